This is an optimization exercise on Yosys and OpenROAD, whose aim is small area, not a production implementation. The RTL was checked by simulation tests, not by an equivalence proof against the original design. Runs are listed by start time; runs that overlapped did not see each other's results, and the first one shown may already differ from the original design. Some runs may be left out. An edit can pass the tests and still lose a function that they never use. The flow treats the clock pin as an ideal source, which a real chip does not have. Power is estimated from default activity; no workload was simulated.

--- config.mk ---
export PLATFORM = sky130hd
export DESIGN_NAME = fir_symm_tdm
export DESIGN_NICKNAME = fir_symm_tdm
export VERILOG_FILES = /design/flow/design.v
export SDC_FILE = /design/flow/constraint.sdc
export NUM_CORES = 4
export LEC_CHECK = 0
export CAP_MARGIN = 20
export CORE_MARGIN = 2
export CORE_UTILIZATION = 40
export SLEW_MARGIN = 20
--- constraint.sdc ---
create_clock -name core_clock -period 12.0 [get_ports {clk}]
set_input_delay 2.4000 -clock core_clock [delete_from_list [all_inputs] [get_ports {clk}]]
set_output_delay 2.4000 -clock core_clock [all_outputs]
set_load 0.01 [all_outputs]
--- design.v ---
package fir_pkg;
  localparam int unsigned DEF_DATA_W = 16;
  localparam int unsigned DEF_COEF_W = 18;
  localparam int unsigned DEF_TAPS   = 102;
  localparam int unsigned NDIG  = DEF_COEF_W / 2;
  localparam int unsigned ACC_W = 25;
endpackage
module fir_coef_ram #(
  parameter int unsigned DEPTH  = 4,
  parameter int unsigned COEF_W = 18,
  parameter int unsigned AW     = 2
) (
  input  logic              clk,
  input  logic              rst,
  input  logic              we,
  input  logic [AW-1:0]     waddr,
  input  logic [COEF_W-1:0] wdata,
  input  logic [AW-1:0]     raddr,
  output logic [COEF_W-1:0] rdata
);
  logic [DEPTH-1:0][COEF_W-1:0] mem_q;
  logic [DEPTH-1:0]             vld_q;
  always_ff @(posedge clk) begin
    for (int unsigned i = 0; i < DEPTH; i++) begin
      if (we && (waddr == AW'(i))) mem_q[i] <= wdata;
    end
  end
  always_ff @(posedge clk or posedge rst) begin
    if (rst) begin
      vld_q <= '0;
    end else begin
      for (int unsigned i = 0; i < DEPTH; i++) begin
        if (we && (waddr == AW'(i))) vld_q[i] <= 1'b1;
      end
    end
  end
  always_comb begin
    rdata = '0;
    for (int unsigned i = 0; i < DEPTH; i++) begin
      if (raddr == AW'(i)) rdata = vld_q[i] ? mem_q[i] : '0;
    end
  end
endmodule
module fir_symm_tdm #(
  parameter int unsigned DATA_W    = fir_pkg::DEF_DATA_W,
  parameter int unsigned COEF_W    = fir_pkg::DEF_COEF_W,
  parameter int unsigned TAPS      = fir_pkg::DEF_TAPS,
  parameter int unsigned OUT_SHIFT = 16
) (
  input  logic                          clk,
  input  logic                          rst,
  input  logic                          clear,
  input  logic                          in_valid,
  output logic                          in_ready,
  input  logic [DATA_W-1:0]             in_data,
  input  logic                          coef_we,
  input  logic [5:0]                    coef_addr,
  input  logic [COEF_W-1:0]             coef_wdata,
  output logic                          out_valid,
  output logic [DATA_W-1:0]             out_data,
  output logic                          out_sat
);
  localparam int unsigned H     = TAPS / 2;
  localparam int unsigned AW    = 6;
  localparam int unsigned PW    = 7;
  localparam int unsigned NDIG  = fir_pkg::NDIG;
  localparam int unsigned ACC_W = fir_pkg::ACC_W;
  localparam logic signed [ACC_W-1:0] RND_C = ACC_W'(1) << (OUT_SHIFT - 1);
  logic [TAPS-1:0][DATA_W-1:0] ring_q;
  logic [DATA_W-1:0]           wrap_d;
  logic [PW-1:0] ph_q;       
  logic          zero_q;     
  logic          busy_q;     
  logic [3:0]    dig_q;      
  logic          out_valid_q;
  logic signed [ACC_W-1:0] acc_q;
  logic accept;
  logic ph_last;
  logic last_step;
  assign ph_last   = (ph_q == PW'(TAPS - 1));
  assign last_step = busy_q && ph_last && (dig_q == 4'(NDIG - 1));
  assign in_ready  = !busy_q && !zero_q && (ph_q == '0) && !clear && !rst;
  assign accept    = in_valid && in_ready;
  assign wrap_d = accept ? in_data : (zero_q ? '0 : ring_q[0]);
  always_ff @(posedge clk) begin
    for (int unsigned i = 0; i + 1 < TAPS; i++) ring_q[i] <= ring_q[i+1];
    ring_q[TAPS-1] <= wrap_d;
  end
  always_ff @(posedge clk or posedge rst) begin
    if (rst) begin
      ph_q        <= '0;
      zero_q      <= 1'b1;
      busy_q      <= 1'b0;
      dig_q       <= '0;
      out_valid_q <= 1'b0;
    end else if (clear) begin
      ph_q        <= '0;
      zero_q      <= 1'b1;
      busy_q      <= 1'b0;
      dig_q       <= '0;
      out_valid_q <= 1'b0;
    end else begin
      out_valid_q <= last_step;
      if (!accept) ph_q <= ph_last ? '0 : ph_q + PW'(1);
      if (ph_last) zero_q <= 1'b0;
      if (accept) begin
        busy_q <= 1'b1;
        dig_q  <= '0;
      end else if (busy_q && ph_last) begin
        if (dig_q == 4'(NDIG - 1)) busy_q <= 1'b0;
        dig_q <= dig_q + 4'd1;
      end
    end
  end
  logic [AW-1:0]     kidx;
  logic [COEF_W-1:0] coef_rd;
  logic [COEF_W:0]   coef_x;     
  logic [2:0]        bwin;
  assign kidx = (ph_q < PW'(H)) ? AW'(ph_q) : AW'(PW'(TAPS - 1) - ph_q);
  fir_coef_ram #(
    .DEPTH  (H),
    .COEF_W (COEF_W),
    .AW     (AW)
  ) u_coef_ram (
    .clk   (clk),
    .rst   (rst),
    .we    (coef_we),
    .waddr (coef_addr),
    .wdata (coef_wdata),
    .raddr (kidx),
    .rdata (coef_rd)
  );
  assign coef_x = {coef_rd, 1'b0};
  always_comb begin
    bwin = '0;
    for (int unsigned d = 0; d < NDIG; d++) begin
      if (dig_q == 4'(d)) bwin = coef_x[2*d +: 3];
    end
  end
  logic                    b_neg, b_two, b_one;
  logic signed [DATA_W:0]  pmag;
  logic signed [ACC_W-1:0] acc_src, acc_add;
  logic signed [DATA_W-1:0] xs;
  assign xs    = $signed(ring_q[0]);
  assign b_neg = bwin[2] && !(bwin[1] && bwin[0]);
  assign b_one = bwin[1] ^ bwin[0];
  assign b_two = (bwin == 3'b011) || (bwin == 3'b100);
  always_comb begin
    if (b_two)      pmag = {xs, 1'b0};
    else if (b_one) pmag = {xs[DATA_W-1], xs};
    else            pmag = '0;
    acc_add = ACC_W'(pmag) ^ {ACC_W{b_neg}};
    if (!busy_q || (ph_q == '0 && dig_q == '0)) acc_src = RND_C;
    else if (ph_q == '0)                        acc_src = acc_q >>> 2;
    else                                        acc_src = acc_q;
  end
  always_ff @(posedge clk) begin
    acc_q <= acc_src + acc_add + ACC_W'(b_neg);
  end
  logic sat_hi, sat_lo;
  assign sat_hi    = !acc_q[ACC_W-1] && (acc_q[ACC_W-2:DATA_W-1] != '0);
  assign sat_lo    =  acc_q[ACC_W-1] && (acc_q[ACC_W-2:DATA_W-1] != '1);
  assign out_valid = out_valid_q;
  assign out_sat   = sat_hi || sat_lo;
  assign out_data  = sat_hi ? {1'b0, {(DATA_W-1){1'b1}}} :
                     sat_lo ? {1'b1, {(DATA_W-1){1'b0}}} : acc_q[DATA_W-1:0];
endmodule
--- run.sh ---
#!/bin/bash
# synth_recipe.tcl (not shown) runs the flow's synth.tcl, then flattens the netlist and writes it again
# the make line also repeats each setting of config.mk as NAME=value (left out here)
make -C /OpenROAD-flow-scripts/flow DESIGN_CONFIG=/design/flow/config.mk WORK_HOME=/design/flow/orfs CLKGATE_MAP_FILE= SYNTH_SCRIPT=/design/flow/synth_recipe.tcl finish
==> impl_metrics.ini, run 1 <==
[clocking]
cts_resized = 0
cts_setup_buffers = 0
cts_buffers = 237
hold_buffers = 0
clock_latency_ns = 0.90
clk_pin_slew_ns = 0.06
cts_htree_levels = 4
cts_root_buf = clkbuf_16
cts_sinks = 2640
clockBufferDepth = 3
cts_tree = built

[synthesis]
synth.distinct_cells = 99
syn_inst = 4430
syn_avg_cell_area_sq_um = 16.6
synth_edf_count = 918
seq_area_frac_synth = 0.846
synthArstFlopShare = 0.0246
netlist_area_sq_um = 73700
yosys_warnings = 2
ys_seq_elements = 2640
synth_top_flop_cell = dfxtp_1
syn_nets = 4503

[drt]
wirelength_um = 198000
drt_iter0_drc = 5475
dr.pass1.iters = 8
viasPerCell = 5.28
drc = 0
detail-route-antenna-nets = 0
wl_per_cell_um = 26.7
vias = 39063

[power]
p_switching_mw = 3.77
finalPower_mw = 17.8
seq_power_share = 0.528
p_per_area_nw_per_um2 = 206
switching_share = 0.212
power.internal_mw = 14.0
clock_power_share = 0.440
pwr-share-comb = 0.032
ir_drop_v = 0.000145
p_leak_nw = 31.1

[global_route]
grt_pass1_vias = 37938
grt_pass1_wl_um = 279000
grt_overflow = 0
antenna_found_initial = 3
grtUsageTotal = 0.208
grt_max_degree = 53

[setup_path]
cpMostUsedCell = o21ai_0
critPathKind = reg2reg
crit_slowest_cell = nor4_1
r2r_setup_slack_ns = 0.75
startpoint = ph_q[3]$_DFFE_PP0N_
max_stage_delay_ns = 0.94
crit_fanout = 20
cp.required_ns = 12.77
critPathCaptureType = flop
cp-start-kind = flop
reg2reg_from = ph_q[3]$_DFFE_PP0N_
arrival_ns = 12.02

[cells_and_area]
area_delta_synth_final_pct = 17.1
layout.nets = 4801
final_util = 0.472
final_common_cell = dfxtp_1
mostFrequentLayoutCells = dfxtp_1, edfxtp_1, clkbuf_16
drive_gt1_frac = 0.132

[floorplan]
die_y_um = 433
die_area_sq_um = 188000
core_sq_um = 183000
die_x_um = 433
initial_core_util = 0.403
pin_count = 64
rows = 157

[place]
gp_congestion = 0.951
dp_hpwl_um = 123000
io_buffers = 63
place_ws_ns = 1.03

[timing]
finalClockSkew_ns = 0.107
finalWorstSetupSlack_ns = 0.749
setup_viol = 0
slew_viol_final = 0
fin_setup_tns_ns = 0
slew_headroom = 0.198
hold_viol_final = 0
fmax_ghz = 0.0889
rsz0062_at_grt = false
tightest_slew_ns = 1.20
finalCritPeriodShare = 0.938
finalCriticalPeriod_ns = 11.25

[min_path]
hold_class = reg2reg
min-delay-start = ring_q[867]$_DFF_P_

[run_status]
status = complete, no violations

[flow_run]
drv_cap = 0
-- final cells by class --
| cell class | count | area [sq um] |
|---|---|---|
| Antenna cell | 1 | 2.50 |
| Clock buffer | 320 | 6640 |
| Clock inverter | 123 | 1700 |
| Fill cell | 15544 | 96700 |
| Inverter | 43 | 161 |
| Multi-Input combinational cell | 1586 | 10600 |
| Sequential cell | 2640 | 62400 |
| Tap cell | 2464 | 3080 |
| Timing Repair Buffer | 220 | 1800 |
-- through the flow --
step | cell area, sq um | hold slack (ns) | cells
global route | 86300 | 0.244 | 7396
CTS | 86300 | 0.239 | 7396
global placement | 78000 | 0.310 | 6953
floorplan | 73700 | 0.310 | 4430
detailed placement | 78000 | 0.312 | 6953
finish | 86300 | 0.254 | 7397
-- cells by family (layout without fill, tap and decap cells) --
group / after synthesis / after routing / share of synthesized area
AOI/OAI and AO/OA: 771 / 771 / 0.0788
xor gates and xnor gates: 44 / 44 / 0.00523
adders and majority gates: 28 / 28 / 0.00485
buffers and inverters: 204 / 706 / 0.0126
DFF: 2640 / 2640 / 0.846
muxes: 14 / 14 / 0.00197
other: 0 / 1 / 0
and+or+nand+nor: 729 / 729 / 0.0506
-- flip-flops by register name, summed over array words and instances, names as in the netlist --
| register | flops |
|---|---|
| ring_q | 1632 |
| ph_q | 7 |
| u_coef_ram.mem_q | 918 |
| out_valid_q | 1 |
| u_coef_ram.vld_q | 51 |
| dig_q | 4 |
| acc_q | 25 |
| zero_q | 1 |
| busy_q | 1 |
-- synthesized netlist by cell type (all sizes together), types with 9 or more instances --
cell | n | share of area
o21a | 22 | 0.0022
nor3 | 33 | 0.0026
or2 | 46 | 0.0039
a211oi | 23 | 0.0025
a32oi | 30 | 0.0038
mux2i | 13 | 0.0018
a221oi | 63 | 0.0077
o221ai | 9 | 0.0011
nand4 | 64 | 0.0055
xor2 | 23 | 0.0027
o21ai | 89 | 0.0062
ha | 27 | 0.0046
and3 | 48 | 0.0041
a22oi | 150 | 0.016
a22o | 56 | 0.0067
nor4 | 20 | 0.0021
a222oi | 42 | 0.0057
edfxtp | 918 | 0.37
o22ai | 12 | 0.0010
and2 | 19 | 0.0016
nor2 | 105 | 0.0054
nand2 | 230 | 0.012
a2111oi | 9 | 0.0015
nand3 | 90 | 0.0061
and4 | 15 | 0.0018
buf | 86 | 0.0066
nor2b | 27 | 0.0023
a21oi | 117 | 0.0080
a31oi | 43 | 0.0037
a221o | 10 | 0.0014
dfxtp | 1657 | 0.45
xnor2 | 21 | 0.0025
o211ai | 14 | 0.0016
inv | 41 | 0.0021
a21o | 12 | 0.0012
a32o | 18 | 0.0024
dfrtp | 64 | 0.022
clkbuf | 75 | 0.0038
-- critical path, delay by kind of cell, from the launching register on --
| kind | cells | cell delay (ns) |
|---|---|---|
| buffers and inverters | 4 | 1.14 |
| adders and majority gates | 2 | 0.63 |
| DFF | 1 | 0.62 |
| AOI/OAI and AO/OA | 23 | 5.59 |
| and+or+nand+nor | 9 | 2.77 |
| xor gates and xnor gates | 2 | 0.33 |
-- routing by layer --
layer  share of wire  vias up  track usage
met5        0.000086        -            0
met2            0.44     2240        0.311
met1            0.41    19374        0.285
li1                -    16916            -
met4           0.055        2        0.108
met3           0.098      531       0.0465
-- power groups by stage --
stage               sequential (mW)  combinational (mW)  clock [mW]
detailed placement             9.59               0.555           0
CTS                            9.39               0.557        7.97
global placement               9.59               0.553           0
finish                         9.40               0.566        7.82
floorplan                      9.54               0.277           0
global route                   9.39               0.590        8.32
-- final timing paths --
kind / end / cells past startpoint
setup / recovery: acc_q[22]$_DFF_P_ / 40
hold / removal: ring_q[851]$_DFF_P_ / 0
setup reg to reg: acc_q[22]$_DFF_P_ / 40
hold reg to reg: ring_q[851]$_DFF_P_ / 0
max in group asynchronous: u_coef_ram.vld_q[36]$_DFFE_PP0P_ / 3
min in group asynchronous: u_coef_ram.vld_q[42]$_DFFE_PP0P_ / 2
==> run 2, diff against run 1 <==
--- a/config.mk
+++ b/config.mk
@@ -5,7 +5,9 @@
 export SDC_FILE = /design/flow/constraint.sdc
 export NUM_CORES = 4
 export LEC_CHECK = 0
+export ABC_AREA = 1
 export CAP_MARGIN = 20
 export CORE_MARGIN = 2
-export CORE_UTILIZATION = 40
+export CORE_UTILIZATION = 60
+export CTS_BUF_LIST = sky130_fd_sc_hd__clkbuf_8
 export SLEW_MARGIN = 20
==> run 2 against run 1 <==
Against the previous run: maximum frequency grew 7.5%; clock skew is 0.041 ns lower; routed wire length is 32% lower; still clean on timing, DRC and antenna; critical path depth up 23; total power fell by 6.5%; largest cell class unchanged.
==> impl_metrics.ini, run 2 <==
[synthesis]
yosys-top-cells-area = dfxtp_1, edfxtp_1, nand2_1
yosysTopAreaCell = dfxtp_1
synth_xor_area_frac = 0.00438
synth_edf_count = 918
synthMuxAreaShare = 0
synthArstFlopShare = 0.0246
synth.distinct_cells = 58
ys_top_cells_by_count = dfxtp_1, nand2_1, edfxtp_1
seq_area_frac_synth = 0.844
yosysMostFrequentCell = dfxtp_1
synth_compound_area_frac = 0.0214
netlist_area_sq_um = 73900
yosys.area_share.simple = 0.105
synth_top_area_share = 0.449
yosys_warnings = 2
ys_seq_elements = 2640
syn_nets = 5265
syn_avg_cell_area_sq_um = 14.2
synth_top_flop_cell = dfxtp_1
synth_comb_area_leader = simple AND/OR/NAND/NOR gates
syn_inst = 5192
synthAdderAreaFrac = 0.00484

[setup_path]
crit_fanout = 15
cpMostUsedCell = nand2_1
crit_slowest_cell = dfrtp_1
cp-start-kind = flop
arrival_ns = 11.30
crit_family = simple AND/OR/NAND/NOR gates
max_stage_delay_ns = 0.46
cp.required_ns = 12.84
critPathKind = reg2reg
critPathBufInv = 4
critPathCaptureType = flop

[cells_and_area]
layout.nets = 5733
top_regs = ring_q: 1632 flops, u_coef_ram.mem_q: 918 flops, u_coef_ram.vld_q: 51 flops
fin_area_sq_um = 84500
final_common_cell = dfxtp_1
largest_reg_flops = 1632
mostFrequentLayoutCells = dfxtp_1, nand2_1, edfxtp_1
final_util = 0.692
top_register = ring_q
area_delta_synth_final_pct = 14.3
drive_gt1_frac = 0.118
fillers = 8553

[run_status]
status = complete, no violations

[drt]
wirelength_um = 135000
vias = 37536
dr.pass1.iters = 5
detail-route-antenna-nets = 0
drt_iter0_drc = 3021
wl_per_cell_um = 17.8
drc = 0
viasPerCell = 4.95

[power]
seq_power_share = 0.560
p_switching_mw = 3.46
clock_power_share = 0.411
power.internal_mw = 13.2
p_per_area_nw_per_um2 = 197
finalPower_mw = 16.6
switching_share = 0.208
pwr-share-comb = 0.028
p_leak_nw = 33.2
ir_drop_v = 0.000160

[clocking]
cts_tree = built
clock_latency_ns = 0.98
cts_htree_levels = 5
clockBufferDepth = 4
clk_pin_slew_ns = 0.06
cts_root_buf = clkbuf_8
cts_resized = 0
cts_sinks = 2640
cts_buffers = 394
cts_setup_buffers = 0
hold_buffers = 0

[timing]
setup_viol = 0
fmax_ghz = 0.0956
rsz0062_at_grt = false
slew_headroom = 0.231
finalClockSkew_ns = 0.0665
tightest_slew_ns = 1.15
hold_viol_final = 0
fin_setup_tns_ns = 0
finalCriticalPeriod_ns = 10.47
slew_viol_final = 0
finalCritPeriodShare = 0.872

[global_route]
grt_pass1_wl_um = 210000
grt_max_degree = 52
grtUsageTotal = 0.217
grt_overflow = 0
grt_pass1_vias = 36905
antenna_found_initial = 5

[flow_run]
drv_cap = 0

[min_path]
hold_class = reg2reg

[place]
gp_congestion = 0.865
dp_hpwl_um = 79200
post_dp_cell_area_sq_um = 76900
io_buffers = 63

[floorplan]
pin_count = 64
rows = 128
die_y_um = 355
die_area_sq_um = 126000
core_sq_um = 122000
initial_core_util = 0.606
die_x_um = 355
run 2: cell count changes in the layout (fill, tap and decap cells not counted), moves of 97 or more:
cell       previous run  this run
nand2_1             229      1014
clkbuf_8             27       466
inv_1                40       450
nor2_1               90       370
clkbuf_16           243         0
a22oi_1             146        17
nand4_1              63       162
nand3_1              90       187
run 2: path summary, 6_finish.rpt:
kind                                      from                                to  slack [ns]  depth (start not counted)
hold reg to reg            ring_q[117]$_DFF_P_               ring_q[101]$_DFF_P_        0.28                          0
hold / removal             ring_q[117]$_DFF_P_               ring_q[101]$_DFF_P_        0.28                          0
setup / recovery           ph_q[2]$_DFFE_PP0N_                 acc_q[22]$_DFF_P_        1.53                         63
setup reg to reg           ph_q[2]$_DFFE_PP0N_                 acc_q[22]$_DFF_P_        1.53                         63
max in group asynchronous                  rst  u_coef_ram.vld_q[32]$_DFFE_PP0P_        8.84                          3
min in group asynchronous                  rst              dig_q[3]$_DFFE_PP0P_        1.94                          2
run 2: power groups by stage:
| stage | Sequential (mW) | Combinational [mW] | Clock [mW] |
|---|---|---|---|
| global route | 9.32 | 0.521 | 7.45 |
| global placement | 9.51 | 0.462 | 0 |
| floorplan | 9.51 | 0.252 | 0 |
| CTS | 9.32 | 0.470 | 7.04 |
| detailed placement | 9.52 | 0.467 | 0 |
| finish | 9.32 | 0.469 | 6.85 |
run 2: stage by stage:
stage / cells / setup slack, ns / hold WS [ns]
final: 7578 / 1.53 / 0.282
after global routing: 7577 / 0.156 / 0.279
after CTS: 7574 / 1.43 / 0.277
after detailed placement: 6888 / 1.47 / 0.312
after global placement: 6888 / 1.50 / 0.310
after floorplan: 5192 / 3.94 / 0.310
run 2: layer usage:
metal	vias to the layer above	part of all wire	track usage
li1	18357	-	-
met1	17847	0.48	0.325
met2	1052	0.43	0.311
met3	278	0.064	0.0462
met4	2	0.029	0.0877
met5	-	0.000096	0
run 2: cell families (layout without fill, tap and decap cells):
| group | Yosys count | in the layout |
|---|---|---|
| DFF | 2640 | 2640 |
| and+or+nand+nor | 1820 | 1820 |
| buffers and inverters | 403 | 1161 |
| AOI/OAI and AO/OA | 264 | 264 |
| xor gates and xnor gates | 37 | 37 |
| adders and majority gates | 28 | 28 |
| other | 0 | 3 |
run 2: layout make-up:
cell class	count	area (sq um)	share of cell area
clock buffer	466	6410	0.0759
clock inverter	220	1190	0.0141
multi-input combinational	2149	10000	0.119
antenna	3	7.51	0.0000888
inverter	322	1210	0.0143
tap	1625	2030	0.0241
timing repair buffer	153	1250	0.0147
sequential	2640	62400	0.738
==> run 3, diff against run 2 <==
==> design.v (replaced) <==
package fir_pkg;
  localparam int unsigned DEF_DATA_W = 16;
  localparam int unsigned DEF_COEF_W = 18;
  localparam int unsigned DEF_TAPS   = 102;
  localparam int unsigned NDIG  = DEF_COEF_W / 2;
  localparam int unsigned ACC_W = 25;
endpackage
module fir_coef_ram #(
  parameter int unsigned DEPTH  = 4,
  parameter int unsigned COEF_W = 18,
  parameter int unsigned AW     = 2
) (
  input  logic              clk,
  input  logic              rst,
  input  logic              we,
  input  logic [AW-1:0]     waddr,
  input  logic [COEF_W-1:0] wdata,
  input  logic [AW-1:0]     ph_next,    
  output logic [COEF_W-1:0] head
);
  logic [DEPTH-1:0][COEF_W-1:0] mem_q;
  logic [AW:0]                  diff;
  logic [AW-1:0]                wslot;
  logic                         wvalid;
  logic [COEF_W-1:0]            wd;
  assign diff   = {1'b0, waddr} - {1'b0, ph_next};
  assign wslot  = diff[AW] ? AW'(diff[AW-1:0] + AW'(DEPTH)) : diff[AW-1:0];
  assign wvalid = we && (waddr < AW'(DEPTH));
  assign wd     = wdata & {COEF_W{!rst}};
  assign head   = mem_q[0];
  always_ff @(posedge clk) begin
    for (int unsigned i = 0; i < DEPTH; i++) begin
      if (rst || (wvalid && (wslot == AW'(i)))) mem_q[i] <= wd;
      else                                      mem_q[i] <= mem_q[(i + 1) % DEPTH];
    end
  end
endmodule
module fir_symm_tdm #(
  parameter int unsigned DATA_W    = fir_pkg::DEF_DATA_W,
  parameter int unsigned COEF_W    = fir_pkg::DEF_COEF_W,
  parameter int unsigned TAPS      = fir_pkg::DEF_TAPS,
  parameter int unsigned OUT_SHIFT = 16
) (
  input  logic                          clk,
  input  logic                          rst,
  input  logic                          clear,
  input  logic                          in_valid,
  output logic                          in_ready,
  input  logic [DATA_W-1:0]             in_data,
  input  logic                          coef_we,
  input  logic [5:0]                    coef_addr,
  input  logic [COEF_W-1:0]             coef_wdata,
  output logic                          out_valid,
  output logic [DATA_W-1:0]             out_data,
  output logic                          out_sat
);
  localparam int unsigned H     = TAPS / 2;
  localparam int unsigned AW    = 6;
  localparam int unsigned NDIG  = fir_pkg::NDIG;
  localparam int unsigned ACC_W = fir_pkg::ACC_W;
  localparam logic signed [ACC_W-1:0] RND_C = ACC_W'(1) << (OUT_SHIFT - 1);
  typedef enum logic [1:0] {
    ST_IDLE = 2'd0,
    ST_ZERO = 2'd1,
    ST_ADJ  = 2'd2,
    ST_PASS = 2'd3
  } state_e;
  state_e        st_q;
  logic [AW-1:0] ph_q, ph_d;    
  logic [6:0]    cnt_q;         
  logic [3:0]    dig_q;         
  logic          out_valid_q;
  logic          accept;
  logic          ph_last;
  logic          len_a;         
  logic          ld_b;          
  logic          short_b;       
  assign ph_last  = (ph_q == AW'(H - 1));
  assign ph_d     = ph_last ? '0 : ph_q + AW'(1);
  assign in_ready = (st_q == ST_IDLE) && ph_last && !clear && !rst;
  assign accept   = in_valid && in_ready;
  assign len_a    = (st_q == ST_ADJ) && (cnt_q < 7'(H + 1));
  assign ld_b     = (st_q == ST_ZERO) || ((st_q == ST_ADJ) && (cnt_q == '0));
  assign short_b  = (st_q == ST_ADJ) && (cnt_q != '0) && (cnt_q < 7'(H));
  always_ff @(posedge clk or posedge rst) begin
    if (rst) begin
      st_q        <= ST_ZERO;
      ph_q        <= '0;
      cnt_q       <= '0;
      dig_q       <= '0;
      out_valid_q <= 1'b0;
    end else begin
      ph_q        <= ph_d;
      out_valid_q <= 1'b0;
      if (clear) begin
        st_q  <= ST_ZERO;
        cnt_q <= '0;
      end else begin
        case (st_q)
          ST_ZERO: begin
            cnt_q <= cnt_q + 7'd1;
            if (cnt_q == 7'(TAPS + 2)) st_q <= ST_IDLE;
          end
          ST_IDLE: begin
            if (accept) begin
              st_q  <= ST_ADJ;
              cnt_q <= '0;
            end
          end
          ST_ADJ: begin
            cnt_q <= cnt_q + 7'd1;
            if (cnt_q == 7'(TAPS - 1)) begin
              st_q  <= ST_PASS;
              dig_q <= '0;
            end
          end
          default: begin   
            if (ph_last) begin
              dig_q <= dig_q + 4'd1;
              if (dig_q == 4'(NDIG - 1)) begin
                st_q        <= ST_IDLE;
                out_valid_q <= 1'b1;
              end
            end
          end
        endcase
      end
    end
  end
  logic [H-1:0][DATA_W-1:0] ra_q;
  logic [DATA_W-1:0]        xa_q;
  logic [H-2:0][DATA_W-1:0] rb_q;
  logic [DATA_W-1:0]        yb_q;
  logic [DATA_W-1:0]        a_in;
  always_comb begin
    if (st_q == ST_ZERO) a_in = '0;
    else if (len_a)      a_in = xa_q;
    else if (accept)     a_in = in_data;
    else                 a_in = ra_q[0];
  end
  always_ff @(posedge clk) begin
    for (int unsigned i = 0; i + 1 < H; i++) ra_q[i] <= ra_q[i+1];
    ra_q[H-1] <= a_in;
    xa_q      <= ra_q[0];
    for (int unsigned i = 0; i + 2 < H; i++) rb_q[i] <= rb_q[i+1];
    rb_q[H-2] <= short_b ? rb_q[0] : yb_q;
    if (ld_b)          yb_q <= xa_q;
    else if (!short_b) yb_q <= rb_q[0];
  end
  logic [COEF_W-1:0] c_head;
  logic [COEF_W:0]   coef_x;     
  logic [2:0]        bwin;
  fir_coef_ram #(
    .DEPTH  (H),
    .COEF_W (COEF_W),
    .AW     (AW)
  ) u_coef_ram (
    .clk     (clk),
    .rst     (rst),
    .we      (coef_we),
    .waddr   (coef_addr),
    .wdata   (coef_wdata),
    .ph_next (ph_d),
    .head    (c_head)
  );
  assign coef_x = {c_head, 1'b0};
  always_comb begin
    bwin = '0;
    for (int unsigned d = 0; d < NDIG; d++) begin
      if (dig_q == 4'(d)) bwin = coef_x[2*d +: 3];
    end
  end
  logic signed [DATA_W:0]   pre;
  logic                     b_neg, b_two, b_one;
  logic signed [DATA_W+1:0] pmag;
  logic signed [ACC_W-1:0]  acc_q, acc_src, acc_add;
  assign pre   = $signed({ra_q[0][DATA_W-1], ra_q[0]}) + $signed({rb_q[0][DATA_W-1], rb_q[0]});
  assign b_neg = bwin[2] && !(bwin[1] && bwin[0]);
  assign b_one = bwin[1] ^ bwin[0];
  assign b_two = (bwin == 3'b011) || (bwin == 3'b100);
  always_comb begin
    if (b_two)      pmag = {pre, 1'b0};
    else if (b_one) pmag = {pre[DATA_W], pre};
    else            pmag = '0;
    acc_add = ACC_W'(pmag) ^ {ACC_W{b_neg}};
    if (st_q != ST_PASS || (ph_q == '0 && dig_q == '0)) acc_src = RND_C;
    else if (ph_q == '0)                                acc_src = acc_q >>> 2;
    else                                                acc_src = acc_q;
  end
  always_ff @(posedge clk) begin
    acc_q <= acc_src + acc_add + ACC_W'(b_neg);
  end
  logic sat_hi, sat_lo;
  assign sat_hi    = !acc_q[ACC_W-1] && (acc_q[ACC_W-2:DATA_W-1] != '0);
  assign sat_lo    =  acc_q[ACC_W-1] && (acc_q[ACC_W-2:DATA_W-1] != '1);
  assign out_valid = out_valid_q;
  assign out_sat   = sat_hi || sat_lo;
  assign out_data  = sat_hi ? {1'b0, {(DATA_W-1){1'b1}}} :
                     sat_lo ? {1'b1, {(DATA_W-1){1'b0}}} : acc_q[DATA_W-1:0];
endmodule
--- a/config.mk
+++ b/config.mk
@@ -9,5 +9,4 @@
 export CAP_MARGIN = 20
 export CORE_MARGIN = 2
 export CORE_UTILIZATION = 60
-export CTS_BUF_LIST = sky130_fd_sc_hd__clkbuf_8
 export SLEW_MARGIN = 20
==> run 3 against run 2 <==
Against the previous run: largest cell class unchanged; synthesized cell count grew 12%; non-clock buffer count fell by 64; clock power up 7.9%.
==> impl_metrics.ini, run 3 <==
[floorplan]
pin_count = 64
initial_core_util = 0.605
die_x_um = 341
die_area_sq_um = 116000
rows = 123
die_y_um = 341
core_sq_um = 113000

[cells_and_area]
drive_gt1_frac = 0.0791
mostFrequentLayoutCells = dfxtp_1, nand2_1, o21ai_0
final_util = 0.688
top_register = u_coef_ram.mem_q
fin_cells = 7557
layout.nets = 5968
area_delta_synth_final_pct = 13.7
top_regs = u_coef_ram.mem_q: 918 flops, ra_q: 816 flops, rb_q: 800 flops
final_common_cell = dfxtp_1
largest_reg_flops = 918

[setup_path]
crit_slowest_cell = clkdlybuf4s50_1
worstPathCellList = clkdlybuf4s50_1 > inv_1 > nand2_1 > nor3_2 > buf_4 > clkdlybuf4s50_1
max_stage_delay_ns = 0.57
crit_family = buffers and inverters
arrival_ns = 4.22
reg2reg_to = acc_q[24]$_DFF_P_
critPathCaptureType = output port
rr_worst_depth = 26
cp.required_ns = 9.60
reg2reg_from = dig_q[2]$_DFFE_PP0P_
cpMostUsedCell = clkdlybuf4s50_1
critPathKind = in2out
r2r_setup_slack_ns = 6.61
cp-start-kind = input pin
crit_fanout = 17
critPathBufInv = 4

[synthesis]
netlist_area_sq_um = 68200
yosys.area_share.simple = 0.0810
yosysMostFrequentCell = dfxtp_1
yosys_warnings = 2
synth_comb_area_leader = compound AO/OA/AOI/OAI gates
yosysTopAreaCell = dfxtp_1
seq_area_frac_synth = 0.770
syn_inst = 5831
synth_top_area_share = 0.756
syn_avg_cell_area_sq_um = 11.7
synthMuxAreaShare = 0
synthArstFlopShare = 0.00766
synthAdderAreaFrac = 0.0119
ys_top_cells_by_count = dfxtp_1, nand2_1, o21ai_0
synth_edf_count = 16
syn_nets = 5939
synth_top_flop_cell = dfxtp_1
yosys-top-cells-area = dfxtp_1, nand2_1, o21ai_0
synth_xor_area_frac = 0.00844
synth.distinct_cells = 60
ys_seq_elements = 2611
synth_compound_area_frac = 0.0965

[flow_run]
drv_cap = 0

[timing]
slew_headroom = 0.217
holdWs_ns = 0.271
finalCritPeriodShare = 0.552
fin_setup_tns_ns = 0
hold_viol_final = 0
finalCriticalPeriod_ns = 6.62
tightest_slew_ns = 1.16
slew_viol_final = 0
rsz0062_at_grt = false
finalWorstSetupSlack_ns = 5.38
finalClockSkew_ns = 0.0631
setup_viol = 0
fmax_ghz = 0.151

[clocking]
clk_pin_slew_ns = 0.06
hold_buffers = 0
cts_sinks = 2611
clockBufferDepth = 3
cts_tree = built
cts_resized = 0
cts_root_buf = clkbuf_16
clock_latency_ns = 0.82
cts_buffers = 223
cts_htree_levels = 4
cts_setup_buffers = 0

[min_path]
min-delay-start = ra_q[753]$_DFF_P_
hold_depth = 0
hold_class = reg2reg
holdPathEnd = ra_q[737]$_DFF_P_

[place]
io_buffers = 63
gp_congestion = 0.895
place_ws_ns = 5.40
dp_hpwl_um = 67200
dp_cells = 7130

[drt]
wl_per_cell_um = 15.3
dr.pass1.iters = 5
drc = 0
wirelength_um = 116000
vias = 36801
viasPerCell = 4.87
detail-route-antenna-nets = 0
drt_iter0_drc = 2174

[global_route]
grt_pass1_wl_um = 188000
grt_overflow = 0
antenna_found_initial = 2
grtUsageTotal = 0.201
grt_max_degree = 51
grt_pass1_vias = 35470

[run_status]
status = complete, no violations

[power]
p_leak_nw = 31.8
ir_drop_v = 0.000179
p_per_area_nw_per_um2 = 269
-- run 3: how the worst max path moves through the flow --
| stage | start | end | slack (ns) | cells past startpoint |
|---|---|---|---|---|
| after floorplan | rst | in_ready | 6.30 | 3 |
| after global placement | clear | in_ready | 5.40 | 6 |
| after detailed placement | clear | in_ready | 5.40 | 6 |
| after CTS | clear | in_ready | 5.39 | 6 |
| after global routing | clear | in_ready | 5.31 | 6 |
| final | clear | in_ready | 5.38 | 6 |
-- run 3: layout make-up --
type | count | area [sq um]
tap | 1500 | 1880
fill | 8361 | 35100
multi-input combinational | 2719 | 13600
clock buffer | 324 | 6430
timing repair buffer | 89 | 880
clock inverter | 93 | 1410
antenna | 5 | 12.5
inverter | 216 | 811
sequential | 2611 | 52500
-- run 3: kinds of logic (layout without fill, tap and decap cells) --
logic type | after synthesis | after routing
buffers and inverters | 501 | 722
DFF | 2611 | 2611
xor gates and xnor gates | 61 | 61
other | 0 | 5
and+or+nand+nor | 1402 | 1402
adders and majority gates | 63 | 63
AOI/OAI and AO/OA | 1193 | 1193
-- run 3: layer usage --
layer	global-route usage	up-vias	share of wire	wire length (um)
met4	0.0677	0	0.022	2600
met5	0	-	0	0
met3	0.0310	199	0.038	4390
met2	0.314	536	0.44	51200
li1	-	18854	-	-
met1	0.288	17212	0.50	57400
-- run 3: power breakdown --
group | switching, mW | internal [mW] | leakage (nW)
clock network | 3.10 | 4.29 | 3.83
registers | 0.607 | 11.1 | 21.8
logic | 1.19 | 0.586 | 6.15
total | 4.90 | 16.0 | 31.8
-- run 3: through the flow --
step	power (mW)	cell area [sq um]
floorplan	12.9	68200
global placement	13.6	69600
detailed placement	13.6	69600
CTS	21.1	77400
global route	21.9	77500
finish	20.9	77500
-- run 3: worst reg2reg max path: cells and delay by family (launching register included) --
| family | cells | cell delay (ns) |
|---|---|---|
| xor gates and xnor gates | 3 | 0.69 |
| adders and majority gates | 1 | 0.37 |
| and+or+nand+nor | 13 | 2.16 |
| AOI/OAI and AO/OA | 7 | 1.31 |
| buffers and inverters | 2 | 0.32 |
| DFF | 1 | 0.46 |
==> run 4, diff against run 3 <==
==> flow/run.sh (new file) <==
#!/bin/bash
# Standard layout, with clock tree synthesis told not to add dummy loads.
set -euo pipefail
export CTS_ARGS="-sink_clustering_enable -repair_clock_nets -dont_use_dummy_load"
bash standard.sh > standard_flow.log 2>&1
==> standard.sh (new file) <==
#!/bin/bash
# synth_recipe.tcl (not shown) runs the flow's synth.tcl, then flattens the netlist and writes it again
# the make line also repeats each setting of config.mk as NAME=value (left out here)
make -C /OpenROAD-flow-scripts/flow DESIGN_CONFIG=/design/flow/config.mk WORK_HOME=/design/flow/orfs CLKGATE_MAP_FILE= SYNTH_SCRIPT=/design/flow/synth_recipe.tcl "${@:-finish}"
removed: run.sh
==> run 4 against run 3 <==
Against the previous run: utilization shrank 2.0 points; critical path depth is the same; global-route usage is 0.083 points lower; routed wire length decreased by 0.75%; hold slack worse by 0.020 ns; cell area decreased by 2.9%; combinational power about the same.
==> impl_metrics.ini, run 4 <==
[run_status]
status = complete, no violations

[cells_and_area]
fillers = 8605
mostFrequentLayoutCells = dfxtp_1, nand2_1, o21ai_0
top_register = u_coef_ram.mem_q
layout.nets = 5968
fin_area_sq_um = 75300
largest_reg_flops = 918
final_common_cell = dfxtp_1
top_regs = u_coef_ram.mem_q: 918 flops, ra_q: 816 flops, rb_q: 800 flops
final_util = 0.668
area_delta_synth_final_pct = 10.4
drive_gt1_frac = 0.0584

[synthesis]
syn_avg_cell_area_sq_um = 11.7
yosys_warnings = 2
seq_area_frac_synth = 0.770
netlist_area_sq_um = 68200
synth_top_area_share = 0.756
yosysTopAreaCell = dfxtp_1
syn_inst = 5831
synth_top_flop_cell = dfxtp_1
ys_top_cells_by_count = dfxtp_1, nand2_1, o21ai_0
syn_nets = 5939
yosysMostFrequentCell = dfxtp_1
yosys-top-cells-area = dfxtp_1, nand2_1, o21ai_0
ys_seq_elements = 2611
synthArstFlopShare = 0.00766
synth.distinct_cells = 60
synth_edf_count = 16

[clocking]
cts_sinks = 2611
cts_resized = 0
cts_tree = built
hold_buffers = 0
cts_setup_buffers = 0
clock_latency_ns = 0.81
cts_root_buf = clkbuf_16
clk_pin_slew_ns = 0.06
cts_buffers = 223
clockBufferDepth = 3
cts_htree_levels = 4

[global_route]
grt.met3_usage = 0.0330
antenna_found_initial = 2
busiest_layer = met2
grt_pass1_vias = 35104
grt_overflow = 0
grt_max_degree = 51
gr-usage-met1 = 0.287
grtUsageTotal = 0.201
grt_use_met2 = 0.313
grt_pass1_wl_um = 187000

[timing]
finalWorstSetupSlack_ns = 5.39
setup_viol = 0
finalCritPeriodShare = 0.551
fmax_ghz = 0.151
slew_headroom = 0.171
hold_viol_final = 0
finalClockSkew_ns = 0.0973
slew_viol_final = 0
finalCriticalPeriod_ns = 6.61
fin_setup_tns_ns = 0
rsz0062_at_grt = false
tightest_slew_ns = 1.23

[setup_path]
r2r_setup_slack_ns = 6.56
arrival_ns = 4.21
critPathKind = in2out
crit_fanout = 17
cp.required_ns = 9.60
cp-start-kind = input pin
critPathCaptureType = output port

[place]
io_buffers = 63
post_dp_cell_area_sq_um = 69600
place_ws_ns = 5.40
dp_hpwl_um = 67200
gp_congestion = 0.895

[floorplan]
initial_core_util = 0.605
die_x_um = 341
pin_count = 64
core_sq_um = 113000
rows = 123
die_y_um = 341
die_area_sq_um = 116000

[power]
ir_drop_v = 0.000189
power.internal_mw = 14.9
finalPower_mw = 19.4
p_per_area_nw_per_um2 = 258
p_switching_mw = 4.52
clock_power_share = 0.306
pwr-share-comb = 0.092
p_leak_nw = 30.7
switching_share = 0.232
seq_power_share = 0.602

[drt]
vias = 36411
wl_per_cell_um = 15.6
viasPerCell = 4.95
detail-route-antenna-nets = 0
dr.pass1.iters = 5
wirelength_um = 115000
drc = 0
drt_iter0_drc = 2257

[min_path]
hold_class = reg2reg

[flow_run]
drv_cap = 0
-- run 4: cell counts after synthesis --
No cell type changed its count.
-- run 4: path summary, 6_finish.rpt --
path,cells past startpoint,start,endpoint
setup / recovery,6,clear,in_ready
max in group asynchronous,3,rst,ph_q[3]$_DFF_PP0_
hold reg to reg,0,ra_q[78]$_DFF_P_,ra_q[62]$_DFF_P_
setup reg to reg,28,ra_q[0]$_DFF_P_,acc_q[24]$_DFF_P_
hold / removal,0,ra_q[78]$_DFF_P_,ra_q[62]$_DFF_P_
min in group asynchronous,2,rst,cnt_q[3]$_DFFE_PP0P_
-- run 4: cells by family after synthesis --
family / share of synthesized area
XOR/XNOR: 0.00844
AND/OR/NAND/NOR: 0.0810
flip-flops: 0.770
adder cells (fa/ha/maj): 0.0119
buffers and inverters: 0.0319
AO/OA/AOI/OAI: 0.0965
-- run 4: through the flow --
stage	hold WS, ns	std cells
after floorplan	0.310	5831
after global placement	0.310	7130
after detailed placement	0.312	7130
after CTS	0.244	7353
after global routing	0.249	7358
final	0.252	7361
-- run 4: area by class of cell --
class	count	area [sq um]	area share
clock buffers	223	5580	0.0741
repair buffers	89	880	0.0117
diodes	3	7.51	0.0000997
multi-input cells	2719	13600	0.181
inverters	216	811	0.0108
flip-flops and latches	2611	52500	0.698
well taps	1500	1880	0.0249
-- run 4: power by group through the flow --
stage	clock network, mW	logic [mW]	registers, mW
finish	5.95	1.78	11.7
global route	6.46	2.01	11.9
CTS	6.11	1.78	11.8
detailed placement	0	1.76	11.9
global placement	0	1.75	11.8
floorplan	0	1.29	11.6
-- run 4: metal layers --
layer | up-vias | share of wire
met1 | 16992 | 0.50
li1 | 18676 | -
met3 | 204 | 0.037
met4 | 0 | 0.023
met5 | - | 0
met2 | 539 | 0.44
-- run 4: worst max-delay path, cell delays in order --
cell	delay (ns)
clkdlybuf4s50_1	0.58
inv_1	0.19
nand2_1	0.08
nor3_2	0.14
buf_4	0.25
clkdlybuf4s50_1	0.57
==> run 5, diff against run 4 <==
==> flow/run.sh (replaced) <==
#!/bin/bash
# Standard layout, with clock tree synthesis told not to add dummy loads.
set -euo pipefail
export CTS_ARGS="-sink_clustering_enable -repair_clock_nets -dont_use_dummy_load -sink_clustering_size 20 -sink_clustering_max_diameter 50"
bash standard.sh > standard_flow.log 2>&1
==> run 5 against run 4 <==
Against the previous run: highest routed layer unchanged; clock skew shrank 0.020 ns; synthesized cell count is the same; setup slack lost 0.011 ns; global-route usage shrank 0.49 points; largest cell class unchanged; utilization shrank 1.2 points; critical path type unchanged; synthesized area is the same; critical endpoint unchanged.
==> impl_metrics.ini, run 5 <==
[drt]
viasPerCell = 4.93
wirelength_um = 112000
dr.pass1.iters = 5
drc = 0
drt_iter0_drc = 2161
wl_per_cell_um = 15.4
vias = 36034
detail-route-antenna-nets = 0

[clocking]
clk_pin_slew_ns = 0.07
hold_buffers = 0
cts_sinks = 2611
cts_tree = built
cts_root_buf = clkbuf_16
clockBufferDepth = 3
cts_htree_levels = 4
cts_resized = 0
cts_buffers = 169
clock_latency_ns = 0.77
cts_setup_buffers = 0

[setup_path]
crit_slowest_cell = clkdlybuf4s50_1
max_stage_delay_ns = 0.58
cp.required_ns = 9.60
cp-start-kind = input pin
critPathBufInv = 4
arrival_ns = 4.23
critPathKind = in2out
worstPathCellList = clkdlybuf4s50_1 > inv_1 > nand2_1 > nor3_2 > buf_4 > clkdlybuf4s50_1
crit_family = buffers and inverters
critPathCaptureType = output port
cpMostUsedCell = clkdlybuf4s50_1
crit_fanout = 17

[synthesis]
synth_top_flop_cell = dfxtp_1
synth_edf_count = 16
yosysTopAreaCell = dfxtp_1
synthArstFlopShare = 0.00766
syn_inst = 5831
ys_seq_elements = 2611
netlist_area_sq_um = 68200
synth.distinct_cells = 60
syn_nets = 5939
ys_top_cells_by_count = dfxtp_1, nand2_1, o21ai_0
yosys-top-cells-area = dfxtp_1, nand2_1, o21ai_0
seq_area_frac_synth = 0.770
yosys_warnings = 2
synth_top_area_share = 0.756
yosysMostFrequentCell = dfxtp_1
syn_avg_cell_area_sq_um = 11.7

[place]
gp_congestion = 0.895
dp_hpwl_um = 67200
io_buffers = 63

[floorplan]
die_area_sq_um = 116000
die_y_um = 341
rows = 123
pin_count = 64
core_sq_um = 113000
die_x_um = 341
initial_core_util = 0.605

[global_route]
grtUsageTotal = 0.196
grt.met3_usage = 0.0305
busiest_layer = met2
grt_pass1_vias = 34210
grt_max_degree = 51
antenna_found_initial = 1
grt_use_met2 = 0.304
gr-usage-met1 = 0.284
grt_overflow = 0
grt_pass1_wl_um = 183000

[cells_and_area]
top_regs = u_coef_ram.mem_q: 918 flops, ra_q: 816 flops, rb_q: 800 flops
top_register = u_coef_ram.mem_q
largest_reg_flops = 918
mostFrequentLayoutCells = dfxtp_1, nand2_1, o21ai_0
area_delta_synth_final_pct = 8.43
final_common_cell = dfxtp_1
drive_gt1_frac = 0.0498
layout.nets = 5915
final_util = 0.656

[run_status]
status = complete, no violations

[power]
p_leak_nw = 30.0
ir_drop_v = 0.000182
p_per_area_nw_per_um2 = 250

[timing]
fmax_ghz = 0.151
fin_setup_tns_ns = 0
setup_viol = 0
finalClockSkew_ns = 0.0777
finalCritPeriodShare = 0.552
slew_headroom = 0.177
hold_viol_final = 0
rsz0062_at_grt = false
slew_viol_final = 0
finalCriticalPeriod_ns = 6.63
tightest_slew_ns = 1.22

[flow_run]
drv_cap = 0

[min_path]
hold_class = reg2reg
## run 5: cell count changes in the layout (fill, tap and decap cells not counted), sizes merged
cell,previous run,this run
diode,3,4
clkbuf,223,169
buf,27,28
## run 5: through the flow
stage | instance area, sq um | setup WS (ns) | cells | hold slack, ns | power (mW)
global route | 73900 | 5.31 | 7305 | 0.283 | 19.4
detailed placement | 69600 | 5.40 | 7130 | 0.312 | 13.6
finish | 73900 | 5.37 | 7309 | 0.289 | 18.5
floorplan | 68200 | 6.30 | 5831 | 0.310 | 12.9
global placement | 69600 | 5.40 | 7130 | 0.310 | 13.6
CTS | 73800 | 5.39 | 7299 | 0.280 | 18.7
## run 5: metal layers
| metal | vias to the layer above | part of all wire |
|---|---|---|
| met5 | - | 0 |
| li1 | 18574 | - |
| met4 | 0 | 0.024 |
| met2 | 480 | 0.44 |
| met1 | 16789 | 0.51 |
| met3 | 191 | 0.035 |
## run 5: area by class of cell
type,count,area [sq um]
Timing Repair Buffer,90,907
Sequential cell,2611,52500
Clock buffer,169,4230
Fill cell,8777,38700
Multi-Input combinational cell,2719,13600
Inverter,216,811
Tap cell,1500,1880
Antenna cell,4,10.0
## run 5: path summary, 6_finish.rpt
kind / end / slack, ns / depth (start not counted) / startpoint
max reg2reg: acc_q[24]$_DFF_P_ / 6.63 / 28 / ra_q[0]$_DFF_P_
min: rb_q[135]$_DFF_P_ / 0.29 / 0 / rb_q[151]$_DFF_P_
max in group asynchronous: ph_q[2]$_DFF_PP0_ / 9.27 / 3 / rst
max: in_ready / 5.37 / 6 / clear
min in group asynchronous: cnt_q[3]$_DFFE_PP0P_ / 1.67 / 2 / rst
min reg2reg: rb_q[135]$_DFF_P_ / 0.29 / 0 / rb_q[151]$_DFF_P_
## run 5: where the power goes
part | total [mW] | switching (mW) | internal (mW)
clock | 5.02 | 2.54 | 2.48
sequential | 11.7 | 0.596 | 11.1
combinational | 1.78 | 1.19 | 0.587
## run 5: cell families (layout without fill, tap and decap cells)
logic type | after synthesis | count (layout) | synth area share
adder cells (fa/ha/maj) | 63 | 63 | 0.0119
buffers and inverters | 501 | 475 | 0.0319
other | 0 | 4 | 0
AND/OR/NAND/NOR | 1402 | 1402 | 0.0810
AO/OA/AOI/OAI | 1193 | 1193 | 0.0965
XOR/XNOR | 61 | 61 | 0.00844
flip-flops | 2611 | 2611 | 0.770
==> run 6, diff against run 5 <==
==> flow/run.sh (replaced) <==
#!/bin/bash
# Standard layout, with clock tree synthesis told not to add dummy loads.
set -euo pipefail
export CTS_ARGS="-sink_clustering_enable -repair_clock_nets -dont_use_dummy_load -sink_clustering_size 28 -sink_clustering_max_diameter 60"
bash standard.sh > standard_flow.log 2>&1
==> run 6 against run 5 <==
Against the previous run: still clean; via count down 0.42%; routed wire length shrank 0.62%; hold slack lost 0.010 ns; critical path depth stayed put; setup slack improved by 0.0021 ns; global-route usage is 0.18 points lower; first-iteration DRC count rose by 2.6%; sequential share of layout area rose by 0.77 points; non-clock buffer count is 1 lower; cell area down 1.1%; sequential power about the same; register-to-register slack lost 0.02 ns; critical path type unchanged; critical endpoint unchanged.
==> impl_metrics.ini, run 6 <==
[power]
power.internal_mw = 13.7
p_per_area_nw_per_um2 = 245
p_switching_mw = 4.24
ir_drop_v = 0.000192
switching_share = 0.236
seq_power_share = 0.650
pwr-share-comb = 0.099
p_leak_nw = 29.6
finalPower_mw = 17.9
clock_power_share = 0.251

[setup_path]
cp-start-kind = input pin
crit_fanout = 17
cp.depth = 6
arrival_ns = 4.22
critPathKind = in2out
rr_worst_depth = 26
cp.required_ns = 9.60
worstPathCellList = clkdlybuf4s50_1 > inv_1 > nand2_1 > nor3_2 > buf_4 > clkdlybuf4s50_1
critPathCaptureType = output port
crit_family = buffers and inverters
crit_slowest_cell = clkdlybuf4s50_1
max_stage_delay_ns = 0.58
critPathBufInv = 4
cpMostUsedCell = clkdlybuf4s50_1

[synthesis]
yosys_warnings = 2
syn_nets = 5939
synth_top_flop_cell = dfxtp_1
synth_edf_count = 16
synthArstFlopShare = 0.00766
yosysMostFrequentCell = dfxtp_1
seq_area_frac_synth = 0.770
syn_inst = 5831
synth_top_area_share = 0.756
ys_seq_elements = 2611
ys_top_cells_by_count = dfxtp_1, nand2_1, o21ai_0
yosys-top-cells-area = dfxtp_1, nand2_1, o21ai_0
synth.distinct_cells = 60
yosysTopAreaCell = dfxtp_1
netlist_area_sq_um = 68200
syn_avg_cell_area_sq_um = 11.7

[timing]
tightest_slew_ns = 1.11
slew_viol_final = 0
fin_setup_tns_ns = 0
fmax_ghz = 0.151
rsz0062_at_grt = false
finalCritPeriodShare = 0.552
slew_headroom = 0.259
finalClockSkew_ns = 0.0767
finalCriticalPeriod_ns = 6.62
setup_viol = 0
hold_viol_final = 0

[clocking]
cts_buffers = 138
cts_sinks = 2611
clockBufferDepth = 3
hold_buffers = 0
cts_resized = 0
clk_pin_slew_ns = 0.10
cts_htree_levels = 4
cts_root_buf = clkbuf_16
cts_tree = built
clock_latency_ns = 0.77
cts_setup_buffers = 0

[global_route]
grt_pass1_wl_um = 181000
grt_max_degree = 51
grtUsageTotal = 0.194
grt_overflow = 0
antenna_found_initial = 1
grt_pass1_vias = 33770

[floorplan]
die_y_um = 341
die_x_um = 341
initial_core_util = 0.605
pin_count = 64
die_area_sq_um = 116000
rows = 123
core_sq_um = 113000

[cells_and_area]
area_delta_synth_final_pct = 7.26
final_common_cell = dfxtp_1
layout.nets = 5883
multiInputGateArea_sq_um = 13600
largest_reg_flops = 918
fillers = 8895
drive_gt1_frac = 0.0445
regArea_sq_um = 52500
top_register = u_coef_ram.mem_q
fin_area_sq_um = 73200
final_util = 0.649
mostFrequentLayoutCells = dfxtp_1, nand2_1, o21ai_0
fin_cells = 7278
top_regs = u_coef_ram.mem_q: 918 flops, ra_q: 816 flops, rb_q: 800 flops

[drt]
dr.pass1.iters = 7
wl_per_cell_um = 15.3
drc = 0
drt_iter0_drc = 2217
wirelength_um = 112000
viasPerCell = 4.93
vias = 35881
detail-route-antenna-nets = 0

[place]
gp_congestion = 0.895
dp_cells = 7130
post_dp_cell_area_sq_um = 69600
dp_hpwl_um = 67200
io_buffers = 63

[flow_run]
drv_cap = 0

[min_path]
hold_depth = 0
hold_class = reg2reg

[run_status]
status = complete, no violations
[run 6: cell counts after synthesis]
Identical to the previous run, type by type.
[run 6: cells by family (layout without fill, tap and decap cells)]
logic type	Yosys count	after routing	synth area share
flops	2611	2611	0.770
other cells	0	5	0
buf+inv	501	443	0.0319
xor+xnor	61	61	0.00844
fa+ha+maj	63	63	0.0119
simple gates	1402	1402	0.0810
compound gates	1193	1193	0.0965
[run 6: cell type report]
type	count	area share
sequential	2611	0.718
clock buffer	138	0.0472
tap	1500	0.0257
timing repair buffer	89	0.0121
antenna	5	0.000171
inverter	216	0.0111
multi-input combinational	2719	0.186
[run 6: power groups by stage]
| stage | Clock (mW) | Combinational, mW | Sequential [mW] |
|---|---|---|---|
| 2_1_floorplan | 0 | 1.29 | 11.6 |
| 3_3_place_gp | 0 | 1.75 | 11.8 |
| 3_5_place_dp | 0 | 1.76 | 11.9 |
| 4_1_cts | 4.65 | 1.77 | 11.7 |
| 5_1_grt | 4.95 | 2.01 | 11.9 |
| 6_report | 4.50 | 1.77 | 11.7 |
[run 6: through the flow]
stage                     setup WS (ns)  hold slack (ns)
after CTS                          5.39            0.270
final                              5.38            0.279
after global placement             5.40            0.310
after floorplan                    6.30            0.310
after detailed placement           5.40            0.312
after global routing               5.31            0.273
[run 6: per-layer routing]
layer  share of wire  global-route usage
met5               0                   0
met3           0.036              0.0281
met4           0.025              0.0590
met2            0.43               0.302
met1            0.51               0.282
[run 6: worst paths after layout]
kind	start	to	slack (ns)
setup reg to reg	dig_q[2]$_DFFE_PP0P_	acc_q[24]$_DFF_P_	6.61
setup / recovery	clear	in_ready	5.38
max in group asynchronous	rst	ph_q[3]$_DFF_PP0_	9.25
hold / removal	rb_q[409]$_DFF_P_	rb_q[393]$_DFF_P_	0.28
hold reg to reg	rb_q[409]$_DFF_P_	rb_q[393]$_DFF_P_	0.28
min in group asynchronous	rst	cnt_q[3]$_DFFE_PP0P_	1.69
==> run 7, diff against run 6 <==
==> flow/run.sh (replaced) <==
#!/bin/bash
# Standard layout, with clock tree synthesis told not to add dummy loads and to
# cluster up to 34 flip-flops per leaf buffer, and the smallest buffer on the ports.
set -euo pipefail
export CTS_ARGS="-sink_clustering_enable -repair_clock_nets -dont_use_dummy_load -sink_clustering_size 34 -sink_clustering_max_diameter 60"
export BUFFER_PORTS_ARGS="-buffer_cell sky130_fd_sc_hd__buf_1"
bash standard.sh > standard_flow.log 2>&1
--- a/config.mk
+++ b/config.mk
@@ -8,5 +8,5 @@
 export ABC_AREA = 1
 export CAP_MARGIN = 20
 export CORE_MARGIN = 2
-export CORE_UTILIZATION = 60
+export CORE_UTILIZATION = 70
 export SLEW_MARGIN = 20
==> run 7 against run 6 <==
Against the previous run: still clean on timing, DRC and antenna; combinational power shrank 2%; maximum frequency is 13% higher; synthesized cell count stayed put; highest routed layer is now met5.
==> impl_metrics.ini, run 7 <==
[run_status]
status = complete, no violations

[clocking]
cts_root_buf = clkbuf_16
cts_buffers = 120
cts_resized = 0
clk_pin_slew_ns = 0.11
cts_tree = built
cts_htree_levels = 3
cts_setup_buffers = 0
clock_latency_ns = 0.74
cts_sinks = 2611
hold_buffers = 0
clockBufferDepth = 3

[power]
switching_share = 0.245
finalPower_mw = 17.7
p_switching_mw = 4.34
p_leak_nw = 29.2
pwr-share-comb = 0.098
p_per_area_nw_per_um2 = 246
seq_power_share = 0.665
power.internal_mw = 13.4
clock_power_share = 0.238
ir_drop_v = 0.000171

[synthesis]
yosys.area_share.simple = 0.0810
synthArstFlopShare = 0.00766
ys_top_cells_by_count = dfxtp_1, nand2_1, o21ai_0
syn_nets = 5939
synth_compound_area_frac = 0.0965
yosysMostFrequentCell = dfxtp_1
synthMuxAreaShare = 0
seq_area_frac_synth = 0.770
synth_xor_area_frac = 0.00844
synthAdderAreaFrac = 0.0119
syn_avg_cell_area_sq_um = 11.7
synth_top_flop_cell = dfxtp_1
synth_edf_count = 16
synth_comb_area_leader = compound AO/OA/AOI/OAI gates
ys_seq_elements = 2611
synth.distinct_cells = 60
syn_inst = 5831
yosys_warnings = 2
netlist_area_sq_um = 68200
synth_top_area_share = 0.756
yosys-top-cells-area = dfxtp_1, nand2_1, o21ai_0
yosysTopAreaCell = dfxtp_1

[floorplan]
initial_core_util = 0.706
pin_count = 64
die_y_um = 316
die_x_um = 316
rows = 114
core_sq_um = 96600
die_area_sq_um = 99900

[flow_run]
drv_cap = 0

[timing]
hold_viol_final = 0
finalCritPeriodShare = 0.488
setup_viol = 0
fin_setup_tns_ns = 0
fmax_ghz = 0.171
slew_viol_final = 0
rsz0062_at_grt = false
finalCriticalPeriod_ns = 5.85
tightest_slew_ns = 1.14
slew_headroom = 0.232
finalClockSkew_ns = 0.0893

[cells_and_area]
area_delta_synth_final_pct = 5.52
mostFrequentLayoutCells = dfxtp_1, nand2_1, o21ai_0
drive_gt1_frac = 0.0405
top_regs = u_coef_ram.mem_q: 918 flops, ra_q: 816 flops, rb_q: 800 flops
final_common_cell = dfxtp_1
layout.nets = 5860
top_register = u_coef_ram.mem_q
largest_reg_flops = 918

[setup_path]
arrival_ns = 3.45
critPathBufInv = 3
crit_slowest_cell = clkbuf_4
crit_fanout = 18
cp.required_ns = 9.60
worstPathCellList = clkbuf_4 > nor3_2 > buf_4 > buf_1
crit_family = buffers and inverters
critPathKind = in2out
r2r_setup_slack_ns = 6.54
max_stage_delay_ns = 0.32
critPathCaptureType = output port
cp-start-kind = input pin

[global_route]
antenna_found_initial = 5
grt_pass1_wl_um = 189000
grt_pass1_vias = 35238
grtUsageTotal = 0.239
grt_max_degree = 51
grt_overflow = 0

[min_path]
hold_class = reg2reg

[drt]
wl_per_cell_um = 16.9
viasPerCell = 5.20
drc = 0
wirelength_um = 119000
dr.pass1.iters = 5
detail-route-antenna-nets = 0
vias = 36515
drt_iter0_drc = 2447

[place]
gp_congestion = 0.859
dp_hpwl_um = 69100
io_buffers = 63
run 7: changes by cell type in the layout (fill, tap and decap cells not counted), sizes merged:
cell           delta
buf              +56
clkbuf           -17
clkdlybuf4s50    -62
diode             -4
run 7: routing by layer:
metal,share of wire,wire length (um),global-route usage
met3,0.040,4730,0.0337
met1,0.47,55400,0.331
met2,0.47,56100,0.399
met5,0.00021,25,0
met4,0.023,2740,0.0616
run 7: power groups by stage:
stage / clock network (mW) / logic (mW) / registers (mW)
2_1_floorplan: 0 / 1.29 / 11.6
3_3_place_gp: 0 / 1.68 / 11.8
3_5_place_dp: 0 / 1.71 / 11.9
4_1_cts: 4.30 / 1.72 / 11.8
5_1_grt: 4.58 / 1.95 / 12.0
6_report: 4.21 / 1.73 / 11.8
run 7: cell type report:
class	instances	area, sq um
diodes	1	2.50
clock buffers	120	3000
fillers	6426	24600
inverters	216	811
multi-input cells	2719	13600
flip-flops and latches	2611	52500
well taps	1276	1600
repair buffers	84	414
run 7: per-stage QoR:
step | cells | instance area, sq um | util | setup slack (ns) | hold WS [ns]
3_3_place_gp | 6904 | 68900 | 0.713 | 5.95 | 0.310
5_1_grt | 7026 | 72000 | 0.745 | 6.06 | 0.251
6_report | 7027 | 72000 | 0.745 | 6.15 | 0.257
2_1_floorplan | 5831 | 68200 | - | 6.30 | 0.310
3_5_place_dp | 6904 | 68900 | 0.714 | 5.96 | 0.312
4_1_cts | 7024 | 71900 | 0.745 | 6.13 | 0.245
run 7: logic make-up after synthesis:
| group | after synthesis |
|---|---|
| DFF | 2611 |
| xor gates and xnor gates | 61 |
| and+or+nand+nor | 1402 |
| AOI/OAI and AO/OA | 1193 |
| buffers and inverters | 501 |
| adders and majority gates | 63 |
run 7: path summary, 6_finish.rpt:
kind,from,endpoint,depth (start not counted)
worst max-delay path,rst,in_ready,4
worst min-delay path,ra_q[483]$_DFF_P_,ra_q[467]$_DFF_P_,0
worst max register to register,ra_q[0]$_DFF_P_,acc_q[24]$_DFF_P_,24
worst min register to register,ra_q[483]$_DFF_P_,ra_q[467]$_DFF_P_,0
max in group asynchronous,rst,ph_q[3]$_DFF_PP0_,3
min in group asynchronous,rst,dig_q[3]$_DFFE_PP0P_,2
==> run 8, diff against run 7 <==
--- a/design.v
+++ b/design.v
@@ -30,8 +30,9 @@
   assign head   = mem_q[0];
   always_ff @(posedge clk) begin
     for (int unsigned i = 0; i < DEPTH; i++) begin
-      if (rst || (wvalid && (wslot == AW'(i)))) mem_q[i] <= wd;
-      else                                      mem_q[i] <= mem_q[(i + 1) % DEPTH];
+      if (rst || (wvalid && (wslot == AW'(i)))) mem_q[i] <= (i % 2 == 1) ? ~wd : wd;
+      else if (i + 1 == DEPTH)                  mem_q[i] <= mem_q[0];
+      else                                      mem_q[i] <= ~mem_q[i + 1];
     end
   end
 endmodule
==> flow/run.sh (replaced) <==
#!/bin/bash
# The standard layout (standard.sh) with three changes:
#  - synthesis is the standard flow's own script, except that ABC maps the logic with
#    flow/abc_area.script, an area-only mapping (flip-flops are not touched);
#  - clock tree synthesis adds no dummy loads and clusters up to 30 flip-flops
#    within 55 um per leaf buffer;
#  - the port buffers are the smallest buffer cell.
# All tool output goes to standard_flow.log and to the ORFS logs under orfs/logs.
set -euo pipefail
work=$PWD
std=$(sed -n 's/.* SYNTH_SCRIPT=\([^ ]*\) .*/\1/p' standard.sh)
[[ -n "$std" ]]
cat > my_synth.tcl <<TCL
proc abc {args} {
  set i [lsearch -exact \$args -script]
  if {\$i >= 0} { lset args [expr {\$i + 1}] $work/flow/abc_area.script }
  yosys abc {*}\$args
}
source $std
TCL
sed "s# SYNTH_SCRIPT=[^ ]* # SYNTH_SCRIPT=$work/my_synth.tcl #" standard.sh > my_standard.sh
grep -q "SYNTH_SCRIPT=$work/my_synth.tcl" my_standard.sh
export CTS_ARGS="-sink_clustering_enable -repair_clock_nets -dont_use_dummy_load -sink_clustering_size 30 -sink_clustering_max_diameter 55"
export BUFFER_PORTS_ARGS="-buffer_cell sky130_fd_sc_hd__buf_1"
bash my_standard.sh > standard_flow.log 2>&1
==> flow/abc_area.script (new file) <==
strash;dch;map -a;amap
==> run 8 against run 7 <==
Against the previous run: clock skew is 0.00069 ns lower; first-iteration DRC count grew 26%; clock-buffer cell count grew 16; routed wire length up 6.6%; setup slack got worse by 1.8 ns.
==> impl_metrics.ini, run 8 <==
[timing]
finalCritPeriodShare = 0.639
hold_viol_final = 0
finalClockSkew_ns = 0.0886
fin_setup_tns_ns = 0
finalCriticalPeriod_ns = 7.67
holdWs_ns = 0.270
fmax_ghz = 0.130
setup_viol = 0
tightest_slew_ns = 1.22
slew_viol_final = 0
rsz0062_at_grt = false
slew_headroom = 0.180

[power]
ir_drop_v = 0.000230
p_per_area_nw_per_um2 = 258
clock_power_share = 0.252
power.internal_mw = 13.5
pwr-share-comb = 0.110
p_leak_nw = 27.2
switching_share = 0.248
p_switching_mw = 4.45
seq_power_share = 0.639

[clocking]
cts_tree = built
cts_setup_buffers = 0
cts_buffers = 136
clk_pin_slew_ns = 0.09
cts_root_buf = clkbuf_16
cts_resized = 0
clock_latency_ns = 0.76
clockBufferDepth = 3
hold_buffers = 0
cts_sinks = 2611
cts_htree_levels = 4

[synthesis]
synthArstFlopShare = 0.00766
ys_top_cells_by_count = dfxtp_1, o22ai_1, clkinv_1
syn_nets = 4595
synth_top_area_share = 0.810
synth_edf_count = 16
yosys-top-cells-area = dfxtp_1, o22ai_1, clkinv_1
seq_area_frac_synth = 0.826
synth.distinct_cells = 49
yosysMostFrequentCell = dfxtp_1
ys_seq_elements = 2611
yosysTopAreaCell = dfxtp_1
syn_avg_cell_area_sq_um = 14.2
syn_inst = 4487
netlist_area_sq_um = 63600
yosys_warnings = 2
synth_top_flop_cell = dfxtp_1

[place]
gp_congestion = 0.913
dp_hpwl_um = 72500
io_buffers = 63

[floorplan]
die_area_sq_um = 93300
rows = 110
die_y_um = 305
core_sq_um = 90000
initial_core_util = 0.707
pin_count = 64
die_x_um = 305

[setup_path]
crit_fanout = 29
reg2reg_to = acc_q[24]$_DFF_P_
cp.required_ns = 12.60
critPathCaptureType = flop
crit_path_end = acc_q[24]$_DFF_P_
startpoint = dig_q[3]$_DFFE_PP0P_
arrival_ns = 8.27
max_stage_delay_ns = 0.64
reg2reg_from = dig_q[3]$_DFFE_PP0P_
r2r_setup_slack_ns = 4.33
critPathKind = reg2reg
crit_slowest_cell = clkinv_1
rr_worst_depth = 35
cp-start-kind = flop
cpMostUsedCell = clkinv_1

[drt]
detail-route-antenna-nets = 0
drc = 0
vias = 34378
dr.pass1.iters = 6
drt_iter0_drc = 3079
viasPerCell = 5.78
wl_per_cell_um = 21.3
wirelength_um = 127000

[cells_and_area]
final_common_cell = dfxtp_1
layout.nets = 4881
mostFrequentLayoutCells = dfxtp_1, o22ai_1, clkinv_1
top_register = u_coef_ram.mem_q
largest_reg_flops = 918
drive_gt1_frac = 0.0528
top_regs = u_coef_ram.mem_q: 918 flops, ra_q: 816 flops, rb_q: 800 flops
area_delta_synth_final_pct = 9.24

[min_path]
hold_class = reg2reg

[global_route]
grt_max_degree = 68
grt_overflow = 0
antenna_found_initial = 5
grtUsageTotal = 0.270
grt_pass1_wl_um = 194000
grt_pass1_vias = 33490

[run_status]
status = complete, no violations

[flow_run]
drv_cap = 0
==> run 8: worst min path at each step <==
stage	start	end	slack [ns]	cells after the start
floorplan	ra_q[16]$_DFF_P_	ra_q[0]$_DFF_P_	0.31	0
global placement	rb_q[115]$_DFF_P_	rb_q[99]$_DFF_P_	0.31	0
detailed placement	ra_q[122]$_DFF_P_	ra_q[106]$_DFF_P_	0.31	0
CTS	ra_q[812]$_SDFF_PP0_	ra_q[796]$_DFF_P_	0.26	0
global route	ra_q[812]$_SDFF_PP0_	ra_q[796]$_DFF_P_	0.27	0
finish	ra_q[812]$_SDFF_PP0_	ra_q[796]$_DFF_P_	0.27	0
==> run 8: worst max-delay path: cells and delay by family (launching register included) <==
kind                     cells  cell delay [ns]
AND/OR/NAND/NOR              9             1.65
buffers and inverters        8             1.55
AO/OA/AOI/OAI               17             3.63
adder cells (fa/ha/maj)      1             0.27
flip-flops                   1             0.43
==> run 8: per-stage QoR <==
step | area, sq um | power (mW) | utilization | worst slack (ns) | cells
floorplan | 63600 | 12.7 | - | 2.96 | 4487
global placement | 66000 | 13.4 | 0.734 | 3.82 | 5809
detailed placement | 66100 | 13.5 | 0.734 | 3.88 | 5811
CTS | 69500 | 18.0 | 0.772 | 4.43 | 5947
global route | 69500 | 18.7 | 0.772 | 3.43 | 5947
finish | 69500 | 18.0 | 0.772 | 4.33 | 5950
==> run 8: cell families (layout without fill, tap and decap cells) <==
group | after synthesis | after routing | synth area share
AND/OR/NAND/NOR | 325 | 325 | 0.0218
AO/OA/AOI/OAI | 1262 | 1262 | 0.126
adder cells (fa/ha/maj) | 63 | 63 | 0.0127
other | 0 | 3 | 0
XOR/XNOR | 2 | 2 | 0.000275
buffers and inverters | 224 | 508 | 0.0132
flip-flops | 2611 | 2611 | 0.826
==> run 8: layout make-up <==
cell class | count | area [sq um]
Sequential cell | 2611 | 52500
Multi-Input combinational cell | 1652 | 10400
Inverter | 223 | 837
Tap cell | 1176 | 1470
Clock buffer | 136 | 3400
Timing Repair Buffer | 149 | 897
Antenna cell | 3 | 7.51
Fill cell | 5482 | 20500
==> run 8: power by group through the flow <==
stage	clock, mW	sequential [mW]	combinational (mW)
final	4.52	11.5	1.97
after global routing	4.87	11.6	2.21
after CTS	4.58	11.5	1.95
after detailed placement	0	11.6	1.92
after global placement	0	11.5	1.88
after floorplan	0	11.3	1.40
==> run 8: metal layers <==
| metal | up-vias | share of wire | track usage |
|---|---|---|---|
| li1 | 16500 | - | - |
| met1 | 16517 | 0.46 | 0.391 |
| met2 | 1126 | 0.44 | 0.410 |
| met3 | 233 | 0.073 | 0.0545 |
| met4 | 2 | 0.028 | 0.0933 |
| met5 | - | 0.00012 | 0 |
==> run 9, diff against run 8 <==
--- a/config.mk
+++ b/config.mk
@@ -8,5 +8,6 @@
 export ABC_AREA = 1
 export CAP_MARGIN = 20
 export CORE_MARGIN = 2
-export CORE_UTILIZATION = 70
+export CORE_UTILIZATION = 75
+export PLACE_DENSITY = 0.8
 export SLEW_MARGIN = 20
==> run 9 against run 8 <==
Against the previous run: utilization grew 5.5 points; highest routed layer unchanged; global-route usage grew 6.2 points; first-iteration DRC count grew 28%; hold slack gained 0.023 ns; via count grew 7.4%; clock skew shrank 0.029 ns; routed wire length grew 14%; sequential share of layout area grew 0.22 points; critical path type unchanged; register-to-register slack lost 1.3 ns.
==> impl_metrics.ini, run 9 <==
[drt]
drt_iter0_drc = 3941
wirelength_um = 145000
wl_per_cell_um = 24.5
viasPerCell = 6.25
dr.pass1.iters = 14
drc = 0
vias = 36919
detail-route-antenna-nets = 0

[timing]
fmax_ghz = 0.111
tightest_slew_ns = 1.18
rsz0062_at_grt = false
finalCriticalPeriod_ns = 9.02
hold_viol_final = 0
slew_headroom = 0.207
finalClockSkew_ns = 0.0594
fin_setup_tns_ns = 0
finalCritPeriodShare = 0.751
setup_viol = 0
slew_viol_final = 0

[setup_path]
cp-start-kind = flop
crit_slowest_cell = clkinv_1
cp.required_ns = 12.64
reg2reg_from = dig_q[3]$_DFFE_PP0P_
crit_family = compound AO/OA/AOI/OAI gates
critPathBufInv = 8
crit_fanout = 29
rr_worst_depth = 36
r2r_setup_slack_ns = 2.98
cp.depth = 36
critPathCaptureType = flop
cpMostUsedCell = clkinv_1
max_stage_delay_ns = 0.67
arrival_ns = 9.66
critPathKind = reg2reg
reg2reg_to = acc_q[24]$_DFF_P_

[synthesis]
yosysMostFrequentCell = dfxtp_1
yosys_warnings = 2
ys_top_cells_by_count = dfxtp_1, o22ai_1, clkinv_1
yosysTopAreaCell = dfxtp_1
syn_avg_cell_area_sq_um = 14.2
ys_seq_elements = 2611
synth.distinct_cells = 49
synth_top_flop_cell = dfxtp_1
synth_top_area_share = 0.810
synth_edf_count = 16
seq_area_frac_synth = 0.826
netlist_area_sq_um = 63600
syn_nets = 4595
yosys-top-cells-area = dfxtp_1, o22ai_1, clkinv_1
synthArstFlopShare = 0.00766
syn_inst = 4487

[clocking]
clockBufferDepth = 3
cts_resized = 0
hold_buffers = 0
cts_buffers = 131
cts_setup_buffers = 0
cts_htree_levels = 4
cts_root_buf = clkbuf_16
clock_latency_ns = 0.76
clk_pin_slew_ns = 0.09
cts_sinks = 2611
cts_tree = built

[global_route]
antenna_found_initial = 10
grtUsageTotal = 0.332
grt_pass1_wl_um = 218000
grt_max_degree = 69
grt_overflow = 0
grt_pass1_vias = 36855

[floorplan]
die_y_um = 295
die_area_sq_um = 87200
die_x_um = 295
rows = 106
pin_count = 64
initial_core_util = 0.759
core_sq_um = 83800

[cells_and_area]
area_delta_synth_final_pct = 8.92
drive_gt1_frac = 0.0495
final_util = 0.827
fin_area_sq_um = 69300
fillers = 4047
layout.nets = 4879
top_regs = u_coef_ram.mem_q: 918 flops, ra_q: 816 flops, rb_q: 800 flops
final_common_cell = dfxtp_1
mostFrequentLayoutCells = dfxtp_1, o22ai_1, clkinv_1
top_register = u_coef_ram.mem_q
largest_reg_flops = 918

[power]
ir_drop_v = 0.000189
finalPower_mw = 18.2
p_per_area_nw_per_um2 = 263
p_leak_nw = 27.2

[place]
io_buffers = 63
post_dp_cell_area_sq_um = 66000
gp_congestion = 0.967
dp_hpwl_um = 80100

[run_status]
status = complete, no violations

[min_path]
min-delay-start = rb_q[669]$_DFF_P_
holdPathEnd = rb_q[653]$_DFF_P_
hold_class = reg2reg
hold_depth = 0

[flow_run]
drv_cap = 0
-- run 9: changes by cell type in the layout (fill, tap and decap cells not counted) --
| cell | previous run | this run |
|---|---|---|
| nand2_2 | 9 | 7 |
| nand2_1 | 93 | 95 |
| clkbuf_16 | 136 | 131 |
| a41oi_1 | 0 | 2 |
| buf_16 | 0 | 1 |
| diode_2 | 3 | 5 |
| o21ai_1 | 34 | 39 |
| a41oi_2 | 2 | 0 |
| o21ai_2 | 15 | 5 |
| buf_8 | 2 | 0 |
| o21ai_0 | 76 | 81 |
| buf_4 | 84 | 88 |
-- run 9: metrics by stage --
step,std cells,hold slack [ns],setup slack [ns]
floorplan,4487,0.310,2.96
global placement,5771,0.309,4.21
detailed placement,5771,0.312,3.89
CTS,5902,0.288,3.40
global route,5905,0.296,2.67
finish,5908,0.293,2.98
-- run 9: worst max path at each step --
stage	to	slack (ns)	from
final	acc_q[24]$_DFF_P_	2.98	dig_q[3]$_DFFE_PP0P_
after floorplan	acc_q[24]$_DFF_P_	2.96	ph_q[0]$_DFF_PP0_
after CTS	acc_q[24]$_DFF_P_	3.40	dig_q[3]$_DFFE_PP0P_
after detailed placement	u_coef_ram.mem_q[315]$_DFF_P_	3.89	coef_addr[0]
after global placement	u_coef_ram.mem_q[315]$_DFF_P_	4.21	coef_addr[0]
after global routing	acc_q[24]$_DFF_P_	2.67	dig_q[0]$_DFFE_PP0P_
-- run 9: per-layer routing --
metal  up-vias  part of all wire  GRT usage
li1      16500                 -          -
met4         8             0.060      0.187
met3       616             0.090     0.0725
met1     17525              0.39      0.428
met5         -           0.00035          0
met2      2270              0.46      0.525
-- run 9: final cells by class --
class,instances,area [sq um],area share
diodes,5,12.5,0.000181
well taps,1134,1420,0.0205
multi-input cells,1652,10300,0.149
repair buffers,152,925,0.0133
clock buffers,131,3280,0.0473
flip-flops and latches,2611,52500,0.758
inverters,223,837,0.0121
-- run 9: cells by family after synthesis --
family | synth area share
DFF | 0.826
AOI/OAI and AO/OA | 0.126
and+or+nand+nor | 0.0218
buffers and inverters | 0.0132
adders and majority gates | 0.0127
xor gates and xnor gates | 0.000275
-- run 9: worst reg2reg max path, delay by kind of cell (launching register included) --
| family | cells | cell delay, ns |
|---|---|---|
| AO/OA/AOI/OAI | 17 | 4.23 |
| buffers and inverters | 8 | 1.82 |
| AND/OR/NAND/NOR | 10 | 2.17 |
| adder cells (fa/ha/maj) | 1 | 0.27 |
| flip-flops | 1 | 0.46 |
-- run 9: power breakdown --
part           leakage [nW]  switching, mW  internal, mW
clock                  1.61           2.53          1.95
combinational          3.73           1.49         0.675
sequential             21.8          0.747          10.8
==> run 10, diff against run 9 <==
--- a/design.v
+++ b/design.v
@@ -3,7 +3,7 @@
   localparam int unsigned DEF_COEF_W = 18;
   localparam int unsigned DEF_TAPS   = 102;
   localparam int unsigned NDIG  = DEF_COEF_W / 2;
-  localparam int unsigned ACC_W = 25;
+  localparam int unsigned ACC_W = 24;
 endpackage
 module fir_coef_ram #(
   parameter int unsigned DEPTH  = 4,
@@ -68,7 +68,6 @@
   } state_e;
   state_e        st_q;
   logic [AW-1:0] ph_q, ph_d;    
-  logic [6:0]    cnt_q;         
   logic [3:0]    dig_q;         
   logic          out_valid_q;
   logic          accept;
@@ -80,14 +79,13 @@
   assign ph_d     = ph_last ? '0 : ph_q + AW'(1);
   assign in_ready = (st_q == ST_IDLE) && ph_last && !clear && !rst;
   assign accept   = in_valid && in_ready;
-  assign len_a    = (st_q == ST_ADJ) && (cnt_q < 7'(H + 1));
-  assign ld_b     = (st_q == ST_ZERO) || ((st_q == ST_ADJ) && (cnt_q == '0));
-  assign short_b  = (st_q == ST_ADJ) && (cnt_q != '0) && (cnt_q < 7'(H));
+  assign len_a    = (st_q == ST_ADJ) && ((dig_q == '0) || (ph_q == '0));
+  assign ld_b     = (st_q == ST_ZERO) || ((st_q == ST_ADJ) && (dig_q == '0) && ph_last);
+  assign short_b  = (st_q == ST_ADJ) && (dig_q == '0) && (ph_q != '0);
   always_ff @(posedge clk or posedge rst) begin
     if (rst) begin
       st_q        <= ST_ZERO;
       ph_q        <= '0;
-      cnt_q       <= '0;
       dig_q       <= '0;
       out_valid_q <= 1'b0;
     end else begin
@@ -95,24 +93,28 @@
       out_valid_q <= 1'b0;
       if (clear) begin
         st_q  <= ST_ZERO;
-        cnt_q <= '0;
+        dig_q <= '0;
       end else begin
         case (st_q)
           ST_ZERO: begin
-            cnt_q <= cnt_q + 7'd1;
-            if (cnt_q == 7'(TAPS + 2)) st_q <= ST_IDLE;
+            if (ph_last) begin
+              dig_q <= dig_q + 4'd1;
+              if (dig_q == 4'd3) begin
+                st_q  <= ST_IDLE;
+                dig_q <= '0;
+              end
+            end
           end
           ST_IDLE: begin
-            if (accept) begin
-              st_q  <= ST_ADJ;
-              cnt_q <= '0;
-            end
+            if (accept) st_q <= ST_ADJ;
           end
           ST_ADJ: begin
-            cnt_q <= cnt_q + 7'd1;
-            if (cnt_q == 7'(TAPS - 1)) begin
-              st_q  <= ST_PASS;
-              dig_q <= '0;
+            if (ph_last) begin
+              dig_q <= dig_q + 4'd1;
+              if (dig_q == 4'd1) begin
+                st_q  <= ST_PASS;
+                dig_q <= '0;
+              end
             end
           end
           default: begin   
@@ -120,6 +122,7 @@
               dig_q <= dig_q + 4'd1;
               if (dig_q == 4'(NDIG - 1)) begin
                 st_q        <= ST_IDLE;
+                dig_q       <= '0;
                 out_valid_q <= 1'b1;
               end
             end
@@ -145,8 +148,7 @@
     xa_q      <= ra_q[0];
     for (int unsigned i = 0; i + 2 < H; i++) rb_q[i] <= rb_q[i+1];
     rb_q[H-2] <= short_b ? rb_q[0] : yb_q;
-    if (ld_b)          yb_q <= xa_q;
-    else if (!short_b) yb_q <= rb_q[0];
+    yb_q      <= ld_b ? ra_q[1] : rb_q[0];
   end
   logic [COEF_W-1:0] c_head;
   logic [COEF_W:0]   coef_x;     
--- a/config.mk
+++ b/config.mk
@@ -8,6 +8,5 @@
 export ABC_AREA = 1
 export CAP_MARGIN = 20
 export CORE_MARGIN = 2
-export CORE_UTILIZATION = 75
-export PLACE_DENSITY = 0.8
+export CORE_UTILIZATION = 70
 export SLEW_MARGIN = 20
==> run 10 against run 9 <==
Against the previous run: still clean; cell area shrank 0.58%; flip-flop and latch count shrank 8; synthesized area shrank 1.0%; largest cell class unchanged; highest routed layer is now met4.
==> impl_metrics.ini, run 10 <==
[synthesis]
netlist_area_sq_um = 63000
synthArstFlopShare = 0.00499
syn_nets = 4525
ys_top_cells_by_count = dfxtp_1, o22ai_1, clkinv_1
synth.distinct_cells = 48
ys_seq_elements = 2603
synth_top_flop_cell = dfxtp_1
synth_edf_count = 0
yosys-top-cells-area = dfxtp_1, o22ai_1, clkinv_1
yosysMostFrequentCell = dfxtp_1
seq_area_frac_synth = 0.828
yosys_warnings = 2
syn_avg_cell_area_sq_um = 14.2
syn_inst = 4421
yosysTopAreaCell = dfxtp_1
synth_top_area_share = 0.823

[clocking]
cts_htree_levels = 4
cts_resized = 0
clock_latency_ns = 0.76
hold_buffers = 0
cts_tree = built
cts_setup_buffers = 0
clk_pin_slew_ns = 0.09
cts_sinks = 2603
clockBufferDepth = 3
cts_root_buf = clkbuf_16
cts_buffers = 139

[power]
p_per_area_nw_per_um2 = 230
p_switching_mw = 3.87
seq_power_share = 0.600
pwr-share-comb = 0.115
power.internal_mw = 12.0
switching_share = 0.244
finalPower_mw = 15.9
p_leak_nw = 26.7
clock_power_share = 0.286
ir_drop_v = 0.000186

[timing]
slew_viol_final = 0
rsz0062_at_grt = false
finalWorstSetupSlack_ns = 4.77
slew_headroom = 0.166
finalCriticalPeriod_ns = 7.23
fmax_ghz = 0.138
finalCritPeriodShare = 0.602
finalClockSkew_ns = 0.0822
tightest_slew_ns = 1.24
setup_viol = 0
hold_viol_final = 0
fin_setup_tns_ns = 0

[cells_and_area]
layout.nets = 4812
top_register = u_coef_ram.mem_q
mostFrequentLayoutCells = dfxtp_1, o22ai_1, clkinv_1
fin_cells = 5883
fin_area_sq_um = 68900
final_common_cell = dfxtp_1
area_delta_synth_final_pct = 9.39
drive_gt1_frac = 0.0548
top_regs = u_coef_ram.mem_q: 918 flops, ra_q: 816 flops, rb_q: 800 flops
largest_reg_flops = 918

[drt]
wl_per_cell_um = 21.7
vias = 34262
viasPerCell = 5.82
drc = 0
detail-route-antenna-nets = 0
wirelength_um = 128000
dr.pass1.iters = 6
drt_iter0_drc = 2786

[place]
post_dp_cell_area_sq_um = 65400
gp_congestion = 0.904
dp_cells = 5743
dp_hpwl_um = 71200
io_buffers = 63
place_ws_ns = 3.56

[global_route]
grt_pass1_wl_um = 195000
grt_max_degree = 36
grtUsageTotal = 0.274
grt_pass1_vias = 33350
antenna_found_initial = 3
grt_overflow = 0

[setup_path]
max_stage_delay_ns = 0.70
crit_slowest_cell = o21ai_0
arrival_ns = 7.86
worstPathCellList = buf_1 > clkinv_1 > ha_1 > clkinv_1 > fa_1 > a21oi_1 > o21bai_1 > a21oi_1 > nor2_1 > nor2_1 > clkinv_1 > o21ai_0 > clkinv_1 > nor2_1 > clkinv_1 > or3_1 > o21ai_2 > clkinv_1 > o22ai_1
critPathCaptureType = flop
cp.required_ns = 12.64
critPathBufInv = 7
r2r_setup_slack_ns = 4.88
cpMostUsedCell = clkinv_1
crit_fanout = 19
crit_family = compound AO/OA/AOI/OAI gates
startpoint = coef_addr[0]
cp-start-kind = input pin
critPathKind = in2reg
reg2reg_from = dig_q[0]$_DFFE_PP0P_

[min_path]
hold_class = reg2reg
min-delay-start = rb_q[181]$_DFF_P_

[run_status]
status = complete, no violations

[floorplan]
pin_count = 64
die_x_um = 304
die_y_um = 304
core_sq_um = 89600
rows = 110
initial_core_util = 0.703
die_area_sq_um = 92400

[flow_run]
drv_cap = 0
[run 10: cell count changes after synthesis, sizes merged, moves of 7 or more]
| cell | change |
|---|---|
| nand3 | -10 |
| nand2 | -22 |
| a22o | +30 |
| o221a | -17 |
| a22oi | -44 |
| o21a | +16 |
| clkinv | -13 |
| o22a | -8 |
| o22ai | +34 |
| a21oi | -17 |
| dfxtp | +15 |
| o221ai | +14 |
| dfrtp | -7 |
| edfxtp | -16 |
[run 10: worst register-to-register path, delay by kind of cell (launching register included)]
family	cells	cell delay, ns
adder cells (fa/ha/maj)	2	0.54
buffers and inverters	8	0.98
flip-flops	1	0.40
AO/OA/AOI/OAI	14	3.21
AND/OR/NAND/NOR	10	1.87
[run 10: cell type report]
| type | count | area [sq um] |
|---|---|---|
| antenna | 1 | 2.50 |
| clock buffer | 139 | 3480 |
| fill | 5440 | 20700 |
| inverter | 210 | 790 |
| multi-input combinational | 1607 | 10100 |
| sequential | 2603 | 52200 |
| tap | 1176 | 1470 |
| timing repair buffer | 147 | 867 |
[run 10: through the flow]
stage	hold slack, ns	util
2_1_floorplan	0.310	-
3_3_place_gp	0.309	0.730
3_5_place_dp	0.312	0.730
4_1_cts	0.267	0.769
5_1_grt	0.273	0.769
6_report	0.276	0.769
[run 10: layer usage]
| metal | part of all wire | GRT usage | up-vias |
|---|---|---|---|
| met4 | 0.036 | 0.108 | 0 |
| li1 | - | - | 16276 |
| met3 | 0.070 | 0.0487 | 289 |
| met1 | 0.45 | 0.395 | 16347 |
| met2 | 0.44 | 0.417 | 1350 |
| met5 | 0 | 0 | - |
[run 10: worst paths after layout]
path,to,cells past startpoint
setup / recovery,u_coef_ram.mem_q[305]$_DFF_P_,19
hold / removal,rb_q[165]$_DFF_P_,0
setup reg to reg,acc_q[22]$_DFF_P_,34
hold reg to reg,rb_q[165]$_DFF_P_,0
max in group asynchronous,st_q[0]$_DFFE_PP1P_,2
min in group asynchronous,st_q[1]$_DFFE_PP0P_,2
[run 10: cell families (layout without fill, tap and decap cells)]
family                   count (synthesis)  count (layout)  share of synthesized area
AO/OA/AOI/OAI                         1259            1259                      0.127
XOR/XNOR                                 2               2                   0.000278
adder cells (fa/ha/maj)                 59              59                     0.0121
buffers and inverters                  211             496                     0.0126
flip-flops                            2603            2603                      0.828
other                                    0               1                          0
AND/OR/NAND/NOR                        287             287                     0.0196
[run 10: power groups by stage]
stage                     Sequential, mW  Combinational, mW  Clock [mW]
after floorplan                     9.60               1.30           0
after global placement              9.69               1.74           0
after detailed placement            9.69               1.77           0
after CTS                           9.52               1.79        4.61
after global routing                9.57               2.03        4.90
final                               9.52               1.82        4.53
==> run 11, diff against run 10 <==
==> flow/run.sh (replaced) <==
#!/bin/bash
# The standard layout (standard.sh) with three changes:
#  - synthesis is the standard flow's own script, except that ABC maps the logic with
#    flow/abc_area.script, an area-only mapping (flip-flops are not touched);
#  - clock tree synthesis adds no dummy loads and clusters up to 36 flip-flops
#    within 50 um per leaf buffer;
#  - the port buffers are the smallest buffer cell.
# All tool output goes to standard_flow.log and to the ORFS logs under orfs/logs.
set -euo pipefail
work=$PWD
std=$(sed -n 's/.* SYNTH_SCRIPT=\([^ ]*\) .*/\1/p' standard.sh)
[[ -n "$std" ]]
cat > my_synth.tcl <<TCL
proc abc {args} {
  set i [lsearch -exact \$args -script]
  if {\$i >= 0} { lset args [expr {\$i + 1}] $work/flow/abc_area.script }
  yosys abc {*}\$args
}
source $std
TCL
sed "s# SYNTH_SCRIPT=[^ ]* # SYNTH_SCRIPT=$work/my_synth.tcl #" standard.sh > my_standard.sh
grep -q "SYNTH_SCRIPT=$work/my_synth.tcl" my_standard.sh
export CTS_ARGS="-sink_clustering_enable -repair_clock_nets -dont_use_dummy_load -sink_clustering_size 36 -sink_clustering_max_diameter 50"
export BUFFER_PORTS_ARGS="-buffer_cell sky130_fd_sc_hd__buf_1"
bash my_standard.sh > standard_flow.log 2>&1
==> run 11 against run 10 <==
Against the previous run: routed wire length shrank 0.63%; setup slack got worse by 0.11 ns; highest routed layer is now met5; critical path depth unchanged; hold slack got worse by 0.010 ns; still clean; sequential power about the same; die area is the same; clock skew is 0.010 ns higher; final cell count is essentially flat; critical endpoint unchanged; flip-flop and latch count unchanged.
==> impl_metrics.ini, run 11 <==
[synthesis]
ys_top_cells_by_count = dfxtp_1, o22ai_1, clkinv_1
seq_area_frac_synth = 0.828
synthArstFlopShare = 0.00499
synth_edf_count = 0
synth_top_area_share = 0.823
synth.distinct_cells = 48
ys_seq_elements = 2603
yosys-top-cells-area = dfxtp_1, o22ai_1, clkinv_1
syn_nets = 4525
yosys_warnings = 2
syn_avg_cell_area_sq_um = 14.2
yosysTopAreaCell = dfxtp_1
netlist_area_sq_um = 63000
syn_inst = 4421
yosysMostFrequentCell = dfxtp_1
synth_top_flop_cell = dfxtp_1

[cells_and_area]
fin_cells = 5885
final_common_cell = dfxtp_1
area_delta_synth_final_pct = 9.51
num_antenna_cells = 0
drive_gt1_frac = 0.0556
layout.nets = 4815
top_regs = u_coef_ram.mem_q: 918 flops, ra_q: 816 flops, rb_q: 800 flops
mostFrequentLayoutCells = dfxtp_1, o22ai_1, clkinv_1
largest_reg_flops = 918
top_register = u_coef_ram.mem_q

[setup_path]
critPathKind = in2reg
crit_fanout = 19
cp.required_ns = 12.63
critPathCaptureType = flop
arrival_ns = 7.96
cp-start-kind = input pin

[timing]
slew_viol_final = 0
hold_viol_final = 0
tightest_slew_ns = 1.09
fin_setup_tns_ns = 0
finalClockSkew_ns = 0.0925
slew_headroom = 0.271
finalCriticalPeriod_ns = 7.33
rsz0062_at_grt = false
setup_viol = 0
finalWorstSetupSlack_ns = 4.67
finalCritPeriodShare = 0.611
fmax_ghz = 0.136

[drt]
wl_per_cell_um = 21.6
drc = 0
drt_iter0_drc = 2915
vias = 34143
viasPerCell = 5.80
detail-route-antenna-nets = 0
dr.pass1.iters = 6
wirelength_um = 127000

[global_route]
grt_pass1_wl_um = 194000
grt_pass1_vias = 33184
grtUsageTotal = 0.273
antenna_found_initial = 2
grt_overflow = 0
grt_max_degree = 36

[clocking]
cts_resized = 0
cts_buffers = 142
cts_root_buf = clkbuf_16
clock_latency_ns = 0.77
cts_tree = built
hold_buffers = 0
cts_sinks = 2603
cts_htree_levels = 4
cts_setup_buffers = 0
clk_pin_slew_ns = 0.11
clockBufferDepth = 3

[power]
power.internal_mw = 12.0
p_leak_nw = 26.8
pwr-share-comb = 0.114
p_per_area_nw_per_um2 = 231
seq_power_share = 0.598
p_switching_mw = 3.88
switching_share = 0.243
finalPower_mw = 15.9
clock_power_share = 0.288
ir_drop_v = 0.000178

[floorplan]
die_x_um = 304
pin_count = 64
rows = 110
initial_core_util = 0.703
core_sq_um = 89600
die_area_sq_um = 92400
die_y_um = 304

[place]
dp_cells = 5743
dp_hpwl_um = 71200
gp_congestion = 0.904
io_buffers = 63
place_ws_ns = 3.56

[run_status]
status = complete, no violations

[min_path]
hold_class = reg2reg

[flow_run]
drv_cap = 0
-- run 11: cell counts after synthesis --
No cell type changed its count.
-- run 11: final timing paths --
check / slack, ns / startpoint / endpoint / cells after the start
setup reg to reg: 4.87 / dig_q[0]$_DFFE_PP0P_ / acc_q[22]$_DFF_P_ / 34
setup / recovery: 4.67 / coef_addr[0] / u_coef_ram.mem_q[305]$_DFF_P_ / 19
min in group asynchronous: 1.94 / rst / ph_q[5]$_DFF_PP0_ / 2
max in group asynchronous: 9.73 / rst / st_q[0]$_DFFE_PP1P_ / 2
hold reg to reg: 0.27 / rb_q[437]$_DFF_P_ / rb_q[421]$_DFF_P_ / 0
hold / removal: 0.27 / rb_q[437]$_DFF_P_ / rb_q[421]$_DFF_P_ / 0
-- run 11: power groups by stage --
stage / registers [mW] / clock network (mW) / logic (mW)
finish: 9.51 / 4.58 / 1.82
global route: 9.56 / 4.95 / 2.02
CTS: 9.52 / 4.66 / 1.79
detailed placement: 9.69 / 0 / 1.77
global placement: 9.69 / 0 / 1.74
floorplan: 9.60 / 0 / 1.30
-- run 11: layout make-up --
class / count / area, sq um
Fill cell: 5467 / 20600
Timing Repair Buffer: 147 / 867
Inverter: 210 / 790
Clock buffer: 142 / 3550
Sequential cell: 2603 / 52200
Multi-Input combinational cell: 1607 / 10100
Tap cell: 1176 / 1470
-- run 11: through the flow --
| step | hold slack (ns) | utilization | area, sq um |
|---|---|---|---|
| 3_3_place_gp | 0.309 | 0.730 | 65400 |
| 4_1_cts | 0.256 | 0.770 | 69000 |
| 3_5_place_dp | 0.312 | 0.730 | 65400 |
| 5_1_grt | 0.259 | 0.770 | 69000 |
| 2_1_floorplan | 0.310 | - | 63000 |
| 6_report | 0.265 | 0.770 | 69000 |
-- run 11: per-layer routing --
layer	track usage	part of all wire	vias up
met2	0.413	0.44	1241
met5	0	0.000079	-
li1	-	-	16277
met4	0.110	0.038	2
met1	0.392	0.46	16329
met3	0.0490	0.068	294
-- run 11: worst max-delay path, stage by stage --
cell,delay (ns)
buf_1,0.12
clkinv_1,0.07
ha_1,0.16
clkinv_1,0.10
fa_1,0.42
a21oi_1,0.16
o21bai_1,0.11
a21oi_1,0.16
nor2_1,0.05
nor2_1,0.37
clkinv_1,0.26
o21ai_0,0.70
clkinv_1,0.31
nor2_1,0.32
clkinv_1,0.12
or3_1,0.42
o21ai_2,0.67
clkinv_1,0.65
o22ai_1,0.39
-- run 11: logic make-up (layout without fill, tap and decap cells) --
| kind of cell | after synthesis | after routing | synth area share |
|---|---|---|---|
| adders and majority gates | 59 | 59 | 0.0121 |
| DFF | 2603 | 2603 | 0.828 |
| xor gates and xnor gates | 2 | 2 | 0.000278 |
| buffers and inverters | 211 | 499 | 0.0126 |
| and+or+nand+nor | 287 | 287 | 0.0196 |
| AOI/OAI and AO/OA | 1259 | 1259 | 0.127 |
==> run 12, diff against run 11 <==
==> flow/run.sh (replaced) <==
#!/bin/bash
# The standard layout (standard.sh) with three changes:
#  - synthesis is the standard flow's own script, except that ABC maps the logic with
#    flow/abc_area.script, an area-only mapping (flip-flops are not touched);
#  - clock tree synthesis adds no dummy loads and clusters up to 30 flip-flops
#    within 55 um per leaf buffer;
#  - the port buffers are the smallest buffer cell.
# All tool output goes to standard_flow.log and to the ORFS logs under orfs/logs.
set -euo pipefail
work=$PWD
std=$(sed -n 's/.* SYNTH_SCRIPT=\([^ ]*\) .*/\1/p' standard.sh)
[[ -n "$std" ]]
cat > my_synth.tcl <<TCL
proc abc {args} {
  set i [lsearch -exact \$args -script]
  if {\$i >= 0} { lset args [expr {\$i + 1}] $work/flow/abc_area.script }
  yosys abc {*}\$args
}
source $std
TCL
sed "s# SYNTH_SCRIPT=[^ ]* # SYNTH_SCRIPT=$work/my_synth.tcl #" standard.sh > my_standard.sh
grep -q "SYNTH_SCRIPT=$work/my_synth.tcl" my_standard.sh
export CTS_ARGS="-sink_clustering_enable -repair_clock_nets -dont_use_dummy_load -sink_clustering_size 30 -sink_clustering_max_diameter 55"
export BUFFER_PORTS_ARGS="-buffer_cell sky130_fd_sc_hd__buf_1"
bash my_standard.sh > standard_flow.log 2>&1
--- a/config.mk
+++ b/config.mk
@@ -6,7 +6,7 @@
 export NUM_CORES = 4
 export LEC_CHECK = 0
 export ABC_AREA = 1
-export CAP_MARGIN = 20
+export CAP_MARGIN = 0
 export CORE_MARGIN = 2
 export CORE_UTILIZATION = 70
-export SLEW_MARGIN = 20
+export SLEW_MARGIN = 0
==> run 12 against run 11 <==
Against the previous run: still clean; via count increased by 0.12%; final cell count about the same; non-clock buffer count decreased by 1; maximum frequency decreased by 6.5%; flip-flop and latch count unchanged; routed wire length increased by 0.54%; sequential share of layout area increased by 0.092 points; critical endpoint unchanged; largest cell class unchanged; largest power group unchanged.
==> impl_metrics.ini, run 12 <==
[run_status]
status = complete, no violations

[cells_and_area]
area_delta_synth_final_pct = 9.38
largest_reg_flops = 918
fin_cells = 5882
mostFrequentLayoutCells = dfxtp_1, o22ai_1, clkinv_1
drive_gt1_frac = 0.0535
top_regs = u_coef_ram.mem_q: 918 flops, ra_q: 816 flops, rb_q: 800 flops
final_util = 0.769
layout.nets = 4812
num_antenna_cells = 0
final_common_cell = dfxtp_1
fin_area_sq_um = 68900
top_register = u_coef_ram.mem_q

[synthesis]
synth_top_flop_cell = dfxtp_1
netlist_area_sq_um = 63000
yosysTopAreaCell = dfxtp_1
synthArstFlopShare = 0.00499
yosys_warnings = 2
ys_top_cells_by_count = dfxtp_1, o22ai_1, clkinv_1
syn_inst = 4421
synth.distinct_cells = 48
synthAdderAreaFrac = 0.0121
synth_xor_area_frac = 0.000278
syn_nets = 4525
synth_edf_count = 0
yosys-top-cells-area = dfxtp_1, o22ai_1, clkinv_1
yosys.area_share.simple = 0.0196
synthMuxAreaShare = 0
seq_area_frac_synth = 0.828
yosysMostFrequentCell = dfxtp_1
ys_seq_elements = 2603
synth_compound_area_frac = 0.127
synth_comb_area_leader = compound AO/OA/AOI/OAI gates
synth_top_area_share = 0.823
syn_avg_cell_area_sq_um = 14.2

[floorplan]
initial_core_util = 0.703
rows = 110
core_sq_um = 89600
die_x_um = 304
pin_count = 64
die_area_sq_um = 92400
die_y_um = 304

[power]
ir_drop_v = 0.000177
p_per_area_nw_per_um2 = 231
p_leak_nw = 26.7

[setup_path]
crit_family = compound AO/OA/AOI/OAI gates
crit_slowest_cell = o21ai_1
reg2reg_to = acc_q[22]$_DFF_P_
crit_fanout = 19
critPathKind = in2reg
reg2reg_from = dig_q[0]$_DFFE_PP0P_
critPathBufInv = 7
r2r_setup_slack_ns = 4.87
max_stage_delay_ns = 1.01
rr_worst_depth = 34
startpoint = coef_addr[0]
cpMostUsedCell = clkinv_1
critPathCaptureType = flop
cp.required_ns = 12.62
worstPathCellList = buf_1 > clkinv_1 > ha_1 > clkinv_1 > fa_1 > a21oi_1 > o21bai_1 > a21oi_1 > nor2_1 > nor2_1 > clkinv_1 > o21ai_0 > clkinv_1 > nor2_1 > clkinv_1 > or3_1 > o21ai_1 > clkinv_1 > o22ai_1
arrival_ns = 8.46
cp-start-kind = input pin

[global_route]
grt_pass1_vias = 33564
grt_max_degree = 36
antenna_found_initial = 3
grt_pass1_wl_um = 197000
grt_overflow = 0
grtUsageTotal = 0.276

[timing]
finalClockSkew_ns = 0.0831
fin_setup_tns_ns = 0
holdWs_ns = 0.278
finalCriticalPeriod_ns = 7.84
slew_headroom = 0.0967
fmax_ghz = 0.128
hold_viol_final = 0
slew_viol_final = 0
tightest_slew_ns = 1.35
rsz0062_at_grt = false
finalCritPeriodShare = 0.653
setup_viol = 0

[clocking]
hold_buffers = 0
clock_latency_ns = 0.75
cts_resized = 0
cts_htree_levels = 4
cts_root_buf = clkbuf_16
clk_pin_slew_ns = 0.09
cts_sinks = 2603
cts_tree = built
clockBufferDepth = 3
cts_setup_buffers = 0
cts_buffers = 140

[flow_run]
drv_cap = 0

[drt]
dr.pass1.iters = 8
wirelength_um = 128000
drc = 0
viasPerCell = 5.81
vias = 34184
drt_iter0_drc = 2964
wl_per_cell_um = 21.7
detail-route-antenna-nets = 0

[place]
gp_congestion = 0.904
io_buffers = 63
post_dp_cell_area_sq_um = 65400
dp_cells = 5742
dp_hpwl_um = 71400

[min_path]
hold_depth = 0
hold_class = reg2reg
holdPathEnd = rb_q[165]$_DFF_P_
min-delay-start = rb_q[181]$_DFF_P_
-- run 12: stage by stage --
step           power, mW  setup WS [ns]
6_report            15.9           4.16
5_1_grt             16.5           3.65
2_1_floorplan       10.9           3.03
4_1_cts             15.9           4.34
3_5_place_dp        11.5           3.61
3_3_place_gp        11.4           3.84
-- run 12: how the worst max path moves through the flow --
stage | end | slack, ns | cells past startpoint
floorplan | acc_q[22]$_DFF_P_ | 3.03 | 27
global placement | u_coef_ram.mem_q[43]$_DFF_P_ | 3.84 | 19
detailed placement | u_coef_ram.mem_q[305]$_DFF_P_ | 3.61 | 19
CTS | u_coef_ram.mem_q[305]$_DFF_P_ | 4.34 | 19
global route | u_coef_ram.mem_q[305]$_DFF_P_ | 3.65 | 19
finish | u_coef_ram.mem_q[305]$_DFF_P_ | 4.16 | 19
-- run 12: final cells by class --
type / instances / area [sq um]
Fill cell: 5350 / 20700
Multi-Input combinational cell: 1607 / 10100
Inverter: 210 / 788
Timing Repair Buffer: 146 / 860
Tap cell: 1176 / 1470
Clock buffer: 140 / 3500
Sequential cell: 2603 / 52200
-- run 12: layer usage --
layer  wire, um  vias up  track usage
li1           -    16267            -
met4       5170        2        0.114
met1      58000    16373        0.396
met2      56100     1219        0.422
met5         10        -            0
met3       8460      323       0.0473
-- run 12: cells by family (layout without fill, tap and decap cells) --
family          after synthesis  count (layout)
compound gates             1259            1259
simple gates                287             287
flops                      2603            2603
buf+inv                     211             496
fa+ha+maj                    59              59
xor+xnor                      2               2
-- run 12: worst register-to-register path, delay by kind of cell (launching register included) --
kind,cells,cell delay (ns)
adder cells (fa/ha/maj),2,0.54
AND/OR/NAND/NOR,10,1.89
flip-flops,1,0.39
buffers and inverters,8,0.96
AO/OA/AOI/OAI,14,3.19
-- run 12: where the power goes --
group / total [mW] / internal, mW / switching, mW
clock network: 4.55 / 2.08 / 2.48
registers: 9.51 / 9.29 / 0.225
logic: 1.81 / 0.645 / 1.17
total: 15.9 / 12.0 / 3.87
==> run 13, diff against run 12 <==
--- a/config.mk
+++ b/config.mk
@@ -6,7 +6,8 @@
 export NUM_CORES = 4
 export LEC_CHECK = 0
 export ABC_AREA = 1
-export CAP_MARGIN = 0
+export CAP_MARGIN = 10
 export CORE_MARGIN = 2
 export CORE_UTILIZATION = 70
-export SLEW_MARGIN = 0
+export GPL_TIMING_DRIVEN = 0
+export SLEW_MARGIN = 10
==> run 13 against run 12 <==
Against the previous run: still clean; flip-flop and latch count unchanged; first-iteration DRC count increased by 6.5%; cell area grew 0.14%; critical path type unchanged; largest cell class unchanged; largest power group unchanged.
==> impl_metrics.ini, run 13 <==
[timing]
slew_viol_final = 0
hold_viol_final = 0
finalClockSkew_ns = 0.0999
tightest_slew_ns = 1.24
rsz0062_at_grt = false
finalWorstSetupSlack_ns = 4.19
finalCriticalPeriod_ns = 7.81
fmax_ghz = 0.128
slew_headroom = 0.166
setup_viol = 0
finalCritPeriodShare = 0.651

[cells_and_area]
mostFrequentLayoutCells = dfxtp_1, o22ai_1, clkinv_1
layout.nets = 4780
multiInputGateArea_sq_um = 10200
top_regs = u_coef_ram.mem_q: 918 flops, ra_q: 816 flops, rb_q: 800 flops
regArea_sq_um = 52200
area_delta_synth_final_pct = 9.53
drive_gt1_frac = 0.0528
top_register = u_coef_ram.mem_q
fillers = 5377
largest_reg_flops = 918
final_common_cell = dfxtp_1
final_util = 0.770

[synthesis]
synth.distinct_cells = 48
synthArstFlopShare = 0.00499
synth_top_area_share = 0.823
ys_seq_elements = 2603
yosys-top-cells-area = dfxtp_1, o22ai_1, clkinv_1
syn_nets = 4525
yosys_warnings = 2
syn_inst = 4421
yosysMostFrequentCell = dfxtp_1
synth_top_flop_cell = dfxtp_1
synth_edf_count = 0
netlist_area_sq_um = 63000
syn_avg_cell_area_sq_um = 14.2
seq_area_frac_synth = 0.828
yosysTopAreaCell = dfxtp_1
ys_top_cells_by_count = dfxtp_1, o22ai_1, clkinv_1

[setup_path]
cp.required_ns = 12.61
rr_worst_depth = 33
critPathCaptureType = flop
crit_family = compound AO/OA/AOI/OAI gates
cpMostUsedCell = clkinv_1
max_stage_delay_ns = 0.97
reg2reg_to = acc_q[22]$_DFF_P_
reg2reg_from = dig_q[1]$_DFFE_PP0P_
r2r_setup_slack_ns = 4.54
critPathKind = in2reg
crit_fanout = 19
arrival_ns = 8.42
critPathBufInv = 7
crit_slowest_cell = o21ai_0
worstPathCellList = buf_1 > clkinv_1 > ha_1 > clkinv_1 > fa_1 > a21oi_1 > o21bai_1 > a21oi_1 > nor2_1 > nor2_1 > clkinv_1 > o21ai_0 > clkinv_1 > nor2_1 > clkinv_1 > or3_1 > o21ai_2 > clkinv_1 > o22ai_1
cp-start-kind = input pin

[power]
p_per_area_nw_per_um2 = 229
p_leak_nw = 26.7
ir_drop_v = 0.000174

[min_path]
hold_depth = 0
hold_class = reg2reg
holdPathEnd = rb_q[20]$_DFF_P_
min-delay-start = rb_q[36]$_DFF_P_

[drt]
wl_per_cell_um = 21.0
viasPerCell = 5.75
m1WireLength_um = 56800
vias = 33645
route.met2.wl_um = 54400
drt_iter0_drc = 3156
drc = 0
dr.pass1.iters = 6
detail-route-antenna-nets = 0
highest_layer = met4
wirelength_um = 123000
dr_wl_met3_um = 7820

[run_status]
status = complete, no violations

[floorplan]
initial_core_util = 0.703
die_x_um = 304
die_y_um = 304
die_area_sq_um = 92400
pin_count = 64
core_sq_um = 89600
rows = 110

[clocking]
cts_resized = 0
clockBufferDepth = 3
hold_buffers = 0
cts_htree_levels = 4
cts_setup_buffers = 0
cts_root_buf = clkbuf_16
cts_sinks = 2603
clk_pin_slew_ns = 0.10
cts_buffers = 136
clock_latency_ns = 0.75
cts_tree = built

[global_route]
grt_overflow = 0
grt_pass1_vias = 32844
grt_max_degree = 82
grt_pass1_wl_um = 190000
antenna_found_initial = 2
grtUsageTotal = 0.264

[place]
dp_hpwl_um = 69700
io_buffers = 63
place_ws_ns = 3.61
gp_congestion = 0.852

[flow_run]
drv_cap = 0
[run 13: how the worst max path moves through the flow]
stage                               from                          end  slack (ns)  depth (start not counted)
floorplan              ph_q[0]$_DFF_PP0_            acc_q[22]$_DFF_P_        3.03                         27
global placement       ph_q[0]$_DFF_PP0_            acc_q[22]$_DFF_P_       -1.88                         27
detailed placement          coef_addr[0]  u_coef_ram.mem_q[1]$_DFF_P_        3.61                         19
CTS                         coef_addr[0]  u_coef_ram.mem_q[1]$_DFF_P_        4.36                         19
global route        dig_q[1]$_DFFE_PP0P_            acc_q[22]$_DFF_P_        3.56                         34
finish                      coef_addr[0]  u_coef_ram.mem_q[1]$_DFF_P_        4.19                         19
[run 13: power by group]
part           total (mW)  switching (mW)  internal [mW]
logic                1.82            1.16          0.655
clock network        4.50            2.47           2.02
registers            9.51           0.217           9.29
[run 13: cell type report]
type / instances / share of cell area
sequential: 2603 / 0.756
timing repair buffer: 117 / 0.0137
antenna: 2 / 0.0000725
inverter: 210 / 0.0116
clock buffer: 136 / 0.0493
multi-input combinational: 1607 / 0.148
tap: 1176 / 0.0213
buffer: 1 / 0.0000544
[run 13: routing by layer]
layer  GRT usage  vias to the layer above
met5           0                        -
met4      0.0883                        0
met3      0.0461                      244
met2       0.406                     1045
met1       0.384                    16145
li1            -                    16211
[run 13: cell families after synthesis]
kind of cell / synth area share
flip-flops: 0.828
AO/OA/AOI/OAI: 0.127
AND/OR/NAND/NOR: 0.0196
buffers and inverters: 0.0126
adder cells (fa/ha/maj): 0.0121
XOR/XNOR: 0.000278
[run 13: worst reg2reg max path: cells and delay by family (launching register included)]
kind | cells | cell delay (ns)
AND/OR/NAND/NOR | 3 | 0.38
flip-flops | 1 | 0.41
adder cells (fa/ha/maj) | 2 | 0.51
buffers and inverters | 9 | 1.16
AO/OA/AOI/OAI | 19 | 4.91
[run 13: metrics by stage]
| stage | cells | instance area [sq um] | power, mW | setup TNS, ns | hold slack [ns] |
|---|---|---|---|---|---|
| 2_1_floorplan | 4421 | 63000 | 10.9 | 0 | 0.310 |
| 3_3_place_gp | 5660 | 64700 | 11.4 | -8.25 | 0.310 |
| 3_5_place_dp | 5711 | 65500 | 11.5 | 0 | 0.312 |
| 4_1_cts | 5847 | 68900 | 15.9 | 0 | 0.232 |
| 5_1_grt | 5850 | 69000 | 16.4 | 0 | 0.229 |
| 6_report | 5852 | 69000 | 15.8 | 0 | 0.244 |
==> run 14, diff against run 13 <==
--- a/flow/run.sh
+++ b/flow/run.sh
@@ -4,6 +4,8 @@
 #    flow/abc_area.script, an area-only mapping (flip-flops are not touched);
 #  - clock tree synthesis adds no dummy loads and clusters up to 30 flip-flops
 #    within 55 um per leaf buffer;
+#  - after clock tree synthesis, flow/downsize_clk.tcl gives each clock buffer
+#    the smallest clkbuf that keeps the slew at the pins it drives within 100 ps;
 #  - the port buffers are the smallest buffer cell.
 # All tool output goes to standard_flow.log and to the ORFS logs under orfs/logs.
 set -euo pipefail
@@ -21,5 +23,6 @@
 sed "s# SYNTH_SCRIPT=[^ ]* # SYNTH_SCRIPT=$work/my_synth.tcl #" standard.sh > my_standard.sh
 grep -q "SYNTH_SCRIPT=$work/my_synth.tcl" my_standard.sh
 export CTS_ARGS="-sink_clustering_enable -repair_clock_nets -dont_use_dummy_load -sink_clustering_size 30 -sink_clustering_max_diameter 55"
+export POST_CTS_TCL="$work/flow/downsize_clk.tcl"
 export BUFFER_PORTS_ARGS="-buffer_cell sky130_fd_sc_hd__buf_1"
 bash my_standard.sh > standard_flow.log 2>&1
==> flow/downsize_clk.tcl (new file) <==
# Post-CTS: give each clock buffer the smallest clkbuf that keeps the slew at
# every pin its output drives within a limit (estimated from placement).
estimate_parasitics -placement
set clk_slew_limit 0.100
set clk_sizes {sky130_fd_sc_hd__clkbuf_4 sky130_fd_sc_hd__clkbuf_8}
proc clk_out_slew {inst} {
  set worst 0.0
  foreach out [get_pins -of_objects $inst -filter "direction == output"] {
    foreach p [get_pins -of_objects [get_nets -of_objects $out] -filter "direction == input"] {
      set s [get_property $p slew_max]
      if {$s > $worst} { set worst $s }
    }
  }
  return $worst
}
set n_down 0
foreach inst [get_cells clkbuf_*] {
  set orig [get_property $inst ref_name]
  if {$orig != "sky130_fd_sc_hd__clkbuf_16"} { continue }
  foreach size $clk_sizes {
    replace_cell $inst $size
    if {[clk_out_slew $inst] <= $clk_slew_limit} { incr n_down; break }
    replace_cell $inst $orig
  }
}
puts "downsize_clk: $n_down clock buffers downsized"
--- a/config.mk
+++ b/config.mk
@@ -6,8 +6,7 @@
 export NUM_CORES = 4
 export LEC_CHECK = 0
 export ABC_AREA = 1
-export CAP_MARGIN = 10
+export CAP_MARGIN = 20
 export CORE_MARGIN = 2
 export CORE_UTILIZATION = 70
-export GPL_TIMING_DRIVEN = 0
-export SLEW_MARGIN = 10
+export SLEW_MARGIN = 20
==> run 14 against run 13 <==
Against the previous run: clock-buffer cell count rose by 3; die area did not move; utilization fell by 0.63 points; critical endpoint is now u_coef_ram.mem_q[305]$_DFF_P_; combinational power barely moved.
==> impl_metrics.ini, run 14 <==
[cells_and_area]
fin_cells = 5885
area_delta_synth_final_pct = 8.63
fin_area_sq_um = 68400
final_common_cell = dfxtp_1
mostFrequentLayoutCells = dfxtp_1, o22ai_1, clkinv_1
largest_reg_flops = 918
fillers = 5507
layout.nets = 4812
top_register = u_coef_ram.mem_q
drive_gt1_frac = 0.0548
top_regs = u_coef_ram.mem_q: 918 flops, ra_q: 816 flops, rb_q: 800 flops

[global_route]
antenna_found_initial = 4
grt_pass1_wl_um = 195000
grtUsageTotal = 0.274
grt_pass1_vias = 33353
grt_max_degree = 36
grt_overflow = 0

[setup_path]
crit_fanout = 19
cp.required_ns = 12.68
critPathCaptureType = flop
arrival_ns = 7.92
cp-start-kind = input pin
critPathKind = in2reg

[synthesis]
ys_seq_elements = 2603
synth_comb_area_leader = compound AO/OA/AOI/OAI gates
yosysMostFrequentCell = dfxtp_1
synth_top_area_share = 0.823
synth.distinct_cells = 48
synth_xor_area_frac = 0.000278
syn_nets = 4525
seq_area_frac_synth = 0.828
synthAdderAreaFrac = 0.0121
synth_compound_area_frac = 0.127
ys_top_cells_by_count = dfxtp_1, o22ai_1, clkinv_1
synthMuxAreaShare = 0
synthArstFlopShare = 0.00499
yosys-top-cells-area = dfxtp_1, o22ai_1, clkinv_1
netlist_area_sq_um = 63000
synth_edf_count = 0
yosys.area_share.simple = 0.0196
syn_avg_cell_area_sq_um = 14.2
syn_inst = 4421
yosys_warnings = 2
yosysTopAreaCell = dfxtp_1
synth_top_flop_cell = dfxtp_1

[place]
dp_cells = 5743
dp_hpwl_um = 71200
io_buffers = 63
place_ws_ns = 3.56
gp_congestion = 0.904
post_dp_cell_area_sq_um = 65400

[timing]
fmax_ghz = 0.138
rsz0062_at_grt = false
finalCritPeriodShare = 0.604
finalClockSkew_ns = 0.0744
finalWorstSetupSlack_ns = 4.75
slew_headroom = 0.161
tightest_slew_ns = 1.25
setup_viol = 0
hold_viol_final = 0
fin_setup_tns_ns = 0
finalCriticalPeriod_ns = 7.25
slew_viol_final = 0

[power]
ir_drop_v = 0.000186
finalPower_mw = 15.5
p_leak_nw = 26.5
p_per_area_nw_per_um2 = 227

[floorplan]
die_y_um = 304
initial_core_util = 0.703
rows = 110
die_x_um = 304
core_sq_um = 89600
pin_count = 64
die_area_sq_um = 92400

[drt]
viasPerCell = 5.83
drc = 0
dr.pass1.iters = 6
wirelength_um = 128000
vias = 34297
detail-route-antenna-nets = 0
wl_per_cell_um = 21.7
drt_iter0_drc = 2850

[min_path]
hold_class = reg2reg

[clocking]
cts_sinks = 2603
cts_tree = built
clk_pin_slew_ns = 0.10
clock_latency_ns = 0.78

[run_status]
status = complete, no violations

[flow_run]
drv_cap = 0
==> run 14: cell counts after synthesis <==
No cell type changed its count.
==> run 14: kinds of logic after synthesis <==
group / after synthesis
XOR/XNOR: 2
adder cells (fa/ha/maj): 59
AND/OR/NAND/NOR: 287
flip-flops: 2603
buffers and inverters: 211
AO/OA/AOI/OAI: 1259
==> run 14: final timing paths <==
kind	depth (start not counted)	startpoint	end	slack (ns)
min	0	rb_q[772]$_DFF_P_	rb_q[756]$_DFF_P_	0.26
max in group asynchronous	2	rst	st_q[0]$_DFFE_PP1P_	9.76
max	19	coef_addr[0]	u_coef_ram.mem_q[305]$_DFF_P_	4.75
min in group asynchronous	2	rst	out_valid_q$_DFF_PP0_	1.90
max reg2reg	36	dig_q[0]$_DFFE_PP0P_	acc_q[22]$_DFF_P_	4.90
min reg2reg	0	rb_q[772]$_DFF_P_	rb_q[756]$_DFF_P_	0.26
==> run 14: cell type report <==
class / count / area [sq um] / area share
inverters: 210 / 790 / 0.0115
well taps: 1176 / 1470 / 0.0215
clock buffers: 139 / 3000 / 0.0438
flip-flops and latches: 2603 / 52200 / 0.763
repair buffers: 147 / 867 / 0.0127
diodes: 3 / 7.51 / 0.000110
multi-input cells: 1607 / 10100 / 0.148
==> run 14: layer usage <==
layer	GRT usage	up-vias	wire, um
met4	0.108	0	4660
met1	0.395	16428	58000
met2	0.417	1303	56100
met5	0	-	0
li1	-	16271	-
met3	0.0487	295	9050
==> run 14: where the power goes <==
group	internal, mW	switching (mW)	total (mW)
combinational	0.646	1.17	1.82
clock	1.76	2.43	4.19
sequential	9.29	0.227	9.51
total	11.7	3.83	15.5
==> run 14: per-stage QoR <==
step / util / hold slack, ns
6_report: 0.764 / 0.263
5_1_grt: 0.764 / 0.293
3_5_place_dp: 0.730 / 0.312
3_3_place_gp: 0.730 / 0.309
2_1_floorplan: - / 0.310
==> run 14: worst max-delay path, cell delays in order <==
cell and delay [ns]:
buf_1 0.12, clkinv_1 0.06, ha_1 0.14, clkinv_1 0.09, fa_1 0.41, a21oi_1 0.16, o21bai_1 0.11, a21oi_1 0.16
nor2_1 0.05, nor2_1 0.35, clkinv_1 0.25, o21ai_0 0.74, clkinv_1 0.32, nor2_1 0.33, clkinv_1 0.12, or3_1 0.43
o21ai_2 0.66, clkinv_1 0.64, o22ai_1 0.38
==> run 15, diff against run 14 <==
--- a/flow/run.sh
+++ b/flow/run.sh
@@ -1,5 +1,5 @@
 #!/bin/bash
-# The standard layout (standard.sh) with three changes:
+# The standard layout (standard.sh) with these changes:
 #  - synthesis is the standard flow's own script, except that ABC maps the logic with
 #    flow/abc_area.script, an area-only mapping (flip-flops are not touched);
 #  - clock tree synthesis adds no dummy loads and clusters up to 30 flip-flops
==> run 15 against run 14 <==
Against the previous run: die area unchanged; largest power group unchanged; clock power about the same; routed wire length unchanged; synthesized area unchanged; synthesized cell count unchanged; final cell count unchanged; critical path type unchanged; sequential power about the same; combinational power about the same; cell area unchanged; clock skew unchanged; first-iteration DRC count unchanged; non-clock buffer count unchanged; largest cell class unchanged.
==> impl_metrics.ini, run 15 <==
[min_path]
hold_depth = 0
hold_class = reg2reg
holdPathEnd = rb_q[756]$_DFF_P_
min-delay-start = rb_q[772]$_DFF_P_

[synthesis]
syn_nets = 4525
netlist_area_sq_um = 63000
ys_seq_elements = 2603
synth_top_flop_cell = dfxtp_1
syn_avg_cell_area_sq_um = 14.2
synthArstFlopShare = 0.00499
synth_top_area_share = 0.823
syn_inst = 4421
yosysMostFrequentCell = dfxtp_1
seq_area_frac_synth = 0.828
synth_edf_count = 0
yosys_warnings = 2
synth.distinct_cells = 48
yosys-top-cells-area = dfxtp_1, o22ai_1, clkinv_1
yosysTopAreaCell = dfxtp_1
ys_top_cells_by_count = dfxtp_1, o22ai_1, clkinv_1

[clocking]
cts_tree = built
clk_pin_slew_ns = 0.10
clock_latency_ns = 0.78
cts_sinks = 2603

[cells_and_area]
regArea_sq_um = 52200
largest_reg_flops = 918
final_common_cell = dfxtp_1
mostFrequentLayoutCells = dfxtp_1, o22ai_1, clkinv_1
fillers = 5507
multiInputGateArea_sq_um = 10100
fin_cells = 5885
top_regs = u_coef_ram.mem_q: 918 flops, ra_q: 816 flops, rb_q: 800 flops
area_delta_synth_final_pct = 8.63
drive_gt1_frac = 0.0548
top_register = u_coef_ram.mem_q
layout.nets = 4812

[power]
p_switching_mw = 3.83
ir_drop_v = 0.000186
finalPower_mw = 15.5
power.internal_mw = 11.7
p_leak_nw = 26.5
clock_power_share = 0.270
p_per_area_nw_per_um2 = 227
seq_power_share = 0.613
switching_share = 0.247
pwr-share-comb = 0.117

[place]
gp_congestion = 0.904
io_buffers = 63
dp_hpwl_um = 71200
dp_cells = 5743

[timing]
slew_headroom = 0.161
slew_viol_final = 0
finalClockSkew_ns = 0.0744
rsz0062_at_grt = false
hold_viol_final = 0
tightest_slew_ns = 1.25
fin_setup_tns_ns = 0
fmax_ghz = 0.138
setup_viol = 0
finalCritPeriodShare = 0.604
finalCriticalPeriod_ns = 7.25

[setup_path]
reg2reg_from = dig_q[0]$_DFFE_PP0P_
r2r_setup_slack_ns = 4.90
critPathCaptureType = flop
critPathKind = in2reg
cp-start-kind = input pin
crit_fanout = 19
cp.required_ns = 12.68
rr_worst_depth = 36
reg2reg_to = acc_q[22]$_DFF_P_
arrival_ns = 7.92

[drt]
viasPerCell = 5.83
vias = 34297
drt_iter0_drc = 2850
wirelength_um = 128000
detail-route-antenna-nets = 0
wl_per_cell_um = 21.7
dr.pass1.iters = 6
drc = 0

[floorplan]
pin_count = 64
die_y_um = 304
die_area_sq_um = 92400
core_sq_um = 89600
initial_core_util = 0.703
rows = 110
die_x_um = 304

[global_route]
grt_overflow = 0
grtUsageTotal = 0.274
antenna_found_initial = 4
grt_pass1_vias = 33353
grt_pass1_wl_um = 195000
grt_max_degree = 36

[flow_run]
drv_cap = 0

[run_status]
status = complete, no violations
==> run 15: cell counts after synthesis <==
Identical to the previous run, type by type.
==> run 15: kinds of logic (layout without fill, tap and decap cells) <==
logic type,after synthesis,after routing,synth area share
DFF,2603,2603,0.828
buffers and inverters,211,496,0.0126
other,0,3,0
AOI/OAI and AO/OA,1259,1259,0.127
adders and majority gates,59,59,0.0121
and+or+nand+nor,287,287,0.0196
xor gates and xnor gates,2,2,0.000278
==> run 15: how the worst max path moves through the flow <==
stage                                                to  cells after the start                  from  slack (ns)
after floorplan                       acc_q[22]$_DFF_P_                     27     ph_q[0]$_DFF_PP0_        3.03
after global placement     u_coef_ram.mem_q[43]$_DFF_P_                     19          coef_addr[0]        3.84
after detailed placement  u_coef_ram.mem_q[305]$_DFF_P_                     19          coef_addr[0]        3.56
after global routing                  acc_q[22]$_DFF_P_                     34  dig_q[1]$_DFFE_PP0P_        4.15
final                     u_coef_ram.mem_q[305]$_DFF_P_                     19          coef_addr[0]        4.75
==> run 15: final cells by class <==
type,instances,share of cell area
Antenna cell,3,0.000110
Clock buffer,139,0.0438
Inverter,210,0.0115
Multi-Input combinational cell,1607,0.148
Sequential cell,2603,0.763
Tap cell,1176,0.0215
Timing Repair Buffer,147,0.0127
==> run 15: metal layers <==
metal	up-vias	track usage	wire, um
met4	0	0.108	4660
met5	-	0	0
met2	1303	0.417	56100
met3	295	0.0487	9050
li1	16271	-	-
met1	16428	0.395	58000
==> run 15: power groups by stage <==
stage / logic (mW) / registers [mW] / clock network, mW
floorplan: 1.30 / 9.60 / 0
global placement: 1.74 / 9.69 / 0
detailed placement: 1.77 / 9.69 / 0
global route: 2.03 / 9.56 / 4.55
finish: 1.82 / 9.51 / 4.19
==> run 15: per-stage QoR <==
step	util	hold WS (ns)	instance area, sq um	worst slack [ns]
finish	0.764	0.263	68400	4.75
global route	0.764	0.293	68400	4.15
detailed placement	0.730	0.312	65400	3.56
global placement	0.730	0.309	65400	3.84
floorplan	-	0.310	63000	3.03
==> run 15: worst max-delay path: stages <==
cell and delay [ns]:
buf_1 0.12, clkinv_1 0.06, ha_1 0.14, clkinv_1 0.09, fa_1 0.41, a21oi_1 0.16, o21bai_1 0.11, a21oi_1 0.16
nor2_1 0.05, nor2_1 0.35, clkinv_1 0.25, o21ai_0 0.74, clkinv_1 0.32, nor2_1 0.33, clkinv_1 0.12, or3_1 0.43
o21ai_2 0.66, clkinv_1 0.64, o22ai_1 0.38
==> run 16, diff against run 15 <==
--- a/flow/run.sh
+++ b/flow/run.sh
@@ -2,8 +2,8 @@
 # The standard layout (standard.sh) with these changes:
 #  - synthesis is the standard flow's own script, except that ABC maps the logic with
 #    flow/abc_area.script, an area-only mapping (flip-flops are not touched);
-#  - clock tree synthesis adds no dummy loads and clusters up to 30 flip-flops
-#    within 55 um per leaf buffer;
+#  - clock tree synthesis adds no dummy loads and clusters up to 32 flip-flops
+#    within 60 um per leaf buffer;
 #  - after clock tree synthesis, flow/downsize_clk.tcl gives each clock buffer
 #    the smallest clkbuf that keeps the slew at the pins it drives within 100 ps;
 #  - the port buffers are the smallest buffer cell.
@@ -22,7 +22,7 @@
 TCL
 sed "s# SYNTH_SCRIPT=[^ ]* # SYNTH_SCRIPT=$work/my_synth.tcl #" standard.sh > my_standard.sh
 grep -q "SYNTH_SCRIPT=$work/my_synth.tcl" my_standard.sh
-export CTS_ARGS="-sink_clustering_enable -repair_clock_nets -dont_use_dummy_load -sink_clustering_size 30 -sink_clustering_max_diameter 55"
+export CTS_ARGS="-sink_clustering_enable -repair_clock_nets -dont_use_dummy_load -sink_clustering_size 32 -sink_clustering_max_diameter 60"
 export POST_CTS_TCL="$work/flow/downsize_clk.tcl"
 export BUFFER_PORTS_ARGS="-buffer_cell sky130_fd_sc_hd__buf_1"
 bash my_standard.sh > standard_flow.log 2>&1
==> run 16 against run 15 <==
Against the previous run: still clean on timing, DRC and antenna; synthesized cell count unchanged; utilization is 0.33 points lower; clock skew rose by 0.016 ns; routed wire length decreased by 0.92%; global-route usage fell by 0.44 points; register-to-register slack improved by 0.02 ns; combinational power hardly changed; via count down 0.89%; maximum frequency decreased by 1.6%.
==> impl_metrics.ini, run 16 <==
[timing]
finalClockSkew_ns = 0.0900
setup_viol = 0
finalCriticalPeriod_ns = 7.36
tightest_slew_ns = 1.12
fmax_ghz = 0.136
finalCritPeriodShare = 0.614
slew_viol_final = 0
hold_viol_final = 0
finalWorstSetupSlack_ns = 4.64
slew_headroom = 0.249
fin_setup_tns_ns = 0
rsz0062_at_grt = false

[global_route]
grt_use_met2 = 0.411
grt_overflow = 0
busiest_layer = met2
antenna_found_initial = 2
grtUsageTotal = 0.270
grt_max_degree = 36
gr-usage-met1 = 0.393
grt_pass1_wl_um = 193000
grt.met3_usage = 0.0450
grt_pass1_vias = 32838

[synthesis]
synth_xor_area_frac = 0.000278
syn_nets = 4525
yosys.area_share.simple = 0.0196
ys_top_cells_by_count = dfxtp_1, o22ai_1, clkinv_1
synthAdderAreaFrac = 0.0121
yosysTopAreaCell = dfxtp_1
synth_comb_area_leader = compound AO/OA/AOI/OAI gates
ys_seq_elements = 2603
yosys_warnings = 2
synthArstFlopShare = 0.00499
synth_edf_count = 0
yosysMostFrequentCell = dfxtp_1
synth_top_flop_cell = dfxtp_1
yosys-top-cells-area = dfxtp_1, o22ai_1, clkinv_1
synth_top_area_share = 0.823
synth.distinct_cells = 48
synth_compound_area_frac = 0.127
syn_avg_cell_area_sq_um = 14.2
seq_area_frac_synth = 0.828
synthMuxAreaShare = 0
syn_inst = 4421
netlist_area_sq_um = 63000

[place]
io_buffers = 63
dp_hpwl_um = 71200
dp_cells = 5743
gp_congestion = 0.904
post_dp_cell_area_sq_um = 65400
place_ws_ns = 3.56

[power]
ir_drop_v = 0.000186
clock_power_share = 0.260
seq_power_share = 0.621
power.internal_mw = 11.5
p_leak_nw = 26.4
switching_share = 0.247
p_switching_mw = 3.78
p_per_area_nw_per_um2 = 225
pwr-share-comb = 0.118

[setup_path]
crit_slowest_cell = o21ai_0
crit_family = compound AO/OA/AOI/OAI gates
cpMostUsedCell = clkinv_1
critPathCaptureType = flop
cp-start-kind = input pin
arrival_ns = 7.96
reg2reg_to = acc_q[22]$_DFF_P_
startpoint = coef_addr[0]
r2r_setup_slack_ns = 4.92
cp.required_ns = 12.60
cp.depth = 19
reg2reg_from = dig_q[0]$_DFFE_PP0P_
crit_fanout = 19
worstPathCellList = buf_1 > clkinv_1 > ha_1 > clkinv_1 > fa_1 > a21oi_1 > o21bai_1 > a21oi_1 > nor2_1 > nor2_1 > clkinv_1 > o21ai_0 > clkinv_1 > nor2_1 > clkinv_1 > or3_1 > o21ai_2 > clkinv_1 > o22ai_1
crit_path_end = u_coef_ram.mem_q[305]$_DFF_P_
rr_worst_depth = 34
max_stage_delay_ns = 0.73
critPathKind = in2reg
critPathBufInv = 7

[floorplan]
die_y_um = 304
pin_count = 64
die_x_um = 304
initial_core_util = 0.703
rows = 110
die_area_sq_um = 92400
core_sq_um = 89600

[cells_and_area]
fin_area_sq_um = 68100
top_register = u_coef_ram.mem_q
drive_gt1_frac = 0.0508
largest_reg_flops = 918
mostFrequentLayoutCells = dfxtp_1, o22ai_1, clkinv_1
fin_cells = 5862
final_common_cell = dfxtp_1
top_regs = u_coef_ram.mem_q: 918 flops, ra_q: 816 flops, rb_q: 800 flops
area_delta_synth_final_pct = 8.17
layout.nets = 4791

[min_path]
hold_class = reg2reg
hold_depth = 0

[drt]
viasPerCell = 5.80
detail-route-antenna-nets = 0
wl_per_cell_um = 21.6
drc = 0
dr.pass1.iters = 5
vias = 33991
drt_iter0_drc = 2934
wirelength_um = 127000

[run_status]
status = complete, no violations

[clocking]
clock_latency_ns = 0.73
cts_tree = built
clk_pin_slew_ns = 0.10
cts_sinks = 2603

[flow_run]
drv_cap = 0
[run 16: worst min-delay path by stage]
stage | startpoint | endpoint | slack (ns)
detailed placement | ra_q[163]$_DFF_P_ | ra_q[147]$_DFF_P_ | 0.31
finish | rb_q[789]$_DFF_P_ | rb_q[773]$_DFF_P_ | 0.26
global placement | ra_q[266]$_DFF_P_ | ra_q[250]$_DFF_P_ | 0.31
floorplan | ra_q[116]$_DFF_P_ | ra_q[100]$_DFF_P_ | 0.31
global route | rb_q[789]$_DFF_P_ | rb_q[773]$_DFF_P_ | 0.25
[run 16: metrics by stage]
stage	power [mW]	hold WS (ns)	utilization
6_report	15.3	0.259	0.760
5_1_grt	15.9	0.252	0.760
3_5_place_dp	11.5	0.312	0.730
3_3_place_gp	11.4	0.309	0.730
2_1_floorplan	10.9	0.310	-
[run 16: logic make-up (layout without fill, tap and decap cells)]
family,Yosys count,after routing
adder cells (fa/ha/maj),59,59
AND/OR/NAND/NOR,287,287
flip-flops,2603,2603
buffers and inverters,211,475
other,0,1
XOR/XNOR,2,2
AO/OA/AOI/OAI,1259,1259
[run 16: cell type report]
type	instances	area [sq um]
Multi-Input combinational cell	1607	10100
Antenna cell	1	2.50
Tap cell	1176	1470
Sequential cell	2603	52200
Fill cell	5609	21500
Inverter	210	790
Clock buffer	118	2700
Timing Repair Buffer	147	867
[run 16: routing by layer]
metal,up-vias,share of wire
met5,-,0.000079
met4,2,0.038
met3,285,0.064
met2,1176,0.44
met1,16311,0.46
li1,16217,-
[run 16: power groups by stage]
| stage | clock, mW | sequential (mW) | combinational (mW) |
|---|---|---|---|
| final | 3.99 | 9.51 | 1.81 |
| after global routing | 4.34 | 9.56 | 2.02 |
| after detailed placement | 0 | 9.69 | 1.77 |
| after global placement | 0 | 9.69 | 1.74 |
| after floorplan | 0 | 9.60 | 1.30 |
==> run 17, diff against run 16 <==
==> flow/run.sh (replaced) <==
#!/bin/bash
# The standard layout (standard.sh) with these changes:
#  - synthesis is the standard flow's own script, except that ABC maps the logic with
#    flow/abc_area.script, an area-only mapping (flip-flops are not touched);
#  - clock tree synthesis adds no dummy loads and clusters up to 30 flip-flops
#    within 55 um per leaf buffer;
#  - after clock tree synthesis, flow/downsize_clk.tcl gives each clock buffer
#    the smallest clkbuf that keeps the slew at the pins it drives within 105 ps;
#  - the port buffers are the smallest buffer cell.
# All tool output goes to standard_flow.log and to the ORFS logs under orfs/logs.
set -euo pipefail
work=$PWD
std=$(sed -n 's/.* SYNTH_SCRIPT=\([^ ]*\) .*/\1/p' standard.sh)
[[ -n "$std" ]]
cat > my_synth.tcl <<TCL
proc abc {args} {
  set i [lsearch -exact \$args -script]
  if {\$i >= 0} { lset args [expr {\$i + 1}] $work/flow/abc_area.script }
  yosys abc {*}\$args
}
source $std
TCL
sed "s# SYNTH_SCRIPT=[^ ]* # SYNTH_SCRIPT=$work/my_synth.tcl #" standard.sh > my_standard.sh
grep -q "SYNTH_SCRIPT=$work/my_synth.tcl" my_standard.sh
export CTS_ARGS="-sink_clustering_enable -repair_clock_nets -dont_use_dummy_load -sink_clustering_size 30 -sink_clustering_max_diameter 55"
export POST_CTS_TCL="$work/flow/downsize_clk.tcl"
export BUFFER_PORTS_ARGS="-buffer_cell sky130_fd_sc_hd__buf_1"
bash my_standard.sh > standard_flow.log 2>&1
--- a/flow/downsize_clk.tcl
+++ b/flow/downsize_clk.tcl
@@ -1,8 +1,8 @@
 # Post-CTS: give each clock buffer the smallest clkbuf that keeps the slew at
 # every pin its output drives within a limit (estimated from placement).
 estimate_parasitics -placement
-set clk_slew_limit 0.100
-set clk_sizes {sky130_fd_sc_hd__clkbuf_4 sky130_fd_sc_hd__clkbuf_8}
+set clk_slew_limit 0.105
+set clk_sizes {sky130_fd_sc_hd__clkbuf_2 sky130_fd_sc_hd__clkbuf_4 sky130_fd_sc_hd__clkbuf_8}
 proc clk_out_slew {inst} {
   set worst 0.0
   foreach out [get_pins -of_objects $inst -filter "direction == output"] {
==> run 17 against run 16 <==
Against the previous run: sequential share of layout area fell by 0.19 points; synthesized area did not move; maximum frequency rose by 1.4%; clock power rose by 3%; die area did not move; utilization rose by 0.19 points; final cell count rose by 0.41%; synthesized cell count did not move; via count rose by 0.89%; setup slack improved by 0.10 ns; critical path type unchanged.
==> impl_metrics.ini, run 17 <==
[synthesis]
syn_nets = 4525
yosysMostFrequentCell = dfxtp_1
ys_top_cells_by_count = dfxtp_1, o22ai_1, clkinv_1
synth.distinct_cells = 48
syn_avg_cell_area_sq_um = 14.2
syn_inst = 4421
yosysTopAreaCell = dfxtp_1
synth_top_area_share = 0.823
ys_seq_elements = 2603
synthArstFlopShare = 0.00499
synth_edf_count = 0
yosys-top-cells-area = dfxtp_1, o22ai_1, clkinv_1
netlist_area_sq_um = 63000
synth_top_flop_cell = dfxtp_1
yosys_warnings = 2
seq_area_frac_synth = 0.828

[setup_path]
critPathKind = in2reg
max_stage_delay_ns = 0.70
critPathCaptureType = flop
critPathBufInv = 7
cp.required_ns = 12.64
crit_slowest_cell = o21ai_0
crit_fanout = 19
worstPathCellList = buf_1 > clkinv_1 > ha_1 > clkinv_1 > fa_1 > a21oi_1 > o21bai_1 > a21oi_1 > nor2_1 > nor2_1 > clkinv_1 > o21ai_0 > clkinv_1 > nor2_1 > clkinv_1 > or3_1 > o21ai_2 > clkinv_1 > o22ai_1
cp-start-kind = input pin
r2r_setup_slack_ns = 4.92
crit_family = compound AO/OA/AOI/OAI gates
cpMostUsedCell = clkinv_1
arrival_ns = 7.90

[cells_and_area]
layout.nets = 4812
mostFrequentLayoutCells = dfxtp_1, o22ai_1, clkinv_1
drive_gt1_frac = 0.0548
top_register = u_coef_ram.mem_q
fin_area_sq_um = 68300
final_common_cell = dfxtp_1
largest_reg_flops = 918
area_delta_synth_final_pct = 8.44
top_regs = u_coef_ram.mem_q: 918 flops, ra_q: 816 flops, rb_q: 800 flops

[power]
pwr-share-comb = 0.118
clock_power_share = 0.266
power.internal_mw = 11.6
ir_drop_v = 0.000182
seq_power_share = 0.617
p_leak_nw = 26.5
p_switching_mw = 3.82
switching_share = 0.247
finalPower_mw = 15.4
p_per_area_nw_per_um2 = 226

[run_status]
status = complete, no violations

[clocking]
cts_tree = built
clock_latency_ns = 0.77
clk_pin_slew_ns = 0.10
cts_sinks = 2603

[drt]
wirelength_um = 128000
wl_per_cell_um = 21.7
viasPerCell = 5.83
drt_iter0_drc = 2782
drc = 0
detail-route-antenna-nets = 0
vias = 34295
dr.pass1.iters = 5

[timing]
finalWorstSetupSlack_ns = 4.74
slew_headroom = 0.182
finalCritPeriodShare = 0.605
hold_viol_final = 0
slew_viol_final = 0
rsz0062_at_grt = false
finalClockSkew_ns = 0.0719
finalCriticalPeriod_ns = 7.26
fin_setup_tns_ns = 0
fmax_ghz = 0.138
tightest_slew_ns = 1.22
setup_viol = 0

[global_route]
grt_pass1_vias = 33350
grt_overflow = 0
antenna_found_initial = 4
grtUsageTotal = 0.274
grt_max_degree = 36
grt_pass1_wl_um = 195000

[place]
place_ws_ns = 3.56
io_buffers = 63
dp_hpwl_um = 71200
post_dp_cell_area_sq_um = 65400
gp_congestion = 0.904

[floorplan]
rows = 110
pin_count = 64
die_area_sq_um = 92400
die_x_um = 304
initial_core_util = 0.703
core_sq_um = 89600
die_y_um = 304

[min_path]
hold_class = reg2reg

[flow_run]
drv_cap = 0
==> run 17: changes by cell type in the layout (fill, tap and decap cells not counted), sizes merged <==
cell	previous run	this run
diode	1	4
clkbuf	118	139
==> run 17: layout make-up <==
cell class	instances	area, sq um
inverter	210	790
antenna	4	10.0
multi-input combinational	1607	10100
tap	1176	1470
fill	5524	21300
sequential	2603	52200
timing repair buffer	147	867
clock buffer	139	2870
==> run 17: through the flow <==
| stage | std cells | hold WS (ns) | utilization |
|---|---|---|---|
| 3_5_place_dp | 5743 | 0.312 | 0.730 |
| 3_3_place_gp | 5742 | 0.309 | 0.730 |
| 6_report | 5886 | 0.265 | 0.762 |
| 5_1_grt | 5884 | 0.293 | 0.762 |
| 2_1_floorplan | 4421 | 0.310 | - |
==> run 17: path summary, 6_finish.rpt <==
| path | from | end | cells past startpoint |
|---|---|---|---|
| min in group asynchronous | rst | out_valid_q$_DFF_PP0_ | 2 |
| min reg2reg | rb_q[772]$_DFF_P_ | rb_q[756]$_DFF_P_ | 0 |
| max in group asynchronous | rst | st_q[0]$_DFFE_PP1P_ | 2 |
| max | coef_addr[0] | u_coef_ram.mem_q[305]$_DFF_P_ | 19 |
| max reg2reg | dig_q[0]$_DFFE_PP0P_ | acc_q[22]$_DFF_P_ | 34 |
| min | rb_q[772]$_DFF_P_ | rb_q[756]$_DFF_P_ | 0 |
==> run 17: power by group through the flow <==
stage / clock [mW] / combinational (mW) / sequential (mW)
global placement: 0 / 1.74 / 9.69
floorplan: 0 / 1.30 / 9.60
finish: 4.10 / 1.82 / 9.51
global route: 4.46 / 2.03 / 9.57
detailed placement: 0 / 1.77 / 9.69
==> run 17: cells by family (layout without fill, tap and decap cells) <==
| kind of cell | Yosys count | count (layout) | synth area share |
|---|---|---|---|
| flip-flops | 2603 | 2603 | 0.828 |
| AND/OR/NAND/NOR | 287 | 287 | 0.0196 |
| other | 0 | 4 | 0 |
| buffers and inverters | 211 | 496 | 0.0126 |
| XOR/XNOR | 2 | 2 | 0.000278 |
| AO/OA/AOI/OAI | 1259 | 1259 | 0.127 |
| adder cells (fa/ha/maj) | 59 | 59 | 0.0121 |
==> run 17: metal layers <==
layer	global-route usage	part of all wire
met5	0	0
met3	0.0483	0.071
met1	0.395	0.45
met4	0.108	0.037
met2	0.417	0.44
==> run 18, diff against run 17 <==
--- a/flow/run.sh
+++ b/flow/run.sh
@@ -2,8 +2,8 @@
 # The standard layout (standard.sh) with these changes:
 #  - synthesis is the standard flow's own script, except that ABC maps the logic with
 #    flow/abc_area.script, an area-only mapping (flip-flops are not touched);
-#  - clock tree synthesis adds no dummy loads and clusters up to 30 flip-flops
-#    within 55 um per leaf buffer;
+#  - clock tree synthesis adds no dummy loads and clusters up to 32 flip-flops
+#    within 60 um per leaf buffer;
 #  - after clock tree synthesis, flow/downsize_clk.tcl gives each clock buffer
 #    the smallest clkbuf that keeps the slew at the pins it drives within 105 ps;
 #  - the port buffers are the smallest buffer cell.
@@ -22,7 +22,7 @@
 TCL
 sed "s# SYNTH_SCRIPT=[^ ]* # SYNTH_SCRIPT=$work/my_synth.tcl #" standard.sh > my_standard.sh
 grep -q "SYNTH_SCRIPT=$work/my_synth.tcl" my_standard.sh
-export CTS_ARGS="-sink_clustering_enable -repair_clock_nets -dont_use_dummy_load -sink_clustering_size 30 -sink_clustering_max_diameter 55"
+export CTS_ARGS="-sink_clustering_enable -repair_clock_nets -dont_use_dummy_load -sink_clustering_size 32 -sink_clustering_max_diameter 60"
 export POST_CTS_TCL="$work/flow/downsize_clk.tcl"
 export BUFFER_PORTS_ARGS="-buffer_cell sky130_fd_sc_hd__buf_1"
 bash my_standard.sh > standard_flow.log 2>&1
==> run 18 against run 17 <==
Against the previous run: clock-buffer cell count is 21 lower; sequential power barely moved; first-iteration DRC count shrank 2.1%; die area is the same; hold slack worse by 0.0035 ns; maximum frequency is 0.64% lower; clock power shrank 4%; setup slack worse by 0.047 ns; total power down 1.0%; critical path depth unchanged; combinational power barely moved; largest cell class unchanged.
==> impl_metrics.ini, run 18 <==
[timing]
tightest_slew_ns = 1.12
setup_viol = 0
finalClockSkew_ns = 0.0905
fmax_ghz = 0.137
fin_setup_tns_ns = 0
slew_headroom = 0.249
hold_viol_final = 0
finalCritPeriodShare = 0.609
rsz0062_at_grt = false
finalCriticalPeriod_ns = 7.31
slew_viol_final = 0

[clocking]
cts_tree = built
clk_pin_slew_ns = 0.10
cts_sinks = 2603
clock_latency_ns = 0.73

[setup_path]
arrival_ns = 7.90
crit_fanout = 19
r2r_setup_slack_ns = 4.88
cp.required_ns = 12.59
rr_worst_depth = 34
critPathKind = in2reg
reg2reg_to = acc_q[22]$_DFF_P_
critPathCaptureType = flop
cp-start-kind = input pin
reg2reg_from = dig_q[0]$_DFFE_PP0P_

[cells_and_area]
final_common_cell = dfxtp_1
mostFrequentLayoutCells = dfxtp_1, o22ai_1, clkinv_1
fin_area_sq_um = 68100
drive_gt1_frac = 0.0508
layout.nets = 4791
largest_reg_flops = 918
top_register = u_coef_ram.mem_q
area_delta_synth_final_pct = 8.09
top_regs = u_coef_ram.mem_q: 918 flops, ra_q: 816 flops, rb_q: 800 flops
final_util = 0.760

[global_route]
grt_overflow = 0
antenna_found_initial = 2
grt_pass1_vias = 32838
grt_pass1_wl_um = 193000
grt_max_degree = 36
grtUsageTotal = 0.270

[synthesis]
synth.distinct_cells = 48
yosys_warnings = 2
ys_seq_elements = 2603
netlist_area_sq_um = 63000
syn_inst = 4421
ys_top_cells_by_count = dfxtp_1, o22ai_1, clkinv_1
synth_top_flop_cell = dfxtp_1
synth_top_area_share = 0.823
syn_avg_cell_area_sq_um = 14.2
yosys-top-cells-area = dfxtp_1, o22ai_1, clkinv_1
yosysTopAreaCell = dfxtp_1
syn_nets = 4525
seq_area_frac_synth = 0.828
synthArstFlopShare = 0.00499
yosysMostFrequentCell = dfxtp_1
synth_edf_count = 0

[floorplan]
pin_count = 64
die_y_um = 304
initial_core_util = 0.703
rows = 110
die_x_um = 304
core_sq_um = 89600
die_area_sq_um = 92400

[place]
io_buffers = 63
post_dp_cell_area_sq_um = 65400
dp_hpwl_um = 71200
gp_congestion = 0.904

[drt]
dr_wl_met3_um = 8540
wl_per_cell_um = 21.6
viasPerCell = 5.79
drc = 0
highest_layer = met5
m1WireLength_um = 58000
route.met2.wl_um = 55100
drt_iter0_drc = 2723
detail-route-antenna-nets = 0
wirelength_um = 127000
dr.pass1.iters = 6
vias = 33959

[min_path]
holdPathEnd = rb_q[773]$_DFF_P_
min-delay-start = rb_q[789]$_DFF_P_
hold_depth = 0
hold_class = reg2reg

[run_status]
status = complete, no violations

[power]
finalPower_mw = 15.3
p_leak_nw = 26.3
p_per_area_nw_per_um2 = 224
ir_drop_v = 0.000186

[flow_run]
drv_cap = 0
==> run 18: worst max path at each step <==
stage | startpoint | endpoint | slack [ns] | cells after the start
2_1_floorplan | ph_q[0]$_DFF_PP0_ | acc_q[22]$_DFF_P_ | 3.03 | 27
3_3_place_gp | coef_addr[0] | u_coef_ram.mem_q[43]$_DFF_P_ | 3.84 | 19
3_5_place_dp | coef_addr[0] | u_coef_ram.mem_q[305]$_DFF_P_ | 3.56 | 19
5_1_grt | dig_q[1]$_DFFE_PP0P_ | acc_q[22]$_DFF_P_ | 4.13 | 34
6_report | coef_addr[0] | u_coef_ram.mem_q[305]$_DFF_P_ | 4.69 | 19
==> run 18: cells by family after synthesis <==
kind of cell / share of synthesized area
AND/OR/NAND/NOR: 0.0196
adder cells (fa/ha/maj): 0.0121
XOR/XNOR: 0.000278
buffers and inverters: 0.0126
flip-flops: 0.828
AO/OA/AOI/OAI: 0.127
==> run 18: power breakdown <==
group	internal (mW)	switching (mW)
Combinational	0.645	1.16
Clock	1.57	2.39
Sequential	9.29	0.224
Total	11.5	3.77
==> run 18: through the flow <==
stage	setup WS (ns)	hold slack, ns	instances
after global routing	4.13	0.252	5861
final	4.69	0.262	5862
after global placement	3.84	0.309	5742
after detailed placement	3.56	0.312	5743
after floorplan	3.03	0.310	4421
==> run 18: cell type report <==
class                   count  area, sq um
repair buffers            147          867
fillers                  5612        21500
multi-input cells        1607        10100
inverters                 210          790
well taps                1176         1470
clock buffers             118         2660
diodes                      1         2.50
flip-flops and latches   2603        52200
==> run 18: worst max-delay path: stages <==
cell and delay (ns):
buf_1 0.12, clkinv_1 0.06, ha_1 0.14, clkinv_1 0.08, fa_1 0.42, a21oi_1 0.16, o21bai_1 0.11, a21oi_1 0.16
nor2_1 0.05, nor2_1 0.35, clkinv_1 0.25, o21ai_0 0.70, clkinv_1 0.31, nor2_1 0.32, clkinv_1 0.12, or3_1 0.43
o21ai_2 0.66, clkinv_1 0.66, o22ai_1 0.39
==> run 18: layer usage <==
| layer | track usage | up-vias |
|---|---|---|
| met5 | 0 | - |
| met4 | 0.0979 | 2 |
| met3 | 0.0450 | 289 |
| met2 | 0.411 | 1210 |
| met1 | 0.393 | 16235 |
| li1 | - | 16223 |
==> run 19, diff against run 18 <==
--- a/design.v
+++ b/design.v
@@ -132,20 +132,19 @@
     end
   end
   logic [H-1:0][DATA_W-1:0] ra_q;
-  logic [DATA_W-1:0]        xa_q;
+  logic [DATA_W-1:0]        xa;        
   logic [H-2:0][DATA_W-1:0] rb_q;
   logic [DATA_W-1:0]        yb_q;
   logic [DATA_W-1:0]        a_in;
   always_comb begin
     if (st_q == ST_ZERO) a_in = '0;
-    else if (len_a)      a_in = xa_q;
+    else if (len_a)      a_in = xa;
     else if (accept)     a_in = in_data;
     else                 a_in = ra_q[0];
   end
   always_ff @(posedge clk) begin
     for (int unsigned i = 0; i + 1 < H; i++) ra_q[i] <= ra_q[i+1];
     ra_q[H-1] <= a_in;
-    xa_q      <= ra_q[0];
     for (int unsigned i = 0; i + 2 < H; i++) rb_q[i] <= rb_q[i+1];
     rb_q[H-2] <= short_b ? rb_q[0] : yb_q;
     yb_q      <= ld_b ? ra_q[1] : rb_q[0];
@@ -170,7 +169,7 @@
   always_comb begin
     bwin = '0;
     for (int unsigned d = 0; d < NDIG; d++) begin
-      if (dig_q == 4'(d)) bwin = coef_x[2*d +: 3];
+      if (st_q == ST_PASS && dig_q == 4'(d)) bwin = coef_x[2*d +: 3];
     end
   end
   logic signed [DATA_W:0]   pre;
@@ -186,13 +185,15 @@
     else if (b_one) pmag = {pre[DATA_W], pre};
     else            pmag = '0;
     acc_add = ACC_W'(pmag) ^ {ACC_W{b_neg}};
-    if (st_q != ST_PASS || (ph_q == '0 && dig_q == '0)) acc_src = RND_C;
-    else if (ph_q == '0)                                acc_src = acc_q >>> 2;
-    else                                                acc_src = acc_q;
+    if (st_q != ST_PASS)                   acc_src = ACC_W'(ra_q[0]);
+    else if (ph_q == '0 && dig_q == '0)    acc_src = RND_C;
+    else if (ph_q == '0)                   acc_src = acc_q >>> 2;
+    else                                   acc_src = acc_q;
   end
   always_ff @(posedge clk) begin
     acc_q <= acc_src + acc_add + ACC_W'(b_neg);
   end
+  assign xa = acc_q[DATA_W-1:0];
   logic sat_hi, sat_lo;
   assign sat_hi    = !acc_q[ACC_W-1] && (acc_q[ACC_W-2:DATA_W-1] != '0);
   assign sat_lo    =  acc_q[ACC_W-1] && (acc_q[ACC_W-2:DATA_W-1] != '1);
==> run 19 against run 18 <==
Against the previous run: sequential power decreased by 2%; clock-buffer cell count down 1; global-route usage down 0.20 points; final cell count is 0.41% lower; combinational power decreased by about 40%; setup slack lost 0.61 ns; critical path depth up 15; largest cell class unchanged; maximum frequency decreased by 7.8%; still clean on timing, DRC and antenna; sequential share of layout area shrank 0.17 points; critical endpoint is now acc_q[22]$_DFF_P_.
==> impl_metrics.ini, run 19 <==
[timing]
rsz0062_at_grt = false
slew_headroom = 0.351
hold_viol_final = 0
tightest_slew_ns = 0.968
fmax_ghz = 0.126
finalCritPeriodShare = 0.660
setup_viol = 0
slew_viol_final = 0
finalClockSkew_ns = 0.0968
fin_setup_tns_ns = 0
finalCriticalPeriod_ns = 7.92

[setup_path]
reg2reg_to = acc_q[22]$_DFF_P_
max_stage_delay_ns = 0.56
crit_fanout = 18
rr_worst_depth = 34
crit_slowest_cell = dfstp_2
r2r_setup_slack_ns = 4.08
cp-start-kind = flop
arrival_ns = 8.49
critPathCaptureType = flop
critPathBufInv = 9
cp.required_ns = 12.57
reg2reg_from = st_q[0]$_DFFE_PP1P_
cpMostUsedCell = clkinv_1
critPathKind = reg2reg
crit_family = compound AO/OA/AOI/OAI gates

[synthesis]
yosys.area_share.simple = 0.0196
synth_comb_area_leader = compound AO/OA/AOI/OAI gates
seq_area_frac_synth = 0.828
syn_avg_cell_area_sq_um = 14.2
synthMuxAreaShare = 0
yosys_warnings = 2
ys_seq_elements = 2587
netlist_area_sq_um = 62700
synth_xor_area_frac = 0
synth_edf_count = 0
ys_top_cells_by_count = dfxtp_1, o22ai_1, clkinv_1
synth_top_area_share = 0.822
yosys-top-cells-area = dfxtp_1, o22ai_1, clkinv_1
syn_nets = 4509
syn_inst = 4402
synthArstFlopShare = 0.00503
yosysMostFrequentCell = dfxtp_1
synth_compound_area_frac = 0.128
synth.distinct_cells = 43
synthAdderAreaFrac = 0.0127
synth_top_flop_cell = dfxtp_1
yosysTopAreaCell = dfxtp_1

[cells_and_area]
fillers = 5263
layout.nets = 4782
area_delta_synth_final_pct = 8.23
top_regs = u_coef_ram.mem_q: 918 flops, ra_q: 816 flops, rb_q: 800 flops
drive_gt1_frac = 0.0499
final_common_cell = dfxtp_1
fin_area_sq_um = 67800
largest_reg_flops = 918
mostFrequentLayoutCells = dfxtp_1, o22ai_1, clkinv_1
num_antenna_cells = 0
top_register = u_coef_ram.mem_q

[drt]
viasPerCell = 5.76
drt_iter0_drc = 3047
vias = 33651
dr.pass1.iters = 5
drc = 0
wl_per_cell_um = 21.3
wirelength_um = 125000
detail-route-antenna-nets = 0

[min_path]
holdPathEnd = rb_q[714]$_DFF_P_
hold_depth = 0
min-delay-start = rb_q[730]$_DFF_P_
hold_class = reg2reg

[floorplan]
rows = 109
core_sq_um = 88500
pin_count = 64
die_x_um = 303
die_area_sq_um = 91900
initial_core_util = 0.708
die_y_um = 303

[place]
post_dp_cell_area_sq_um = 65100
dp_hpwl_um = 71900
io_buffers = 63
gp_congestion = 0.889

[clocking]
cts_sinks = 2587
cts_tree = built
clk_pin_slew_ns = 0.09
clock_latency_ns = 0.74

[power]
p_per_area_nw_per_um2 = 212
ir_drop_v = 0.000179
p_leak_nw = 26.3

[global_route]
grt_pass1_vias = 32037
antenna_found_initial = 3
grtUsageTotal = 0.268
grt_pass1_wl_um = 188000
grt_overflow = 0
grt_max_degree = 70

[run_status]
status = complete, no violations

[flow_run]
drv_cap = 0
-- run 19: cell types whose count changed in the layout (fill, tap and decap cells not counted), sizes merged, moves of 11 or more --
cell	change
a21oi	-16
clkinv	-11
dfxtp	-16
nand2	+28
nand4	+15
nor2	-34
o21ai	+28
o22ai	+15
-- run 19: power by group --
part	total (mW)	internal, mW	switching (mW)
Clock	3.95	1.57	2.37
Sequential	9.32	9.14	0.186
Combinational	1.08	0.362	0.720
-- run 19: metrics by stage --
stage / power [mW] / hold slack, ns / std cells / util / setup WS, ns
floorplan: 10.1 / 0.310 / 4402 / - / 3.32
global placement: 10.5 / 0.309 / 5719 / 0.735 / 4.34
detailed placement: 10.6 / 0.312 / 5720 / 0.736 / 4.23
global route: 14.8 / 0.268 / 5838 / 0.766 / 3.07
finish: 14.4 / 0.276 / 5838 / 0.766 / 4.08
-- run 19: logic make-up after synthesis --
kind of cell | count (synthesis)
AND/OR/NAND/NOR | 282
buffers and inverters | 198
flip-flops | 2587
adder cells (fa/ha/maj) | 62
AO/OA/AOI/OAI | 1273
-- run 19: how the worst max path moves through the flow --
stage,end,depth (start not counted),start
2_1_floorplan,acc_q[22]$_DFF_P_,27,ph_q[0]$_DFF_PP0_
3_3_place_gp,acc_q[22]$_DFF_P_,35,st_q[0]$_DFFE_PP1P_
3_5_place_dp,acc_q[22]$_DFF_P_,34,st_q[0]$_DFFE_PP1P_
5_1_grt,acc_q[22]$_DFF_P_,36,st_q[0]$_DFFE_PP1P_
6_report,acc_q[22]$_DFF_P_,34,st_q[0]$_DFFE_PP1P_
-- run 19: metal layers --
metal  global-route usage  routed length [um]  vias up
met5                    0                   7        -
met4               0.0744                3320        2
met3               0.0442                7750      201
met2                0.413               55300     1084
met1                0.395               58200    16184
li1                     -                   -    16180
-- run 19: layout make-up --
cell class | instances | area (sq um) | share of cell area
Sequential cell | 2587 | 51900 | 0.765
Multi-Input combinational cell | 1617 | 10100 | 0.149
Clock buffer | 117 | 2670 | 0.0393
Tap cell | 1165 | 1460 | 0.0215
Timing Repair Buffer | 155 | 967 | 0.0143
Inverter | 197 | 741 | 0.0109
==> run 20, diff against run 19 <==
--- a/flow/run.sh
+++ b/flow/run.sh
@@ -2,7 +2,7 @@
 # The standard layout (standard.sh) with these changes:
 #  - synthesis is the standard flow's own script, except that ABC maps the logic with
 #    flow/abc_area.script, an area-only mapping (flip-flops are not touched);
-#  - clock tree synthesis adds no dummy loads and clusters up to 32 flip-flops
+#  - clock tree synthesis adds no dummy loads and clusters up to 34 flip-flops
 #    within 60 um per leaf buffer;
 #  - after clock tree synthesis, flow/downsize_clk.tcl gives each clock buffer
 #    the smallest clkbuf that keeps the slew at the pins it drives within 105 ps;
@@ -22,7 +22,7 @@
 TCL
 sed "s# SYNTH_SCRIPT=[^ ]* # SYNTH_SCRIPT=$work/my_synth.tcl #" standard.sh > my_standard.sh
 grep -q "SYNTH_SCRIPT=$work/my_synth.tcl" my_standard.sh
-export CTS_ARGS="-sink_clustering_enable -repair_clock_nets -dont_use_dummy_load -sink_clustering_size 32 -sink_clustering_max_diameter 60"
+export CTS_ARGS="-sink_clustering_enable -repair_clock_nets -dont_use_dummy_load -sink_clustering_size 34 -sink_clustering_max_diameter 60"
 export POST_CTS_TCL="$work/flow/downsize_clk.tcl"
 export BUFFER_PORTS_ARGS="-buffer_cell sky130_fd_sc_hd__buf_1"
 bash my_standard.sh > standard_flow.log 2>&1
==> run 20 against run 19 <==
Against the previous run: first-iteration DRC count grew 2.7%; flip-flop and latch count is the same; setup slack lost 0.034 ns; sequential power is essentially flat; largest cell class unchanged; utilization is essentially flat; clock skew grew 0.0068 ns; hold slack lost 0.0061 ns; largest power group unchanged.
==> impl_metrics.ini, run 20 <==
[floorplan]
die_y_um = 303
die_area_sq_um = 91900
pin_count = 64
rows = 109
die_x_um = 303
initial_core_util = 0.708
core_sq_um = 88500

[cells_and_area]
mostFrequentLayoutCells = dfxtp_1, o22ai_1, clkinv_1
fillers = 5275
top_register = u_coef_ram.mem_q
drive_gt1_frac = 0.0499
layout.nets = 4782
final_common_cell = dfxtp_1
top_regs = u_coef_ram.mem_q: 918 flops, ra_q: 816 flops, rb_q: 800 flops
largest_reg_flops = 918
fin_area_sq_um = 67800
area_delta_synth_final_pct = 8.22

[timing]
hold_viol_final = 0
slew_headroom = 0.343
rsz0062_at_grt = false
fin_setup_tns_ns = 0
setup_viol = 0
finalCritPeriodShare = 0.663
fmax_ghz = 0.126
slew_viol_final = 0
holdWs_ns = 0.269
tightest_slew_ns = 0.983
finalCriticalPeriod_ns = 7.95
finalClockSkew_ns = 0.104

[setup_path]
cp.required_ns = 12.60
critPathKind = reg2reg
cpMostUsedCell = clkinv_1
crit_fanout = 18
critPathCaptureType = flop
arrival_ns = 8.55
max_stage_delay_ns = 0.58
crit_slowest_cell = clkinv_1
cp-start-kind = flop

[place]
dp_hpwl_um = 71900
gp_congestion = 0.889
post_dp_cell_area_sq_um = 65100
io_buffers = 63

[synthesis]
netlist_area_sq_um = 62700
ys_seq_elements = 2587
synth_top_area_share = 0.822
synth.distinct_cells = 43
seq_area_frac_synth = 0.828
yosysMostFrequentCell = dfxtp_1
syn_avg_cell_area_sq_um = 14.2
syn_nets = 4509
ys_top_cells_by_count = dfxtp_1, o22ai_1, clkinv_1
yosys-top-cells-area = dfxtp_1, o22ai_1, clkinv_1
synthArstFlopShare = 0.00503
syn_inst = 4402
synth_top_flop_cell = dfxtp_1
yosysTopAreaCell = dfxtp_1
yosys_warnings = 2
synth_edf_count = 0

[min_path]
hold_class = reg2reg

[global_route]
antenna_found_initial = 2
grtUsageTotal = 0.268
grt_max_degree = 70
grt_pass1_vias = 32160
grt_pass1_wl_um = 189000
grt_overflow = 0

[drt]
vias = 33818
wl_per_cell_um = 21.4
drt_iter0_drc = 3130
dr.pass1.iters = 7
wirelength_um = 125000
viasPerCell = 5.79
detail-route-antenna-nets = 0
drc = 0

[clocking]
clock_latency_ns = 0.75
cts_sinks = 2587
cts_tree = built
clk_pin_slew_ns = 0.11

[power]
p_leak_nw = 26.3
p_per_area_nw_per_um2 = 212
ir_drop_v = 0.000169

[run_status]
status = complete, no violations

[flow_run]
drv_cap = 0
run 20: where the power goes:
group          switching [mW]  internal, mW  leakage [nW]  total (mW)
clock                    2.39          1.57          1.32        3.95
sequential              0.185          9.14          21.3        9.32
combinational           0.724         0.362          3.74        1.09
run 20: final cells by class:
class,count,area (sq um),share of cell area
sequential,2587,51900,0.765
multi-input combinational,1617,10100,0.149
clock buffer,117,2660,0.0392
tap,1165,1460,0.0215
timing repair buffer,155,967,0.0143
inverter,197,741,0.0109
antenna,1,2.50,0.0000369
run 20: metal layers:
layer  vias up  track usage  wire length [um]
li1      16178            -                 -
met3       197       0.0425              7980
met4         0       0.0692              2940
met1     16313        0.398             58300
met5         -            0                 0
met2      1130        0.417             56000
run 20: cells by family (layout without fill, tap and decap cells):
logic type	count (synthesis)	in the layout	synth area share
AO/OA/AOI/OAI	1273	1273	0.128
buffers and inverters	198	469	0.0119
AND/OR/NAND/NOR	282	282	0.0196
other	0	1	0
flip-flops	2587	2587	0.828
adder cells (fa/ha/maj)	62	62	0.0127
run 20: critical path: cells and delay by family, from the launching register on:
kind / cells / cell delay [ns]
AND/OR/NAND/NOR: 3 / 0.92
AO/OA/AOI/OAI: 20 / 3.77
adder cells (fa/ha/maj): 3 / 1.01
buffers and inverters: 9 / 1.64
flip-flops: 1 / 0.56
run 20: path summary, 6_finish.rpt:
check,start,end,slack (ns),depth (start not counted)
max,st_q[0]$_DFFE_PP1P_,acc_q[22]$_DFF_P_,4.05,35
min,ra_q[254]$_DFF_P_,ra_q[238]$_DFF_P_,0.27,0
max reg2reg,st_q[0]$_DFFE_PP1P_,acc_q[22]$_DFF_P_,4.05,35
min reg2reg,ra_q[254]$_DFF_P_,ra_q[238]$_DFF_P_,0.27,0
max in group asynchronous,rst,dig_q[3]$_DFFE_PP0P_,8.98,3
min in group asynchronous,rst,dig_q[0]$_DFFE_PP0P_,1.76,2
run 20: stage by stage:
stage	utilization	worst slack, ns	std cells	power [mW]
global placement	0.735	4.34	5719	10.5
floorplan	-	3.32	4402	10.1
global route	0.766	2.99	5838	14.8
finish	0.766	4.05	5839	14.4
detailed placement	0.736	4.23	5720	10.6
==> run 21, diff against run 20 <==
--- a/flow/run.sh
+++ b/flow/run.sh
@@ -2,8 +2,8 @@
 # The standard layout (standard.sh) with these changes:
 #  - synthesis is the standard flow's own script, except that ABC maps the logic with
 #    flow/abc_area.script, an area-only mapping (flip-flops are not touched);
-#  - clock tree synthesis adds no dummy loads and clusters up to 34 flip-flops
-#    within 60 um per leaf buffer;
+#  - clock tree synthesis adds no dummy loads and clusters up to 32 flip-flops
+#    within 80 um per leaf buffer;
 #  - after clock tree synthesis, flow/downsize_clk.tcl gives each clock buffer
 #    the smallest clkbuf that keeps the slew at the pins it drives within 105 ps;
 #  - the port buffers are the smallest buffer cell.
@@ -22,7 +22,7 @@
 TCL
 sed "s# SYNTH_SCRIPT=[^ ]* # SYNTH_SCRIPT=$work/my_synth.tcl #" standard.sh > my_standard.sh
 grep -q "SYNTH_SCRIPT=$work/my_synth.tcl" my_standard.sh
-export CTS_ARGS="-sink_clustering_enable -repair_clock_nets -dont_use_dummy_load -sink_clustering_size 34 -sink_clustering_max_diameter 60"
+export CTS_ARGS="-sink_clustering_enable -repair_clock_nets -dont_use_dummy_load -sink_clustering_size 32 -sink_clustering_max_diameter 80"
 export POST_CTS_TCL="$work/flow/downsize_clk.tcl"
 export BUFFER_PORTS_ARGS="-buffer_cell sky130_fd_sc_hd__buf_1"
 bash my_standard.sh > standard_flow.log 2>&1
==> run 21 against run 20 <==
Against the previous run: setup slack gained 0.041 ns; clock-buffer cell count shrank 25; global-route usage shrank 0.26 points; clock skew shrank 0.037 ns; routed wire length shrank 0.97%; critical path depth is the same; final cell count shrank 0.38%; hold slack gained 0.032 ns; combinational power is essentially flat; utilization shrank 0.42 points; via count shrank 0.90%; largest power group unchanged.
==> impl_metrics.ini, run 21 <==
[run_status]
status = complete, no violations

[min_path]
hold_class = reg2reg
min-delay-start = rb_q[134]$_DFF_P_
holdPathEnd = rb_q[118]$_DFF_P_
hold_depth = 0

[synthesis]
ys_top_cells_by_count = dfxtp_1, o22ai_1, clkinv_1
syn_nets = 4509
ys_seq_elements = 2587
syn_inst = 4402
yosysMostFrequentCell = dfxtp_1
syn_avg_cell_area_sq_um = 14.2
synth_top_area_share = 0.822
synth_edf_count = 0
synthArstFlopShare = 0.00503
netlist_area_sq_um = 62700
synth.distinct_cells = 43
synth_top_flop_cell = dfxtp_1
seq_area_frac_synth = 0.828
yosysTopAreaCell = dfxtp_1
yosys_warnings = 2
yosys-top-cells-area = dfxtp_1, o22ai_1, clkinv_1

[cells_and_area]
largest_reg_flops = 918
drive_gt1_frac = 0.0448
top_register = u_coef_ram.mem_q
area_delta_synth_final_pct = 7.62
top_regs = u_coef_ram.mem_q: 918 flops, ra_q: 816 flops, rb_q: 800 flops
fillers = 5326
layout.nets = 4757
final_util = 0.762
final_common_cell = dfxtp_1
mostFrequentLayoutCells = dfxtp_1, o22ai_1, clkinv_1

[power]
ir_drop_v = 0.000175
finalPower_mw = 14.1
p_leak_nw = 26.1
p_per_area_nw_per_um2 = 209

[drt]
highest_layer = met5
vias = 33515
wirelength_um = 124000
viasPerCell = 5.76
dr_wl_met3_um = 7810
wl_per_cell_um = 21.3
dr.pass1.iters = 8
detail-route-antenna-nets = 0
drt_iter0_drc = 3012
drc = 0
route.met2.wl_um = 54900
m1WireLength_um = 57900

[setup_path]
critPathKind = reg2reg
max_stage_delay_ns = 0.57
crit_fanout = 18
reg2reg_from = st_q[0]$_DFFE_PP1P_
critPathBufInv = 9
crit_slowest_cell = dfstp_2
r2r_setup_slack_ns = 4.09
reg2reg_to = acc_q[22]$_DFF_P_
startpoint = st_q[0]$_DFFE_PP1P_
critPathCaptureType = flop
rr_worst_depth = 35
cpMostUsedCell = clkinv_1
cp-start-kind = flop
cp.required_ns = 12.61
crit_family = compound AO/OA/AOI/OAI gates
arrival_ns = 8.53

[global_route]
grt_overflow = 0
grtUsageTotal = 0.266
antenna_found_initial = 4
grt_pass1_vias = 31712
grt_pass1_wl_um = 187000
grt_max_degree = 70

[clocking]
cts_tree = built
clk_pin_slew_ns = 0.11
clock_latency_ns = 0.70
cts_sinks = 2587

[floorplan]
die_x_um = 303
core_sq_um = 88500
initial_core_util = 0.708
die_y_um = 303
die_area_sq_um = 91900
rows = 109
pin_count = 64

[flow_run]
drv_cap = 0

[place]
io_buffers = 63
gp_congestion = 0.889
dp_hpwl_um = 71900

[timing]
finalClockSkew_ns = 0.0667
setup_viol = 0
holdWs_ns = 0.302
slew_viol_final = 0
tightest_slew_ns = 1.06
fin_setup_tns_ns = 0
finalCriticalPeriod_ns = 7.91
slew_headroom = 0.287
finalCritPeriodShare = 0.659
rsz0062_at_grt = false
hold_viol_final = 0
fmax_ghz = 0.126
## run 21: cell counts after synthesis
Identical to the previous run, type by type.
## run 21: kinds of logic (layout without fill, tap and decap cells)
family                     count (synthesis)  after routing  synth area share
AOI/OAI and AO/OA                       1273           1273             0.128
adders and majority gates                 62             62            0.0127
buffers and inverters                    198            444            0.0119
DFF                                     2587           2587             0.828
other                                      0              4                 0
and+or+nand+nor                          282            282            0.0196
## run 21: power breakdown
part           total [mW]  internal, mW  switching (mW)
Clock                3.69          1.37            2.32
Sequential           9.32          9.14           0.186
Combinational        1.08         0.362           0.720
## run 21: worst max-delay path by stage
| stage | endpoint | slack [ns] | depth (start not counted) |
|---|---|---|---|
| after floorplan | acc_q[22]$_DFF_P_ | 3.32 | 27 |
| after global placement | acc_q[22]$_DFF_P_ | 4.34 | 35 |
| after detailed placement | acc_q[22]$_DFF_P_ | 4.23 | 34 |
| after global routing | acc_q[22]$_DFF_P_ | 3.03 | 36 |
| final | acc_q[22]$_DFF_P_ | 4.09 | 35 |
## run 21: metrics by stage
stage	area, sq um	std cells	worst slack [ns]
global placement	65100	5719	4.34
global route	67400	5813	3.03
floorplan	62700	4402	3.32
detailed placement	65100	5720	4.23
finish	67400	5817	4.09
## run 21: area by class of cell
cell class	instances	area, sq um	area share
multi-input combinational	1617	10100	0.150
tap	1165	1460	0.0216
antenna	4	10.0	0.000148
clock buffer	92	2270	0.0337
inverter	197	741	0.0110
timing repair buffer	155	967	0.0143
sequential	2587	51900	0.769
## run 21: layer usage
layer / vias to the layer above / track usage
met1: 16108 / 0.395
met4: 2 / 0.0713
met3: 198 / 0.0414
li1: 16139 / -
met5: - / 0
met2: 1068 / 0.411
==> run 22, diff against run 21 <==
--- a/flow/run.sh
+++ b/flow/run.sh
@@ -2,7 +2,7 @@
 # The standard layout (standard.sh) with these changes:
 #  - synthesis is the standard flow's own script, except that ABC maps the logic with
 #    flow/abc_area.script, an area-only mapping (flip-flops are not touched);
-#  - clock tree synthesis adds no dummy loads and clusters up to 32 flip-flops
+#  - clock tree synthesis adds no dummy loads and clusters up to 30 flip-flops
 #    within 80 um per leaf buffer;
 #  - after clock tree synthesis, flow/downsize_clk.tcl gives each clock buffer
 #    the smallest clkbuf that keeps the slew at the pins it drives within 105 ps;
@@ -22,7 +22,7 @@
 TCL
 sed "s# SYNTH_SCRIPT=[^ ]* # SYNTH_SCRIPT=$work/my_synth.tcl #" standard.sh > my_standard.sh
 grep -q "SYNTH_SCRIPT=$work/my_synth.tcl" my_standard.sh
-export CTS_ARGS="-sink_clustering_enable -repair_clock_nets -dont_use_dummy_load -sink_clustering_size 32 -sink_clustering_max_diameter 80"
+export CTS_ARGS="-sink_clustering_enable -repair_clock_nets -dont_use_dummy_load -sink_clustering_size 30 -sink_clustering_max_diameter 80"
 export POST_CTS_TCL="$work/flow/downsize_clk.tcl"
 export BUFFER_PORTS_ARGS="-buffer_cell sky130_fd_sc_hd__buf_1"
 bash my_standard.sh > standard_flow.log 2>&1
==> run 22 against run 21 <==
Against the previous run: still clean on timing, DRC and antenna; cell area increased by 0.19%; die area stayed put; sequential power about the same; register-to-register slack worse by 0.02 ns; clock-buffer cell count increased by 5; maximum frequency decreased by 0.20%; first-iteration DRC count increased by 0.80%; critical path depth unchanged; final cell count hardly changed; largest power group unchanged; highest routed layer unchanged.
==> impl_metrics.ini, run 22 <==
[power]
p_leak_nw = 26.2
finalPower_mw = 14.2
pwr-share-comb = 0.076
switching_share = 0.229
clock_power_share = 0.267
ir_drop_v = 0.000187
p_per_area_nw_per_um2 = 210
p_switching_mw = 3.26
power.internal_mw = 10.9
seq_power_share = 0.656

[setup_path]
crit_slowest_cell = dfstp_2
arrival_ns = 8.54
critPathCaptureType = flop
rr_worst_depth = 35
crit_path_end = acc_q[22]$_DFF_P_
reg2reg_from = st_q[0]$_DFFE_PP1P_
r2r_setup_slack_ns = 4.07
max_stage_delay_ns = 0.57
critPathKind = reg2reg
cp.depth = 35
crit_fanout = 18
cp-start-kind = flop
crit_family = compound AO/OA/AOI/OAI gates
critPathBufInv = 9
cp.required_ns = 12.61
cpMostUsedCell = clkinv_1
reg2reg_to = acc_q[22]$_DFF_P_
startpoint = st_q[0]$_DFFE_PP1P_

[synthesis]
synthArstFlopShare = 0.00503
seq_area_frac_synth = 0.828
yosysMostFrequentCell = dfxtp_1
yosysTopAreaCell = dfxtp_1
ys_seq_elements = 2587
netlist_area_sq_um = 62700
yosys-top-cells-area = dfxtp_1, o22ai_1, clkinv_1
synth_edf_count = 0
synth_top_flop_cell = dfxtp_1
syn_avg_cell_area_sq_um = 14.2
synth.distinct_cells = 43
syn_inst = 4402
synth_top_area_share = 0.822
syn_nets = 4509
ys_top_cells_by_count = dfxtp_1, o22ai_1, clkinv_1
yosys_warnings = 2

[floorplan]
die_x_um = 303
pin_count = 64
core_sq_um = 88500
die_area_sq_um = 91900
die_y_um = 303
rows = 109
initial_core_util = 0.708

[drt]
drc = 0
drt_iter0_drc = 3036
dr.pass1.iters = 6
wl_per_cell_um = 21.4
detail-route-antenna-nets = 0
wirelength_um = 124000
vias = 33566
viasPerCell = 5.77

[global_route]
grt_overflow = 0
grt_pass1_wl_um = 188000
grtUsageTotal = 0.266
grt_max_degree = 70
grt_pass1_vias = 31689
antenna_found_initial = 4

[timing]
slew_headroom = 0.277
finalCriticalPeriod_ns = 7.93
fmax_ghz = 0.126
tightest_slew_ns = 1.07
fin_setup_tns_ns = 0
hold_viol_final = 0
slew_viol_final = 0
rsz0062_at_grt = false
finalWorstSetupSlack_ns = 4.07
setup_viol = 0
finalClockSkew_ns = 0.0651
finalCritPeriodShare = 0.661

[clocking]
cts_tree = built
clk_pin_slew_ns = 0.11
clock_latency_ns = 0.72
cts_sinks = 2587

[cells_and_area]
regArea_sq_um = 51900
mostFrequentLayoutCells = dfxtp_1, o22ai_1, clkinv_1
layout.nets = 4762
final_util = 0.763
final_common_cell = dfxtp_1
multiInputGateArea_sq_um = 10100
largest_reg_flops = 918
top_register = u_coef_ram.mem_q
area_delta_synth_final_pct = 7.83
fillers = 5279
drive_gt1_frac = 0.0458
top_regs = u_coef_ram.mem_q: 918 flops, ra_q: 816 flops, rb_q: 800 flops

[place]
dp_hpwl_um = 71900
place_ws_ns = 4.23
io_buffers = 63
gp_congestion = 0.889

[min_path]
hold_class = reg2reg

[flow_run]
drv_cap = 0

[run_status]
status = complete, no violations
## run 22: cell types whose count changed in the layout (fill, tap and decap cells not counted), sizes merged
cell | previous run | this run
diode | 4 | 3
clkbuf | 92 | 97
## run 22: worst min path at each step
stage / start / endpoint / slack [ns] / cells past startpoint
2_1_floorplan: ra_q[116]$_DFF_P_ / ra_q[100]$_DFF_P_ / 0.31 / 0
3_5_place_dp: ra_q[630]$_DFF_P_ / ra_q[614]$_DFF_P_ / 0.31 / 0
3_3_place_gp: ra_q[739]$_DFF_P_ / ra_q[723]$_DFF_P_ / 0.31 / 0
5_1_grt: rb_q[734]$_DFF_P_ / rb_q[718]$_DFF_P_ / 0.29 / 0
6_report: rb_q[19]$_DFF_P_ / rb_q[3]$_DFF_P_ / 0.29 / 0
## run 22: final cells by class
cell class / count / share of cell area
Multi-Input combinational cell: 1617 / 0.150
Timing Repair Buffer: 155 / 0.0143
Sequential cell: 2587 / 0.768
Tap cell: 1165 / 0.0216
Antenna cell: 3 / 0.000111
Clock buffer: 97 / 0.0356
Inverter: 197 / 0.0110
## run 22: cells by family (layout without fill, tap and decap cells)
family | after synthesis | in the layout | share of synthesized area
other | 0 | 3 | 0
AO/OA/AOI/OAI | 1273 | 1273 | 0.128
buffers and inverters | 198 | 449 | 0.0119
AND/OR/NAND/NOR | 282 | 282 | 0.0196
flip-flops | 2587 | 2587 | 0.828
adder cells (fa/ha/maj) | 62 | 62 | 0.0127
## run 22: power by group through the flow
stage / Combinational, mW / Clock [mW] / Sequential, mW
6_report: 1.08 / 3.80 / 9.32
5_1_grt: 1.19 / 4.12 / 9.37
3_5_place_dp: 1.06 / 0 / 9.50
3_3_place_gp: 1.04 / 0 / 9.50
2_1_floorplan: 0.713 / 0 / 9.44
## run 22: routing by layer
metal	GRT usage	vias up	wire length (um)
li1	-	16139	-
met1	0.398	16177	58400
met2	0.410	1040	55300
met3	0.0419	208	7600
met4	0.0705	2	3090
met5	0	-	7
## run 22: stage by stage
| step | instance area, sq um | hold slack (ns) | instances |
|---|---|---|---|
| 3_3_place_gp | 65100 | 0.309 | 5719 |
| 5_1_grt | 67600 | 0.293 | 5818 |
| 3_5_place_dp | 65100 | 0.312 | 5720 |
| 6_report | 67600 | 0.292 | 5821 |
| 2_1_floorplan | 62700 | 0.310 | 4402 |
==> run 23, diff against run 22 <==
--- a/flow/run.sh
+++ b/flow/run.sh
@@ -5,7 +5,9 @@
 #  - clock tree synthesis adds no dummy loads and clusters up to 30 flip-flops
 #    within 80 um per leaf buffer;
 #  - after clock tree synthesis, flow/downsize_clk.tcl gives each clock buffer
-#    the smallest clkbuf that keeps the slew at the pins it drives within 105 ps;
+#    the smallest clkbuf that keeps the slew at the pins it drives within 105 ps,
+#    and flow/downsize_buf.tcl gives each buffer repair_design added the smallest
+#    buffer that keeps the slew it drives within 0.75 ns and setup met;
 #  - the port buffers are the smallest buffer cell.
 # All tool output goes to standard_flow.log and to the ORFS logs under orfs/logs.
 set -euo pipefail
@@ -23,6 +25,6 @@
 sed "s# SYNTH_SCRIPT=[^ ]* # SYNTH_SCRIPT=$work/my_synth.tcl #" standard.sh > my_standard.sh
 grep -q "SYNTH_SCRIPT=$work/my_synth.tcl" my_standard.sh
 export CTS_ARGS="-sink_clustering_enable -repair_clock_nets -dont_use_dummy_load -sink_clustering_size 30 -sink_clustering_max_diameter 80"
-export POST_CTS_TCL="$work/flow/downsize_clk.tcl"
+export POST_CTS_TCL="$work/flow/post_cts.tcl"
 export BUFFER_PORTS_ARGS="-buffer_cell sky130_fd_sc_hd__buf_1"
 bash my_standard.sh > standard_flow.log 2>&1
==> flow/downsize_buf.tcl (new file) <==
# Give each buffer that repair_design inserted the smallest buffer cell that
# keeps the slew at the pins it drives within a limit, and leaves setup met.
estimate_parasitics -placement
set buf_slew_limit 0.75
set buf_sizes {sky130_fd_sc_hd__buf_1 sky130_fd_sc_hd__buf_2}
proc buf_out_slew {inst} {
  set worst 0.0
  foreach out [get_pins -of_objects $inst -filter "direction == output"] {
    set s [get_property $out slew_max]
    if {$s > $worst} { set worst $s }
    foreach p [get_pins -of_objects [get_nets -of_objects $out] -filter "direction == input"] {
      set s [get_property $p slew_max]
      if {$s > $worst} { set worst $s }
    }
  }
  return $worst
}
set n_down 0
foreach inst [get_cells *] {
  set orig [get_property $inst ref_name]
  if {$orig != "sky130_fd_sc_hd__buf_4" && $orig != "sky130_fd_sc_hd__buf_2"} { continue }
  foreach size $buf_sizes {
    if {$size == $orig} { break }
    replace_cell $inst $size
    if {[buf_out_slew $inst] <= $buf_slew_limit && [sta::worst_slack_cmd max] > 0.5e-9} { incr n_down; break }
    replace_cell $inst $orig
  }
}
puts "downsize_buf: $n_down buffers downsized"
==> flow/post_cts.tcl (new file) <==
# Post-CTS hook: downsize clock buffers, then the buffers repair_design added.
source [file join [file dirname [info script]] downsize_clk.tcl]
source [file join [file dirname [info script]] downsize_buf.tcl]
==> run 23 against run 22 <==
Against the previous run: routed wire length hardly changed; largest power group unchanged; global-route usage hardly changed; clock power hardly changed; register-to-register slack worse by 0.46 ns; synthesized area stayed put; first-iteration DRC count is 0.33% higher; critical path depth stayed put; synthesized cell count stayed put; clock-buffer cell count stayed put; die area stayed put; non-clock buffer count stayed put.
==> impl_metrics.ini, run 23 <==
[clocking]
cts_tree = built
cts_sinks = 2587
clk_pin_slew_ns = 0.11
clock_latency_ns = 0.72

[global_route]
grt_max_degree = 70
grt_overflow = 0
grt_pass1_wl_um = 188000
grtUsageTotal = 0.267
antenna_found_initial = 4
grt_pass1_vias = 31676

[drt]
drc = 0
viasPerCell = 5.76
wirelength_um = 124000
vias = 33537
drt_iter0_drc = 3046
detail-route-antenna-nets = 0
wl_per_cell_um = 21.4
dr.pass1.iters = 6

[floorplan]
initial_core_util = 0.708
core_sq_um = 88500
rows = 109
die_y_um = 303
die_x_um = 303
pin_count = 64
die_area_sq_um = 91900

[cells_and_area]
top_regs = u_coef_ram.mem_q: 918 flops, ra_q: 816 flops, rb_q: 800 flops
regArea_sq_um = 51900
fin_cells = 5820
fillers = 5321
drive_gt1_frac = 0.0445
final_common_cell = dfxtp_1
top_register = u_coef_ram.mem_q
layout.nets = 4762
multiInputGateArea_sq_um = 10100
mostFrequentLayoutCells = dfxtp_1, o22ai_1, clkinv_1
largest_reg_flops = 918
area_delta_synth_final_pct = 7.53

[synthesis]
synth.distinct_cells = 43
yosys-top-cells-area = dfxtp_1, o22ai_1, clkinv_1
synthArstFlopShare = 0.00503
syn_inst = 4402
syn_avg_cell_area_sq_um = 14.2
yosys_warnings = 2
synth_edf_count = 0
synth_top_area_share = 0.822
ys_seq_elements = 2587
yosysMostFrequentCell = dfxtp_1
ys_top_cells_by_count = dfxtp_1, o22ai_1, clkinv_1
synth_top_flop_cell = dfxtp_1
netlist_area_sq_um = 62700
yosysTopAreaCell = dfxtp_1
seq_area_frac_synth = 0.828
syn_nets = 4509

[timing]
slew_headroom = 0.266
rsz0062_at_grt = false
setup_viol = 0
fmax_ghz = 0.119
slew_viol_final = 0
hold_viol_final = 0
finalCritPeriodShare = 0.699
finalCriticalPeriod_ns = 8.39
tightest_slew_ns = 1.09
finalClockSkew_ns = 0.0655
fin_setup_tns_ns = 0

[setup_path]
max_stage_delay_ns = 0.57
cpMostUsedCell = clkinv_1
cp-start-kind = flop
crit_fanout = 18
cp.required_ns = 12.61
critPathKind = reg2reg
crit_family = compound AO/OA/AOI/OAI gates
critPathBufInv = 9
crit_slowest_cell = dfstp_2
critPathCaptureType = flop
arrival_ns = 9.00

[power]
p_per_area_nw_per_um2 = 211
p_leak_nw = 26.1
ir_drop_v = 0.000187

[place]
dp_hpwl_um = 71900
io_buffers = 63
gp_congestion = 0.889
dp_cells = 5720

[run_status]
status = complete, no violations

[min_path]
hold_class = reg2reg

[flow_run]
drv_cap = 0
==> run 23: cell types whose count changed in the layout (fill, tap and decap cells not counted), sizes merged <==
cell | previous run | this run
diode | 3 | 2
==> run 23: worst register-to-register path: cells and delay by family, from the launching register on <==
family | cells | cell delay (ns)
adder cells (fa/ha/maj) | 3 | 1.00
buffers and inverters | 9 | 1.93
AO/OA/AOI/OAI | 20 | 3.76
flip-flops | 1 | 0.57
AND/OR/NAND/NOR | 3 | 1.06
==> run 23: worst paths after layout <==
kind,from,end,slack [ns],cells after the start
min in group asynchronous,rst,dig_q[2]$_DFFE_PP0P_,1.73,2
setup reg to reg,st_q[0]$_DFFE_PP1P_,acc_q[22]$_DFF_P_,3.61,35
max in group asynchronous,rst,dig_q[3]$_DFFE_PP0P_,9.08,3
hold reg to reg,rb_q[19]$_DFF_P_,rb_q[3]$_DFF_P_,0.29,0
hold / removal,rb_q[19]$_DFF_P_,rb_q[3]$_DFF_P_,0.29,0
setup / recovery,st_q[0]$_DFFE_PP1P_,acc_q[22]$_DFF_P_,3.61,35
==> run 23: routing by layer <==
layer | wire length [um] | vias up | track usage
met5 | 7 | - | 0
met4 | 3080 | 2 | 0.0701
met2 | 55400 | 1009 | 0.410
met1 | 58200 | 16171 | 0.397
met3 | 7730 | 211 | 0.0418
li1 | - | 16144 | -
==> run 23: through the flow <==
step	setup slack [ns]	instance area [sq um]	hold slack, ns	utilization	power (mW)
5_1_grt	2.44	67400	0.293	0.761	14.7
6_report	3.61	67400	0.293	0.761	14.2
3_3_place_gp	4.34	65100	0.309	0.735	10.5
2_1_floorplan	3.32	62700	0.310	-	10.1
3_5_place_dp	4.23	65100	0.312	0.736	10.6
==> run 23: final cells by class <==
type,instances,area share
Inverter,197,0.0110
Sequential cell,2587,0.770
Clock buffer,97,0.0357
Antenna cell,2,0.0000743
Tap cell,1165,0.0216
Timing Repair Buffer,155,0.0117
Multi-Input combinational cell,1617,0.150
==> run 23: logic make-up after synthesis <==
group | count (synthesis) | synth area share
AO/OA/AOI/OAI | 1273 | 0.128
flip-flops | 2587 | 0.828
buffers and inverters | 198 | 0.0119
adder cells (fa/ha/maj) | 62 | 0.0127
AND/OR/NAND/NOR | 282 | 0.0196
==> run 23: power by group <==
| part | internal (mW) | total, mW | switching [mW] |
|---|---|---|---|
| sequential | 9.14 | 9.32 | 0.185 |
| combinational | 0.353 | 1.07 | 0.720 |
| clock | 1.44 | 3.80 | 2.35 |
| total | 10.9 | 14.2 | 3.26 |
==> run 24, diff against run 23 <==
--- a/config.mk
+++ b/config.mk
@@ -8,5 +8,6 @@
 export ABC_AREA = 1
 export CAP_MARGIN = 20
 export CORE_MARGIN = 2
-export CORE_UTILIZATION = 70
+export CORE_UTILIZATION = 75
+export PLACE_DENSITY = 0.8
 export SLEW_MARGIN = 20
==> run 24 against run 23 <==
Against the previous run: still clean on timing, DRC and antenna; hold slack lost 0.0085 ns; first-iteration DRC count grew 24%; sequential share of layout area grew 0.22 points; sequential power grew 0.4%; clock-buffer cell count shrank 1; total power grew 0.69%; combinational power is essentially flat; routed wire length grew 14%; utilization grew 4.7 points; synthesized area is the same; final cell count shrank 1.5%; largest power group unchanged; highest routed layer unchanged.
==> impl_metrics.ini, run 24 <==
[synthesis]
synth_xor_area_frac = 0
synth.distinct_cells = 43
synth_compound_area_frac = 0.128
syn_nets = 4509
synthMuxAreaShare = 0
synthArstFlopShare = 0.00503
yosys-top-cells-area = dfxtp_1, o22ai_1, clkinv_1
syn_inst = 4402
synth_top_flop_cell = dfxtp_1
ys_seq_elements = 2587
ys_top_cells_by_count = dfxtp_1, o22ai_1, clkinv_1
synth_edf_count = 0
seq_area_frac_synth = 0.828
synthAdderAreaFrac = 0.0127
yosysMostFrequentCell = dfxtp_1
syn_avg_cell_area_sq_um = 14.2
yosys.area_share.simple = 0.0196
synth_comb_area_leader = compound AO/OA/AOI/OAI gates
yosysTopAreaCell = dfxtp_1
yosys_warnings = 2
synth_top_area_share = 0.822
netlist_area_sq_um = 62700

[place]
gp_congestion = 0.895
io_buffers = 63
dp_hpwl_um = 79300
post_dp_cell_area_sq_um = 65000
dp_cells = 5633

[power]
power.internal_mw = 10.9
p_switching_mw = 3.35
switching_share = 0.235
seq_power_share = 0.655
p_per_area_nw_per_um2 = 213
p_leak_nw = 26.1
clock_power_share = 0.269
pwr-share-comb = 0.076
ir_drop_v = 0.000177

[cells_and_area]
mostFrequentLayoutCells = dfxtp_1, o22ai_1, clkinv_1
drive_gt1_frac = 0.0415
area_delta_synth_final_pct = 7.22
layout.nets = 4758
top_register = u_coef_ram.mem_q
fillers = 4117
largest_reg_flops = 918
fin_area_sq_um = 67200
fin_cells = 5730
final_common_cell = dfxtp_1
top_regs = u_coef_ram.mem_q: 918 flops, ra_q: 816 flops, rb_q: 800 flops

[clocking]
clock_latency_ns = 0.70
cts_sinks = 2587
clk_pin_slew_ns = 0.12
cts_tree = built

[setup_path]
cp.required_ns = 12.58
crit_slowest_cell = nor4_1
arrival_ns = 9.48
critPathKind = reg2reg
critPathCaptureType = flop
cpMostUsedCell = clkinv_1
crit_fanout = 18
cp-start-kind = flop
max_stage_delay_ns = 0.58

[global_route]
grtUsageTotal = 0.328
antenna_found_initial = 6
grt_overflow = 0
grt_pass1_wl_um = 214000
grt_pass1_vias = 34998
grt_max_degree = 69

[floorplan]
rows = 106
core_sq_um = 83200
pin_count = 64
initial_core_util = 0.754
die_y_um = 293
die_area_sq_um = 85900
die_x_um = 293

[timing]
finalCritPeriodShare = 0.742
tightest_slew_ns = 1.12
finalClockSkew_ns = 0.0653
slew_headroom = 0.248
holdWs_ns = 0.285
fmax_ghz = 0.112
rsz0062_at_grt = false
finalCriticalPeriod_ns = 8.90
slew_viol_final = 0
hold_viol_final = 0
setup_viol = 0
fin_setup_tns_ns = 0

[drt]
wl_per_cell_um = 24.8
drc = 0
drt_iter0_drc = 3791
dr.pass1.iters = 6
vias = 35537
viasPerCell = 6.20
wirelength_um = 142000
detail-route-antenna-nets = 0

[min_path]
hold_class = reg2reg

[flow_run]
drv_cap = 0

[run_status]
status = complete, no violations
## run 24: final timing paths
check / from / endpoint / slack, ns / cells past startpoint
max: st_q[0]$_DFFE_PP1P_ / acc_q[22]$_DFF_P_ / 3.10 / 35
min: rb_q[738]$_DFF_P_ / rb_q[722]$_DFF_P_ / 0.28 / 0
max reg2reg: st_q[0]$_DFFE_PP1P_ / acc_q[22]$_DFF_P_ / 3.10 / 35
min reg2reg: rb_q[738]$_DFF_P_ / rb_q[722]$_DFF_P_ / 0.28 / 0
max in group asynchronous: rst / st_q[0]$_DFFE_PP1P_ / 9.87 / 2
min in group asynchronous: rst / ph_q[3]$_DFF_PP0_ / 1.78 / 2
## run 24: logic make-up after synthesis
| logic type | after synthesis |
|---|---|
| buffers and inverters | 198 |
| AND/OR/NAND/NOR | 282 |
| flip-flops | 2587 |
| adder cells (fa/ha/maj) | 62 |
| AO/OA/AOI/OAI | 1273 |
## run 24: area by class of cell
| type | instances | area [sq um] | share of cell area |
|---|---|---|---|
| Antenna cell | 1 | 2.50 | 0.0000372 |
| Clock buffer | 96 | 2400 | 0.0358 |
| Tap cell | 1080 | 1350 | 0.0201 |
| Multi-Input combinational cell | 1617 | 10100 | 0.150 |
| Sequential cell | 2587 | 51900 | 0.772 |
| Timing Repair Buffer | 152 | 726 | 0.0108 |
| Inverter | 197 | 741 | 0.0110 |
## run 24: power groups by stage
stage | logic, mW | registers [mW] | clock network [mW]
6_report | 1.08 | 9.36 | 3.85
3_5_place_dp | 1.04 | 9.52 | 0
3_3_place_gp | 1.01 | 9.50 | 0
5_1_grt | 1.17 | 9.39 | 4.14
2_1_floorplan | 0.713 | 9.44 | 0
## run 24: critical path, delay by kind of cell (launching register included)
family | cells | cell delay (ns)
buffers and inverters | 9 | 2.01
DFF | 1 | 0.56
AOI/OAI and AO/OA | 20 | 4.05
and+or+nand+nor | 3 | 1.18
adders and majority gates | 3 | 1.00
## run 24: per-stage QoR
stage | power [mW] | setup WS [ns] | util
2_1_floorplan | 10.1 | 3.32 | -
3_3_place_gp | 10.5 | 4.11 | 0.781
3_5_place_dp | 10.6 | 3.94 | 0.781
5_1_grt | 14.7 | 2.25 | 0.808
6_report | 14.3 | 3.10 | 0.808
## run 24: routing by layer
layer,vias to the layer above,track usage,routed length (um)
met5,-,0,41
met2,1849,0.530,67100
met4,6,0.128,6230
li1,16116,-,-
met3,433,0.0545,10900
met1,17133,0.448,58200
==> run 25, diff against run 24 <==
--- a/flow/run.sh
+++ b/flow/run.sh
@@ -6,8 +6,9 @@
 #    within 80 um per leaf buffer;
 #  - after clock tree synthesis, flow/downsize_clk.tcl gives each clock buffer
 #    the smallest clkbuf that keeps the slew at the pins it drives within 105 ps,
-#    and flow/downsize_buf.tcl gives each buffer repair_design added the smallest
-#    buffer that keeps the slew it drives within 0.75 ns and setup met;
+#    and flow/downsize_logic.tcl gives each other buffer and logic cell the
+#    smallest drive strength that keeps the slew it drives within 0.75 ns and
+#    setup met;
 #  - the port buffers are the smallest buffer cell.
 # All tool output goes to standard_flow.log and to the ORFS logs under orfs/logs.
 set -euo pipefail
==> flow/downsize_logic.tcl (new file) <==
# Give each buffer or logic cell the smallest drive strength of its kind that
# keeps the slew at the pins it drives within a limit and leaves setup met.
# Flip-flops and the clock tree are left alone.
estimate_parasitics -placement
set logic_slew_limit 0.75
proc logic_out_slew {inst} {
  set worst 0.0
  foreach out [get_pins -of_objects $inst -filter "direction == output"] {
    set s [get_property $out slew_max]
    if {$s > $worst} { set worst $s }
    foreach p [get_pins -of_objects [get_nets -of_objects $out] -filter "direction == input"] {
      set s [get_property $p slew_max]
      if {$s > $worst} { set worst $s }
    }
  }
  return $worst
}
set n_down 0
foreach inst [get_cells *] {
  set orig [get_property $inst ref_name]
  if {![regexp {^(sky130_fd_sc_hd__([a-z0-9]+))_([0-9]+)$} $orig -> base kind drive]} { continue }
  if {$drive <= 1 || [string match "df*" $kind] || [string match "edf*" $kind] || [string match "clk*" $kind]} { continue }
  foreach d {0 1 2 4 6 8 12} {
    if {$d >= $drive} { break }
    set size "${base}_$d"
    if {[llength [get_lib_cells -quiet */$size]] == 0} { continue }
    replace_cell $inst $size
    if {[logic_out_slew $inst] <= $logic_slew_limit && [sta::worst_slack_cmd max] > 0.5e-9} { incr n_down; break }
    replace_cell $inst $orig
  }
}
puts "downsize_logic: $n_down cells downsized"
==> flow/post_cts.tcl (replaced) <==
# Post-CTS hook: downsize clock buffers, then buffers and logic cells.
source [file join [file dirname [info script]] downsize_clk.tcl]
source [file join [file dirname [info script]] downsize_logic.tcl]
--- a/config.mk
+++ b/config.mk
@@ -8,6 +8,5 @@
 export ABC_AREA = 1
 export CAP_MARGIN = 20
 export CORE_MARGIN = 2
-export CORE_UTILIZATION = 75
-export PLACE_DENSITY = 0.8
+export CORE_UTILIZATION = 70
 export SLEW_MARGIN = 20
removed: flow/downsize_buf.tcl
==> run 25 against run 24 <==
Against the previous run: hold slack improved by 0.0072 ns; synthesized area is the same; sequential power decreased by 0.4%; sequential share of layout area down 0.13 points; routed wire length decreased by 13%; maximum frequency rose by 6.1%; still clean; synthesized cell count is the same; first-iteration DRC count down 21%; critical path depth stayed put; via count is 6.0% lower; register-to-register slack improved by 0.51 ns.
==> impl_metrics.ini, run 25 <==
[run_status]
status = complete, no violations

[setup_path]
cp.required_ns = 12.61
cpMostUsedCell = clkinv_1
crit_fanout = 18
arrival_ns = 9.00
r2r_setup_slack_ns = 3.61
critPathKind = reg2reg
reg2reg_to = acc_q[22]$_DFF_P_
max_stage_delay_ns = 0.57
cp-start-kind = flop
rr_worst_depth = 35
reg2reg_from = st_q[0]$_DFFE_PP1P_
crit_slowest_cell = dfstp_2
critPathCaptureType = flop

[floorplan]
core_sq_um = 88500
pin_count = 64
initial_core_util = 0.708
die_x_um = 303
die_y_um = 303
rows = 109
die_area_sq_um = 91900

[power]
pwr-share-comb = 0.075
p_leak_nw = 26.1
switching_share = 0.229
p_switching_mw = 3.25
p_per_area_nw_per_um2 = 211
power.internal_mw = 10.9
ir_drop_v = 0.000187
seq_power_share = 0.657
clock_power_share = 0.267

[global_route]
grt_overflow = 0
grt_pass1_wl_um = 188000
antenna_found_initial = 4
grtUsageTotal = 0.266
grt_pass1_vias = 31673
grt_max_degree = 70

[synthesis]
yosysTopAreaCell = dfxtp_1
synth_edf_count = 0
syn_avg_cell_area_sq_um = 14.2
synthArstFlopShare = 0.00503
syn_inst = 4402
seq_area_frac_synth = 0.828
synth_top_area_share = 0.822
synth.distinct_cells = 43
yosys-top-cells-area = dfxtp_1, o22ai_1, clkinv_1
netlist_area_sq_um = 62700
ys_top_cells_by_count = dfxtp_1, o22ai_1, clkinv_1
yosys_warnings = 2
synth_top_flop_cell = dfxtp_1
syn_nets = 4509
ys_seq_elements = 2587
yosysMostFrequentCell = dfxtp_1

[timing]
finalCritPeriodShare = 0.699
slew_viol_final = 0
slew_headroom = 0.288
setup_viol = 0
holdWs_ns = 0.292
hold_viol_final = 0
finalCriticalPeriod_ns = 8.39
fmax_ghz = 0.119
finalClockSkew_ns = 0.0644
rsz0062_at_grt = false
fin_setup_tns_ns = 0
tightest_slew_ns = 1.06

[cells_and_area]
area_delta_synth_final_pct = 7.41
drive_gt1_frac = 0.0408
layout.nets = 4762
fillers = 5340
largest_reg_flops = 918
top_regs = u_coef_ram.mem_q: 918 flops, ra_q: 816 flops, rb_q: 800 flops
mostFrequentLayoutCells = dfxtp_1, o22ai_1, clkinv_1
regArea_sq_um = 51900
top_register = u_coef_ram.mem_q
multiInputGateArea_sq_um = 10100
fin_area_sq_um = 67300
final_common_cell = dfxtp_1

[clocking]
clk_pin_slew_ns = 0.11
cts_sinks = 2587
cts_tree = built
clock_latency_ns = 0.72

[drt]
drt_iter0_drc = 3003
viasPerCell = 5.74
wirelength_um = 124000
drc = 0
vias = 33420
dr.pass1.iters = 6
detail-route-antenna-nets = 0
wl_per_cell_um = 21.3

[place]
post_dp_cell_area_sq_um = 65100
dp_hpwl_um = 71900
gp_congestion = 0.889
io_buffers = 63

[min_path]
min-delay-start = rb_q[19]$_DFF_P_
hold_class = reg2reg
hold_depth = 0
holdPathEnd = rb_q[3]$_DFF_P_

[flow_run]
drv_cap = 0
## run 25: kinds of logic (layout without fill, tap and decap cells)
| kind of cell | Yosys count | after routing | synth area share |
|---|---|---|---|
| buffers and inverters | 198 | 449 | 0.0119 |
| other | 0 | 3 | 0 |
| AND/OR/NAND/NOR | 282 | 282 | 0.0196 |
| adder cells (fa/ha/maj) | 62 | 62 | 0.0127 |
| AO/OA/AOI/OAI | 1273 | 1273 | 0.128 |
| flip-flops | 2587 | 2587 | 0.828 |
## run 25: worst max-delay path, delay by kind of cell (launching register included)
kind	cells	cell delay (ns)
buffers and inverters	9	1.93
adder cells (fa/ha/maj)	3	1.00
AO/OA/AOI/OAI	20	3.73
flip-flops	1	0.57
AND/OR/NAND/NOR	3	1.07
## run 25: how the worst max path moves through the flow
stage | start | endpoint | slack, ns | depth (start not counted)
2_1_floorplan | ph_q[0]$_DFF_PP0_ | acc_q[22]$_DFF_P_ | 3.32 | 27
3_5_place_dp | st_q[0]$_DFFE_PP1P_ | acc_q[22]$_DFF_P_ | 4.23 | 34
6_report | st_q[0]$_DFFE_PP1P_ | acc_q[22]$_DFF_P_ | 3.61 | 35
5_1_grt | st_q[0]$_DFFE_PP1P_ | acc_q[22]$_DFF_P_ | 2.43 | 36
3_3_place_gp | st_q[0]$_DFFE_PP1P_ | acc_q[22]$_DFF_P_ | 4.34 | 35
## run 25: cell type report
class,instances,area share
Tap cell,1165,0.0217
Timing Repair Buffer,155,0.0114
Inverter,197,0.0110
Antenna cell,3,0.000112
Multi-Input combinational cell,1617,0.150
Clock buffer,97,0.0357
Sequential cell,2587,0.770
## run 25: power by group through the flow
| stage | Combinational, mW | Sequential (mW) | Clock, mW |
|---|---|---|---|
| final | 1.07 | 9.32 | 3.79 |
| after floorplan | 0.713 | 9.44 | 0 |
| after detailed placement | 1.06 | 9.50 | 0 |
| after global routing | 1.17 | 9.37 | 4.12 |
| after global placement | 1.04 | 9.50 | 0 |
## run 25: per-stage QoR
step	setup slack [ns]	total power, mW	instances	util
3_3_place_gp	4.34	10.5	5719	0.735
3_5_place_dp	4.23	10.6	5720	0.736
6_report	3.61	14.2	5821	0.760
2_1_floorplan	3.32	10.1	4402	-
5_1_grt	2.43	14.7	5818	0.760
## run 25: per-layer routing
metal | vias to the layer above | track usage | routed length [um]
li1 | 16145 | - | -
met1 | 16062 | 0.397 | 58000
met2 | 1019 | 0.410 | 55100
met3 | 192 | 0.0421 | 8020
met4 | 2 | 0.0692 | 2880
met5 | - | 0 | 7
==> run 26, diff against run 25 <==
--- a/design.v
+++ b/design.v
@@ -73,15 +73,15 @@
   logic          accept;
   logic          ph_last;
   logic          len_a;         
-  logic          ld_b;          
+  logic          inj_b;         
   logic          short_b;       
   assign ph_last  = (ph_q == AW'(H - 1));
   assign ph_d     = ph_last ? '0 : ph_q + AW'(1);
   assign in_ready = (st_q == ST_IDLE) && ph_last && !clear && !rst;
   assign accept   = in_valid && in_ready;
   assign len_a    = (st_q == ST_ADJ) && ((dig_q == '0) || (ph_q == '0));
-  assign ld_b     = (st_q == ST_ZERO) || ((st_q == ST_ADJ) && (dig_q == '0) && ph_last);
   assign short_b  = (st_q == ST_ADJ) && (dig_q == '0) && (ph_q != '0);
+  assign inj_b    = (st_q == ST_ZERO) || ((st_q == ST_ADJ) && (dig_q == 4'd1) && (ph_q == '0));
   always_ff @(posedge clk or posedge rst) begin
     if (rst) begin
       st_q        <= ST_ZERO;
@@ -146,8 +146,8 @@
     for (int unsigned i = 0; i + 1 < H; i++) ra_q[i] <= ra_q[i+1];
     ra_q[H-1] <= a_in;
     for (int unsigned i = 0; i + 2 < H; i++) rb_q[i] <= rb_q[i+1];
-    rb_q[H-2] <= short_b ? rb_q[0] : yb_q;
-    yb_q      <= ld_b ? ra_q[1] : rb_q[0];
+    rb_q[H-2] <= inj_b ? ra_q[0] : (short_b ? rb_q[0] : yb_q);
+    yb_q      <= rb_q[0];
   end
   logic [COEF_W-1:0] c_head;
   logic [COEF_W:0]   coef_x;     
==> run 26 against run 25 <==
Against the previous run: setup slack lost 0.21 ns; non-clock buffer count shrank 11; still clean on timing, DRC and antenna; largest cell class unchanged; critical path depth is the same; clock power is essentially flat; maximum frequency shrank 2.4%; final cell count shrank 0.31%; register-to-register slack lost 0.21 ns.
==> impl_metrics.ini, run 26 <==
[timing]
slew_headroom = 0.313
rsz0062_at_grt = false
fin_setup_tns_ns = 0
finalClockSkew_ns = 0.0962
setup_viol = 0
fmax_ghz = 0.116
finalCritPeriodShare = 0.716
hold_viol_final = 0
tightest_slew_ns = 1.03
slew_viol_final = 0
finalCriticalPeriod_ns = 8.60

[synthesis]
yosys_warnings = 2
synthAdderAreaFrac = 0.0128
synth_xor_area_frac = 0.000280
netlist_area_sq_um = 62600
synth.distinct_cells = 42
synth_top_area_share = 0.823
synth_compound_area_frac = 0.128
syn_inst = 4398
yosysMostFrequentCell = dfxtp_1
yosysTopAreaCell = dfxtp_1
ys_seq_elements = 2587
synth_top_flop_cell = dfxtp_1
synth_comb_area_leader = compound AO/OA/AOI/OAI gates
syn_nets = 4505
synth_edf_count = 0
synthMuxAreaShare = 0
seq_area_frac_synth = 0.828
yosys-top-cells-area = dfxtp_1, o22ai_1, clkinv_1
syn_avg_cell_area_sq_um = 14.2
synthArstFlopShare = 0.00503
yosys.area_share.simple = 0.0190
ys_top_cells_by_count = dfxtp_1, o22ai_1, clkinv_1

[min_path]
min-delay-start = ra_q[72]$_DFF_P_
hold_depth = 0
hold_class = reg2reg

[global_route]
grt_pass1_vias = 32840
grt_max_degree = 66
grt_overflow = 0
antenna_found_initial = 6
grt_pass1_wl_um = 198000
grtUsageTotal = 0.282

[cells_and_area]
mostFrequentLayoutCells = dfxtp_1, o22ai_1, clkinv_1
area_delta_synth_final_pct = 7.29
largest_reg_flops = 918
drive_gt1_frac = 0.0405
top_register = u_coef_ram.mem_q
top_regs = u_coef_ram.mem_q: 918 flops, ra_q: 816 flops, rb_q: 800 flops
num_antenna_cells = 0
final_common_cell = dfxtp_1
layout.nets = 4747

[drt]
dr.pass1.iters = 7
wirelength_um = 130000
vias = 34068
drc = 0
viasPerCell = 5.87
drt_iter0_drc = 3165
detail-route-antenna-nets = 0
wl_per_cell_um = 22.4

[setup_path]
cp.required_ns = 12.56
cp.depth = 35
cp-start-kind = flop
max_stage_delay_ns = 0.69
critPathKind = reg2reg
crit_fanout = 21
critPathBufInv = 7
rr_worst_depth = 35
crit_family = compound AO/OA/AOI/OAI gates
arrival_ns = 9.16
reg2reg_from = st_q[0]$_DFFE_PP1P_
cpMostUsedCell = clkinv_1
critPathCaptureType = flop
crit_slowest_cell = ha_1
startpoint = st_q[0]$_DFFE_PP1P_

[floorplan]
core_sq_um = 88500
initial_core_util = 0.707
rows = 109
die_y_um = 303
die_x_um = 303
pin_count = 64
die_area_sq_um = 91800

[clocking]
cts_sinks = 2587
cts_tree = built
clk_pin_slew_ns = 0.10
clock_latency_ns = 0.72

[power]
finalPower_mw = 17.6
ir_drop_v = 0.000229
p_per_area_nw_per_um2 = 262
p_leak_nw = 26.5

[flow_run]
drv_cap = 0

[run_status]
status = complete, no violations

[place]
dp_hpwl_um = 73700
gp_congestion = 0.905
io_buffers = 63
[run 26: changes by cell type after synthesis, moves of 3 or more]
cell | before | now
nand2_1 | 108 | 99
o221a_1 | 3 | 21
a22o_1 | 30 | 0
nor2_1 | 101 | 104
or3_1 | 2 | 5
a22oi_1 | 41 | 23
o21a_1 | 24 | 10
a21oi_1 | 31 | 51
o31ai_1 | 4 | 7
o22ai_1 | 924 | 958
nand4_1 | 27 | 22
[run 26: power by group]
group / leakage (nW) / internal [mW] / switching, mW
Combinational: 3.48 / 0.523 / 1.02
Sequential: 21.8 / 11.4 / 0.887
Clock: 1.19 / 1.45 / 2.37
[run 26: logic make-up after synthesis]
group | after synthesis
buffers and inverters | 200
AOI/OAI and AO/OA | 1274
xor gates and xnor gates | 2
and+or+nand+nor | 273
DFF | 2587
adders and majority gates | 62
[run 26: stage by stage]
| step | utilization | cells | setup slack [ns] | area [sq um] | hold slack [ns] |
|---|---|---|---|---|---|
| 6_report | 0.759 | 5803 | 3.40 | 67200 | 0.273 |
| 3_3_place_gp | 0.734 | 5703 | 4.15 | 65000 | 0.310 |
| 5_1_grt | 0.759 | 5803 | 2.46 | 67200 | 0.287 |
| 3_5_place_dp | 0.735 | 5706 | 3.98 | 65000 | 0.312 |
| 2_1_floorplan | - | 4398 | 3.09 | 62600 | 0.310 |
[run 26: final cells by class]
| class | count | area [sq um] |
|---|---|---|
| Fill cell | 5256 | 21400 |
| Sequential cell | 2587 | 51900 |
| Clock buffer | 97 | 2410 |
| Tap cell | 1165 | 1460 |
| Multi-Input combinational cell | 1611 | 10000 |
| Inverter | 199 | 749 |
| Timing Repair Buffer | 144 | 664 |
[run 26: final timing paths]
path / endpoint / slack, ns
max: acc_q[22]$_DFF_P_ / 3.40
min: ra_q[56]$_DFF_P_ / 0.27
min in group asynchronous: out_valid_q$_DFF_PP0_ / 1.71
min reg2reg: ra_q[56]$_DFF_P_ / 0.27
max in group asynchronous: st_q[0]$_DFFE_PP1P_ / 9.93
max reg2reg: acc_q[22]$_DFF_P_ / 3.40
[run 26: layer usage]
metal / vias up / global-route usage / wire [um]
met3: 273 / 0.0473 / 9210
met2: 1267 / 0.431 / 57600
met5: - / 0 / 65
met1: 16415 / 0.416 / 59000
met4: 10 / 0.0882 / 4140
li1: 16103 / - / -

what the ideal ports hide:
In the flow no input, the clock included, has a driving cell. The finished layouts below were timed again as built, in two steps. Step 1 sets driving cells, clkbuf_16 on the clock port and buf_2 on the other inputs (assumed; they add their load-dependent delay and slew). Step 2 adds t to the input delays and takes it off the output delays; t is the mean of the earliest and latest rising clock arrival at the registers after step 1. Input paths then give back, and output paths get back, about the clock's delay inside the block. a / b / c = no drivers / after step 1 / after step 2; a / b = the first two.
| run | t, ns | setup slack, ns | clock arrival spread, ns | slew at the worst register clock pin (ns) | pins driven straight from the clock port |
|---|---|---|---|---|---|
| run 1 | 0.932 | 0.749 / 0.749 / 0.749 | 0.112 / 0.111 | 0.07 / 0.07 | 1 |
| run 2 | 1.014 | 1.535 / 1.535 / 1.535 | 0.075 / 0.075 | 0.07 / 0.07 | 1 |
| run 3 | 0.865 | 5.381 / 5.326 / 5.326 | 0.065 / 0.065 | 0.07 / 0.07 | 1 |
| run 4 | 0.838 | 5.386 / 5.336 / 5.336 | 0.113 / 0.113 | 0.07 / 0.07 | 1 |
| run 5 | 0.803 | 5.375 / 5.323 / 5.323 | 0.084 / 0.084 | 0.08 / 0.08 | 1 |
| run 6 | 0.794 | 5.377 / 5.322 / 5.322 | 0.100 / 0.100 | 0.10 / 0.10 | 1 |
| run 7 | 0.772 | 6.148 / 6.124 / 5.908 | 0.097 / 0.097 | 0.12 / 0.12 | 1 |
| run 8 | 0.786 | 4.333 / 4.333 / 3.875 | 0.099 / 0.099 | 0.11 / 0.11 | 1 |
| run 9 | 0.793 | 2.983 / 2.983 / 2.983 | 0.080 / 0.080 | 0.11 / 0.11 | 1 |
| run 10 | 0.789 | 4.773 / 4.813 / 4.024 | 0.088 / 0.088 | 0.11 / 0.11 | 1 |
| run 11 | 0.795 | 4.667 / 4.714 / 3.919 | 0.093 / 0.094 | 0.11 / 0.11 | 1 |
| run 12 | 0.786 | 4.159 / 4.208 / 3.422 | 0.087 / 0.087 | 0.11 / 0.11 | 1 |
| run 13 | 0.780 | 4.190 / 4.206 / 3.425 | 0.116 / 0.117 | 0.11 / 0.11 | 1 |
| run 14 | 0.811 | 4.752 / 4.792 / 3.981 | 0.077 / 0.077 | 0.11 / 0.11 | 1 |
| run 15 | 0.811 | 4.752 / 4.792 / 3.981 | 0.077 / 0.077 | 0.11 / 0.11 | 1 |
| run 16 | 0.764 | 4.636 / 4.685 / 3.920 | 0.090 / 0.091 | 0.11 / 0.11 | 1 |
| run 17 | 0.801 | 4.741 / 4.781 / 3.979 | 0.080 / 0.079 | 0.11 / 0.11 | 1 |
| run 18 | 0.763 | 4.694 / 4.741 / 3.978 | 0.091 / 0.092 | 0.11 / 0.11 | 1 |
| run 19 | 0.766 | 4.079 / 4.079 / 4.079 | 0.097 / 0.097 | 0.11 / 0.11 | 1 |
| run 20 | 0.768 | 4.045 / 4.045 / 4.045 | 0.105 / 0.105 | 0.12 / 0.12 | 1 |
| run 21 | 0.740 | 4.086 / 4.086 / 4.086 | 0.080 / 0.080 | 0.12 / 0.12 | 1 |
| run 22 | 0.768 | 4.070 / 4.070 / 4.070 | 0.070 / 0.071 | 0.11 / 0.11 | 1 |
| run 23 | 0.768 | 3.611 / 3.611 / 3.611 | 0.069 / 0.069 | 0.11 / 0.11 | 1 |
| run 24 | 0.748 | 3.101 / 3.101 / 3.101 | 0.073 / 0.074 | 0.12 / 0.12 | 1 |
| run 25 | 0.768 | 3.611 / 3.611 / 3.611 | 0.070 / 0.070 | 0.11 / 0.11 | 1 |
| run 26 | 0.738 | 3.403 / 3.403 / 3.403 | 0.099 / 0.099 | 0.12 / 0.12 | 1 |
After both steps every run listed still meets setup and hold.
